From an optimization exercise on the open Yosys and OpenROAD flow, aimed at small area, a short achievable clock period and few clock cycles per item; shortcuts taken in it are not production practice.
Where RTL was checked, it was by simulation tests only, not by an equivalence proof against the original.
Order is by start time. A run may have started before the one above it ended, and the first run may already hold edits.
Some runs may be left out. An edit can pass the tests and still lose a function that they never use.
Only the layout flow was run in runs 3 and 4; the RTL was not checked for function there.

$ cat flow/run.sh
#!/bin/bash
# synth_recipe.tcl (not shown) runs the flow's synth.tcl, then flattens the netlist and writes it again
# the make line also repeats each setting of config.mk as NAME=value (left out here)
make -C /OpenROAD-flow-scripts/flow DESIGN_CONFIG=/design/flow/config.mk WORK_HOME=/design/flow/orfs CLKGATE_MAP_FILE= SYNTH_SCRIPT=/design/flow/synth_recipe.tcl finish
$ cat flow/config.mk
export PLATFORM = sky130hd
export DESIGN_NAME = bitmap_fit_allocator
export DESIGN_NICKNAME = bitmap_fit_allocator
export VERILOG_FILES = /design/flow/design.v
export SDC_FILE = /design/flow/constraint.sdc
export NUM_CORES = 4
export LEC_CHECK = 0
export CAP_MARGIN = 20
export CORE_MARGIN = 2
export CORE_UTILIZATION = 40
export SLEW_MARGIN = 20
$ cat flow/constraint.sdc
create_clock -name core_clock -period 15.0 [get_ports {clk}]
set_input_delay 3.0000 -clock core_clock [delete_from_list [all_inputs] [get_ports {clk}]]
set_output_delay 3.0000 -clock core_clock [all_outputs]
set_load 0.01 [all_outputs]
$ cat flow/design.v
package bfa_pkg;
  localparam int Clusters = 1024;
  localparam int IdxW     = $clog2(Clusters);
  localparam int CntW     = IdxW + 1;
  localparam int WordW    = 16;
  localparam int Words    = Clusters / WordW;
  localparam int WordAw   = $clog2(Words);
  localparam int BitAw    = $clog2(WordW);
  localparam logic [0:0] ACT_ALLOC   = 1'b0;
  localparam logic [0:0] ACT_RELEASE = 1'b1;
  localparam logic [1:0] ALG_FIRST = 2'd0;
  localparam logic [1:0] ALG_BEST  = 2'd1;
  localparam logic [1:0] ALG_WORST = 2'd2;
  localparam logic [1:0] ALG_NONE  = 2'd3;   
  localparam logic [1:0] ST_OK       = 2'd0;
  localparam logic [1:0] ST_NOSPACE  = 2'd1;
  localparam logic [1:0] ST_NOFIT    = 2'd2;
  localparam logic [1:0] ST_BADRANGE = 2'd3;
  typedef struct packed {
    logic [0:0]      action;
    logic [1:0]      algorithm;
    logic [CntW-1:0] cluster_count;
    logic [IdxW-1:0] start_index;
  } req_t;
  typedef struct packed {
    logic [1:0]      status;
    logic [IdxW-1:0] granted_start;
    logic [CntW-1:0] granted_count;
    logic [CntW-1:0] free_count;
  } rsp_t;
endpackage
module bitmap_fit_allocator_unit (
  input  logic           clk,
  input  logic           rst,
  input  logic           req_valid,
  output logic           req_ready,
  input  bfa_pkg::req_t  req,
  output logic           rsp_valid,
  input  logic           rsp_ready,
  output bfa_pkg::rsp_t  rsp
);
  localparam int IdxW   = bfa_pkg::IdxW;
  localparam int CntW   = bfa_pkg::CntW;
  localparam int WordAw = bfa_pkg::WordAw;
  localparam int BitAw  = bfa_pkg::BitAw;
  typedef enum logic [6:0] {
    S_CLEAR  = 7'b0000001,
    S_IDLE   = 7'b0000010,
    S_CHECK  = 7'b0000100,
    S_SCAN   = 7'b0001000,
    S_MARK   = 7'b0010000,
    S_MARKWB = 7'b0100000,
    S_RESP   = 7'b1000000
  } state_t;
  state_t state;
  logic [bfa_pkg::WordW-1:0] fmap [bfa_pkg::Words];
  logic [bfa_pkg::WordW-1:0] rd_word;
  logic [WordAw-1:0]         rd_addr;
  logic                      wr_en;
  logic [WordAw-1:0]         wr_addr;
  logic [bfa_pkg::WordW-1:0] wr_word;
  always_ff @(posedge clk) begin
    if (wr_en) begin
      fmap[wr_addr] <= wr_word;
    end
    rd_word <= fmap[rd_addr];
  end
  bfa_pkg::req_t   cur;
  logic [CntW-1:0] free_total;
  logic [CntW-1:0] pos;         
  logic [CntW-1:0] pos_d;       
  logic            data_ok;     
  logic [CntW-1:0] run_start, run_len;
  logic            have;
  logic [IdxW-1:0] best_start;
  logic [CntW-1:0] best_len;
  logic [CntW-1:0] left;        
  logic [CntW-1:0] delta;       
  logic [bfa_pkg::WordW-1:0] wb_word;
  logic [WordAw-1:0]         wb_addr;
  logic            wb_pend;
  logic [WordAw-1:0]         clr_addr;
  logic [CntW-1:0] end_sum;
  logic            cur_bit;
  logic [BitAw-1:0] bsel;
  logic            take;
  logic            alloc;
  logic            scan_done;
  assign alloc   = (cur.action == bfa_pkg::ACT_ALLOC);
  assign end_sum = CntW'(cur.start_index) + cur.cluster_count;
  assign bsel    = pos_d[BitAw-1:0];
  assign cur_bit = (pos_d < CntW'(bfa_pkg::Clusters)) ?
                   (wb_pend && wb_addr == pos_d[IdxW-1:BitAw] ? wb_word[bsel]
                                                              : rd_word[bsel])
                   : 1'b0;
  always_comb begin
    take = 1'b0;
    if (run_len >= cur.cluster_count && run_len != '0) begin
      if (!have) begin
        take = 1'b1;
      end else begin
        case (cur.algorithm)
          bfa_pkg::ALG_BEST:  take = run_len < best_len;
          bfa_pkg::ALG_WORST: take = run_len > best_len;
          default:            take = 1'b0;
        endcase
      end
    end
  end
  assign scan_done = data_ok && !cur_bit &&
                     ((take && cur.algorithm == bfa_pkg::ALG_FIRST) ||
                      pos_d == CntW'(bfa_pkg::Clusters));
  assign req_ready = (state == S_IDLE);
  assign rd_addr   = pos[IdxW-1:BitAw];
  logic [1:0]      r_status;
  logic [IdxW-1:0] r_start;
  logic [CntW-1:0] r_count;
  assign rsp.status        = r_status;
  assign rsp.granted_start = r_start;
  assign rsp.granted_count = r_count;
  assign rsp.free_count    = free_total;
  assign rsp_valid         = (state == S_RESP);
  logic [bfa_pkg::WordW-1:0] mod_word;
  always_comb begin
    mod_word = (wb_pend && wb_addr == pos_d[IdxW-1:BitAw]) ? wb_word : rd_word;
    mod_word[bsel] = !alloc;
  end
  always_ff @(posedge clk) begin
    if (rst) begin
      state      <= S_CLEAR;
      clr_addr   <= '0;
      free_total <= CntW'(bfa_pkg::Clusters);
      wb_pend    <= 1'b0;
      data_ok    <= 1'b0;
      wr_en      <= 1'b0;
    end else begin
      case (state)
        S_CLEAR: begin
          wr_en    <= 1'b1;
          wr_addr  <= clr_addr;
          wr_word  <= '1;
          clr_addr <= clr_addr + 1'b1;
          if (clr_addr == WordAw'(bfa_pkg::Words - 1)) state <= S_IDLE;
        end
        S_IDLE: begin
          wr_en <= 1'b0;
          if (req_valid) begin
            cur   <= req;
            state <= S_CHECK;
          end
        end
        S_CHECK: begin
          wr_en      <= 1'b0;
          have       <= 1'b0;
          best_start <= '0;
          best_len   <= '0;
          run_len    <= '0;
          run_start  <= '0;
          delta      <= '0;
          wb_pend    <= 1'b0;
          data_ok    <= 1'b0;
          pos        <= CntW'(cur.start_index);
          if (alloc) begin
            r_start <= '0;
            r_count <= '0;
            if (cur.cluster_count == '0 || cur.algorithm == bfa_pkg::ALG_NONE) begin
              r_status <= bfa_pkg::ST_NOFIT;
              state    <= S_RESP;
            end else if (free_total < cur.cluster_count) begin
              r_status <= bfa_pkg::ST_NOSPACE;
              state    <= S_RESP;
            end else begin
              r_status <= bfa_pkg::ST_OK;
              state    <= S_SCAN;
            end
          end else begin
            if (cur.cluster_count == '0 ||
                end_sum > CntW'(bfa_pkg::Clusters) ||
                end_sum < cur.cluster_count) begin
              r_status <= bfa_pkg::ST_BADRANGE;
              r_start  <= '0;
              r_count  <= '0;
              state    <= S_RESP;
            end else begin
              r_status  <= bfa_pkg::ST_OK;
              r_start   <= cur.start_index;
              r_count   <= cur.cluster_count;
              left      <= cur.cluster_count;
              state     <= S_MARK;
            end
          end
        end
        S_SCAN: begin
          wr_en <= 1'b0;
          pos_d <= pos;
          if (scan_done) begin
            data_ok <= 1'b0;
            if (have || take) begin
              pos     <= take ? run_start : CntW'(best_start);
              r_start <= take ? run_start[IdxW-1:0] : best_start;
              r_count <= cur.cluster_count;
              left    <= cur.cluster_count;
              state   <= S_MARK;
            end else begin
              r_status <= bfa_pkg::ST_NOFIT;
              state    <= S_RESP;
            end
          end else begin
            pos     <= pos + 1'b1;
            data_ok <= 1'b1;
            if (data_ok) begin
              if (cur_bit) begin
                if (run_len == '0) run_start <= pos_d;
                run_len <= run_len + 1'b1;
              end else begin
                if (take) begin
                  have       <= 1'b1;
                  best_start <= run_start[IdxW-1:0];
                  best_len   <= run_len;
                end
                run_len <= '0;
              end
            end
          end
        end
        S_MARK: begin
          pos     <= pos + 1'b1;
          pos_d   <= pos;
          data_ok <= (left != '0);
          if (left != '0) left <= left - 1'b1;
          if (data_ok) begin
            wb_pend <= 1'b1;
            wb_addr <= pos_d[IdxW-1:BitAw];
            wb_word <= mod_word;
            if (cur_bit == alloc) delta <= delta + 1'b1;
            wr_en   <= wb_pend && wb_addr != pos_d[IdxW-1:BitAw];
            wr_addr <= wb_addr;
            wr_word <= wb_word;
          end else begin
            wr_en <= 1'b0;
            if (left == '0) state <= S_MARKWB;
          end
        end
        S_MARKWB: begin
          wr_en      <= wb_pend;
          wr_addr    <= wb_addr;
          wr_word    <= wb_word;
          wb_pend    <= 1'b0;
          free_total <= alloc ? free_total - delta : free_total + delta;
          state      <= S_RESP;
        end
        S_RESP: begin
          wr_en <= 1'b0;
          if (rsp_ready) state <= S_IDLE;
        end
        default: begin
          wr_en <= 1'b0;
          state <= S_IDLE;
        end
      endcase
    end
  end
endmodule
module bitmap_fit_allocator (
  input  logic        clk,
  input  logic        rst,
  input  logic        req_valid,
  output logic        req_ready,
  input  logic        req_action,
  input  logic [1:0]  req_algorithm,
  input  logic [10:0] req_count,
  input  logic [9:0]  req_start,
  output logic        rsp_valid,
  input  logic        rsp_ready,
  output logic [1:0]  rsp_status,
  output logic [9:0]  rsp_start,
  output logic [10:0] rsp_count,
  output logic [10:0] rsp_free
);
  bfa_pkg::req_t req;
  bfa_pkg::rsp_t rsp;
  assign req.action        = req_action;
  assign req.algorithm     = req_algorithm;
  assign req.cluster_count = req_count;
  assign req.start_index   = req_start;
  assign rsp_status = rsp.status;
  assign rsp_start  = rsp.granted_start;
  assign rsp_count  = rsp.granted_count;
  assign rsp_free   = rsp.free_count;
  bitmap_fit_allocator_unit u_unit (
    .clk       (clk),
    .rst       (rst),
    .req_valid (req_valid),
    .req_ready (req_ready),
    .req       (req),
    .rsp_valid (rsp_valid),
    .rsp_ready (rsp_ready),
    .rsp       (rsp)
  );
endmodule
==> results of run 1 <==
[kinds of logic after synthesis]
logic type / share of synthesized area, %
buffers and inverters: 1.30
adders and majority gates: 1.94
AOI/OAI and AO/OA: 2.77
muxes: 15.6
and+or+nand+nor: 4.62
DFF: 72.5
xor gates and xnor gates: 1.27
[Yosys cell counts (all sizes together), types with 3 or more instances]
master / instances / share of area [%]
a211oi: 11 / 0.16
a21o: 15 / 0.22
a21oi: 53 / 0.52
a221o: 15 / 0.29
a22oi: 3 / 0.044
a31oi: 8 / 0.098
and2: 21 / 0.26
and3: 14 / 0.17
and4: 3 / 0.052
buf: 31 / 0.24
clkbuf: 96 / 0.71
dfxtp: 43 / 1.7
edfxtp: 1203 / 71
ha: 76 / 1.9
inv: 48 / 0.35
mux2: 27 / 0.60
mux2i: 41 / 0.80
mux4: 322 / 14
nand2: 99 / 0.73
nand2b: 7 / 0.086
nand3: 35 / 0.35
nand3b: 10 / 0.15
nand4: 9 / 0.12
nand4b: 4 / 0.081
nor2: 170 / 1.3
nor2b: 18 / 0.22
nor3: 34 / 0.33
nor3b: 4 / 0.059
nor4: 10 / 0.12
nor4b: 3 / 0.052
o211ai: 8 / 0.14
o21a: 8 / 0.12
o21ai: 54 / 0.54
o21bai: 5 / 0.074
o22ai: 7 / 0.086
o31ai: 6 / 0.098
or2: 18 / 0.22
or3: 9 / 0.11
or4: 4 / 0.059
or4b: 3 / 0.059
xnor2: 38 / 0.65
xor2: 36 / 0.62
[registers in the layout (all words and copies together), names as in the netlist, 11 cells and up]
register / count
u_unit.delta: 11
u_unit.best_len: 11
u_unit.cur: 24
u_unit.pos: 11
u_unit.rd_word: 16
u_unit.free_total: 11
u_unit.r_count: 11
u_unit.run_len: 11
u_unit.wb_word: 16
u_unit.fmap: 1024
u_unit.run_start: 11
u_unit.pos_d: 11
u_unit.left: 11
u_unit.wr_word: 16
[per-layer routing]
| metal | GRT usage [%] | wire [um] | vias to the layer above | part of all wire [%] |
|---|---|---|---|---|
| met1 | 24.8 | 50800 | 13800 | 42 |
| met4 | 5.75 | 2720 | 0 | 2.3 |
| met3 | 2.95 | 6500 | 167 | 5.4 |
| met2 | 31.1 | 60300 | 840 | 50 |
| met5 | 0 | 0 | - | 0 |
| li1 | - | - | 11200 | - |
[stage by stage]
stage | hold slack, ps | setup WS (ps)
floorplan | 424 | 9680
global placement | 493 | 9710
detailed placement | 481 | 9580
CTS | 514 | 8960
global route | 529 | 8900
finish | 516 | 9090
[worst max-delay path, cell delays in order, from the launching register on]
cell and delay (ps):
dfxtp_1 360, nor2_1 160, or4b_2 660, nor3b_1 380, clkdlybuf4s50_1 620
[area by class of cell]
| type | instances | area (um^2) | share of cell area, % |
|---|---|---|---|
| sequential | 1246 | 37000 | 63.2 |
| tap | 1662 | 2080 | 3.56 |
| antenna | 3 | 7.51 | 0.0128 |
| multi-input combinational | 1238 | 13400 | 22.9 |
| inverter | 48 | 180 | 0.308 |
| clock inverter | 64 | 666 | 1.14 |
| timing repair buffer | 180 | 1590 | 2.72 |
| clock buffer | 169 | 3580 | 6.11 |
[placed cells by master, fill, tap and decap left out, types with 9 or more instances in the layout]
master	n
ha_1	76
edfxtp_1	1203
dfxtp_1	43
nand3_1	34
nor2_1	169
or3_1	9
clkinv_2	20
nand2_1	99
and3_1	14
nand3b_1	10
or2_2	18
a211oi_1	11
mux2i_1	41
clkinv_1	23
and2_1	21
clkbuf_1	27
nor2b_1	18
a21o_1	15
nor4_1	10
inv_1	47
a221o_1	15
xnor2_1	38
xor2_1	36
buf_4	109
mux2_2	27
a21oi_1	53
clkbuf_16	135
nor3_1	31
mux4_2	322
o21ai_0	53
clkdlybuf4s50_1	63
[final timing paths]
kind                                            end  cells after the start  slack, ps                               from
hold reg to reg   u_unit.free_total[0]$_SDFFE_PP0N_                      2        520  u_unit.free_total[0]$_SDFFE_PP0N_
setup / recovery                          rsp_valid                      4       9090       u_unit.state[5]$_SDFFE_PP0P_
hold / removal    u_unit.free_total[0]$_SDFFE_PP0N_                      2        520  u_unit.free_total[0]$_SDFFE_PP0N_
setup reg to reg           u_unit.left[2]$_DFFE_PP_                     14      10300           u_unit.cur[10]$_DFFE_PP_
==> run_results.csv, run 1 <==
group,metric,value,unit
run_status,status,"timing/DRC/antenna clean",
setup_path,required,12000,ps
timing,finalCritPeriodShare,39.4,%
global_routing,first_global_vias,26900,
placement,place_area,54200,um^2
die,dieHeight,361,um
synth,synth-warning-count,1,
timing,slew_violations,0,
synth,syn_nets,2765,
timing,fmax,169,MHz
finish,fin_util,46.0,%
route,drt_wl_total,120000,um
synth,post_synth.cell_area_avg,19.2,um^2
route,first_pass_iters,6,
die,io_pins,64,
cts,cts_tree,"done",
cts,hold_buffers,0,
synth,ys.flop_type,"edfxtp_1",
setup_path,crit_type,"register to output pin",
setup_path,path_max_fanout,8,
synth,ys_seq_area_share,72.5,%
timing,fin_crit,5910,ps
global_routing,grt_max_degree,150,
timing,hold_viol_final,0,
finish,num-fill-cells,10500,
route,num_vias,26000,
timing,worst_slew_pin_slew,1250,ps
cts,clock_latency,740,ps
placement,gp_congestion,0.872,
cts,numCtsBuffers,132,
setup_path,crit_path_end_kind,"output pin",
synth,async_flop_share,0,%
die,num_rows,131,
die,coreArea,127000,um^2
die,dieArea,130000,um^2
synth,synthCells,2659,
job,max-cap-violations,0,
cts,ctsResizeCount,0,
timing,fin_worst_skew,38.3,ps
setup_path,arrival,2910,ps
cts,cts_max_path_buffers,3,
setup_path,worst_setup_path_start_kind,"register",
placement,dp_hpwl,70300,um
die,start_util,40.2,%
route,drc,0,
global_routing,overflow,0,
timing,fin_setup_tns,0,ps
timing,setup_viol,0,
timing,rsz0062_at_grt,"false",
timing,relSlewSlack,16.6,%
global_routing,antenna_found_initial,3,
finish,fin_nets,2952,
cts,htree_levels,4,
route,first_iter_violations,2763,
synth,synth-edff-count,1203,
global_routing,grt_pass1_wl,177000,um
cts,cts_sinks,1246,
finish,final_cells,4610,
synth,synth.distinct_cells,72,
cts,post_cts.repair.setup_buffers,0,
die,die_w,361,um
global_routing,grtUsageTotal,18.5,%
finish,stdcell_area,58500,um^2
min_path,hold_class,"register to register",
route,avgViaCountPerCell,5.64,
synth,ys_ff_latch,1246,
cts,clk_pin_slew_worst_paths,50,ps
finish,syn_to_final_growth,14.6,%
route,ant_nets,0,
route,wl_per_cell,26.1,um
placement,post-place-cells,4372,
cts,cts-root-buf,"clkbuf_16",
finish,drive_gt1_share,23.3,%
placement,portBuffers,63,
synth,synth_area,51000,um^2
Testbench counts, summed over its fixed seeds: cycles 1,330,620, items 3,200.
Power of run 1 is not shown: the default activity estimate is doubtful for this run.
==> run 2: changes to the inputs <==
==> flow/design.v (replaced) <==
package bfa_pkg;
  localparam int Clusters = 1024;
  localparam int IdxW     = $clog2(Clusters);
  localparam int CntW     = IdxW + 1;
  localparam int WordW    = 16;
  localparam int Words    = Clusters / WordW;
  localparam int WordAw   = $clog2(Words);
  localparam int BitAw    = $clog2(WordW);
  localparam logic [0:0] ACT_ALLOC   = 1'b0;
  localparam logic [0:0] ACT_RELEASE = 1'b1;
  localparam logic [1:0] ALG_FIRST = 2'd0;
  localparam logic [1:0] ALG_BEST  = 2'd1;
  localparam logic [1:0] ALG_WORST = 2'd2;
  localparam logic [1:0] ALG_NONE  = 2'd3;   
  localparam logic [1:0] ST_OK       = 2'd0;
  localparam logic [1:0] ST_NOSPACE  = 2'd1;
  localparam logic [1:0] ST_NOFIT    = 2'd2;
  localparam logic [1:0] ST_BADRANGE = 2'd3;
  typedef struct packed {
    logic [0:0]      action;
    logic [1:0]      algorithm;
    logic [CntW-1:0] cluster_count;
    logic [IdxW-1:0] start_index;
  } req_t;
  typedef struct packed {
    logic [1:0]      status;
    logic [IdxW-1:0] granted_start;
    logic [CntW-1:0] granted_count;
    logic [CntW-1:0] free_count;
  } rsp_t;
endpackage
module bfa_word_scan #(
  parameter int W  = 128,
  parameter int LW = 7
) (
  input  logic [W-1:0]  b,
  input  logic [10:0]   n,
  input  logic          best,
  input  logic          worst,
  output logic [LW:0]   p,
  output logic [LW:0]   t,
  output logic          bv,
  output logic [LW:0]   bl,
  output logic [LW-1:0] bs
);
  logic [LW:0][W-1:0][LW:0]   P, T, L;
  logic [LW:0][W-1:0][LW-1:0] S;
  logic [LW:0][W-1:0]         V;
  for (genvar i = 0; i < W; i++) begin : g_leaf
    assign P[0][i] = (LW+1)'(b[i]);
    assign T[0][i] = (LW+1)'(b[i]);
    assign V[0][i] = 1'b0;
    assign L[0][i] = '0;
    assign S[0][i] = '0;
  end
  for (genvar k = 0; k < LW; k++) begin : g_lvl
    localparam int SZ = 1 << k;
    for (genvar i = 0; i < (W >> (k + 1)); i++) begin : g_node
      logic [LW:0]   lp, lt, rp, rt, ml;
      logic          lf, rf, mv, lv, rv, take_m, take_r;
      logic [LW:0]   ll, rl, xl;
      logic [LW-1:0] ls, rs, ms, xs;
      logic          xv;
      assign lp = P[k][2*i];   assign lt = T[k][2*i];
      assign rp = P[k][2*i+1]; assign rt = T[k][2*i+1];
      assign lf = lp[k];       assign rf = rp[k];
      assign lv = V[k][2*i];   assign ll = L[k][2*i];   assign ls = S[k][2*i];
      assign rv = V[k][2*i+1]; assign rl = L[k][2*i+1];
      assign rs = S[k][2*i+1] + (LW)'(SZ);
      assign ml = lt + rp;
      assign ms = (LW)'(SZ) - (LW)'(lt);
      assign mv = !lf && !rf && (ml != '0) && ({{(10-LW){1'b0}}, ml} >= n);
      assign take_m = mv && (!lv || (best && ml < ll) || (worst && ml > ll));
      assign xv = lv || mv;
      assign xl = take_m ? ml : ll;
      assign xs = take_m ? ms : ls;
      assign take_r = rv && (!xv || (best && rl < xl) || (worst && rl > xl));
      assign P[k+1][i] = lf ? (LW+1)'(SZ) + rp : lp;
      assign T[k+1][i] = rf ? (LW+1)'(SZ) + lt : rt;
      assign V[k+1][i] = xv || rv;
      assign L[k+1][i] = take_r ? rl : xl;
      assign S[k+1][i] = take_r ? rs : xs;
    end
  end
  assign p  = P[LW][0];
  assign t  = T[LW][0];
  assign bv = V[LW][0];
  assign bl = L[LW][0];
  assign bs = S[LW][0];
endmodule
module bitmap_fit_allocator_unit (
  input  logic           clk,
  input  logic           rst,
  input  logic           req_valid,
  output logic           req_ready,
  input  bfa_pkg::req_t  req,
  output logic           rsp_valid,
  input  logic           rsp_ready,
  output bfa_pkg::rsp_t  rsp
);
  localparam int IdxW  = bfa_pkg::IdxW;    
  localparam int CntW  = bfa_pkg::CntW;    
  localparam int LW    = 7;
  localparam int W     = 1 << LW;          
  localparam int NW    = 1024 / W;         
  localparam int AW    = IdxW - LW;        
  logic [W-1:0] fmap [NW];
  logic [W-1:0] rd;
  logic [AW-1:0] wp;         
  logic          wr_en;
  logic [W-1:0]  wr_word;
  always_ff @(posedge clk) begin
    for (int i = 0; i < NW; i++) begin
      if (rst) fmap[i] <= '1;
      else if (wr_en && wp == AW'(i)) fmap[i] <= wr_word;
    end
  end
  assign rd = fmap[wp];
  logic          cur_v, nxt_v;
  bfa_pkg::req_t cur, nxt;
  logic          marking;    
  logic [IdxW-1:0] lo;       
  logic [CntW-1:0] cl;       
  logic [IdxW-1:0] cs;       
  logic            hv;       
  logic [CntW-1:0] hl;
  logic [IdxW-1:0] hs;
  logic [CntW-1:0] free_total;
  logic [1:0]      r_status;
  logic [IdxW-1:0] r_start;
  logic [CntW-1:0] r_count;
  logic            r_valid;
  logic alloc, best, worst, first, bad, stall;
  assign alloc = (cur.action == bfa_pkg::ACT_ALLOC);
  assign best  = (cur.algorithm == bfa_pkg::ALG_BEST);
  assign worst = (cur.algorithm == bfa_pkg::ALG_WORST);
  assign first = (cur.algorithm == bfa_pkg::ALG_FIRST);
  assign bad   = (cur.cluster_count == '0) ||
                 (alloc ? (cur.algorithm == bfa_pkg::ALG_NONE)
                        : ((CntW+1)'(cur.start_index) + (CntW+1)'(cur.cluster_count)
                           > (CntW+1)'(1024)));
  assign stall = r_valid && !rsp_ready;
  logic [IdxW-1:0] me;
  logic [W-1:0]    lo_mask, hi_mask, mk_mask;
  assign me = lo + cur.cluster_count[IdxW-1:0] - 1'b1;
  always_comb begin
    for (int i = 0; i < W; i++) begin
      lo_mask[i] = (wp != lo[IdxW-1:LW]) || (LW'(i) >= lo[LW-1:0]);
      hi_mask[i] = (wp != me[IdxW-1:LW]) || (LW'(i) <= me[LW-1:0]);
    end
  end
  assign mk_mask = lo_mask & hi_mask;
  logic [LW:0]   wpre, wsuf, wbl;
  logic          wbv;
  logic [LW-1:0] wbs;
  bfa_word_scan #(.W(W), .LW(LW)) u_scan (
    .b(rd & lo_mask), .n(cur.cluster_count), .best(best), .worst(worst),
    .p(wpre), .t(wsuf), .bv(wbv), .bl(wbl), .bs(wbs)
  );
  logic            last_w, wfull;
  logic [IdxW-1:0] base;
  logic [CntW-1:0] c_len, f_len;
  logic [IdxW-1:0] c_start, f_start, i_start;
  logic            c_v, i_v, f_v;
  assign last_w  = (wp == AW'(NW - 1));
  assign wfull   = wpre[LW];
  assign base    = {wp, {LW{1'b0}}};
  assign c_len   = cl + CntW'(wpre);
  assign c_start = (cl == '0) ? base : cs;
  assign i_start = base | IdxW'(wbs);
  assign f_len   = CntW'(wsuf);
  assign f_start = base + IdxW'(W) - IdxW'(wsuf);
  assign c_v = (c_len >= cur.cluster_count) && (first || !wfull || last_w);
  assign i_v = wbv;
  assign f_v = (CntW'(wsuf) >= cur.cluster_count) && !wfull && (first || last_w);
  function automatic logic better(input logic v, input logic [CntW-1:0] l,
                                  input logic ov, input logic [CntW-1:0] ol);
    better = v && (!ov || (best && l < ol) || (worst && l > ol));
  endfunction
  logic            a_v, b_v, n_v;
  logic [CntW-1:0] a_l, b_l, n_l;
  logic [IdxW-1:0] a_s, b_s, n_s;
  always_comb begin
    a_v = hv;  a_l = hl;  a_s = hs;
    if (better(c_v, c_len, hv, hl)) begin a_v = 1'b1; a_l = c_len; a_s = c_start; end
    b_v = i_v; b_l = CntW'(wbl); b_s = i_start;
    if (better(f_v, f_len, i_v, CntW'(wbl))) begin b_v = 1'b1; b_l = f_len; b_s = f_start; end
    n_v = a_v; n_l = a_l; n_s = a_s;
    if (better(b_v, b_l, a_v, a_l)) begin n_v = 1'b1; n_l = b_l; n_s = b_s; end
  end
  logic scan_end;
  assign scan_end = last_w || (first && n_v);
  logic [W-1:0] set_bits;
  logic [LW:0]  rel_cnt;
  assign set_bits = ~rd & mk_mask;
  always_comb begin
    rel_cnt = '0;
    for (int i = 0; i < W; i++) rel_cnt = rel_cnt + (LW+1)'(set_bits[i]);
  end
  assign wr_word = alloc ? (rd & ~mk_mask) : (rd | mk_mask);
  logic mark_end;
  assign mark_end = (wp == me[IdxW-1:LW]);
  logic done;        
  always_comb begin
    done = 1'b0;
    if (cur_v && !stall) begin
      if (bad) done = 1'b1;
      else if (!marking) done = scan_end && !n_v;
      else done = mark_end;
    end
  end
  assign wr_en = cur_v && marking && !bad && !stall;
  assign req_ready = !nxt_v;
  logic take;
  assign take = req_valid && req_ready;
  bfa_pkg::req_t src;
  assign src = nxt_v ? nxt : req;
  logic load;
  assign load = (!cur_v || done) && (nxt_v || take);
  always_ff @(posedge clk) begin
    if (rst) begin
      cur_v      <= 1'b0;
      nxt_v      <= 1'b0;
      r_valid    <= 1'b0;
      free_total <= CntW'(1024);
    end else begin
      if (take && !((!cur_v || done) && !nxt_v)) begin
        nxt   <= req;
        nxt_v <= 1'b1;
      end else if (nxt_v && (!cur_v || done)) begin
        nxt_v <= 1'b0;
      end
      if (r_valid && rsp_ready) r_valid <= 1'b0;
      if (done) begin
        r_valid <= 1'b1;
        if (bad) begin
          r_status <= alloc ? bfa_pkg::ST_NOFIT : bfa_pkg::ST_BADRANGE;
          r_start  <= '0;
          r_count  <= '0;
        end else if (!marking) begin
          r_status <= (free_total < cur.cluster_count) ? bfa_pkg::ST_NOSPACE
                                                        : bfa_pkg::ST_NOFIT;
          r_start  <= '0;
          r_count  <= '0;
        end else begin
          r_status <= bfa_pkg::ST_OK;
          r_start  <= lo;
          r_count  <= cur.cluster_count;
        end
      end
      if (wr_en) begin
        if (!alloc) free_total <= free_total + CntW'(rel_cnt);
        else if (mark_end) free_total <= free_total - cur.cluster_count;
      end
      if (load) begin
        cur     <= src;
        cur_v   <= 1'b1;
        marking <= (src.action == bfa_pkg::ACT_RELEASE);
        lo      <= src.start_index;
        wp      <= src.start_index[IdxW-1:LW];
        cl      <= '0;
        cs      <= '0;
        hv      <= 1'b0;
        hl      <= '0;
        hs      <= '0;
      end else if (done) begin
        cur_v <= 1'b0;
      end else if (cur_v && !stall) begin
        if (!marking) begin
          hv <= n_v; hl <= n_l; hs <= n_s;
          if (wfull) begin
            cl <= c_len;
            cs <= c_start;
          end else begin
            cl <= f_len;
            cs <= f_start;
          end
          if (scan_end) begin
            marking <= 1'b1;
            lo      <= n_s;
            wp      <= n_s[IdxW-1:LW];
          end else begin
            wp <= wp + 1'b1;
          end
        end else begin
          wp <= wp + 1'b1;
        end
      end
    end
  end
  assign rsp.status        = r_status;
  assign rsp.granted_start = r_start;
  assign rsp.granted_count = r_count;
  assign rsp.free_count    = free_total;
  assign rsp_valid         = r_valid;
endmodule
module bitmap_fit_allocator (
  input  logic        clk,
  input  logic        rst,
  input  logic        req_valid,
  output logic        req_ready,
  input  logic        req_action,
  input  logic [1:0]  req_algorithm,
  input  logic [10:0] req_count,
  input  logic [9:0]  req_start,
  output logic        rsp_valid,
  input  logic        rsp_ready,
  output logic [1:0]  rsp_status,
  output logic [9:0]  rsp_start,
  output logic [10:0] rsp_count,
  output logic [10:0] rsp_free
);
  bfa_pkg::req_t req;
  bfa_pkg::rsp_t rsp;
  assign req.action        = req_action;
  assign req.algorithm     = req_algorithm;
  assign req.cluster_count = req_count;
  assign req.start_index   = req_start;
  assign rsp_status = rsp.status;
  assign rsp_start  = rsp.granted_start;
  assign rsp_count  = rsp.granted_count;
  assign rsp_free   = rsp.free_count;
  bitmap_fit_allocator_unit u_unit (
    .clk       (clk),
    .rst       (rst),
    .req_valid (req_valid),
    .req_ready (req_ready),
    .req       (req),
    .rsp_valid (rsp_valid),
    .rsp_ready (rsp_ready),
    .rsp       (rsp)
  );
endmodule
==> run 2 against run 1 <==
Net effect: the layout now fails its checks (negative setup slack); final area grew 140%; core utilization grew 6.5 points; die area is 110% higher; sequential cell count is 80 lower; synthesized cell count rose to 4.9 times the previous value; final cell count grew to 4.2 times the previous value; first-iteration DRC count grew to 3.7 times the previous value; global-route usage up 13 points; hold slack got worse by 59 ps; via count grew to 4.2 times the previous value; worst setup slack worse by 21000 ps; sequential share of layout area down 46 points.
==> run_results.csv, run 2 <==
group,metric,value,unit
run_status,status,"failed layout checks",
run_status,so_faults,"negative setup slack",
synth,synth_compound_area_share,23.1,%
route,first_pass_iters,7,
die,num_rows,190,
cts,hold_buffers,0,
setup_path,arrival,27090,ps
global_routing,grt_max_degree,243,
cts,cts_sinks,1166,
timing,rsz0062_at_grt,"true",
finish,num-fill-cells,25400,
setup_path,required,15590,ps
synth,synthTopCellsByCount,"nor2_1, ha_1, dfxtp_1",
route,drt_wl_total,443000,um
placement,place_area,133000,um^2
synth,synth_top_area_share,19.4,%
setup_path,crit_type,"register to register",
route,num_vias,108000,
synth,synth-warning-count,2,
timing,fin_crit,26500,ps
setup_path,worst_setup_path_start_kind,"register",
cts,htree_levels,3,
route,first_iter_violations,10300,
finish,stdcell_area,140000,um^2
route,met2_length,195000,um
synth,post_synth.cell_area_avg,8.25,um^2
cts,cts_tree,"done",
timing,hold_viol_final,0,
synth,ys_seq_area_share,22.9,%
route,ant_nets,0,
timing,fin_ws,-11500,ps
die,die_w,522,um
timing,fmax,37.7,MHz
synth,yosys.area_share.simple,16.5,%
route,avgViaCountPerCell,5.61,
setup_path,path_common_cell,"buf_4",
timing,slew_violations,0,
timing,fin_worst_skew,92.7,ps
synth,muxShareOfSynthArea,7.88,%
finish,drive_gt1_share,26.4,%
cts,clock_latency,850,ps
die,io_pins,64,
die,start_util,40.1,%
global_routing,overflow,0,
finish,largest_reg_flops,1024,
die,coreArea,267000,um^2
synth,ys_top_cells_by_area,"dfxtp_1, ha_1, a211o_1, nor2_1, mux2_2",
route,topRoutingLayerUsed,"met5",
timing,setup_viol,34,
synth,synth_comb_area_leader,"compound AO/OA/AOI/OAI gates",
route,met1_length,191000,um
timing,relSlewSlack,16.4,%
route,drc,0,
synth,ys_ff_latch,1166,
setup_path,path_delay_family,"compound AO/OA/AOI/OAI gates",
finish,reg_top3,"u_unit.fmap x1024, u_unit.cur x24, u_unit.nxt x24",
placement,dp_hpwl,337000,um
synth,post-synth-top-count-cell,"nor2_1",
timing,worst_slew_pin_slew,1240,ps
job,max-cap-violations,0,
route,wl_per_cell,23.0,um
synth,synth.distinct_cells,105,
die,dieHeight,522,um
finish,regMostFlops,"u_unit.fmap",
finish,syn_to_final_growth,30.9,%
global_routing,antenna_found_initial,19,
setup_path,path_max_fanout,8,
setup_path,crit_path_end_kind,"register",
synth,synthXorXnorAreaFrac,1.35,%
finish,final_cell_mix,"buf_4, nor2_1, ha_1",
setup_path,path_buf_inv,61,
finish,layout_commonest_cell,"buf_4",
placement,portBuffers,63,
cts,cts-root-buf,"clkbuf_16",
cts,numCtsBuffers,121,
placement,gp_congestion,1.07,
timing,fin_setup_tns,-384100,ps
die,dieArea,272000,um^2
cts,cts_max_path_buffers,3,
setup_path,crit_path_top_delay_cell,"edfxtp_1",
synth,yosysTopAreaCell,"dfxtp_1",
synth,ys.flop_type,"dfxtp_1",
min_path,hold_class,"register to register",
setup_path,cpPeakStageDelay,460,ps
timing,finalCritPeriodShare,177,%
synth,syn_nets,14800,
synth,yosys.area_share.adder,22.1,%
global_routing,grtUsageTotal,31.4,%
global_routing,grt_pass1_wl,652000,um
cts,clk_pin_slew_worst_paths,60,ps
synth,async_flop_share,0,%
synth,synthCells,13000,
finish,fin_nets,17400,
timing,holdWs,457,ps
global_routing,first_global_vias,103000,
synth,synth_area,107000,um^2
synth,synth-edff-count,128,
route,wl_met3,30300,um
-- run 2: cell type report --
class | instances | area [um^2] | share of cell area, %
well taps | 3552 | 4440 | 3.16
clock inverters | 51 | 754 | 0.537
inverters | 1035 | 3900 | 2.78
clock buffers | 173 | 3460 | 2.47
repair buffers | 3193 | 25100 | 17.9
multi-input cells | 10100 | 78100 | 55.6
flip-flops and latches | 1166 | 24600 | 17.5
diodes | 11 | 27.5 | 0.0196
-- run 2: worst reg2reg max path: cells and delay by family, from the launching register on --
family                   cells  cell delay (ps)
AND/OR/NAND/NOR             36             4530
adder cells (fa/ha/maj)     12             3040
flip-flops                   1              460
AO/OA/AOI/OAI               57             9490
multiplexers                 4             1240
buffers and inverters       61             7600
-- run 2: cells by family (layout without fill, tap and decap cells) --
kind of cell / count (synthesis) / count (layout)
multiplexers: 791 / 791
flip-flops: 1166 / 1166
other: 0 / 11
XOR/XNOR: 165 / 165
adder cells (fa/ha/maj): 1784 / 1784
AO/OA/AOI/OAI: 3486 / 3486
AND/OR/NAND/NOR: 3880 / 3881
buffers and inverters: 1740 / 4452
-- run 2: path summary, 6_finish.rpt --
path                                         from                               to  depth (start not counted)  slack, ps
hold reg to reg   u_unit.fmap[0][68]$_SDFFE_PP1P_  u_unit.fmap[0][68]$_SDFFE_PP1P_                          1        460
hold / removal    u_unit.fmap[0][68]$_SDFFE_PP1P_  u_unit.fmap[0][68]$_SDFFE_PP1P_                          1        460
setup reg to reg           u_unit.wp[1]$_DFFE_PP_           u_unit.wp[2]$_DFFE_PP_                        170     -11500
setup / recovery           u_unit.wp[1]$_DFFE_PP_           u_unit.wp[2]$_DFFE_PP_                        170     -11500
-- run 2: timing repair --
item	4_1_cts	5_1_grt
pin swaps	56	106
setup buffers	104	42
gates resized for setup	162	199
endpoints found under the hold margin	0	0
setup endpoints to repair	34	38
gates cloned	5	2
-- run 2: per-stage QoR --
stage,setup slack (ps),util [%],cells
after global placement,-11740,49.9,18900
after CTS,-11050,52.0,19200
final,-11500,52.5,19300
after floorplan,-11690,-,13000
after detailed placement,-12020,49.9,18900
after global routing,-12780,52.5,19300
-- run 2: layer usage --
metal | vias to the layer above | global-route usage (%)
li1 | 51800 | -
met1 | 51600 | 41.3
met2 | 3797 | 50.0
met3 | 941 | 4.37
met4 | 12 | 15.9
met5 | - | 0
Testbench counts for the RTL of run 2, summed over its fixed seeds: cycles 13,807, items 3,200.
Power of run 2 is not shown: the default activity estimate is doubtful for this run.
==> run 3: changes to the inputs <==
==> flow/design.v (replaced) <==
package bfa_pkg;
  localparam int Clusters = 1024;
  localparam int IdxW     = $clog2(Clusters);
  localparam int CntW     = IdxW + 1;
  localparam int WordW    = 16;
  localparam int Words    = Clusters / WordW;
  localparam int WordAw   = $clog2(Words);
  localparam int BitAw    = $clog2(WordW);
  localparam logic [0:0] ACT_ALLOC   = 1'b0;
  localparam logic [0:0] ACT_RELEASE = 1'b1;
  localparam logic [1:0] ALG_FIRST = 2'd0;
  localparam logic [1:0] ALG_BEST  = 2'd1;
  localparam logic [1:0] ALG_WORST = 2'd2;
  localparam logic [1:0] ALG_NONE  = 2'd3;   
  localparam logic [1:0] ST_OK       = 2'd0;
  localparam logic [1:0] ST_NOSPACE  = 2'd1;
  localparam logic [1:0] ST_NOFIT    = 2'd2;
  localparam logic [1:0] ST_BADRANGE = 2'd3;
  typedef struct packed {
    logic [0:0]      action;
    logic [1:0]      algorithm;
    logic [CntW-1:0] cluster_count;
    logic [IdxW-1:0] start_index;
  } req_t;
  typedef struct packed {
    logic [1:0]      status;
    logic [IdxW-1:0] granted_start;
    logic [CntW-1:0] granted_count;
    logic [CntW-1:0] free_count;
  } rsp_t;
endpackage
module bfa_word_scan #(
  parameter int W  = 128,
  parameter int LW = 7
) (
  input  logic [W-1:0]  b,
  input  logic [10:0]   n,
  input  logic          best,
  input  logic          worst,
  output logic [LW:0]   p,
  output logic [LW:0]   t,
  output logic          bv,
  output logic [LW:0]   bl,
  output logic [LW-1:0] bs
);
  logic [LW:0][W-1:0][LW:0]   P, T, L;
  logic [LW:0][W-1:0][LW-1:0] S;
  logic [LW:0][W-1:0]         V;
  for (genvar i = 0; i < W; i++) begin : g_leaf
    assign P[0][i] = (LW+1)'(b[i]);
    assign T[0][i] = (LW+1)'(b[i]);
    assign V[0][i] = 1'b0;
    assign L[0][i] = '0;
    assign S[0][i] = '0;
  end
  for (genvar k = 0; k < LW; k++) begin : g_lvl
    localparam int SZ = 1 << k;
    for (genvar i = 0; i < (W >> (k + 1)); i++) begin : g_node
      logic [LW:0]   lp, lt, rp, ml;
      logic          lf, rf, mv, lv, rv, m_l, r_l, r_m;
      logic [LW:0]   ll, rl;
      logic [LW-1:0] ls, rs, ms;
      assign lp = P[k][2*i];   assign lt = T[k][2*i];
      assign rp = P[k][2*i+1];
      assign lf = lp[k];       assign rf = rp[k];
      assign lv = V[k][2*i];   assign ll = L[k][2*i];   assign ls = S[k][2*i];
      assign rv = V[k][2*i+1]; assign rl = L[k][2*i+1];
      assign rs = S[k][2*i+1] + (LW)'(SZ);
      assign ml = lt + rp;
      assign ms = (LW)'(SZ) - (LW)'(lt);
      assign mv = !lf && !rf && (ml != '0) && ({{(10-LW){1'b0}}, ml} >= n);
      assign m_l = (best && ml < ll) || (worst && ml > ll);
      assign r_l = (best && rl < ll) || (worst && rl > ll);
      assign r_m = (best && rl < ml) || (worst && rl > ml);
      logic pick_m, pick_r;
      assign pick_r = rv && (!lv || r_l) && (!mv || r_m);
      assign pick_m = !pick_r && mv && (!lv || m_l);
      assign P[k+1][i] = lf ? (LW+1)'(SZ) + rp : lp;
      assign T[k+1][i] = rf ? (LW+1)'(SZ) + lt : T[k][2*i+1];
      assign V[k+1][i] = lv || mv || rv;
      assign L[k+1][i] = pick_r ? rl : (pick_m ? ml : ll);
      assign S[k+1][i] = pick_r ? rs : (pick_m ? ms : ls);
    end
  end
  assign p  = P[LW][0];
  assign t  = T[LW][0];
  assign bv = V[LW][0];
  assign bl = L[LW][0];
  assign bs = S[LW][0];
endmodule
module bitmap_fit_allocator_unit (
  input  logic           clk,
  input  logic           rst,
  input  logic           req_valid,
  output logic           req_ready,
  input  bfa_pkg::req_t  req,
  output logic           rsp_valid,
  input  logic           rsp_ready,
  output bfa_pkg::rsp_t  rsp
);
  localparam int IdxW  = bfa_pkg::IdxW;    
  localparam int CntW  = bfa_pkg::CntW;    
  localparam int LW    = 7;
  localparam int W     = 1 << LW;          
  localparam int NW    = 1024 / W;         
  localparam int AW    = IdxW - LW;        
  localparam logic [1:0] K_SCAN = 2'd0;    
  localparam logic [1:0] K_REL  = 2'd1;    
  localparam logic [1:0] K_BAD  = 2'd2;    
  localparam logic [1:0] M_IDLE = 2'd0;
  localparam logic [1:0] M_SCAN = 2'd1;
  localparam logic [1:0] M_WAIT = 2'd2;
  localparam logic [1:0] M_MARK = 2'd3;
  logic stall;
  logic r_valid;
  assign stall = r_valid && !rsp_ready;
  logic [W-1:0]  fmap [NW];
  logic [NW-1:0] wone;       
  logic [W-1:0]  rd;
  logic [AW-1:0] rp;         
  logic          wr_en;
  logic [W-1:0]  wr_word;
  always_ff @(posedge clk) begin
    for (int i = 0; i < NW; i++) begin
      if (rst) begin
        fmap[i] <= '1;
        wone[i] <= 1'b1;
      end else if (wr_en && rp == AW'(i)) begin
        fmap[i] <= wr_word;
        wone[i] <= &wr_word;
      end
    end
  end
  assign rd = fmap[rp];
  logic          nxt_v;
  bfa_pkg::req_t cur, nxt;
  logic [1:0]    mode;
  logic [IdxW-1:0] lo;       
  logic alloc, best, worst, first, bad;
  assign alloc = (cur.action == bfa_pkg::ACT_ALLOC);
  assign best  = (cur.algorithm == bfa_pkg::ALG_BEST);
  assign worst = (cur.algorithm == bfa_pkg::ALG_WORST);
  assign first = (cur.algorithm == bfa_pkg::ALG_FIRST);
  assign bad   = (cur.cluster_count == '0) ||
                 (alloc ? (cur.algorithm == bfa_pkg::ALG_NONE)
                        : ((CntW+1)'(cur.start_index) + (CntW+1)'(cur.cluster_count)
                           > (CntW+1)'(1024)));
  logic [IdxW-1:0] me;
  logic [W-1:0]    lo_mask, hi_mask, mk_mask;
  logic            scanning;
  assign scanning = (mode == M_SCAN);
  assign me = lo + cur.cluster_count[IdxW-1:0] - 1'b1;
  always_comb begin
    for (int i = 0; i < W; i++) begin
      lo_mask[i] = (rp != lo[IdxW-1:LW]) || (LW'(i) >= lo[LW-1:0]);
      hi_mask[i] = scanning || (rp != me[IdxW-1:LW]) || (LW'(i) <= me[LW-1:0]);
    end
  end
  assign mk_mask = lo_mask & hi_mask;
  assign wr_word = alloc ? (rd & ~mk_mask) : (rd | mk_mask);
  logic mark_last;
  assign mark_last = (rp == me[IdxW-1:LW]);
  assign wr_en = (mode == M_MARK) && !bad && !stall;
  logic            t_v;
  logic [1:0]      t_k;
  logic            t_last;
  logic [AW-1:0]   t_w;
  logic [IdxW-1:0] t_s;
  logic [CntW-1:0] t_n;
  logic [W-1:0]    t_bits;
  logic [LW:0]   wpre, wsuf, wbl;
  logic          wbv;
  logic [LW-1:0] wbs;
  logic [LW:0]   wcnt;
  bfa_word_scan #(.W(W), .LW(LW)) u_scan (
    .b(t_bits), .n(cur.cluster_count), .best(best), .worst(worst),
    .p(wpre), .t(wsuf), .bv(wbv), .bl(wbl), .bs(wbs)
  );
  always_comb begin
    wcnt = '0;
    for (int i = 0; i < W; i++) wcnt = wcnt + (LW+1)'(t_bits[i]);
  end
  logic            c_v;
  logic [1:0]      c_k;
  logic            c_last;
  logic [AW-1:0]   c_w;
  logic [IdxW-1:0] c_s;
  logic [CntW-1:0] c_n;
  logic [LW:0]     c_pre, c_suf, c_bl, c_cnt;
  logic            c_bv;
  logic [LW-1:0]   c_bs;
  logic [CntW-1:0] cl;       
  logic [IdxW-1:0] cs;
  logic            hv;       
  logic [CntW-1:0] hl;
  logic [IdxW-1:0] hs;
  logic [CntW-1:0] seen;     
  logic [CntW-1:0] free_total;
  logic            tail, wfull;
  logic [IdxW-1:0] base;
  logic [CntW-1:0] xtra, c_len, f_len;
  logic [IdxW-1:0] c_start, f_start, i_start;
  logic            cv, iv, fv;
  assign wfull   = c_pre[LW];
  assign base    = {c_w, {LW{1'b0}}};
  always_comb begin
    tail = 1'b1;
    for (int i = 0; i < NW; i++) if (AW'(i) > c_w && !wone[i]) tail = 1'b0;
  end
  assign xtra    = tail ? CntW'({~c_w, {LW{1'b0}}}) : '0;
  assign c_len   = cl + CntW'(c_pre) + (wfull ? xtra : '0);
  assign c_start = (cl == '0) ? base : cs;
  assign i_start = base | IdxW'(c_bs);
  assign f_len   = CntW'(c_suf) + xtra;
  assign f_start = base + IdxW'(W) - IdxW'(c_suf);
  assign cv = (c_len >= cur.cluster_count) && (first || !wfull || tail);
  assign iv = c_bv;
  assign fv = (f_len >= cur.cluster_count) && !wfull && (first || tail);
  function automatic logic beats(input logic [CntW-1:0] l, input logic [CntW-1:0] ol);
    beats = (best && l < ol) || (worst && l > ol);
  endfunction
  logic            n_v;
  logic [CntW-1:0] n_l;
  logic [IdxW-1:0] n_s;
  always_comb begin
    logic pc, pi, pf;
    pf = fv && (!hv || beats(f_len, hl)) && (!cv || beats(f_len, c_len)) &&
          (!iv || beats(f_len, CntW'(c_bl)));
    pi = !pf && iv && (!hv || beats(CntW'(c_bl), hl)) && (!cv || beats(CntW'(c_bl), c_len));
    pc = !pf && !pi && cv && (!hv || beats(c_len, hl));
    n_v = hv || cv || iv || fv;
    n_l = pf ? f_len : pi ? CntW'(c_bl) : pc ? c_len : hl;
    n_s = pf ? f_start : pi ? i_start : pc ? c_start : hs;
  end
  logic [CntW-1:0] ncl, seen_n, rem;
  logic [IdxW-1:0] ncs;
  logic            scan_end, found;
  assign ncl    = wfull ? c_len : CntW'(c_suf);
  assign ncs    = wfull ? c_start : f_start;
  assign seen_n = seen + CntW'(c_cnt);
  assign rem    = ncl + free_total - seen_n;    
  assign scan_end = c_v && (c_k == K_SCAN) &&
                    (tail || (first && n_v) || (rem < cur.cluster_count) ||
                     (best && n_v && n_l == cur.cluster_count) ||
                     (worst && n_v && n_l >= rem));
  assign found = n_v;
  logic [1:0]      r_status;
  logic [IdxW-1:0] r_start;
  logic [CntW-1:0] r_count;
  logic            answer;
  assign answer = c_v && ((c_k == K_SCAN) ? scan_end : (c_k == K_BAD || c_last));
  logic r_done;
  always_comb begin
    r_done = 1'b0;
    case (mode)
      M_IDLE: r_done = 1'b1;
      M_SCAN, M_WAIT: r_done = bad || (scan_end && !found);
      M_MARK: r_done = bad || mark_last;
      default: r_done = 1'b1;
    endcase
  end
  assign req_ready = !nxt_v;
  logic take, load;
  assign take = req_valid && req_ready;
  bfa_pkg::req_t src;
  assign src  = nxt_v ? nxt : req;
  assign load = !stall && r_done && (nxt_v || take);
  always_ff @(posedge clk) begin
    if (rst) begin
      nxt_v      <= 1'b0;
      mode       <= M_IDLE;
      t_v        <= 1'b0;
      c_v        <= 1'b0;
      r_valid    <= 1'b0;
      free_total <= CntW'(1024);
    end else begin
      if (r_valid && rsp_ready) r_valid <= 1'b0;
      if (take && !(load && !nxt_v)) begin
        nxt   <= req;
        nxt_v <= 1'b1;
      end else if (nxt_v && load) begin
        nxt_v <= 1'b0;
      end
      if (!stall) begin
        t_v    <= 1'b0;
        t_k    <= K_SCAN;
        t_last <= 1'b0;
        t_w    <= rp;
        t_s    <= lo;
        t_n    <= cur.cluster_count;
        t_bits <= alloc ? (rd & lo_mask) : (~rd & mk_mask);
        if (mode != M_IDLE && bad) begin
          t_v    <= 1'b1;
          t_k    <= K_BAD;
          t_last <= alloc;
        end else if (mode == M_SCAN) begin
          t_v    <= !scan_end;
          t_last <= (rp == AW'(NW - 1));
          if (rp == AW'(NW - 1)) mode <= M_WAIT;
          rp <= rp + 1'b1;
        end else if (mode == M_MARK) begin
          t_v    <= !alloc;
          t_k    <= K_REL;
          t_last <= mark_last;
          rp     <= rp + 1'b1;
        end
        if (load) begin
          cur  <= src;
          mode <= (src.action == bfa_pkg::ACT_ALLOC) ? M_SCAN : M_MARK;
          lo   <= src.start_index;
          rp   <= src.start_index[IdxW-1:LW];
        end else if (r_done) begin
          mode <= M_IDLE;
        end else if (scan_end) begin
          mode <= M_MARK;
          lo   <= n_s;
          rp   <= n_s[IdxW-1:LW];
        end
        c_v    <= t_v && !scan_end;
        c_k    <= t_k;
        c_last <= t_last;
        c_w    <= t_w;
        c_s    <= t_s;
        c_n    <= t_n;
        c_pre  <= wpre;
        c_suf  <= wsuf;
        c_bv   <= wbv;
        c_bl   <= wbl;
        c_bs   <= wbs;
        c_cnt  <= wcnt;
        if (load && src.action == bfa_pkg::ACT_ALLOC) begin
          cl <= '0; cs <= '0; hv <= 1'b0; hl <= '0; hs <= '0; seen <= '0;
        end else if (c_v && c_k == K_SCAN) begin
          cl <= ncl; cs <= ncs; hv <= n_v; hl <= n_l; hs <= n_s; seen <= seen_n;
        end
        if (c_v && c_k == K_REL) free_total <= free_total + CntW'(c_cnt);
        if (scan_end && found) free_total <= free_total - cur.cluster_count;
        if (answer) begin
          r_valid <= 1'b1;
          if (c_k == K_SCAN) begin
            r_status <= found ? bfa_pkg::ST_OK
                      : (free_total < cur.cluster_count) ? bfa_pkg::ST_NOSPACE
                                                         : bfa_pkg::ST_NOFIT;
            r_start  <= found ? n_s : '0;
            r_count  <= found ? cur.cluster_count : '0;
          end else if (c_k == K_REL) begin
            r_status <= bfa_pkg::ST_OK;
            r_start  <= c_s;
            r_count  <= c_n;
          end else begin
            r_status <= c_last ? bfa_pkg::ST_NOFIT : bfa_pkg::ST_BADRANGE;
            r_start  <= '0;
            r_count  <= '0;
          end
        end
      end
    end
  end
  assign rsp.status        = r_status;
  assign rsp.granted_start = r_start;
  assign rsp.granted_count = r_count;
  assign rsp.free_count    = free_total;
  assign rsp_valid         = r_valid;
endmodule
module bitmap_fit_allocator (
  input  logic        clk,
  input  logic        rst,
  input  logic        req_valid,
  output logic        req_ready,
  input  logic        req_action,
  input  logic [1:0]  req_algorithm,
  input  logic [10:0] req_count,
  input  logic [9:0]  req_start,
  output logic        rsp_valid,
  input  logic        rsp_ready,
  output logic [1:0]  rsp_status,
  output logic [9:0]  rsp_start,
  output logic [10:0] rsp_count,
  output logic [10:0] rsp_free
);
  bfa_pkg::req_t req;
  bfa_pkg::rsp_t rsp;
  assign req.action        = req_action;
  assign req.algorithm     = req_algorithm;
  assign req.cluster_count = req_count;
  assign req.start_index   = req_start;
  assign rsp_status = rsp.status;
  assign rsp_start  = rsp.granted_start;
  assign rsp_count  = rsp.granted_count;
  assign rsp_free   = rsp.free_count;
  bitmap_fit_allocator_unit u_unit (
    .clk       (clk),
    .rst       (rst),
    .req_valid (req_valid),
    .req_ready (req_ready),
    .req       (req),
    .rsp_valid (rsp_valid),
    .rsp_ready (rsp_ready),
    .rsp       (rsp)
  );
endmodule
==> run 3 against run 2 <==
Net effect: now clean on timing, DRC and antenna; critical path depth fell by 104; register-to-register slack better by 12000 ps; routed wire length is 18% higher; critical endpoint is now u_unit.c_bs[6]$_DFFE_PP_; synthesized cell count up 16%; final area up 1.2%; non-clock buffer count shrank 2397; hold slack worse by 40 ps; largest cell class unchanged; synthesized area is 18% higher; fmax grew 84%; global-route usage fell by 0.33 points; worst setup slack better by 12000 ps; die area rose by 18%.
==> run_results.csv, run 3 <==
group,metric,value,unit
run_status,status,"timing/DRC/antenna clean",
die,coreArea,315000,um^2
timing,finalCritPeriodShare,96.2,%
placement,preCtsSetupSlack,77.6,ps
route,ant_nets,0,
timing,worst_slew_pin_slew,1250,ps
job,max-cap-violations,0,
placement,dp_hpwl,392000,um
cts,numCtsBuffers,159,
cts,cts_sinks,1409,
route,drc,0,
synth,synth-warning-count,2,
finish,final_cell_mix,"nor2_1, ha_1, a211o_1",
finish,regMostFlops,"u_unit.fmap",
route,wl_per_cell,26.7,um
cts,cts_tree,"done",
die,num_rows,206,
synth,ys_ff_latch,1409,
synth,synth.distinct_cells,130,
cts,hold_buffers,0,
setup_path,arrival,14970,ps
die,dieHeight,566,um
synth,synth-edff-count,360,
synth,async_flop_share,0,%
cts,clk_pin_slew_worst_paths,60,ps
synth,synthCells,15100,
finish,syn_to_final_growth,12.6,%
timing,fin_ws,566,ps
timing,fin_setup_tns,0,ps
die,io_pins,64,
timing,fmax,69.3,MHz
cts,htree_levels,4,
cts,cts-root-buf,"clkbuf_16",
placement,portBuffers,63,
setup_path,worst_setup_path_start_kind,"register",
die,dieArea,320000,um^2
global_routing,grt_max_degree,203,
finish,reg_top3,"u_unit.fmap x1024, u_unit.t_bits x128",
global_routing,antenna_found_initial,24,
die,start_util,40.1,%
global_routing,grt_pass1_wl,753000,um
finish,fin_nets,17300,
finish,largest_reg_flops,1024,
placement,post-place-cells,19100,
synth,ys.flop_type,"dfxtp_1",
die,die_w,566,um
setup_path,cpPeakStageDelay,530,ps
setup_path,crit_type,"register to register",
finish,layout_commonest_cell,"nor2_1",
min_path,hold_class,"register to register",
synth,post-synth-top-count-cell,"nor2_1",
min_path,hold_path_depth,0,
route,first_pass_iters,10,
global_routing,first_global_vias,109000,
route,drt_wl_total,523000,um
timing,holdWs,417,ps
synth,ys_seq_area_share,25.2,%
timing,hold_viol_final,0,
timing,slew_violations,0,
cts,clock_latency,860,ps
global_routing,overflow,0,
setup_path,crit_path_end_kind,"register",
synth,synthTopCellsByCount,"nor2_1, ha_1, inv_1",
synth,synth_top_area_share,17.5,%
placement,gp_congestion,1.06,
synth,post_synth.cell_area_avg,8.34,um^2
route,num_vias,119000,
route,avgViaCountPerCell,6.09,
setup_path,crit_path_top_delay_cell,"edfxtp_1",
setup_path,path_max_fanout,8,
synth,yosysTopAreaCell,"ha_1",
global_routing,grtUsageTotal,31.0,%
setup_path,required,15540,ps
synth,synth_area,126000,um^2
setup_path,ff2ff_path_depth,66,
finish,drive_gt1_share,11.6,%
timing,fin_worst_skew,74.1,ps
timing,fin_crit,14430,ps
route,first_iter_violations,13200,
cts,cts_max_path_buffers,4,
setup_path,path_common_cell,"ha_1",
timing,setup_viol,0,
synth,syn_nets,17100,
timing,relSlewSlack,15.7,%
finish,final_cells,19600,
synth,ys_top_cells_by_area,"ha_1, dfxtp_1, edfxtp_1, a211o_1, nor2_1",
## run 3: critical path, delay by kind of cell (launching register included)
family                   cells  cell delay [ps]
AO/OA/AOI/OAI               31             6100
multiplexers                 7             2050
buffers and inverters        6              990
adder cells (fa/ha/maj)      8             2460
AND/OR/NAND/NOR             14             1980
flip-flops                   1              530
## run 3: cells by family (layout without fill, tap and decap cells)
logic type	after synthesis	count (layout)	share of synthesized area, %
flops	1409	1409	25.2
compound gates	4322	4323	24.2
fa+ha+maj	1940	1940	20.2
simple gates	4638	4638	17.0
buf+inv	1894	2155	5.75
mux	737	737	6.24
xor+xnor	208	208	1.44
other cells	0	11	0
## run 3: metal layers
layer / GRT usage, % / part of all wire [%] / vias up
li1: - / - / 55500
met1: 41.6 / 42 / 57700
met2: 48.4 / 44 / 4966
met3: 4.20 / 7.7 / 1052
met4: 16.4 / 6.3 / 12
met5: 0 / 0.016 / -
## run 3: metrics by stage
stage / instance area [um^2] / util, %
3_5_place_dp: 134000 / 42.7
3_3_place_gp: 134000 / 42.7
5_1_grt: 142000 / 45.2
6_report: 142000 / 45.2
4_1_cts: 140000 / 44.4
2_1_floorplan: 127000 / -
## run 3: path summary, 6_finish.rpt
kind / startpoint / to / slack [ps]
worst max-delay path: u_unit.t_bits[49]$_DFFE_PP_ / u_unit.c_bs[6]$_DFFE_PP_ / 570
worst min-delay path: u_unit.t_s[4]$_DFFE_PP_ / u_unit.c_s[4]$_DFFE_PP_ / 420
worst max register to register: u_unit.t_bits[49]$_DFFE_PP_ / u_unit.c_bs[6]$_DFFE_PP_ / 570
worst min register to register: u_unit.t_s[4]$_DFFE_PP_ / u_unit.c_s[4]$_DFFE_PP_ / 420
## run 3: cell type report
cell class	instances	area, um^2
fillers	30900	172000
multi-input cells	11800	89100
flip-flops and latches	1409	31800
repair buffers	796	6760
well taps	4160	5200
clock buffers	225	4680
inverters	1081	4100
clock inverters	53	576
diodes	11	27.5
## run 3: repair_timing
action / in CTS / in global routing
setup buffers: 0 / 154
gates resized for setup: 2 / 240
gates cloned: 0 / 3
endpoints found under the hold margin: 0 / 0
endpoints found under the setup margin: 7 / 15
pin swaps: 0 / 54
Power of run 3 is not shown: the default activity estimate is doubtful for this run.
==> run 4: changes to the inputs <==
--- a/flow/design.v
+++ b/flow/design.v
@@ -39,51 +39,53 @@
   input  logic          worst,
   output logic [LW:0]   p,
   output logic [LW:0]   t,
+  output logic [LW-1:0] ts,
   output logic          bv,
   output logic [LW:0]   bl,
   output logic [LW-1:0] bs
 );
   logic [LW:0][W-1:0][LW:0]   P, T, L;
-  logic [LW:0][W-1:0][LW-1:0] S;
+  logic [LW:0][W-1:0][LW-1:0] S, TS;
   logic [LW:0][W-1:0]         V;
   for (genvar i = 0; i < W; i++) begin : g_leaf
-    assign P[0][i] = (LW+1)'(b[i]);
-    assign T[0][i] = (LW+1)'(b[i]);
-    assign V[0][i] = 1'b0;
-    assign L[0][i] = '0;
-    assign S[0][i] = '0;
+    assign P[0][i]  = (LW+1)'(b[i]);
+    assign T[0][i]  = (LW+1)'(b[i]);
+    assign TS[0][i] = '0;
+    assign V[0][i]  = 1'b0;
+    assign L[0][i]  = '0;
+    assign S[0][i]  = '0;
   end
   for (genvar k = 0; k < LW; k++) begin : g_lvl
-    localparam int SZ = 1 << k;
+    localparam logic [LW:0] SZ = (LW+1)'(1) << k;
     for (genvar i = 0; i < (W >> (k + 1)); i++) begin : g_node
-      logic [LW:0]   lp, lt, rp, ml;
-      logic          lf, rf, mv, lv, rv, m_l, r_l, r_m;
-      logic [LW:0]   ll, rl;
+      logic [LW:0]   lp, lt, rp, rt, ml, ll, rl;
+      logic          lf, rf, mv, lv, rv, m_l, r_l, r_m, pick_m, pick_r;
       logic [LW-1:0] ls, rs, ms;
       assign lp = P[k][2*i];   assign lt = T[k][2*i];
-      assign rp = P[k][2*i+1];
+      assign rp = P[k][2*i+1]; assign rt = T[k][2*i+1];
       assign lf = lp[k];       assign rf = rp[k];
       assign lv = V[k][2*i];   assign ll = L[k][2*i];   assign ls = S[k][2*i];
       assign rv = V[k][2*i+1]; assign rl = L[k][2*i+1];
-      assign rs = S[k][2*i+1] + (LW)'(SZ);
+      assign rs = S[k][2*i+1] | SZ[LW-1:0];
       assign ml = lt + rp;
-      assign ms = (LW)'(SZ) - (LW)'(lt);
+      assign ms = (lt != '0) ? TS[k][2*i] : SZ[LW-1:0];
       assign mv = !lf && !rf && (ml != '0) && ({{(10-LW){1'b0}}, ml} >= n);
       assign m_l = (best && ml < ll) || (worst && ml > ll);
       assign r_l = (best && rl < ll) || (worst && rl > ll);
       assign r_m = (best && rl < ml) || (worst && rl > ml);
-      logic pick_m, pick_r;
       assign pick_r = rv && (!lv || r_l) && (!mv || r_m);
       assign pick_m = !pick_r && mv && (!lv || m_l);
-      assign P[k+1][i] = lf ? (LW+1)'(SZ) + rp : lp;
-      assign T[k+1][i] = rf ? (LW+1)'(SZ) + lt : T[k][2*i+1];
-      assign V[k+1][i] = lv || mv || rv;
-      assign L[k+1][i] = pick_r ? rl : (pick_m ? ml : ll);
-      assign S[k+1][i] = pick_r ? rs : (pick_m ? ms : ls);
+      assign P[k+1][i]  = !lf ? lp : rf ? (SZ << 1) : (rp | SZ);
+      assign T[k+1][i]  = !rf ? rt : lf ? (SZ << 1) : (lt | SZ);
+      assign TS[k+1][i] = rf ? ms : (TS[k][2*i+1] | SZ[LW-1:0]);
+      assign V[k+1][i]  = lv || mv || rv;
+      assign L[k+1][i]  = pick_r ? rl : (pick_m ? ml : ll);
+      assign S[k+1][i]  = pick_r ? rs : (pick_m ? ms : ls);
     end
   end
   assign p  = P[LW][0];
   assign t  = T[LW][0];
+  assign ts = TS[LW][0];
   assign bv = V[LW][0];
   assign bl = L[LW][0];
   assign bs = S[LW][0];
@@ -115,20 +117,19 @@
   logic r_valid;
   assign stall = r_valid && !rsp_ready;
   logic [W-1:0]  fmap [NW];
-  logic [NW-1:0] wone;       
+  logic [NW-1:1] wone;       
   logic [W-1:0]  rd;
   logic [AW-1:0] rp;         
   logic          wr_en;
   logic [W-1:0]  wr_word;
   always_ff @(posedge clk) begin
     for (int i = 0; i < NW; i++) begin
-      if (rst) begin
-        fmap[i] <= '1;
-        wone[i] <= 1'b1;
-      end else if (wr_en && rp == AW'(i)) begin
-        fmap[i] <= wr_word;
-        wone[i] <= &wr_word;
-      end
+      if (rst) fmap[i] <= '1;
+      else if (wr_en && rp == AW'(i)) fmap[i] <= wr_word;
+    end
+    for (int i = 1; i < NW; i++) begin
+      if (rst) wone[i] <= 1'b1;
+      else if (wr_en && rp == AW'(i)) wone[i] <= &wr_word;
     end
   end
   assign rd = fmap[rp];
@@ -170,11 +171,11 @@
   logic [W-1:0]    t_bits;
   logic [LW:0]   wpre, wsuf, wbl;
   logic          wbv;
-  logic [LW-1:0] wbs;
+  logic [LW-1:0] wbs, wts;
   logic [LW:0]   wcnt;
   bfa_word_scan #(.W(W), .LW(LW)) u_scan (
     .b(t_bits), .n(cur.cluster_count), .best(best), .worst(worst),
-    .p(wpre), .t(wsuf), .bv(wbv), .bl(wbl), .bs(wbs)
+    .p(wpre), .t(wsuf), .ts(wts), .bv(wbv), .bl(wbl), .bs(wbs)
   );
   always_comb begin
     wcnt = '0;
@@ -188,7 +189,7 @@
   logic [CntW-1:0] c_n;
   logic [LW:0]     c_pre, c_suf, c_bl, c_cnt;
   logic            c_bv;
-  logic [LW-1:0]   c_bs;
+  logic [LW-1:0]   c_bs, c_ts;
   logic [CntW-1:0] cl;       
   logic [IdxW-1:0] cs;
   logic            hv;       
@@ -205,14 +206,14 @@
   assign base    = {c_w, {LW{1'b0}}};
   always_comb begin
     tail = 1'b1;
-    for (int i = 0; i < NW; i++) if (AW'(i) > c_w && !wone[i]) tail = 1'b0;
+    for (int i = 1; i < NW; i++) if (AW'(i) > c_w && !wone[i]) tail = 1'b0;
   end
   assign xtra    = tail ? CntW'({~c_w, {LW{1'b0}}}) : '0;
   assign c_len   = cl + CntW'(c_pre) + (wfull ? xtra : '0);
   assign c_start = (cl == '0) ? base : cs;
   assign i_start = base | IdxW'(c_bs);
   assign f_len   = CntW'(c_suf) + xtra;
-  assign f_start = base + IdxW'(W) - IdxW'(c_suf);
+  assign f_start = (c_suf == '0) ? {c_w + 1'b1, {LW{1'b0}}} : (base | IdxW'(c_ts));
   assign cv = (c_len >= cur.cluster_count) && (first || !wfull || tail);
   assign iv = c_bv;
   assign fv = (f_len >= cur.cluster_count) && !wfull && (first || tail);
@@ -327,6 +328,7 @@
         c_bv   <= wbv;
         c_bl   <= wbl;
         c_bs   <= wbs;
+        c_ts   <= wts;
         c_cnt  <= wcnt;
         if (load && src.action == bfa_pkg::ACT_ALLOC) begin
           cl <= '0; cs <= '0; hv <= 1'b0; hl <= '0; hs <= '0; seen <= '0;
==> flow/flow/run.sh (new file) <==
#!/bin/bash
set -uo pipefail
WORK=$(pwd)
RES=orfs/results/${FLOW_PLATFORM:-sky130hd}/bitmap_fit_allocator/base

# 1. The standard synthesis, in orfs/ where standard.sh keeps its results.
bash standard.sh synth > synth_standard.log 2>&1 || exit 1

# 2. The same synthesis without the adder cell mapping, in orfs_na/.
sed -e "s#WORK_HOME=[^ ]*#WORK_HOME=$WORK/orfs_na#" \
    -e 's#"\${@:-finish}"#ADDER_MAP_FILE= "${@:-finish}"#' standard.sh > standard_na.sh
RES_NA=orfs_na/results/${FLOW_PLATFORM:-sky130hd}/bitmap_fit_allocator/base
if bash standard_na.sh synth > synth_noadder.log 2>&1; then
  regs() {
    grep -oE 'sky130_fd_sc_hd__[a-z0-9]*df[a-z0-9]*_[0-9]+ +[^ (]+' "$1" | sort
  }
  regs $RES/1_2_yosys.v > regs_standard.txt
  regs $RES_NA/1_2_yosys.v > regs_noadder.txt
  if [[ -s regs_standard.txt ]] && cmp -s regs_standard.txt regs_noadder.txt; then
    echo "registers match: using the synthesis without adder cells" > synth_choice.log
    for f in 1_2_yosys.v 1_2_yosys.sdc 1_synth.odb 1_synth.sdc; do
      cp $RES_NA/$f $RES/$f
    done
  else
    echo "registers differ: using the standard synthesis" > synth_choice.log
    diff regs_standard.txt regs_noadder.txt >> synth_choice.log
  fi
else
  echo "synthesis without adder cells failed: using the standard synthesis" > synth_choice.log
fi

# 3. The rest of the standard flow, from the floorplan to the final DEF.
bash standard.sh > layout.log 2>&1
==> flow/standard.sh (new file) <==
#!/bin/bash
# synth_recipe.tcl (not shown) runs the flow's synth.tcl, then flattens the netlist and writes it again
# the make line also repeats each setting of config.mk as NAME=value (left out here)
make -C /OpenROAD-flow-scripts/flow DESIGN_CONFIG=/design/flow/config.mk WORK_HOME=/design/flow/orfs CLKGATE_MAP_FILE= SYNTH_SCRIPT=/design/flow/synth_recipe.tcl "${@:-finish}"
removed: flow/run.sh
==> run 4 against run 3 <==
Net effect: still clean; global-route usage grew 3.3 points; clock-buffer cell count decreased by 10; routed wire length is 5.9% lower; via count decreased by 6.5%; non-clock buffer count shrank 376; sequential share of layout area up 4.8 points; clock skew shrank 21 ps; worst setup slack better by 1100 ps; final cell count shrank 13%; fmax is 8.6% higher; critical path type unchanged; largest cell class unchanged.
==> run_results.csv, run 4 <==
group,metric,value,unit
run_status,status,"timing/DRC/antenna clean",
route,drc,0,
timing,fin_ws,1710,ps
route,ant_nets,0,
route,first_pass_iters,8,
timing,fin_worst_skew,53.2,ps
finish,syn_to_final_growth,8.74,%
cts,cts_max_path_buffers,3,
route,first_iter_violations,14400,
synth,post_synth.cell_area_avg,7.83,um^2
finish,fin_util,43.8,%
min_path,hold_class,"register to register",
setup_path,required,15600,ps
setup_path,arrival,13890,ps
die,coreArea,268000,um^2
timing,fin_setup_tns,0,ps
finish,final_cell_mix,"nor2_1, a211o_1, dfxtp_1",
setup_path,crit_path_end_kind,"register",
finish,seq_area,32000,um^2
route,num_vias,112000,
timing,finalCritPeriodShare,88.6,%
finish,num-fill-cells,26900,
cts,post_cts.repair.setup_buffers,0,
timing,fmax,75.3,MHz
die,dieHeight,524,um
synth,synth-warning-count,2,
global_routing,antenna_found_initial,28,
global_routing,grt_pass1_wl,706000,um
synth,synthCells,13800,
route,drt_wl_total,492000,um
placement,gp_congestion,1.03,
finish,regMostFlops,"u_unit.fmap",
setup_path,path_max_fanout,20,
setup_path,crit_path_top_delay_cell,"nor2_1",
placement,dp_hpwl,356000,um
finish,multi_input_area,71400,um^2
cts,cts-root-buf,"clkbuf_16",
cts,hold_buffers,0,
global_routing,grtUsageTotal,34.3,%
synth,syn_nets,13800,
global_routing,overflow,0,
synth,synth_area,108000,um^2
finish,reg_top3,"u_unit.fmap x1024, u_unit.t_bits x128",
cts,ctsResizeCount,0,
timing,fin_crit,13290,ps
global_routing,first_global_vias,99800,
placement,portBuffers,63,
die,dieArea,275000,um^2
route,avgViaCountPerCell,6.55,
setup_path,crit_type,"register to register",
timing,hold_viol_final,0,
timing,rsz0062_at_grt,"false",
timing,worst_slew_pin_slew,1290,ps
die,num_rows,190,
finish,drive_gt1_share,8.35,%
finish,layout_commonest_cell,"nor2_1",
cts,clock_latency,860,ps
cts,cts_tree,"done",
cts,cts_sinks,1415,
global_routing,grt_max_degree,216,
job,max-cap-violations,0,
cts,numCtsBuffers,154,
die,die_w,524,um
finish,fin_nets,13400,
route,wl_per_cell,28.9,um
setup_path,worst_setup_path_start_kind,"register",
placement,preCtsSetupSlack,2050,ps
timing,slew_violations,0,
setup_path,cpPeakStageDelay,830,ps
die,io_pins,64,
finish,largest_reg_flops,1024,
cts,htree_levels,4,
timing,setup_viol,0,
cts,clk_pin_slew_worst_paths,60,ps
die,start_util,40.3,%
timing,relSlewSlack,14.3,%
## run 4: path summary, 6_finish.rpt
path                            slack [ps]  cells after the start                        to                startpoint
worst max register to register        1710                     33  u_unit.c_bl[2]$_DFFE_PP_  u_unit.cur[19]$_DFFE_PP_
worst max-delay path                  1710                     33  u_unit.c_bl[2]$_DFFE_PP_  u_unit.cur[19]$_DFFE_PP_
worst min register to register         390                      0   u_unit.c_n[0]$_DFFE_PP_   u_unit.t_n[0]$_DFFE_PP_
worst min-delay path                   390                      0   u_unit.c_n[0]$_DFFE_PP_   u_unit.t_n[0]$_DFFE_PP_
## run 4: critical path: cells and delay by family, from the launching register on
family	cells	cell delay [ps]
AO/OA/AOI/OAI	16	5090
adder cells (fa/ha/maj)	1	320
buffers and inverters	1	310
flip-flops	1	670
multiplexers	5	1990
AND/OR/NAND/NOR	10	4590
## run 4: area by class of cell
cell class	instances	area share [%]
Inverter	251	0.818
Tap cell	3552	3.78
Clock inverter	69	0.792
Multi-Input combinational cell	11100	60.7
Sequential cell	1415	27.2
Clock buffer	215	3.72
Antenna cell	11	0.0234
Timing Repair Buffer	420	2.99
## run 4: per-stage QoR
step | hold WS [ps] | instance area, um^2 | cells
finish | 394 | 118000 | 17000
global route | 399 | 118000 | 17000
CTS | 396 | 118000 | 17000
detailed placement | 405 | 112000 | 16700
global placement | 400 | 112000 | 16700
floorplan | 400 | 108000 | 13800
## run 4: routing by layer
layer	vias to the layer above	part of all wire (%)	track usage, %
li1	50600	-	-
met4	26	7.0	20.9
met1	54000	41	44.9
met2	5684	43	52.5
met3	1214	8.7	6.04
met5	-	0.038	0
Power of run 4 is not shown: the default activity estimate is doubtful for this run.
==> run 5: changes to the inputs <==
--- a/flow/design.v
+++ b/flow/design.v
@@ -29,33 +29,32 @@
     logic [CntW-1:0] free_count;
   } rsp_t;
 endpackage
-module bfa_word_scan #(
-  parameter int W  = 128,
-  parameter int LW = 7
+module bfa_tree #(
+  parameter int LW = 7,     
+  parameter int K0 = 0,     
+  parameter int K1 = 7,     
+  parameter int NI = 1 << (LW - K0),
+  parameter int NO = 1 << (LW - K1)
 ) (
-  input  logic [W-1:0]  b,
-  input  logic [10:0]   n,
-  input  logic          best,
-  input  logic          worst,
-  output logic [LW:0]   p,
-  output logic [LW:0]   t,
-  output logic [LW-1:0] ts,
-  output logic          bv,
-  output logic [LW:0]   bl,
-  output logic [LW-1:0] bs
+  input  logic [NI-1:0][LW:0]   pi, ti, li,
+  input  logic [NI-1:0][LW-1:0] tsi, si,
+  input  logic [NI-1:0]         vi,
+  input  logic [10:0]           n,
+  input  logic                  best,
+  input  logic                  worst,
+  output logic [NO-1:0][LW:0]   po, to, lo,
+  output logic [NO-1:0][LW-1:0] tso, so,
+  output logic [NO-1:0]         vo
 );
+  localparam int W = 1 << LW;
   logic [LW:0][W-1:0][LW:0]   P, T, L;
   logic [LW:0][W-1:0][LW-1:0] S, TS;
   logic [LW:0][W-1:0]         V;
-  for (genvar i = 0; i < W; i++) begin : g_leaf
-    assign P[0][i]  = (LW+1)'(b[i]);
-    assign T[0][i]  = (LW+1)'(b[i]);
-    assign TS[0][i] = '0;
-    assign V[0][i]  = 1'b0;
-    assign L[0][i]  = '0;
-    assign S[0][i]  = '0;
+  for (genvar i = 0; i < NI; i++) begin : g_in
+    assign P[K0][i] = pi[i];   assign T[K0][i] = ti[i];   assign TS[K0][i] = tsi[i];
+    assign V[K0][i] = vi[i];   assign L[K0][i] = li[i];   assign S[K0][i]  = si[i];
   end
-  for (genvar k = 0; k < LW; k++) begin : g_lvl
+  for (genvar k = K0; k < K1; k++) begin : g_lvl
     localparam logic [LW:0] SZ = (LW+1)'(1) << k;
     for (genvar i = 0; i < (W >> (k + 1)); i++) begin : g_node
       logic [LW:0]   lp, lt, rp, rt, ml, ll, rl;
@@ -83,12 +82,10 @@
       assign S[k+1][i]  = pick_r ? rs : (pick_m ? ms : ls);
     end
   end
-  assign p  = P[LW][0];
-  assign t  = T[LW][0];
-  assign ts = TS[LW][0];
-  assign bv = V[LW][0];
-  assign bl = L[LW][0];
-  assign bs = S[LW][0];
+  for (genvar i = 0; i < NO; i++) begin : g_out
+    assign po[i]  = P[K1][i];  assign to[i] = T[K1][i];  assign tso[i] = TS[K1][i];
+    assign vo[i]  = V[K1][i];  assign lo[i] = L[K1][i];  assign so[i]  = S[K1][i];
+  end
 endmodule
 module bitmap_fit_allocator_unit (
   input  logic           clk,
@@ -106,6 +103,8 @@
   localparam int W     = 1 << LW;          
   localparam int NW    = 1024 / W;         
   localparam int AW    = IdxW - LW;        
+  localparam int KS    = 4;                
+  localparam int NS    = W >> KS;          
   localparam logic [1:0] K_SCAN = 2'd0;    
   localparam logic [1:0] K_REL  = 2'd1;    
   localparam logic [1:0] K_BAD  = 2'd2;    
@@ -121,15 +120,14 @@
   logic [W-1:0]  rd;
   logic [AW-1:0] rp;         
   logic          wr_en;
-  logic [W-1:0]  wr_word;
+  logic [W-1:0]  wr_word, wr_bus;
+  assign wr_bus = wr_word | {W{rst}};
   always_ff @(posedge clk) begin
     for (int i = 0; i < NW; i++) begin
-      if (rst) fmap[i] <= '1;
-      else if (wr_en && rp == AW'(i)) fmap[i] <= wr_word;
+      if (rst || (wr_en && rp == AW'(i))) fmap[i] <= wr_bus;
     end
     for (int i = 1; i < NW; i++) begin
-      if (rst) wone[i] <= 1'b1;
-      else if (wr_en && rp == AW'(i)) wone[i] <= &wr_word;
+      if (rst || (wr_en && rp == AW'(i))) wone[i] <= &wr_bus;
     end
   end
   assign rd = fmap[rp];
@@ -147,7 +145,7 @@
                         : ((CntW+1)'(cur.start_index) + (CntW+1)'(cur.cluster_count)
                            > (CntW+1)'(1024)));
   logic [IdxW-1:0] me;
-  logic [W-1:0]    lo_mask, hi_mask, mk_mask;
+  logic [W-1:0]    lo_mask, hi_mask, mk_mask, r_bits;
   logic            scanning;
   assign scanning = (mode == M_SCAN);
   assign me = lo + cur.cluster_count[IdxW-1:0] - 1'b1;
@@ -159,37 +157,93 @@
   end
   assign mk_mask = lo_mask & hi_mask;
   assign wr_word = alloc ? (rd & ~mk_mask) : (rd | mk_mask);
+  assign r_bits  = alloc ? (rd & lo_mask) : (~rd & mk_mask);
   logic mark_last;
   assign mark_last = (rp == me[IdxW-1:LW]);
   assign wr_en = (mode == M_MARK) && !bad && !stall;
+  logic [W-1:0][LW:0]    lf_p;
+  logic [W-1:0][LW-1:0]  lf_ts;
+  logic [NS-1:0][LW:0]   r_p, r_t, r_l;
+  logic [NS-1:0][LW-1:0] r_ts, r_s;
+  logic [NS-1:0]         r_v;
+  logic [LW:0]           r_cnt;
+  for (genvar i = 0; i < W; i++) begin : g_leaf
+    assign lf_p[i]  = (LW+1)'(r_bits[i]);
+    assign lf_ts[i] = '0;
+  end
+  bfa_tree #(.LW(LW), .K0(0), .K1(KS)) u_tree_lo (
+    .pi(lf_p), .ti(lf_p), .li('0), .tsi(lf_ts), .si(lf_ts), .vi('0),
+    .n(cur.cluster_count), .best(best), .worst(worst),
+    .po(r_p), .to(r_t), .lo(r_l), .tso(r_ts), .so(r_s), .vo(r_v)
+  );
+  always_comb begin
+    r_cnt = '0;
+    for (int i = 0; i < W; i++) r_cnt = r_cnt + (LW+1)'(r_bits[i]);
+  end
   logic            t_v;
   logic [1:0]      t_k;
   logic            t_last;
   logic [AW-1:0]   t_w;
   logic [IdxW-1:0] t_s;
   logic [CntW-1:0] t_n;
-  logic [W-1:0]    t_bits;
+  logic [LW:0]     t_cnt;
+  logic [NS-1:0][KS:0]   t_p, t_t;
+  logic [NS-1:0][KS-1:0] t_ts, t_l, t_s4;
+  logic [NS-1:0]         t_vv;
+  logic [NS-1:0][LW:0]   u_p, u_t, u_l;
+  logic [NS-1:0][LW-1:0] u_ts, u_s;
+  for (genvar i = 0; i < NS; i++) begin : g_mid
+    assign u_p[i]  = (LW+1)'(t_p[i]);
+    assign u_t[i]  = (LW+1)'(t_t[i]);
+    assign u_l[i]  = (LW+1)'(t_l[i]);
+    assign u_ts[i] = LW'(t_ts[i]);
+    assign u_s[i]  = LW'(t_s4[i]);
+  end
   logic [LW:0]   wpre, wsuf, wbl;
   logic          wbv;
   logic [LW-1:0] wbs, wts;
-  logic [LW:0]   wcnt;
-  bfa_word_scan #(.W(W), .LW(LW)) u_scan (
-    .b(t_bits), .n(cur.cluster_count), .best(best), .worst(worst),
-    .p(wpre), .t(wsuf), .ts(wts), .bv(wbv), .bl(wbl), .bs(wbs)
+  bfa_tree #(.LW(LW), .K0(KS), .K1(LW)) u_tree_hi (
+    .pi(u_p), .ti(u_t), .li(u_l), .tsi(u_ts), .si(u_s), .vi(t_vv),
+    .n(cur.cluster_count), .best(best), .worst(worst),
+    .po(wpre), .to(wsuf), .lo(wbl), .tso(wts), .so(wbs), .vo(wbv)
   );
+  function automatic logic beats(input logic [CntW-1:0] l, input logic [CntW-1:0] ol);
+    beats = (best && l < ol) || (worst && l > ol);
+  endfunction
+  logic            tail, wfull;
+  logic [IdxW-1:0] base;
+  logic [CntW-1:0] xtra, f_len;
+  logic [IdxW-1:0] f_start, i_start;
+  logic            fv, iv, pf;
+  assign wfull = wpre[LW];
+  assign base  = {t_w, {LW{1'b0}}};
   always_comb begin
-    wcnt = '0;
-    for (int i = 0; i < W; i++) wcnt = wcnt + (LW+1)'(t_bits[i]);
+    tail = 1'b1;
+    for (int i = 1; i < NW; i++) if (AW'(i) > t_w && !wone[i]) tail = 1'b0;
   end
+  assign xtra    = tail ? CntW'({~t_w, {LW{1'b0}}}) : '0;
+  assign i_start = base | IdxW'(wbs);
+  assign f_len   = CntW'(wsuf) + xtra;
+  assign f_start = (wsuf == '0) ? {t_w + 1'b1, {LW{1'b0}}} : (base | IdxW'(wts));
+  assign iv = wbv;
+  assign fv = (f_len >= cur.cluster_count) && !wfull && (first || tail);
+  assign pf = fv && (!iv || beats(f_len, CntW'(wbl)));
   logic            c_v;
   logic [1:0]      c_k;
   logic            c_last;
-  logic [AW-1:0]   c_w;
   logic [IdxW-1:0] c_s;
   logic [CntW-1:0] c_n;
-  logic [LW:0]     c_pre, c_suf, c_bl, c_cnt;
+  logic [LW:0]     c_cnt;
+  logic [IdxW-1:0] c_base;
+  logic [CntW-1:0] c_add;     
+  logic            c_ends;    
+  logic            c_full;
+  logic [LW:0]     c_suf;
+  logic [IdxW-1:0] c_fs;
   logic            c_bv;
-  logic [LW-1:0]   c_bs, c_ts;
+  logic [CntW-1:0] c_bl;
+  logic [IdxW-1:0] c_bs;
+  logic            c_tail;
   logic [CntW-1:0] cl;       
   logic [IdxW-1:0] cs;
   logic            hv;       
@@ -197,51 +251,32 @@
   logic [IdxW-1:0] hs;
   logic [CntW-1:0] seen;     
   logic [CntW-1:0] free_total;
-  logic            tail, wfull;
-  logic [IdxW-1:0] base;
-  logic [CntW-1:0] xtra, c_len, f_len;
-  logic [IdxW-1:0] c_start, f_start, i_start;
-  logic            cv, iv, fv;
-  assign wfull   = c_pre[LW];
-  assign base    = {c_w, {LW{1'b0}}};
-  always_comb begin
-    tail = 1'b1;
-    for (int i = 1; i < NW; i++) if (AW'(i) > c_w && !wone[i]) tail = 1'b0;
-  end
-  assign xtra    = tail ? CntW'({~c_w, {LW{1'b0}}}) : '0;
-  assign c_len   = cl + CntW'(c_pre) + (wfull ? xtra : '0);
-  assign c_start = (cl == '0) ? base : cs;
-  assign i_start = base | IdxW'(c_bs);
-  assign f_len   = CntW'(c_suf) + xtra;
-  assign f_start = (c_suf == '0) ? {c_w + 1'b1, {LW{1'b0}}} : (base | IdxW'(c_ts));
-  assign cv = (c_len >= cur.cluster_count) && (first || !wfull || tail);
-  assign iv = c_bv;
-  assign fv = (f_len >= cur.cluster_count) && !wfull && (first || tail);
-  function automatic logic beats(input logic [CntW-1:0] l, input logic [CntW-1:0] ol);
-    beats = (best && l < ol) || (worst && l > ol);
-  endfunction
+  logic [CntW-1:0] c_len;
+  logic [IdxW-1:0] c_start;
+  logic            cv;
+  assign c_len   = cl + c_add;
+  assign c_start = (cl == '0) ? c_base : cs;
+  assign cv      = (c_len >= cur.cluster_count) && c_ends;
   logic            n_v;
   logic [CntW-1:0] n_l;
   logic [IdxW-1:0] n_s;
   always_comb begin
-    logic pc, pi, pf;
-    pf = fv && (!hv || beats(f_len, hl)) && (!cv || beats(f_len, c_len)) &&
-          (!iv || beats(f_len, CntW'(c_bl)));
-    pi = !pf && iv && (!hv || beats(CntW'(c_bl), hl)) && (!cv || beats(CntW'(c_bl), c_len));
-    pc = !pf && !pi && cv && (!hv || beats(c_len, hl));
-    n_v = hv || cv || iv || fv;
-    n_l = pf ? f_len : pi ? CntW'(c_bl) : pc ? c_len : hl;
-    n_s = pf ? f_start : pi ? i_start : pc ? c_start : hs;
+    logic pc, pb;
+    pb = c_bv && (!hv || beats(c_bl, hl)) && (!cv || beats(c_bl, c_len));
+    pc = !pb && cv && (!hv || beats(c_len, hl));
+    n_v = hv || cv || c_bv;
+    n_l = pb ? c_bl : pc ? c_len : hl;
+    n_s = pb ? c_bs : pc ? c_start : hs;
   end
   logic [CntW-1:0] ncl, seen_n, rem;
   logic [IdxW-1:0] ncs;
   logic            scan_end, found;
-  assign ncl    = wfull ? c_len : CntW'(c_suf);
-  assign ncs    = wfull ? c_start : f_start;
+  assign ncl    = c_full ? c_len : CntW'(c_suf);
+  assign ncs    = c_full ? c_start : c_fs;
   assign seen_n = seen + CntW'(c_cnt);
   assign rem    = ncl + free_total - seen_n;    
   assign scan_end = c_v && (c_k == K_SCAN) &&
-                    (tail || (first && n_v) || (rem < cur.cluster_count) ||
+                    (c_tail || (first && n_v) || (rem < cur.cluster_count) ||
                      (best && n_v && n_l == cur.cluster_count) ||
                      (worst && n_v && n_l >= rem));
   assign found = n_v;
@@ -289,7 +324,15 @@
         t_w    <= rp;
         t_s    <= lo;
         t_n    <= cur.cluster_count;
-        t_bits <= alloc ? (rd & lo_mask) : (~rd & mk_mask);
+        t_cnt  <= r_cnt;
+        for (int i = 0; i < NS; i++) begin
+          t_p[i]  <= r_p[i][KS:0];
+          t_t[i]  <= r_t[i][KS:0];
+          t_ts[i] <= r_ts[i][KS-1:0];
+          t_l[i]  <= r_l[i][KS-1:0];
+          t_s4[i] <= r_s[i][KS-1:0];
+          t_vv[i] <= r_v[i];
+        end
         if (mode != M_IDLE && bad) begin
           t_v    <= 1'b1;
           t_k    <= K_BAD;
@@ -320,16 +363,19 @@
         c_v    <= t_v && !scan_end;
         c_k    <= t_k;
         c_last <= t_last;
-        c_w    <= t_w;
         c_s    <= t_s;
         c_n    <= t_n;
-        c_pre  <= wpre;
+        c_cnt  <= t_cnt;
+        c_base <= base;
+        c_add  <= wfull ? CntW'(W) + xtra : CntW'(wpre);
+        c_ends <= first || !wfull || tail;
+        c_full <= wfull;
         c_suf  <= wsuf;
-        c_bv   <= wbv;
-        c_bl   <= wbl;
-        c_bs   <= wbs;
-        c_ts   <= wts;
-        c_cnt  <= wcnt;
+        c_fs   <= f_start;
+        c_bv   <= iv || fv;
+        c_bl   <= pf ? f_len : CntW'(wbl);
+        c_bs   <= pf ? f_start : i_start;
+        c_tail <= tail;
         if (load && src.action == bfa_pkg::ACT_ALLOC) begin
           cl <= '0; cs <= '0; hv <= 1'b0; hl <= '0; hs <= '0; seen <= '0;
         end else if (c_v && c_k == K_SCAN) begin
==> run 5 against run 4 <==
Net effect: first-iteration DRC count fell by 18%; global-route usage fell by 0.87 points; register-to-register slack improved by 2000 ps; highest routed layer unchanged; critical endpoint is now u_unit.t_s4[10]$_DFFE_PP_; fmax rose by 18%; sequential cell count rose by 78; synthesized cell count fell by 27%; clock-buffer cell count fell by 20; final area fell by 5.8%; still clean.
==> run_results.csv, run 5 <==
group,metric,value,unit
run_status,status,"timing/DRC/antenna clean",
setup_path,path_buf_inv,5,
setup_path,worst_setup_path_start_kind,"register",
route,topRoutingLayerUsed,"met5",
cts,clk_pin_slew_worst_paths,70,ps
cts,cts_max_path_buffers,3,
timing,setup_viol,0,
finish,fin_nets,10100,
finish,drive_gt1_share,10.3,%
timing,finalCritPeriodShare,75.2,%
cts,post_cts.repair.setup_buffers,0,
cts,clock_latency,900,ps
setup_path,crit_path_top_delay_cell,"o21ai_1",
route,met2_length,190000,um
route,wl_met3,41700,um
die,dieHeight,505,um
die,num_rows,183,
global_routing,grt_pass1_wl,621000,um
die,coreArea,249000,um^2
finish,syn_to_final_growth,10.3,%
finish,layout_commonest_cell,"edfxtp_1",
cts,cts_sinks,1493,
timing,hold_viol_final,0,
synth,post_synth.cell_area_avg,9.92,um^2
die,die_w,505,um
setup_path,required,15590,ps
route,drt_wl_total,445000,um
synth,synth_area,100000,um^2
die,dieArea,255000,um^2
synth,syn_nets,10100,
synth,synth-warning-count,3,
cts,hold_buffers,0,
timing,relSlewSlack,16.1,%
cts,htree_levels,4,
timing,fin_ws,3720,ps
placement,preCtsSetupSlack,3800,ps
global_routing,first_global_vias,81700,
setup_path,crit_type,"register to register",
route,drc,0,
setup_path,arrival,11870,ps
cts,cts-root-buf,"clkbuf_16",
cts,ctsResizeCount,0,
setup_path,cpPeakStageDelay,940,ps
timing,worst_slew_pin_slew,1250,ps
finish,largest_reg_flops,1024,
route,num_vias,89000,
route,wl_per_cell,32.9,um
global_routing,grtUsageTotal,33.4,%
timing,fmax,88.6,MHz
timing,fin_worst_skew,93.3,ps
cts,numCtsBuffers,163,
timing,fin_setup_tns,0,ps
finish,reg_top3,"u_unit.fmap x1024, u_unit.t_p x40, u_unit.t_t x40",
route,met1_length,183000,um
finish,final_cell_mix,"edfxtp_1, nor2_1, nand2_1",
setup_path,path_delay_family,"compound AO/OA/AOI/OAI gates",
synth,synthCells,10100,
min_path,hold_class,"register to register",
global_routing,antenna_found_initial,22,
route,first_pass_iters,6,
setup_path,crit_path_end_kind,"register",
setup_path,path_common_cell,"buf_4",
job,max-cap-violations,0,
timing,slew_violations,0,
timing,fin_crit,11280,ps
die,io_pins,64,
route,ant_nets,0,
placement,dp_hpwl,326000,um
global_routing,overflow,0,
route,avgViaCountPerCell,6.58,
timing,rsz0062_at_grt,"false",
global_routing,grt_max_degree,157,
placement,portBuffers,63,
finish,regMostFlops,"u_unit.fmap",
die,start_util,40.3,%
placement,gp_congestion,1.10,
cts,cts_tree,"done",
setup_path,path_max_fanout,29,
route,first_iter_violations,11700,
## run 5: final timing paths
path | from | to | slack (ps) | cells past startpoint
worst max-delay path | u_unit.lo[2]$_DFFE_PP_ | u_unit.t_s4[10]$_DFFE_PP_ | 3720 | 30
worst min-delay path | u_unit.t_n[0]$_DFFE_PP_ | u_unit.c_n[0]$_DFFE_PP_ | 410 | 0
worst max register to register | u_unit.lo[2]$_DFFE_PP_ | u_unit.t_s4[10]$_DFFE_PP_ | 3720 | 30
worst min register to register | u_unit.t_n[0]$_DFFE_PP_ | u_unit.c_n[0]$_DFFE_PP_ | 410 | 0
## run 5: cell type report
class	instances	area, um^2
sequential	1493	44700
antenna	12	30.0
timing repair buffer	338	2820
tap	3330	4170
clock inverter	110	1300
fill	23600	138000
inverter	210	811
clock buffer	195	4220
multi-input combinational	7838	52800
## run 5: per-stage QoR
step / cell area (um^2) / instances / utilization (%) / hold WS [ps]
2_1_floorplan: 100000 / 10100 / - / 400
3_3_place_gp: 105000 / 13200 / 42.2 / 400
3_5_place_dp: 105000 / 13200 / 42.2 / 405
4_1_cts: 111000 / 13500 / 44.4 / 401
5_1_grt: 111000 / 13500 / 44.5 / 423
6_report: 111000 / 13500 / 44.5 / 405
## run 5: per-layer routing
| layer | global-route usage, % | vias to the layer above |
|---|---|---|
| li1 | - | 38600 |
| met2 | 49.4 | 5264 |
| met4 | 19.0 | 10 |
| met3 | 6.37 | 1073 |
| met5 | 0 | - |
| met1 | 45.8 | 44100 |
Testbench counts for the RTL of run 5, summed over its fixed seeds: cycles 15,232, items 3,200.
Power of run 5 is left out: the tool's default activity adds up to more than one toggle a clock period on the data nets, which glitch-free logic cannot reach.
==> run 6: changes to the inputs <==
--- a/flow/config.mk
+++ b/flow/config.mk
@@ -8,4 +8,5 @@
 export CAP_MARGIN = 20
 export CORE_MARGIN = 2
 export CORE_UTILIZATION = 40
+export SETUP_SLACK_MARGIN = 5
 export SLEW_MARGIN = 20
==> run 6 against run 5 <==
Net effect: still clean; die area unchanged; via count fell by 0.29%; critical path depth down 2; core utilization rose by 0.62 points; sequential share of layout area is 0.55 points lower; synthesized area stayed put; clock-buffer cell count shrank 1; critical path type unchanged.
==> run_results.csv, run 6 <==
group,metric,value,unit
finish,multi_input_area,53600,um^2
synth,synth_area,100000,um^2
timing,fmax,101,MHz
global_routing,grt_max_degree,155,
finish,drive_gt1_share,12.1,%
global_routing,first_global_vias,82000,
synth,syn_nets,10100,
finish,fin_nets,10200,
global_routing,antenna_found_initial,22,
cts,cts_tree,"done",
cts,cts-root-buf,"clkbuf_16",
cts,hold_buffers,0,
synth,synth-warning-count,3,
finish,syn_to_final_growth,11.9,%
run_status,status,"timing/DRC/antenna clean",
timing,relSlewSlack,14.6,%
cts,htree_levels,4,
finish,seq_area,44700,um^2
timing,slew_violations,0,
route,wl_per_cell,33.6,um
route,avgViaCountPerCell,6.53,
setup_path,crit_path_end_kind,"register",
cts,numCtsBuffers,161,
global_routing,overflow,0,
finish,regMostFlops,"u_unit.fmap",
die,io_pins,64,
setup_path,crit_type,"register to register",
setup_path,path_max_fanout,81,
placement,dp_hpwl,339000,um
die,num_rows,183,
setup_path,arrival,10440,ps
placement,portBuffers,63,
setup_path,crit_path_top_delay_cell,"edfxtp_1",
timing,fin_worst_skew,75.0,ps
timing,finalCritPeriodShare,66.1,%
timing,fin_crit,9910,ps
job,max-cap-violations,0,
setup_path,cpPeakStageDelay,580,ps
placement,gp_congestion,1.03,
finish,num-fill-cells,23700,
route,drt_wl_total,457000,um
finish,final_cell_mix,"edfxtp_1, nor2_1, nand2_1",
cts,cts_sinks,1493,
timing,fin_setup_tns,0,ps
finish,layout_commonest_cell,"edfxtp_1",
setup_path,required,15530,ps
setup_path,worst_setup_path_start_kind,"register",
die,dieHeight,505,um
die,die_w,505,um
cts,clock_latency,870,ps
cts,cts_max_path_buffers,3,
setup_path,path_common_cell,"xnor2_1",
route,first_iter_violations,11100,
cts,clk_pin_slew_worst_paths,60,ps
die,coreArea,249000,um^2
min_path,hold_class,"register to register",
synth,synthCells,10100,
timing,setup_viol,0,
route,drc,0,
global_routing,grt_pass1_wl,634000,um
timing,rsz0062_at_grt,"true",
die,dieArea,255000,um^2
synth,post_synth.cell_area_avg,9.92,um^2
route,num_vias,88800,
die,start_util,40.3,%
timing,worst_slew_pin_slew,1270,ps
route,ant_nets,0,
timing,hold_viol_final,0,
finish,largest_reg_flops,1024,
global_routing,grtUsageTotal,34.4,%
finish,reg_top3,"u_unit.fmap x1024, u_unit.t_p x40, u_unit.t_t x40",
route,first_pass_iters,9,
run 6: critical path, delay by kind of cell, from the launching register on:
kind,cells,cell delay [ps]
adder cells (fa/ha/maj),3,1180
buffers and inverters,3,880
multiplexers,2,1020
AO/OA/AOI/OAI,8,1970
flip-flops,1,580
AND/OR/NAND/NOR,4,920
XOR/XNOR,8,2450
run 6: worst paths after layout:
kind | from | to | slack, ps | depth (start not counted)
max | u_unit.rp[0]$_DFFE_PP_ | u_unit.t_cnt[5]$_DFFE_PP_ | 5090 | 28
min | u_unit.t_n[1]$_DFFE_PP_ | u_unit.c_n[1]$_DFFE_PP_ | 420 | 0
max reg2reg | u_unit.rp[0]$_DFFE_PP_ | u_unit.t_cnt[5]$_DFFE_PP_ | 5090 | 28
min reg2reg | u_unit.t_n[1]$_DFFE_PP_ | u_unit.c_n[1]$_DFFE_PP_ | 420 | 0
run 6: layer usage:
layer | vias to the layer above | share of wire [%] | wire length, um | GRT usage [%]
li1 | 38700 | - | - | -
met1 | 44400 | 41 | 188000 | 46.3
met2 | 4691 | 44 | 202000 | 52.8
met3 | 945 | 8.1 | 36900 | 5.45
met4 | 4 | 6.5 | 29700 | 19.2
met5 | - | 0.023 | 106 | 0.263
run 6: area by class of cell:
class                   count  share of cell area, %
well taps                3330                   3.71
diodes                      9                 0.0201
flip-flops and latches   1493                   39.8
repair buffers            421                   3.25
clock inverters           101                   1.12
multi-input cells        7838                   47.7
clock buffers             194                   3.70
inverters                 210                  0.721
run 6: per-stage QoR:
stage	std cells	hold slack, ps	area (um^2)	util, %	worst slack [ps]
2_1_floorplan	10100	400	100000	-	5140
3_5_place_dp	13200	405	105000	42.3	3990
3_3_place_gp	13200	401	105000	42.3	4070
6_report	13600	417	112000	45.1	5090
4_1_cts	13500	416	111000	44.7	4930
5_1_grt	13600	422	112000	45.1	4890
run 6: timing repair:
item / CTS / global route
gates resized for setup: 56 / 140
setup buffers: 21 / 37
endpoints found under the setup margin: 143 / 135
endpoints found under the hold margin: 0 / 0
pin swaps: 7 / 12
Power of run 6 is left out for the same reason.
==> run 7: changes to the inputs <==
--- a/flow/design.v
+++ b/flow/design.v
@@ -133,17 +133,14 @@
   assign rd = fmap[rp];
   logic          nxt_v;
   bfa_pkg::req_t cur, nxt;
+  logic          bad;        
   logic [1:0]    mode;
   logic [IdxW-1:0] lo;       
-  logic alloc, best, worst, first, bad;
+  logic alloc, best, worst, first;
   assign alloc = (cur.action == bfa_pkg::ACT_ALLOC);
   assign best  = (cur.algorithm == bfa_pkg::ALG_BEST);
   assign worst = (cur.algorithm == bfa_pkg::ALG_WORST);
   assign first = (cur.algorithm == bfa_pkg::ALG_FIRST);
-  assign bad   = (cur.cluster_count == '0) ||
-                 (alloc ? (cur.algorithm == bfa_pkg::ALG_NONE)
-                        : ((CntW+1)'(cur.start_index) + (CntW+1)'(cur.cluster_count)
-                           > (CntW+1)'(1024)));
   logic [IdxW-1:0] me;
   logic [W-1:0]    lo_mask, hi_mask, mk_mask, r_bits;
   logic            scanning;
@@ -157,7 +154,9 @@
   end
   assign mk_mask = lo_mask & hi_mask;
   assign wr_word = alloc ? (rd & ~mk_mask) : (rd | mk_mask);
-  assign r_bits  = alloc ? (rd & lo_mask) : (~rd & mk_mask);
+  logic [W-1:0] c_bits;
+  assign r_bits  = rd & lo_mask;
+  assign c_bits  = alloc ? r_bits : (~rd & mk_mask);
   logic mark_last;
   assign mark_last = (rp == me[IdxW-1:LW]);
   assign wr_en = (mode == M_MARK) && !bad && !stall;
@@ -178,7 +177,7 @@
   );
   always_comb begin
     r_cnt = '0;
-    for (int i = 0; i < W; i++) r_cnt = r_cnt + (LW+1)'(r_bits[i]);
+    for (int i = 0; i < W; i++) r_cnt = r_cnt + (LW+1)'(c_bits[i]);
   end
   logic            t_v;
   logic [1:0]      t_k;
@@ -228,6 +227,13 @@
   assign iv = wbv;
   assign fv = (f_len >= cur.cluster_count) && !wfull && (first || tail);
   assign pf = fv && (!iv || beats(f_len, CntW'(wbl)));
+  logic [CntW-1:0] add_w, need_w;
+  logic [CntW:0]   db_w, kf_w, kp_w;
+  assign add_w  = wfull ? CntW'(W) + xtra : CntW'(wpre);
+  assign need_w = (cur.cluster_count > add_w) ? cur.cluster_count - add_w : '0;
+  assign db_w   = (CntW+1)'(pf ? f_len : CntW'(wbl)) - (CntW+1)'(add_w);
+  assign kf_w   = (CntW+1)'(add_w) - (CntW+1)'(t_cnt);
+  assign kp_w   = (CntW+1)'(wsuf) - (CntW+1)'(t_cnt);
   logic            c_v;
   logic [1:0]      c_k;
   logic            c_last;
@@ -244,42 +250,56 @@
   logic [CntW-1:0] c_bl;
   logic [IdxW-1:0] c_bs;
   logic            c_tail;
+  logic [CntW-1:0] c_need;    
+  logic [CntW:0]   c_db;      
+  logic [CntW:0]   c_kf, c_kp;  
   logic [CntW-1:0] cl;       
   logic [IdxW-1:0] cs;
   logic            hv;       
   logic [CntW-1:0] hl;
   logic [IdxW-1:0] hs;
-  logic [CntW-1:0] seen;     
+  logic [CntW-1:0] unseen;   
   logic [CntW-1:0] free_total;
   logic [CntW-1:0] c_len;
   logic [IdxW-1:0] c_start;
   logic            cv;
   assign c_len   = cl + c_add;
   assign c_start = (cl == '0) ? c_base : cs;
-  assign cv      = (c_len >= cur.cluster_count) && c_ends;
+  assign cv      = (cl >= c_need) && c_ends;
   logic            n_v;
   logic [CntW-1:0] n_l;
   logic [IdxW-1:0] n_s;
   always_comb begin
     logic pc, pb;
-    pb = c_bv && (!hv || beats(c_bl, hl)) && (!cv || beats(c_bl, c_len));
+    logic b_c;
+    b_c = (best && (c_db[CntW] || c_db[CntW-1:0] < cl)) ||
+          (worst && !c_db[CntW] && c_db[CntW-1:0] > cl);
+    pb = c_bv && (!hv || beats(c_bl, hl)) && (!cv || b_c);
     pc = !pb && cv && (!hv || beats(c_len, hl));
     n_v = hv || cv || c_bv;
     n_l = pb ? c_bl : pc ? c_len : hl;
     n_s = pb ? c_bs : pc ? c_start : hs;
   end
-  logic [CntW-1:0] ncl, seen_n, rem;
+  logic [CntW-1:0] ncl, rem;
+  logic [CntW:0]   rem_s;
   logic [IdxW-1:0] ncs;
   logic            scan_end, found;
   assign ncl    = c_full ? c_len : CntW'(c_suf);
   assign ncs    = c_full ? c_start : c_fs;
-  assign seen_n = seen + CntW'(c_cnt);
-  assign rem    = ncl + free_total - seen_n;    
+  assign rem_s  = c_full ? ((CntW+1)'(cl) + (CntW+1)'(unseen) + c_kf)
+                         : ((CntW+1)'(unseen) + c_kp);
+  assign rem    = rem_s[CntW-1:0];
   assign scan_end = c_v && (c_k == K_SCAN) &&
                     (c_tail || (first && n_v) || (rem < cur.cluster_count) ||
                      (best && n_v && n_l == cur.cluster_count) ||
                      (worst && n_v && n_l >= rem));
   assign found = n_v;
+  logic [CntW-1:0] free_n;
+  always_comb begin
+    free_n = free_total;
+    if (c_v && c_k == K_REL) free_n = free_total + CntW'(c_cnt);
+    if (scan_end && found)   free_n = free_total - cur.cluster_count;
+  end
   logic [1:0]      r_status;
   logic [IdxW-1:0] r_start;
   logic [CntW-1:0] r_count;
@@ -290,7 +310,7 @@
     r_done = 1'b0;
     case (mode)
       M_IDLE: r_done = 1'b1;
-      M_SCAN, M_WAIT: r_done = bad || (scan_end && !found);
+      M_SCAN, M_WAIT: r_done = bad;
       M_MARK: r_done = bad || mark_last;
       default: r_done = 1'b1;
     endcase
@@ -309,6 +329,7 @@
       c_v        <= 1'b0;
       r_valid    <= 1'b0;
       free_total <= CntW'(1024);
+      unseen     <= CntW'(1024);
     end else begin
       if (r_valid && rsp_ready) r_valid <= 1'b0;
       if (take && !(load && !nxt_v)) begin
@@ -350,13 +371,18 @@
         end
         if (load) begin
           cur  <= src;
+          bad  <= (src.cluster_count == '0) ||
+                  ((src.action == bfa_pkg::ACT_ALLOC)
+                     ? (src.algorithm == bfa_pkg::ALG_NONE)
+                     : ((CntW+1)'(src.start_index) + (CntW+1)'(src.cluster_count)
+                        > (CntW+1)'(1024)));
           mode <= (src.action == bfa_pkg::ACT_ALLOC) ? M_SCAN : M_MARK;
           lo   <= src.start_index;
           rp   <= src.start_index[IdxW-1:LW];
         end else if (r_done) begin
           mode <= M_IDLE;
         end else if (scan_end) begin
-          mode <= M_MARK;
+          mode <= found ? M_MARK : M_IDLE;
           lo   <= n_s;
           rp   <= n_s[IdxW-1:LW];
         end
@@ -367,7 +393,7 @@
         c_n    <= t_n;
         c_cnt  <= t_cnt;
         c_base <= base;
-        c_add  <= wfull ? CntW'(W) + xtra : CntW'(wpre);
+        c_add  <= add_w;
         c_ends <= first || !wfull || tail;
         c_full <= wfull;
         c_suf  <= wsuf;
@@ -376,13 +402,19 @@
         c_bl   <= pf ? f_len : CntW'(wbl);
         c_bs   <= pf ? f_start : i_start;
         c_tail <= tail;
+        c_need <= need_w;
+        c_db   <= db_w;
+        c_kf   <= kf_w;
+        c_kp   <= kp_w;
         if (load && src.action == bfa_pkg::ACT_ALLOC) begin
-          cl <= '0; cs <= '0; hv <= 1'b0; hl <= '0; hs <= '0; seen <= '0;
+          cl <= '0; cs <= '0; hv <= 1'b0; hl <= '0; hs <= '0;
         end else if (c_v && c_k == K_SCAN) begin
-          cl <= ncl; cs <= ncs; hv <= n_v; hl <= n_l; hs <= n_s; seen <= seen_n;
+          cl <= ncl; cs <= ncs; hv <= n_v; hl <= n_l; hs <= n_s;
         end
-        if (c_v && c_k == K_REL) free_total <= free_total + CntW'(c_cnt);
-        if (scan_end && found) free_total <= free_total - cur.cluster_count;
+        free_total <= free_n;
+        if (load && src.action == bfa_pkg::ACT_ALLOC) unseen <= free_n;
+        else if (c_v && c_k == K_REL) unseen <= unseen + CntW'(c_cnt);
+        else if (c_v && c_k == K_SCAN) unseen <= unseen - CntW'(c_cnt);
         if (answer) begin
           r_valid <= 1'b1;
           if (c_k == K_SCAN) begin
==> run 7 against run 6 <==
Net effect: first-iteration DRC count rose by 2.6%; fmax rose by 0.88%; core utilization rose by 0.49 points; via count rose by 1.2%; synthesized cell count rose by 3.0%; worst setup slack improved by 87 ps; die area rose by 0.32%.
==> run_results.csv, run 7 <==
group,metric,value,unit
cts,clock_latency,880,ps
die,die_w,506,um
finish,layout_commonest_cell,"edfxtp_1",
global_routing,first_global_vias,82700,
run_status,status,"timing/DRC/antenna clean",
timing,fin_worst_skew,79.4,ps
die,start_util,40.1,%
setup_path,path_max_fanout,13,
timing,holdWs,419,ps
setup_path,crit_path_top_delay_cell,"a311oi_2",
global_routing,antenna_found_initial,19,
timing,setup_viol,0,
setup_path,cpPeakStageDelay,820,ps
global_routing,overflow,0,
global_routing,grt_pass1_wl,651000,um
timing,rsz0062_at_grt,"true",
timing,relSlewSlack,14.1,%
cts,numCtsBuffers,167,
finish,reg_top3,"u_unit.fmap x1024, u_unit.t_p x40, u_unit.t_t x40",
setup_path,required,15630,ps
global_routing,grtUsageTotal,35.6,%
setup_path,worst_setup_path_start_kind,"register",
synth,synthCells,10400,
route,avgViaCountPerCell,6.40,
cts,htree_levels,4,
placement,dp_hpwl,357000,um
cts,clk_pin_slew_worst_paths,60,ps
placement,gp_congestion,1.04,
global_routing,grt_max_degree,162,
timing,fin_crit,9820,ps
timing,slew_violations,0,
setup_path,crit_path_end_kind,"register",
cts,cts_sinks,1527,
finish,fin_nets,10500,
finish,num-fill-cells,23800,
die,dieHeight,506,um
cts,cts-root-buf,"clkbuf_16",
job,max-cap-violations,0,
die,coreArea,251000,um^2
finish,regMostFlops,"u_unit.fmap",
setup_path,arrival,10460,ps
setup_path,crit_type,"register to register",
route,first_pass_iters,6,
timing,fmax,102,MHz
route,num_vias,89800,
die,io_pins,64,
route,ant_nets,0,
finish,syn_to_final_growth,13.5,%
cts,cts_tree,"done",
route,drt_wl_total,474000,um
synth,post_synth.cell_area_avg,9.67,um^2
route,drc,0,
route,wl_per_cell,33.8,um
synth,syn_nets,10400,
finish,largest_reg_flops,1024,
placement,portBuffers,63,
synth,synth-warning-count,3,
timing,finalCritPeriodShare,65.5,%
route,first_iter_violations,11400,
die,dieArea,256000,um^2
min_path,hold_class,"register to register",
synth,synth_area,101000,um^2
die,num_rows,184,
timing,fin_setup_tns,0,ps
setup_path,path_common_cell,"maj3_1",
timing,hold_viol_final,0,
finish,final_cell_mix,"edfxtp_1, nand2_1, nor2_1",
cts,cts_max_path_buffers,3,
timing,worst_slew_pin_slew,1280,ps
finish,drive_gt1_share,12.3,%
## run 7: worst max-delay path, delay by kind of cell, from the launching register on
family	cells	cell delay, ps
XOR/XNOR	1	270
buffers and inverters	1	220
AND/OR/NAND/NOR	3	860
AO/OA/AOI/OAI	14	4280
adder cells (fa/ha/maj)	6	2470
flip-flops	1	740
multiplexers	3	800
## run 7: final timing paths
kind	slack (ps)	start	cells after the start	endpoint
max	5180	u_unit.t_p[9]$_SDFFCE_PN0P_	28	u_unit.c_db[11]$_DFFE_PP_
max reg2reg	5180	u_unit.t_p[9]$_SDFFCE_PN0P_	28	u_unit.c_db[11]$_DFFE_PP_
min	420	u_unit.t_n[7]$_DFFE_PP_	0	u_unit.c_n[7]$_DFFE_PP_
min reg2reg	420	u_unit.t_n[7]$_DFFE_PP_	0	u_unit.c_n[7]$_DFFE_PP_
## run 7: what timing repair did
action,CTS,global route
endpoints found under the setup margin,99,100
hold buffers,0,0
gates resized for setup,89,213
pin swaps,6,30
cloned,0,4
setup buffers,16,66
## run 7: routing by layer
metal	wire, um	GRT usage, %
met3	39500	5.57
met1	194000	48.1
met4	31800	20.2
met5	55	0
met2	209000	54.4
## run 7: per-stage QoR
stage               instance area (um^2)  util, %  cells  setup WS (ps)
finish                            114000     45.6  14000           5180
global route                      114000     45.6  14000           4850
CTS                               113000     44.9  13900           4790
detailed placement                106000     42.4  13600           3680
global placement                  106000     42.3  13600           3640
floorplan                         101000        -  10400           5010
## run 7: area by class of cell
type / instances / area [um^2] / share of cell area (%)
antenna: 13 / 32.5 / 0.0284
clock buffer: 186 / 4250 / 3.72
clock inverter: 127 / 1590 / 1.39
inverter: 302 / 1150 / 1.01
multi-input combinational: 8032 / 53500 / 46.7
sequential: 1527 / 45600 / 39.8
tap: 3348 / 4190 / 3.66
timing repair buffer: 486 / 4120 / 3.60
Testbench counts for the RTL of run 7, summed over its fixed seeds: cycles 15,290, items 3,200.
Power of run 7 is left out for the same reason.
==> run 8: changes to the inputs <==
==> flow/flow/run.sh (replaced) <==
#!/bin/bash
set -uo pipefail
WORK=$(pwd)
PLAT=${FLOW_PLATFORM:-sky130hd}
RES=orfs/results/$PLAT/bitmap_fit_allocator/base

# 1. The standard synthesis, in orfs/ where standard.sh keeps its results.
bash standard.sh synth > synth_standard.log 2>&1 || exit 1

# 2. The own synthesis, in orfs_own/, with a copy of ORFS's scripts whose abc
#    script is flow/abc_map.script.
rm -rf scripts_own
cp -r "$FLOW_HOME/scripts" scripts_own
cp flow/abc_map.script scripts_own/abc_speed.script
sed -e "s#WORK_HOME=[^ ]*#WORK_HOME=$WORK/orfs_own#" \
    -e "s#\"\${@:-finish}\"#ADDER_MAP_FILE= SCRIPTS_DIR=$WORK/scripts_own \"\${@:-finish}\"#" \
    standard.sh > standard_own.sh
RES_OWN=orfs_own/results/$PLAT/bitmap_fit_allocator/base
if bash standard_own.sh synth > synth_own.log 2>&1; then
  regs() {
    grep -oE 'sky130_fd_sc_hd__[a-z0-9]*df[a-z0-9]*_[0-9]+ +[^ (]+' "$1" | sort
  }
  regs $RES/1_2_yosys.v > regs_standard.txt
  regs $RES_OWN/1_2_yosys.v > regs_own.txt
  if [[ -s regs_standard.txt ]] && cmp -s regs_standard.txt regs_own.txt; then
    echo "registers match: using the own synthesis" > synth_choice.log
    for f in 1_2_yosys.v 1_2_yosys.sdc 1_synth.odb 1_synth.sdc; do
      cp $RES_OWN/$f $RES/$f
    done
  else
    echo "registers differ: using the standard synthesis" > synth_choice.log
    diff regs_standard.txt regs_own.txt >> synth_choice.log
  fi
else
  echo "own synthesis failed: using the standard synthesis" > synth_choice.log
fi

# 3. The rest of the standard flow, from the floorplan to the final DEF.
bash standard.sh > layout.log 2>&1
==> flow/flow/abc_map.script (new file) <==
strash
dch
map -B 0.9
buffer
upsize
dnsize
==> run 8 against run 7 <==
Net effect: still clean; worst setup slack better by 270 ps; non-clock buffer count is 234 lower; register-to-register slack better by 270 ps; largest cell class is now sequential cells.
==> run_results.csv, run 8 <==
group,metric,value,unit
timing,fin_worst_skew,59.0,ps
cts,cts-root-buf,"clkbuf_16",
min_path,min_to,"u_unit.c_s[6]$_DFFE_PP_",
finish,regMostFlops,"u_unit.fmap",
finish,num-fill-cells,24700,
synth,syn_nets,13000,
synth,post_synth.cell_area_avg,7.63,um^2
route,num_vias,95400,
setup_path,path_max_fanout,18,
placement,gp_congestion,1.15,
finish,drive_gt1_share,5.67,%
timing,hold_viol_final,0,
route,first_iter_violations,12300,
global_routing,grt_use_met3,6.36,%
route,drt_wl_total,420000,um
synth,synth_area,99000,um^2
die,dieHeight,501,um
finish,final_cell_mix,"nand2_1, inv_1, nor2_1, edfxtp_1, o21ai_0",
die,dieArea,251000,um^2
setup_path,required,15460,ps
cts,cts_max_path_buffers,3,
cts,numCtsBuffers,167,
placement,portBuffers,63,
die,die_w,501,um
setup_path,worst_setup_path_start_kind,"register",
finish,largest_reg_flops,1024,
setup_path,r2r_start,"u_unit.cur[17]$_DFFE_PP_",
cts,cts_tree,"done",
run_status,status,"timing/DRC/antenna clean",
setup_path,ff2ff_path_depth,49,
setup_path,reg2reg_to,"u_unit.t_s4[13]$_DFFE_PP_",
global_routing,met1_usage,42.4,%
timing,fin_crit,9550,ps
timing,finalCritPeriodShare,63.7,%
setup_path,crit_path_top_delay_cell,"edfxtp_1",
cts,htree_levels,4,
placement,dp_hpwl,311000,um
global_routing,overflow,0,
setup_path,path_delay_family,"simple AND/OR/NAND/NOR gates",
cts,clk_pin_slew_worst_paths,60,ps
route,ant_nets,0,
timing,fin_setup_tns,0,ps
route,drc,0,
timing,rsz0062_at_grt,"false",
timing,fmax,105,MHz
finish,syn_to_final_growth,10.3,%
setup_path,crit_type,"register to register",
setup_path,arrival,10010,ps
finish,seq_area,45600,um^2
global_routing,grt_pass1_wl,598000,um
job,max-cap-violations,0,
setup_path,crit_path_end_kind,"register",
finish,reg_top3,"u_unit.fmap x1024, u_unit.t_p x40, u_unit.t_t x40",
timing,setup_viol,0,
finish,multi_input_area,45000,um^2
synth,synth-warning-count,3,
min_path,hold_path_depth,0,
cts,hold_buffers,0,
synth,synthCells,13000,
setup_path,cp-startpoint,"u_unit.cur[17]$_DFFE_PP_",
timing,relSlewSlack,17.5,%
setup_path,cpPeakStageDelay,600,ps
route,first_pass_iters,9,
setup_path,path_buf_inv,15,
min_path,min-delay-start,"u_unit.t_s[6]$_DFFE_PP_",
timing,worst_slew_pin_slew,1240,ps
die,start_util,40.2,%
global_routing,met2_usage,50.2,%
global_routing,grtUsageTotal,32.5,%
min_path,hold_class,"register to register",
global_routing,first_global_vias,85900,
route,wl_per_cell,25.6,um
cts,clock_latency,850,ps
die,num_rows,182,
finish,layout_commonest_cell,"nand2_1",
setup_path,r2r_setup_slack,5450,ps
route,avgViaCountPerCell,5.82,
cts,cts_sinks,1527,
timing,slew_violations,0,
die,coreArea,246000,um^2
global_routing,grt_max_degree,153,
finish,fin_nets,13100,
die,io_pins,64,
global_routing,top_usage_layer,"met2",
global_routing,antenna_found_initial,15,
## run 8: repair_timing
action                     4_1_cts  5_1_grt
cloned                           0        0
setup endpoints to repair       17       76
resized for setup                3       49
setup buffers                    0        6
## run 8: through the flow
| step | worst slack (ps) | instance area (um^2) | util, % | hold WS [ps] | cells |
|---|---|---|---|---|---|
| after global routing | 5000 | 109000 | 44.4 | 411 | 16400 |
| after detailed placement | 4570 | 104000 | 42.1 | 405 | 16100 |
| after global placement | 4620 | 104000 | 42.1 | 401 | 16100 |
| after CTS | 5090 | 109000 | 44.3 | 398 | 16400 |
| final | 5450 | 109000 | 44.4 | 403 | 16400 |
| after floorplan | 1780 | 99000 | - | 400 | 13000 |
## run 8: layout make-up
type / instances / area share, %
Clock inverter: 93 / 0.855
Inverter: 1871 / 6.51
Multi-Input combinational cell: 9220 / 41.2
Clock buffer: 201 / 3.96
Tap cell: 3220 / 3.69
Antenna cell: 9 / 0.0206
Timing Repair Buffer: 252 / 2.03
Sequential cell: 1527 / 41.7
## run 8: worst max-delay path by stage
stage / endpoint / slack [ps] / cells past startpoint
after floorplan: u_unit.fmap[1][0]$_DFFE_PP_ / 1780 / 4
after global placement: u_unit.t_s4[12]$_DFFE_PP_ / 4620 / 47
after detailed placement: u_unit.t_s4[12]$_DFFE_PP_ / 4570 / 47
after CTS: u_unit.t_s4[12]$_DFFE_PP_ / 5090 / 47
after global routing: u_unit.t_s4[21]$_DFFE_PP_ / 5000 / 46
final: u_unit.t_s4[13]$_DFFE_PP_ / 5450 / 49
## run 8: routing by layer
layer	vias up	wire length, um
li1	44300	-
met1	45000	167000
met2	5041	183000
met3	1005	42000
met4	4	28500
met5	-	24
Power of run 8 is not shown: the default activity estimate is doubtful for this run.
==> run 9: changes to the inputs <==
--- a/flow/design.v
+++ b/flow/design.v
@@ -40,6 +40,7 @@
   input  logic [NI-1:0][LW-1:0] tsi, si,
   input  logic [NI-1:0]         vi,
   input  logic [10:0]           n,
+  input  logic [LW-1:1]         hz,     
   input  logic                  best,
   input  logic                  worst,
   output logic [NO-1:0][LW:0]   po, to, lo,
@@ -68,7 +69,12 @@
       assign rs = S[k][2*i+1] | SZ[LW-1:0];
       assign ml = lt + rp;
       assign ms = (lt != '0) ? TS[k][2*i] : SZ[LW-1:0];
-      assign mv = !lf && !rf && (ml != '0) && ({{(10-LW){1'b0}}, ml} >= n);
+      if (k == 0) begin : g_m0
+        assign mv = 1'b0;
+      end else begin : g_m
+        assign mv = !lf && !rf && (ml != '0) && hz[k] &&
+                    (ml >= ((LW+1)'(n) & ((LW+1)'(SZ << 1) - 1'b1)));
+      end
       assign m_l = (best && ml < ll) || (worst && ml > ll);
       assign r_l = (best && rl < ll) || (worst && rl > ll);
       assign r_m = (best && rl < ml) || (worst && rl > ml);
@@ -137,10 +143,8 @@
   logic [1:0]    mode;
   logic [IdxW-1:0] lo;       
   logic alloc, best, worst, first;
+  logic [LW-1:1] hz;         
   assign alloc = (cur.action == bfa_pkg::ACT_ALLOC);
-  assign best  = (cur.algorithm == bfa_pkg::ALG_BEST);
-  assign worst = (cur.algorithm == bfa_pkg::ALG_WORST);
-  assign first = (cur.algorithm == bfa_pkg::ALG_FIRST);
   logic [IdxW-1:0] me;
   logic [W-1:0]    lo_mask, hi_mask, mk_mask, r_bits;
   logic            scanning;
@@ -172,7 +176,7 @@
   end
   bfa_tree #(.LW(LW), .K0(0), .K1(KS)) u_tree_lo (
     .pi(lf_p), .ti(lf_p), .li('0), .tsi(lf_ts), .si(lf_ts), .vi('0),
-    .n(cur.cluster_count), .best(best), .worst(worst),
+    .n(cur.cluster_count), .hz(hz), .best(best), .worst(worst),
     .po(r_p), .to(r_t), .lo(r_l), .tso(r_ts), .so(r_s), .vo(r_v)
   );
   always_comb begin
@@ -203,7 +207,7 @@
   logic [LW-1:0] wbs, wts;
   bfa_tree #(.LW(LW), .K0(KS), .K1(LW)) u_tree_hi (
     .pi(u_p), .ti(u_t), .li(u_l), .tsi(u_ts), .si(u_s), .vi(t_vv),
-    .n(cur.cluster_count), .best(best), .worst(worst),
+    .n(cur.cluster_count), .hz(hz), .best(best), .worst(worst),
     .po(wpre), .to(wsuf), .lo(wbl), .tso(wts), .so(wbs), .vo(wbv)
   );
   function automatic logic beats(input logic [CntW-1:0] l, input logic [CntW-1:0] ol);
@@ -370,7 +374,11 @@
           rp     <= rp + 1'b1;
         end
         if (load) begin
-          cur  <= src;
+          cur   <= src;
+          best  <= (src.algorithm == bfa_pkg::ALG_BEST);
+          worst <= (src.algorithm == bfa_pkg::ALG_WORST);
+          first <= (src.algorithm == bfa_pkg::ALG_FIRST);
+          for (int k = 1; k < LW; k++) hz[k] <= (src.cluster_count >> (k + 1)) == '0;
           bad  <= (src.cluster_count == '0) ||
                   ((src.action == bfa_pkg::ACT_ALLOC)
                      ? (src.algorithm == bfa_pkg::ALG_NONE)
==> run 9 against run 8 <==
Net effect: critical path depth is 12 lower; sequential share of layout area increased by 0.43 points; final area fell by 0.57%; non-clock buffer count is 10 lower; global-route usage decreased by 0.51 points; highest routed layer unchanged; synthesized area down 0.89%; still clean; fmax increased by 0.11%; first-iteration DRC count shrank 11%; largest cell class unchanged; synthesized cell count shrank 1.7%; hold slack gained 14 ps; clock skew up 62 ps; worst setup slack improved by 11 ps.
==> run_results.csv, run 9 <==
group,metric,value,unit
global_routing,first_global_vias,84500,
setup_path,r2r_start,"u_unit.rp[1]$_DFFE_PP_",
cts,numCtsBuffers,171,
global_routing,grt_max_degree,156,
die,num_rows,181,
synth,synth-warning-count,3,
timing,finalCritPeriodShare,63.6,%
die,die_w,499,um
timing,setup_viol,0,
die,io_pins,64,
placement,portBuffers,63,
timing,relSlewSlack,15.7,%
finish,fin_nets,12900,
finish,reg_top3,"u_unit.fmap x1024, u_unit.t_p x40, u_unit.t_t x40",
synth,syn_nets,12800,
setup_path,crit_type,"register to register",
route,first_pass_iters,8,
placement,gp_congestion,1.11,
route,topRoutingLayerUsed,"met5",
route,met2_length,184000,um
route,drc,0,
setup_path,path_buf_inv,9,
route,drt_wl_total,410000,um
cts,cts_sinks,1534,
min_path,hold_path_depth,0,
global_routing,grt_pass1_wl,586000,um
finish,largest_reg_flops,1024,
route,wl_per_cell,25.3,um
setup_path,reg2reg_to,"u_unit.t_s4[13]$_DFFE_PP_",
cts,htree_levels,4,
setup_path,r2r_setup_slack,5460,ps
die,dieHeight,499,um
route,avgViaCountPerCell,5.70,
setup_path,cpPeakStageDelay,620,ps
route,wl_met3,33600,um
timing,fmax,105,MHz
timing,fin_setup_tns,0,ps
finish,syn_to_final_growth,10.7,%
setup_path,required,15580,ps
route,met1_length,167000,um
global_routing,antenna_found_initial,10,
job,max-cap-violations,0,
setup_path,path_max_fanout,83,
setup_path,crit_path_top_delay_cell,"edfxtp_1",
min_path,min-delay-start,"u_unit.t_k[0]$_SDFFCE_PP0P_",
die,start_util,40.3,%
finish,layout_commonest_cell,"nand2_1",
timing,worst_slew_pin_slew,1260,ps
timing,slew_violations,0,
timing,holdWs,417,ps
cts,clock_latency,880,ps
setup_path,worst_setup_path_start_kind,"register",
setup_path,path_common_cell,"nand2_1",
cts,cts_max_path_buffers,3,
finish,drive_gt1_share,5.75,%
timing,hold_viol_final,0,
cts,cts_tree,"done",
timing,fin_crit,9540,ps
setup_path,path_delay_family,"simple AND/OR/NAND/NOR gates",
min_path,hold_class,"register to register",
min_path,min_to,"u_unit.c_k[0]$_DFFE_PP_",
cts,clk_pin_slew_worst_paths,60,ps
placement,dp_hpwl,301000,um
route,first_iter_violations,10900,
timing,rsz0062_at_grt,"true",
run_status,status,"timing/DRC/antenna clean",
synth,post_synth.cell_area_avg,7.69,um^2
setup_path,ff2ff_path_depth,37,
setup_path,crit_path_end_kind,"register",
setup_path,arrival,10120,ps
die,coreArea,243000,um^2
finish,regMostFlops,"u_unit.fmap",
synth,synthCells,12700,
global_routing,grtUsageTotal,32.0,%
finish,final_cell_mix,"nand2_1, inv_1, nor2_1",
cts,cts-root-buf,"clkbuf_16",
cts,hold_buffers,0,
timing,fin_worst_skew,121,ps
die,dieArea,249000,um^2
route,ant_nets,0,
global_routing,overflow,0,
route,num_vias,92200,
synth,synth_area,98100,um^2
run 9: cell type report:
| type | count | area (um^2) |
|---|---|---|
| Inverter | 2001 | 7530 |
| Multi-Input combinational cell | 8893 | 43400 |
| Timing Repair Buffer | 242 | 2170 |
| Sequential cell | 1534 | 45800 |
| Clock buffer | 210 | 4480 |
| Fill cell | 24400 | 135000 |
| Tap cell | 3202 | 4010 |
| Antenna cell | 7 | 17.5 |
| Clock inverter | 102 | 1150 |
run 9: how the worst max path moves through the flow:
stage | cells after the start | slack (ps) | from | endpoint
floorplan | 5 | 1290 | rsp_ready | u_unit.fmap[1][0]$_DFFE_PP_
global placement | 38 | 5550 | u_unit.rp[1]$_DFFE_PP_ | u_unit.t_s4[5]$_DFFE_PP_
detailed placement | 36 | 5530 | u_unit.rp[0]$_DFFE_PP_ | u_unit.t_l[2]$_DFFE_PP_
CTS | 36 | 5420 | u_unit.rp[0]$_DFFE_PP_ | u_unit.t_l[2]$_DFFE_PP_
global route | 37 | 4890 | u_unit.rp[0]$_DFFE_PP_ | u_unit.t_s4[5]$_DFFE_PP_
finish | 37 | 5460 | u_unit.rp[1]$_DFFE_PP_ | u_unit.t_s4[13]$_DFFE_PP_
run 9: timing repair:
action | in CTS | in global routing
endpoints found under the setup margin | 0 | 53
resized for setup | 0 | 12
setup buffers | 0 | 8
run 9: stage by stage:
step | cells | setup WS [ps] | utilization, % | instance area, um^2
after floorplan | 12700 | 1290 | - | 98200
after CTS | 16200 | 5420 | 44.5 | 108000
after global routing | 16200 | 4890 | 44.6 | 109000
after global placement | 15900 | 5550 | 42.2 | 103000
final | 16200 | 5460 | 44.6 | 109000
after detailed placement | 15900 | 5530 | 42.2 | 103000
run 9: layer usage:
layer | vias to the layer above | GRT usage, %
li1 | 43400 | -
met3 | 897 | 4.80
met2 | 4345 | 50.9
met4 | 4 | 16.9
met1 | 43600 | 42.0
met5 | - | 0
Testbench counts for the RTL of run 9, summed over its fixed seeds: cycles 15,290, items 3,200.
Power of run 9 is not shown: default switching activity piles up to over one toggle a cycle in this logic, so the estimate is an artifact.
==> run 10: changes to the inputs <==
--- a/flow/design.v
+++ b/flow/design.v
@@ -109,7 +109,7 @@
   localparam int W     = 1 << LW;          
   localparam int NW    = 1024 / W;         
   localparam int AW    = IdxW - LW;        
-  localparam int KS    = 4;                
+  localparam int KS    = 5;                
   localparam int NS    = W >> KS;          
   localparam logic [1:0] K_SCAN = 2'd0;    
   localparam logic [1:0] K_REL  = 2'd1;    
@@ -125,18 +125,22 @@
   logic [NW-1:1] wone;       
   logic [W-1:0]  rd;
   logic [AW-1:0] rp;         
+  logic [NW-1:0] rsel;       
   logic          wr_en;
   logic [W-1:0]  wr_word, wr_bus;
   assign wr_bus = wr_word | {W{rst}};
   always_ff @(posedge clk) begin
     for (int i = 0; i < NW; i++) begin
-      if (rst || (wr_en && rp == AW'(i))) fmap[i] <= wr_bus;
+      if (rst || (wr_en && rsel[i])) fmap[i] <= wr_bus;
     end
     for (int i = 1; i < NW; i++) begin
-      if (rst || (wr_en && rp == AW'(i))) wone[i] <= &wr_bus;
+      if (rst || (wr_en && rsel[i])) wone[i] <= &wr_bus;
     end
   end
-  assign rd = fmap[rp];
+  always_comb begin
+    rd = '0;
+    for (int i = 0; i < NW; i++) rd = rd | (fmap[i] & {W{rsel[i]}});
+  end
   logic          nxt_v;
   bfa_pkg::req_t cur, nxt;
   logic          bad;        
@@ -183,6 +187,11 @@
     r_cnt = '0;
     for (int i = 0; i < W; i++) r_cnt = r_cnt + (LW+1)'(c_bits[i]);
   end
+  logic r_tail, t_tail;
+  always_comb begin
+    r_tail = 1'b1;
+    for (int i = 1; i < NW; i++) if (AW'(i) > rp && !wone[i]) r_tail = 1'b0;
+  end
   logic            t_v;
   logic [1:0]      t_k;
   logic            t_last;
@@ -220,10 +229,7 @@
   logic            fv, iv, pf;
   assign wfull = wpre[LW];
   assign base  = {t_w, {LW{1'b0}}};
-  always_comb begin
-    tail = 1'b1;
-    for (int i = 1; i < NW; i++) if (AW'(i) > t_w && !wone[i]) tail = 1'b0;
-  end
+  assign tail = t_tail;
   assign xtra    = tail ? CntW'({~t_w, {LW{1'b0}}}) : '0;
   assign i_start = base | IdxW'(wbs);
   assign f_len   = CntW'(wsuf) + xtra;
@@ -347,6 +353,7 @@
         t_k    <= K_SCAN;
         t_last <= 1'b0;
         t_w    <= rp;
+        t_tail <= r_tail;
         t_s    <= lo;
         t_n    <= cur.cluster_count;
         t_cnt  <= r_cnt;
@@ -367,11 +374,13 @@
           t_last <= (rp == AW'(NW - 1));
           if (rp == AW'(NW - 1)) mode <= M_WAIT;
           rp <= rp + 1'b1;
+          rsel <= {rsel[NW-2:0], rsel[NW-1]};
         end else if (mode == M_MARK) begin
           t_v    <= !alloc;
           t_k    <= K_REL;
           t_last <= mark_last;
           rp     <= rp + 1'b1;
+          rsel   <= {rsel[NW-2:0], rsel[NW-1]};
         end
         if (load) begin
           cur   <= src;
@@ -387,12 +396,14 @@
           mode <= (src.action == bfa_pkg::ACT_ALLOC) ? M_SCAN : M_MARK;
           lo   <= src.start_index;
           rp   <= src.start_index[IdxW-1:LW];
+          rsel <= NW'(1) << src.start_index[IdxW-1:LW];
         end else if (r_done) begin
           mode <= M_IDLE;
         end else if (scan_end) begin
           mode <= found ? M_MARK : M_IDLE;
           lo   <= n_s;
           rp   <= n_s[IdxW-1:LW];
+          rsel <= NW'(1) << n_s[IdxW-1:LW];
         end
         c_v    <= t_v && !scan_end;
         c_k    <= t_k;
==> run 10 against run 9 <==
Net effect: synthesized cell count down 0.70%; routed wire length fell by 2.8%; sequential share of layout area down 0.96 points; critical endpoint is now u_unit.t_s4[12]$_DFFE_PP_; fmax rose by 2.0%; hold slack worse by 35 ps; critical path depth grew 12; via count fell by 0.71%; final cell count shrank 0.81%; synthesized area shrank 1.6%.
==> run_results.csv, run 10 <==
group,metric,value,unit
cts,cts_tree,"done",
route,drt_wl_total,399000,um
finish,stdcell_area,106000,um^2
global_routing,grt_max_degree,156,
global_routing,first_global_vias,81600,
finish,drive_gt1_share,7.03,%
finish,regMostFlops,"u_unit.fmap",
placement,gp_congestion,1.12,
timing,hold_viol_final,0,
timing,finalCritPeriodShare,62.4,%
timing,fin_crit,9360,ps
timing,rsz0062_at_grt,"false",
placement,place_area,101000,um^2
route,first_pass_iters,9,
setup_path,path_delay_family,"simple AND/OR/NAND/NOR gates",
finish,fin_nets,12800,
setup_path,crit_path_top_delay_cell,"edfxtp_1",
die,start_util,40.2,%
setup_path,crit_type,"register to register",
global_routing,antenna_found_initial,11,
synth,post_synth.cell_area_avg,7.63,um^2
setup_path,path_common_cell,"nand2_1",
timing,slew_violations,0,
die,dieHeight,495,um
setup_path,crit_path_end_kind,"register",
global_routing,grtUsageTotal,31.6,%
die,dieArea,245000,um^2
setup_path,r2r_setup_slack,5640,ps
setup_path,cpPeakStageDelay,710,ps
cts,htree_levels,4,
route,first_iter_violations,11500,
cts,cts-root-buf,"clkbuf_16",
finish,largest_reg_flops,1024,
setup_path,arrival,9890,ps
synth,synth-warning-count,3,
global_routing,overflow,0,
route,drc,0,
setup_path,r2r_start,"u_unit.rsel[0]$_DFFE_PP_",
cts,cts_max_path_buffers,3,
route,wl_per_cell,24.8,um
timing,fin_worst_skew,70.1,ps
finish,fin_util,44.3,%
synth,syn_nets,12700,
setup_path,path_max_fanout,30,
job,max-cap-violations,0,
timing,relSlewSlack,20.6,%
timing,worst_slew_pin_slew,1180,ps
cts,clock_latency,880,ps
min_path,hold_class,"register to register",
placement,post-place-cells,15700,
die,die_w,495,um
cts,cts_sinks,1471,
timing,setup_viol,0,
setup_path,reg2reg_to,"u_unit.t_s4[12]$_DFFE_PP_",
finish,final_cells,16100,
synth,synthCells,12700,
setup_path,worst_setup_path_start_kind,"register",
cts,numCtsBuffers,164,
global_routing,grt_pass1_wl,568000,um
finish,syn_to_final_growth,10.3,%
die,num_rows,180,
placement,portBuffers,63,
min_path,min-delay-start,"u_unit.t_n[3]$_DFFE_PP_",
finish,final_cell_mix,"nand2_1, inv_1, edfxtp_1",
setup_path,required,15530,ps
setup_path,ff2ff_path_depth,49,
synth,synth_area,96500,um^2
min_path,hold_path_depth,0,
route,num_vias,91600,
setup_path,path_buf_inv,6,
placement,dp_hpwl,297000,um
die,io_pins,64,
min_path,min_to,"u_unit.c_n[3]$_DFFE_PP_",
route,ant_nets,0,
finish,layout_commonest_cell,"nand2_1",
timing,fmax,107,MHz
cts,post_cts.repair.setup_buffers,0,
die,coreArea,240000,um^2
timing,fin_setup_tns,0,ps
route,avgViaCountPerCell,5.70,
cts,clk_pin_slew_worst_paths,60,ps
run_status,status,"timing/DRC/antenna clean",
run 10: layer usage:
metal  wire (um)  GRT usage, %  share of wire, %  vias to the layer above
met5          28             0            0.0070                        -
met4       27100          18.4               6.8                        4
met3       35400          5.26               8.9                      880
met2      173000          48.4                43                     4482
met1      163000          42.1                41                    43300
li1            -             -                 -                    42900
run 10: worst max-delay path by stage:
stage | startpoint | to | depth (start not counted)
2_1_floorplan | rsp_ready | u_unit.fmap[1][0]$_DFFE_PP_ | 4
3_3_place_gp | u_unit.cur[11]$_DFFE_PP_ | u_unit.t_cnt[5]$_DFFE_PP_ | 46
3_5_place_dp | u_unit.cur[11]$_DFFE_PP_ | u_unit.t_cnt[5]$_DFFE_PP_ | 48
4_1_cts | u_unit.rsel[0]$_DFFE_PP_ | u_unit.t_s4[12]$_DFFE_PP_ | 49
5_1_grt | u_unit.rsel[0]$_DFFE_PP_ | u_unit.t_s4[12]$_DFFE_PP_ | 49
6_report | u_unit.rsel[0]$_DFFE_PP_ | u_unit.t_s4[12]$_DFFE_PP_ | 49
run 10: repair_timing:
action / CTS / global route
gates resized for setup: 0 / 0
hold buffers: 0 / 0
setup endpoints to repair: 0 / 2
run 10: final cells by class:
class | instances | area (um^2)
antenna | 6 | 15.0
clock buffer | 201 | 4290
clock inverter | 101 | 1220
fill | 24100 | 134000
inverter | 1768 | 6660
multi-input combinational | 9102 | 44400
sequential | 1471 | 43900
tap | 3185 | 3990
timing repair buffer | 226 | 1980
run 10: metrics by stage:
step	hold slack (ps)	worst slack, ps
after floorplan	400	1760
after detailed placement	405	5950
after CTS	382	5920
final	383	5640
after global placement	401	5940
after global routing	389	5040
Testbench counts for the RTL of run 10, summed over its fixed seeds: cycles 15,290, items 3,200.
Power of run 10 is not shown: the default activity estimate is doubtful for this run.
==> run 11: changes to the inputs <==
--- a/flow/design.v
+++ b/flow/design.v
@@ -244,6 +244,9 @@
   assign db_w   = (CntW+1)'(pf ? f_len : CntW'(wbl)) - (CntW+1)'(add_w);
   assign kf_w   = (CntW+1)'(add_w) - (CntW+1)'(t_cnt);
   assign kp_w   = (CntW+1)'(wsuf) - (CntW+1)'(t_cnt);
+  logic beq_w, nge_w;
+  assign beq_w  = (pf ? f_len : CntW'(wbl)) == cur.cluster_count;
+  assign nge_w  = cur.cluster_count >= add_w;
   logic            c_v;
   logic [1:0]      c_k;
   logic            c_last;
@@ -263,11 +266,14 @@
   logic [CntW-1:0] c_need;    
   logic [CntW:0]   c_db;      
   logic [CntW:0]   c_kf, c_kp;  
+  logic            c_beq;     
+  logic            c_nge;     
   logic [CntW-1:0] cl;       
   logic [IdxW-1:0] cs;
   logic            hv;       
   logic [CntW-1:0] hl;
   logic [IdxW-1:0] hs;
+  logic            heq;      
   logic [CntW-1:0] unseen;   
   logic [CntW-1:0] free_total;
   logic [CntW-1:0] c_len;
@@ -276,11 +282,11 @@
   assign c_len   = cl + c_add;
   assign c_start = (cl == '0) ? c_base : cs;
   assign cv      = (cl >= c_need) && c_ends;
-  logic            n_v;
+  logic            n_v, n_eq;
   logic [CntW-1:0] n_l;
   logic [IdxW-1:0] n_s;
+  logic            pc, pb;
   always_comb begin
-    logic pc, pb;
     logic b_c;
     b_c = (best && (c_db[CntW] || c_db[CntW-1:0] < cl)) ||
           (worst && !c_db[CntW] && c_db[CntW-1:0] > cl);
@@ -289,6 +295,7 @@
     n_v = hv || cv || c_bv;
     n_l = pb ? c_bl : pc ? c_len : hl;
     n_s = pb ? c_bs : pc ? c_start : hs;
+    n_eq = pb ? c_beq : pc ? (c_nge && cl == c_need) : heq;
   end
   logic [CntW-1:0] ncl, rem;
   logic [CntW:0]   rem_s;
@@ -299,10 +306,12 @@
   assign rem_s  = c_full ? ((CntW+1)'(cl) + (CntW+1)'(unseen) + c_kf)
                          : ((CntW+1)'(unseen) + c_kp);
   assign rem    = rem_s[CntW-1:0];
+  logic ge_rem;
+  assign ge_rem = pb ? (c_bl >= rem) : pc ? (c_len >= rem) : (hl >= rem);
   assign scan_end = c_v && (c_k == K_SCAN) &&
                     (c_tail || (first && n_v) || (rem < cur.cluster_count) ||
-                     (best && n_v && n_l == cur.cluster_count) ||
-                     (worst && n_v && n_l >= rem));
+                     (best && n_v && n_eq) ||
+                     (worst && n_v && ge_rem));
   assign found = n_v;
   logic [CntW-1:0] free_n;
   always_comb begin
@@ -425,10 +434,12 @@
         c_db   <= db_w;
         c_kf   <= kf_w;
         c_kp   <= kp_w;
+        c_beq  <= beq_w;
+        c_nge  <= nge_w;
         if (load && src.action == bfa_pkg::ACT_ALLOC) begin
-          cl <= '0; cs <= '0; hv <= 1'b0; hl <= '0; hs <= '0;
+          cl <= '0; cs <= '0; hv <= 1'b0; hl <= '0; hs <= '0; heq <= 1'b0;
         end else if (c_v && c_k == K_SCAN) begin
-          cl <= ncl; cs <= ncs; hv <= n_v; hl <= n_l; hs <= n_s;
+          cl <= ncl; cs <= ncs; hv <= n_v; hl <= n_l; hs <= n_s; heq <= n_eq;
         end
         free_total <= free_n;
         if (load && src.action == bfa_pkg::ACT_ALLOC) unseen <= free_n;
--- a/flow/flow/run.sh
+++ b/flow/flow/run.sh
@@ -35,5 +35,11 @@
   echo "own synthesis failed: using the standard synthesis" > synth_choice.log
 fi
 
-# 3. The rest of the standard flow, from the floorplan to the final DEF.
-bash standard.sh > layout.log 2>&1
+# 3. The rest of the standard flow, from the floorplan to the final DEF, with
+#    the resizer aiming at REPAIR_MARGIN ns of setup slack (at the design's
+#    clock period and constraints) instead of config.mk's SETUP_SLACK_MARGIN.
+REPAIR_MARGIN=$(cat flow/repair_margin.txt)
+sed -e "s#SETUP_SLACK_MARGIN=[^ ]*##" \
+    -e "s#\"\${@:-finish}\"#SETUP_SLACK_MARGIN=$REPAIR_MARGIN \"\${@:-finish}\"#" \
+    standard.sh > standard_layout.sh
+bash standard_layout.sh > layout.log 2>&1
==> flow/flow/repair_margin.txt (new file) <==
8
==> run 11 against run 10 <==
Net effect: critical path depth decreased by 6; clock skew decreased by 18 ps; first-iteration DRC count increased by 14%; sequential cell count increased by 3; global-route usage increased by 1.3 points; register-to-register slack improved by 2200 ps; via count increased by 7.9%; final area increased by 15%; hold slack improved by 35 ps; synthesized cell count increased by 0.47%; synthesized area increased by 0.42%.
==> run_results.csv, run 11 <==
group,metric,value,unit
finish,final_cells,16900,
finish,syn_to_final_growth,26.8,%
synth,synth_area,96900,um^2
route,drc,0,
cts,cts_sinks,1474,
cts,cts-root-buf,"clkbuf_16",
route,first_pass_iters,8,
cts,clk_pin_slew_worst_paths,60,ps
timing,worst_slew_pin_slew,1220,ps
global_routing,grt_pass1_wl,591000,um
route,drt_wl_total,446000,um
finish,drive_gt1_share,23.1,%
die,die_w,496,um
synth,post_synth.cell_area_avg,7.62,um^2
placement,post-place-cells,15800,
setup_path,crit_path_end_kind,"register",
cts,hold_buffers,0,
finish,largest_reg_flops,1024,
synth,synthCells,12700,
placement,place_area,101000,um^2
job,max-cap-violations,0,
finish,num-fill-cells,22700,
synth,syn_nets,12700,
route,wl_per_cell,26.4,um
synth,synth-warning-count,3,
setup_path,required,15550,ps
timing,hold_viol_final,0,
route,ant_nets,0,
cts,cts_tree,"done",
timing,fin_setup_tns,0,ps
die,dieHeight,496,um
die,num_rows,180,
die,dieArea,246000,um^2
min_path,min-delay-start,"u_unit.t_s[5]$_DFFE_PP_",
global_routing,grt_max_degree,89,
global_routing,first_global_vias,84500,
setup_path,worst_setup_path_start_kind,"register",
timing,fin_worst_skew,52.1,ps
timing,rsz0062_at_grt,"true",
setup_path,crit_type,"register to register",
timing,setup_viol,0,
placement,gp_congestion,1.07,
setup_path,arrival,7710,ps
global_routing,antenna_found_initial,19,
timing,fin_crit,7150,ps
cts,numCtsBuffers,158,
placement,dp_hpwl,296000,um
setup_path,path_common_cell,"nand2_1",
global_routing,overflow,0,
die,coreArea,241000,um^2
die,start_util,40.3,%
finish,regMostFlops,"u_unit.fmap",
finish,final_cell_mix,"nand2_1, inv_1, edfxtp_1",
cts,cts_max_path_buffers,3,
setup_path,cpPeakStageDelay,770,ps
timing,slew_violations,0,
run_status,status,"timing/DRC/antenna clean",
route,avgViaCountPerCell,5.86,
setup_path,cp-startpoint,"u_unit.cur[19]$_DFFE_PP_",
setup_path,path_max_fanout,19,
route,num_vias,98800,
finish,fin_nets,13600,
finish,layout_commonest_cell,"nand2_1",
global_routing,grtUsageTotal,32.9,%
cts,htree_levels,4,
placement,portBuffers,63,
route,first_iter_violations,13200,
finish,stdcell_area,123000,um^2
min_path,hold_class,"register to register",
timing,relSlewSlack,18.0,%
finish,fin_util,51.0,%
timing,finalCritPeriodShare,47.7,%
setup_path,r2r_start,"u_unit.cur[19]$_DFFE_PP_",
die,io_pins,64,
timing,fmax,140,MHz
cts,clock_latency,850,ps
setup_path,crit_path_top_delay_cell,"edfxtp_1",
==> run 11: repair_timing <==
item	in CTS	in global routing
cloned	22	52
resized for setup	675	1669
setup buffers	162	538
setup endpoints to repair	90	119
pin swaps	89	412
==> run 11: area by class of cell <==
| class | instances | area, um^2 | share of cell area (%) |
|---|---|---|---|
| antenna | 19 | 47.5 | 0.0387 |
| clock inverter | 96 | 1060 | 0.859 |
| multi-input combinational | 9139 | 52700 | 42.9 |
| sequential | 1474 | 44000 | 35.8 |
| inverter | 1801 | 7070 | 5.76 |
| timing repair buffer | 975 | 9930 | 8.08 |
| clock buffer | 192 | 4110 | 3.35 |
| tap | 3185 | 3990 | 3.24 |
==> run 11: layer usage <==
metal / share of wire [%] / vias up / routed length [um] / global-route usage [%]
li1: - / 44700 / - / -
met1: 39 / 47000 / 172000 / 43.8
met2: 43 / 5797 / 190000 / 50.4
met3: 11 / 1290 / 49500 / 6.46
met4: 7.7 / 6 / 34500 / 18.1
met5: 0.0099 / - / 44 / 0
==> run 11: final timing paths <==
check                                            endpoint  slack (ps)  depth (start not counted)
worst max register to register  u_unit.t_cnt[1]$_DFFE_PP_        7850                         43
worst max-delay path            u_unit.t_cnt[1]$_DFFE_PP_        7850                         43
worst min register to register    u_unit.c_s[5]$_DFFE_PP_         420                          0
worst min-delay path              u_unit.c_s[5]$_DFFE_PP_         420                          0
==> run 11: stage by stage <==
step                setup slack [ps]  hold slack, ps
CTS                             7990             417
global route                    7490             424
detailed placement              6380             405
floorplan                       4900             400
global placement                6340             401
finish                          7850             417
==> run 11: worst max-delay path: cells and delay by family (launching register included) <==
family / cells / cell delay [ps]
buffers and inverters: 6 / 720
AO/OA/AOI/OAI: 3 / 980
flip-flops: 1 / 770
XOR/XNOR: 3 / 1120
AND/OR/NAND/NOR: 31 / 3230
Testbench counts for the RTL of run 11, summed over its fixed seeds: cycles 15,290, items 3,200.
Power of run 11 is not shown: the default activity estimate is doubtful for this run.
==> run 12: changes to the inputs <==
--- a/flow/design.v
+++ b/flow/design.v
@@ -118,9 +118,13 @@
   localparam logic [1:0] M_SCAN = 2'd1;
   localparam logic [1:0] M_WAIT = 2'd2;
   localparam logic [1:0] M_MARK = 2'd3;
-  logic stall;
-  logic r_valid;
-  assign stall = r_valid && !rsp_ready;
+  logic            stall;
+  logic            r_valid, q_valid;
+  logic [1:0]      r_status, q_status;
+  logic [IdxW-1:0] r_start, q_start;
+  logic [CntW-1:0] r_count, q_count, r_free, q_free;
+  assign stall = q_valid;
+  logic rst_q;
   logic [W-1:0]  fmap [NW];
   logic [NW-1:1] wone;       
   logic [W-1:0]  rd;
@@ -128,13 +132,14 @@
   logic [NW-1:0] rsel;       
   logic          wr_en;
   logic [W-1:0]  wr_word, wr_bus;
-  assign wr_bus = wr_word | {W{rst}};
+  assign wr_bus = wr_word | {W{rst_q}};
   always_ff @(posedge clk) begin
+    rst_q <= rst;
     for (int i = 0; i < NW; i++) begin
-      if (rst || (wr_en && rsel[i])) fmap[i] <= wr_bus;
+      if (rst_q || (wr_en && rsel[i])) fmap[i] <= wr_bus;
     end
     for (int i = 1; i < NW; i++) begin
-      if (rst || (wr_en && rsel[i])) wone[i] <= &wr_bus;
+      if (rst_q || (wr_en && rsel[i])) wone[i] <= &wr_bus;
     end
   end
   always_comb begin
@@ -319,10 +324,27 @@
     if (c_v && c_k == K_REL) free_n = free_total + CntW'(c_cnt);
     if (scan_end && found)   free_n = free_total - cur.cluster_count;
   end
-  logic [1:0]      r_status;
-  logic [IdxW-1:0] r_start;
-  logic [CntW-1:0] r_count;
   logic            answer;
+  logic [1:0]      a_status;
+  logic [IdxW-1:0] a_start;
+  logic [CntW-1:0] a_count;
+  always_comb begin
+    if (c_k == K_SCAN) begin
+      a_status = found ? bfa_pkg::ST_OK
+               : (free_total < cur.cluster_count) ? bfa_pkg::ST_NOSPACE
+                                                  : bfa_pkg::ST_NOFIT;
+      a_start  = found ? n_s : '0;
+      a_count  = found ? cur.cluster_count : '0;
+    end else if (c_k == K_REL) begin
+      a_status = bfa_pkg::ST_OK;
+      a_start  = c_s;
+      a_count  = c_n;
+    end else begin
+      a_status = c_last ? bfa_pkg::ST_NOFIT : bfa_pkg::ST_BADRANGE;
+      a_start  = '0;
+      a_count  = '0;
+    end
+  end
   assign answer = c_v && ((c_k == K_SCAN) ? scan_end : (c_k == K_BAD || c_last));
   logic r_done;
   always_comb begin
@@ -347,10 +369,25 @@
       t_v        <= 1'b0;
       c_v        <= 1'b0;
       r_valid    <= 1'b0;
+      q_valid    <= 1'b0;
       free_total <= CntW'(1024);
       unseen     <= CntW'(1024);
     end else begin
-      if (r_valid && rsp_ready) r_valid <= 1'b0;
+      if (!r_valid || rsp_ready) begin
+        if (q_valid) begin
+          r_valid  <= 1'b1;
+          r_status <= q_status; r_start <= q_start; r_count <= q_count; r_free <= q_free;
+          q_valid  <= 1'b0;
+        end else if (answer) begin
+          r_valid  <= 1'b1;
+          r_status <= a_status; r_start <= a_start; r_count <= a_count; r_free <= free_n;
+        end else begin
+          r_valid  <= 1'b0;
+        end
+      end else if (!q_valid && answer) begin
+        q_valid  <= 1'b1;
+        q_status <= a_status; q_start <= a_start; q_count <= a_count; q_free <= free_n;
+      end
       if (take && !(load && !nxt_v)) begin
         nxt   <= req;
         nxt_v <= 1'b1;
@@ -445,31 +482,13 @@
         if (load && src.action == bfa_pkg::ACT_ALLOC) unseen <= free_n;
         else if (c_v && c_k == K_REL) unseen <= unseen + CntW'(c_cnt);
         else if (c_v && c_k == K_SCAN) unseen <= unseen - CntW'(c_cnt);
-        if (answer) begin
-          r_valid <= 1'b1;
-          if (c_k == K_SCAN) begin
-            r_status <= found ? bfa_pkg::ST_OK
-                      : (free_total < cur.cluster_count) ? bfa_pkg::ST_NOSPACE
-                                                         : bfa_pkg::ST_NOFIT;
-            r_start  <= found ? n_s : '0;
-            r_count  <= found ? cur.cluster_count : '0;
-          end else if (c_k == K_REL) begin
-            r_status <= bfa_pkg::ST_OK;
-            r_start  <= c_s;
-            r_count  <= c_n;
-          end else begin
-            r_status <= c_last ? bfa_pkg::ST_NOFIT : bfa_pkg::ST_BADRANGE;
-            r_start  <= '0;
-            r_count  <= '0;
-          end
-        end
       end
     end
   end
   assign rsp.status        = r_status;
   assign rsp.granted_start = r_start;
   assign rsp.granted_count = r_count;
-  assign rsp.free_count    = free_total;
+  assign rsp.free_count    = r_free;
   assign rsp_valid         = r_valid;
 endmodule
 module bitmap_fit_allocator (
==> flow/flow/repair_margin.txt (replaced) <==
8.5
==> run 12 against run 11 <==
Net effect: largest cell class unchanged; non-clock buffer count up 429; routed wire length up 1.1%; core utilization up 2.7 points; hold slack worse by 1.3 ps; global-route usage up 0.97 points; worst setup slack worse by 160 ps; via count up 3.8%; sequential share of layout area down 1.5 points; final area up 7.6%; fmax down 2.2%; synthesized area up 2.2%; final cell count up 3.7%.
==> run_results.csv, run 12 <==
group,metric,value,unit
route,avgViaCountPerCell,5.86,
setup_path,worst_setup_path_start_kind,"register",
setup_path,cp-startpoint,"u_unit.lo[3]$_DFFE_PP_",
die,coreArea,246000,um^2
placement,preCtsSetupSlack,6090,ps
global_routing,antenna_found_initial,19,
finish,drive_gt1_share,29.2,%
die,die_w,502,um
setup_path,ff2ff_path_depth,58,
job,max-cap-violations,0,
cts,clock_latency,880,ps
placement,gp_congestion,1.12,
cts,clk_pin_slew_worst_paths,60,ps
synth,synth_area,99100,um^2
setup_path,path_max_fanout,5,
global_routing,grtUsageTotal,33.9,%
route,num_vias,103000,
finish,fin_nets,14100,
setup_path,required,15580,ps
timing,slew_violations,0,
global_routing,grt_max_degree,157,
route,drt_wl_total,451000,um
die,dieHeight,502,um
die,dieArea,252000,um^2
setup_path,cpPeakStageDelay,500,ps
setup_path,reg2reg_to,"u_unit.t_cnt[6]$_DFFE_PP_",
finish,final_cell_mix,"nand2_1, edfxtp_1, inv_1",
setup_path,crit_path_end_kind,"register",
setup_path,r2r_setup_slack,7690,ps
finish,regMostFlops,"u_unit.fmap",
setup_path,r2r_start,"u_unit.lo[3]$_DFFE_PP_",
synth,post_synth.cell_area_avg,7.74,um^2
synth,syn_nets,12800,
timing,setup_viol,0,
cts,htree_levels,4,
setup_path,arrival,7890,ps
route,first_pass_iters,9,
die,io_pins,64,
timing,rsz0062_at_grt,"true",
setup_path,path_common_cell,"nand2_1",
timing,fin_ws,7690,ps
timing,fin_crit,7310,ps
timing,worst_slew_pin_slew,1340,ps
timing,finalCritPeriodShare,48.8,%
synth,synth-warning-count,3,
finish,largest_reg_flops,1024,
cts,hold_buffers,0,
timing,fmax,137,MHz
finish,final_cells,17500,
timing,fin_setup_tns,0,ps
synth,synthCells,12800,
route,drc,0,
route,ant_nets,0,
die,num_rows,182,
die,start_util,40.3,%
route,first_iter_violations,13300,
timing,relSlewSlack,9.69,%
timing,fin_worst_skew,64.9,ps
cts,cts-root-buf,"clkbuf_16",
finish,num-fill-cells,22200,
global_routing,first_global_vias,91300,
global_routing,grt_pass1_wl,625000,um
placement,post-place-cells,16000,
setup_path,crit_type,"register to register",
cts,cts_sinks,1521,
cts,cts_max_path_buffers,3,
placement,portBuffers,63,
route,wl_per_cell,25.8,um
finish,layout_commonest_cell,"nand2_1",
timing,hold_viol_final,0,
setup_path,crit_path_top_delay_cell,"nand3b_1",
finish,syn_to_final_growth,33.4,%
setup_path,crit_path_end,"u_unit.t_cnt[6]$_DFFE_PP_",
global_routing,overflow,0,
run_status,status,"timing/DRC/antenna clean",
cts,numCtsBuffers,165,
cts,cts_tree,"done",
min_path,hold_class,"register to register",
placement,dp_hpwl,283000,um
[run 12: worst max-delay path, delay by kind of cell, from the launching register on]
family	cells	cell delay, ps
flops	1	440
compound gates	5	840
simple gates	44	4770
buf+inv	9	920
[run 12: final cells by class]
class                   count  area [um^2]  area share [%]
flip-flops and latches   1521        45400            34.3
repair buffers           1404        13800            10.5
well taps                3312         4140            3.14
clock buffers             204         4410            3.34
inverters                1777         7180            5.43
diodes                      8         20.0          0.0151
multi-input cells        9186        55900            42.3
clock inverters            99         1310           0.990
[run 12: how the worst min path moves through the flow]
stage / startpoint / slack, ps / end / cells past startpoint
3_5_place_dp: u_unit.t_s[7]$_DFFE_PP_ / 400 / u_unit.c_s[7]$_DFFE_PP_ / 0
5_1_grt: u_unit.t_n[1]$_DFFE_PP_ / 430 / u_unit.c_n[1]$_DFFE_PP_ / 0
6_report: u_unit.t_s[7]$_DFFE_PP_ / 420 / u_unit.c_s[7]$_DFFE_PP_ / 0
3_3_place_gp: u_unit.t_s[5]$_DFFE_PP_ / 400 / u_unit.c_s[5]$_DFFE_PP_ / 0
4_1_cts: u_unit.t_s[7]$_DFFE_PP_ / 420 / u_unit.c_s[7]$_DFFE_PP_ / 0
2_1_floorplan: u_unit.t_k[0]$_SDFFCE_PP0P_ / 400 / u_unit.c_k[0]$_DFFE_PP_ / 0
[run 12: per-layer routing]
layer  track usage (%)  up-vias  share of wire [%]
met4              22.9       16                8.7
met5            0.0772        -              0.065
li1                  -    45900                  -
met3              9.18     1814                 12
met1              42.6    48600                 37
met2              50.8     6354                 42
[run 12: per-stage QoR]
step           utilization (%)  hold slack [ps]  area, um^2
6_report                  53.7              416      132000
5_1_grt                   53.7              426      132000
4_1_cts                   50.2              418      124000
3_5_place_dp              42.1              405      104000
3_3_place_gp              42.1              400      104000
2_1_floorplan                -              400       99200
[run 12: repair_timing]
item	in CTS	in global routing
gates resized for setup	1788	1427
pin swaps	467	624
setup buffers	708	429
cloned	61	6
endpoints found under the setup margin	226	218
Testbench counts for the RTL of run 12, summed over its fixed seeds: cycles 15,290, items 3,200.
Power of run 12 is not shown: the default activity estimate is doubtful for this run.
==> run 13: changes to the inputs <==
==> flow/flow/abc_map.script (replaced) <==
strash
dch
map -B 0.9
topo
buffer
upsize
dnsize
==> flow/flow/repair_margin.txt (replaced) <==
7.5
==> run 13 against run 12 <==
Net effect: still clean on timing, DRC and antenna; sequential share of layout area grew 3.7 points; register-to-register slack gained 30 ps; core utilization down 5.2 points; non-clock buffer count is 716 lower; critical path depth up 1; critical endpoint unchanged; largest cell class unchanged.
==> run_results.csv, run 13 <==
group,metric,value,unit
run_status,status,"timing/DRC/antenna clean",
die,die_w,502,um
cts,numCtsBuffers,166,
die,num_rows,182,
setup_path,worst_setup_path_start_kind,"register",
synth,synthCells,12800,
timing,setup_viol,0,
global_routing,antenna_found_initial,7,
cts,htree_levels,4,
global_routing,grt_pass1_wl,576000,um
cts,clock_latency,870,ps
timing,hold_viol_final,0,
timing,fin_setup_tns,0,ps
cts,cts_max_path_buffers,3,
setup_path,crit_type,"register to register",
synth,syn_nets,12800,
setup_path,cpPeakStageDelay,390,ps
global_routing,grt_use_met3,6.64,%
placement,portBuffers,63,
finish,drive_gt1_share,17.8,%
global_routing,top_usage_layer,"met2",
global_routing,met2_usage,48.8,%
cts,clk_pin_slew_worst_paths,60,ps
setup_path,path_common_cell,"nand2_1",
setup_path,crit_path_top_delay_cell,"edfxtp_1",
timing,rsz0062_at_grt,"true",
finish,syn_to_final_growth,20.4,%
setup_path,arrival,7850,ps
timing,relSlewSlack,17.9,%
placement,gp_congestion,1.10,
route,drc,0,
timing,finalCritPeriodShare,48.5,%
finish,regMostFlops,"u_unit.fmap",
setup_path,cp-startpoint,"u_unit.lo[3]$_DFFE_PP_",
route,num_vias,96600,
synth,post_synth.cell_area_avg,7.74,um^2
route,ant_nets,0,
setup_path,crit_path_end_kind,"register",
setup_path,path_max_fanout,11,
route,wl_per_cell,25.4,um
cts,cts_sinks,1521,
die,start_util,40.3,%
die,coreArea,246000,um^2
timing,slew_violations,0,
job,max-cap-violations,0,
min_path,hold_class,"register to register",
timing,fin_crit,7280,ps
setup_path,r2r_setup_slack,7720,ps
min_path,min-delay-start,"u_unit.t_n[6]$_DFFE_PP_",
die,io_pins,64,
global_routing,grtUsageTotal,31.1,%
cts,cts-root-buf,"clkbuf_16",
timing,worst_slew_pin_slew,1230,ps
die,dieHeight,502,um
global_routing,met1_usage,39.8,%
synth,synth-warning-count,3,
setup_path,required,15560,ps
placement,dp_hpwl,291000,um
route,avgViaCountPerCell,5.76,
global_routing,overflow,0,
finish,final_cell_mix,"nand2_1, inv_1, edfxtp_1",
cts,cts_tree,"done",
timing,fin_worst_skew,67.0,ps
global_routing,first_global_vias,84200,
setup_path,r2r_start,"u_unit.lo[3]$_DFFE_PP_",
cts,hold_buffers,0,
route,first_pass_iters,9,
timing,fmax,137,MHz
finish,largest_reg_flops,1024,
global_routing,grt_max_degree,85,
finish,layout_commonest_cell,"nand2_1",
synth,synth_area,99100,um^2
finish,fin_nets,13400,
route,first_iter_violations,12300,
die,dieArea,252000,um^2
route,drt_wl_total,427000,um
==> run 13: cell type report <==
type,instances,area (um^2)
Antenna cell,5,12.5
Clock buffer,196,4320
Clock inverter,106,1040
Fill cell,23800,127000
Inverter,1777,6960
Multi-Input combinational cell,9179,50500
Sequential cell,1521,45400
Tap cell,3312,4140
Timing Repair Buffer,688,6980
Timing Repair inverter,1,11.3
==> run 13: worst max-delay path: cells and delay by family (launching register included) <==
| kind | cells | cell delay, ps |
|---|---|---|
| compound gates | 3 | 540 |
| flops | 1 | 390 |
| simple gates | 48 | 4980 |
| buf+inv | 8 | 1020 |
==> run 13: worst paths after layout <==
check                              end  cells past startpoint
max reg2reg  u_unit.t_cnt[6]$_DFFE_PP_                     59
max          u_unit.t_cnt[6]$_DFFE_PP_                     59
min reg2reg    u_unit.c_n[6]$_DFFE_PP_                      0
min            u_unit.c_n[6]$_DFFE_PP_                      0
==> run 13: metrics by stage <==
stage               instance area [um^2]  setup slack, ps  hold WS (ps)  std cells  util (%)
global route                      119000             7290           418      16800      48.5
global placement                  104000             5810           401      16000      42.1
finish                            119000             7720           396      16800      48.5
detailed placement                104000             5910           405      16000      42.1
CTS                               111000             7490           383      16400      45.3
floorplan                          99200             4100           400      12800         -
==> run 13: routing by layer <==
layer	vias up	share of wire [%]
li1	44400	-
met1	45700	38
met2	5368	44
met3	1209	11
met4	4	7.4
met5	-	0.0080
==> run 13: repair_timing <==
item                       in CTS  in global routing
pin swaps                      33                281
resized for setup             364               1132
setup buffers                  79                345
setup endpoints to repair      78                122
gates cloned                    8                 40
Power of run 13 is not shown: the default activity estimate is doubtful for this run.
==> run 14: changes to the inputs <==
==> flow/flow/repair_margin.txt (replaced) <==
7
==> run 14 against run 13 <==
Net effect: via count shrank 3.2%; register-to-register slack worse by 430 ps; critical endpoint is now u_unit.t_s4[12]$_DFFE_PP_; still clean; fmax is 5.6% lower; worst setup slack worse by 430 ps; synthesized cell count did not move; critical path depth is 12 lower; critical path type unchanged.
==> run_results.csv, run 14 <==
group,metric,value,unit
route,avgViaCountPerCell,5.68,
placement,portBuffers,63,
route,first_iter_violations,11500,
cts,hold_buffers,0,
die,num_rows,182,
finish,regMostFlops,"u_unit.fmap",
global_routing,grt_use_met3,5.24,%
die,coreArea,246000,um^2
global_routing,met2_usage,49.0,%
die,io_pins,64,
synth,synthCells,12800,
route,drt_wl_total,413000,um
cts,cts_tree,"done",
timing,hold_viol_final,0,
setup_path,worst_setup_path_start_kind,"register",
die,dieHeight,502,um
cts,clock_latency,870,ps
run_status,status,"timing/DRC/antenna clean",
finish,fin_nets,13100,
timing,holdWs,361,ps
global_routing,grt_max_degree,153,
finish,final_cells,16500,
min_path,hold_class,"register to register",
cts,clk_pin_slew_worst_paths,60,ps
cts,htree_levels,4,
timing,slew_violations,0,
global_routing,grt_pass1_wl,581000,um
cts,cts-root-buf,"clkbuf_16",
setup_path,arrival,8220,ps
route,drc,0,
timing,fin_setup_tns,0,ps
global_routing,antenna_found_initial,13,
cts,cts_sinks,1521,
finish,largest_reg_flops,1024,
die,die_w,502,um
timing,finalCritPeriodShare,51.4,%
setup_path,path_max_fanout,16,
synth,syn_nets,12800,
cts,numCtsBuffers,168,
finish,fin_util,46.1,%
finish,syn_to_final_growth,14.6,%
route,wl_per_cell,25.1,um
timing,fin_crit,7710,ps
setup_path,crit_path_end_kind,"register",
setup_path,crit_path_top_delay_cell,"edfxtp_1",
global_routing,first_global_vias,83900,
setup_path,cpPeakStageDelay,430,ps
global_routing,top_usage_layer,"met2",
timing,relSlewSlack,16.0,%
finish,drive_gt1_share,11.9,%
route,first_pass_iters,9,
route,ant_nets,0,
setup_path,crit_type,"register to register",
finish,layout_commonest_cell,"nand2_1",
synth,post_synth.cell_area_avg,7.74,um^2
timing,worst_slew_pin_slew,1250,ps
setup_path,required,15510,ps
setup_path,path_common_cell,"nand2_1",
job,max-cap-violations,0,
placement,gp_congestion,1.06,
timing,fmax,130,MHz
timing,fin_worst_skew,84.3,ps
die,start_util,40.3,%
cts,cts_max_path_buffers,3,
route,num_vias,93600,
placement,post-place-cells,16000,
die,dieArea,252000,um^2
timing,setup_viol,0,
global_routing,met1_usage,41.3,%
synth,synth-warning-count,3,
timing,rsz0062_at_grt,"true",
global_routing,overflow,0,
global_routing,grtUsageTotal,31.4,%
placement,dp_hpwl,299000,um
finish,final_cell_mix,"nand2_1, inv_1, edfxtp_1",
synth,synth_area,99100,um^2
run 14: metrics by stage:
step | setup slack, ps | instance area (um^2)
floorplan | 4250 | 99200
global placement | 5660 | 104000
detailed placement | 5670 | 104000
CTS | 7000 | 110000
global route | 6950 | 114000
finish | 7290 | 114000
run 14: area by class of cell:
| type | instances | area, um^2 |
|---|---|---|
| fillers | 24300 | 133000 |
| multi-input cells | 9173 | 47600 |
| flip-flops and latches | 1521 | 45400 |
| inverters | 1777 | 6850 |
| clock buffers | 208 | 4430 |
| well taps | 3312 | 4140 |
| repair buffers | 389 | 4080 |
| clock inverters | 97 | 1060 |
| diodes | 5 | 12.5 |
run 14: repair_timing:
| action | in CTS | in global routing |
|---|---|---|
| setup buffers | 28 | 121 |
| pin swaps | 7 | 55 |
| resized for setup | 140 | 537 |
| endpoints found under the setup margin | 58 | 61 |
| gates cloned | 5 | 13 |
run 14: worst paths after layout:
kind                      startpoint  cells past startpoint  slack, ps                        end
min          u_unit.t_s[6]$_DFFE_PP_                      0        360    u_unit.c_s[6]$_DFFE_PP_
min reg2reg  u_unit.t_s[6]$_DFFE_PP_                      0        360    u_unit.c_s[6]$_DFFE_PP_
max reg2reg   u_unit.lo[3]$_DFFE_PP_                     47       7290  u_unit.t_s4[12]$_DFFE_PP_
max           u_unit.lo[3]$_DFFE_PP_                     47       7290  u_unit.t_s4[12]$_DFFE_PP_
run 14: worst max-delay path, delay by kind of cell, from the launching register on:
kind / cells / cell delay, ps
flops: 1 / 430
simple gates: 35 / 4900
compound gates: 5 / 810
buf+inv: 7 / 1110
run 14: routing by layer:
metal	up-vias	wire length, um
li1	43800	-
met1	44400	166000
met2	4472	183000
met3	921	37200
met4	6	27100
met5	-	89
Power of run 14 is not shown: the default activity estimate is doubtful for this run.
==> run 15: changes to the inputs <==
==> flow/design.v: back to that of run 11 <==
==> flow/flow/repair_margin.txt (replaced) <==
7.5
==> run 15 against run 14 <==
Net effect: critical path depth fell by 36; first-iteration DRC count down 2.7%; synthesized area is 2.2% lower; register-to-register slack better by 390 ps.
==> run_results.csv, run 15 <==
group,metric,value,unit
die,num_rows,180,
synth,synthCells,12700,
route,first_pass_iters,8,
timing,fmax,136,MHz
placement,portBuffers,63,
setup_path,crit_path_top_delay_cell,"nor4_1",
setup_path,cpPeakStageDelay,790,ps
die,start_util,40.3,%
timing,fin_setup_tns,0,ps
route,drc,0,
synth,synth_area,96900,um^2
cts,hold_buffers,0,
cts,cts_max_path_buffers,3,
finish,final_cell_mix,"nand2_1, inv_1, edfxtp_1",
global_routing,overflow,0,
cts,cts_sinks,1474,
die,io_pins,64,
synth,post_synth.cell_area_avg,7.62,um^2
timing,slew_violations,0,
finish,fin_nets,13200,
setup_path,crit_path_end_kind,"register",
route,first_iter_violations,11200,
die,dieArea,246000,um^2
setup_path,crit_type,"primary input to register",
finish,multi_input_area,48900,um^2
timing,relSlewSlack,8.85,%
route,avgViaCountPerCell,5.79,
global_routing,grt_pass1_wl,581000,um
placement,dp_hpwl,296000,um
setup_path,required,15680,ps
cts,cts_tree,"done",
finish,syn_to_final_growth,19.2,%
timing,fin_crit,7350,ps
setup_path,path_buf_inv,4,
placement,gp_congestion,1.05,
setup_path,worst_setup_path_start_kind,"primary input",
cts,numCtsBuffers,163,
job,max-cap-violations,0,
finish,drive_gt1_share,15.4,%
timing,setup_viol,0,
timing,worst_slew_pin_slew,1350,ps
timing,fin_worst_skew,124,ps
cts,clock_latency,920,ps
setup_path,path_max_fanout,33,
cts,htree_levels,4,
setup_path,path_common_cell,"buf_4",
finish,largest_reg_flops,1024,
setup_path,cp_cell_sequence,"buf_4 -> inv_4 -> buf_4 -> o211ai_1 -> nand4_1 -> nor4_1 -> nand2_1 -> nor4_1 -> nand4_1 -> nor4_2 -> buf_4",
setup_path,arrival,8040,ps
route,num_vias,95500,
route,ant_nets,0,
global_routing,first_global_vias,83600,
die,die_w,496,um
timing,finalCritPeriodShare,49.0,%
cts,clk_pin_slew_worst_paths,60,ps
run_status,status,"timing/DRC/antenna clean",
setup_path,path_delay_family,"simple AND/OR/NAND/NOR gates",
finish,num-fill-cells,23500,
route,wl_per_cell,26.4,um
global_routing,grtUsageTotal,32.3,%
cts,cts-root-buf,"clkbuf_16",
finish,layout_commonest_cell,"nand2_1",
synth,syn_nets,12700,
min_path,hold_class,"register to register",
finish,seq_area,44000,um^2
route,drt_wl_total,434000,um
die,coreArea,241000,um^2
synth,synth-warning-count,3,
die,dieHeight,496,um
global_routing,antenna_found_initial,14,
timing,hold_viol_final,0,
finish,regMostFlops,"u_unit.fmap",
global_routing,grt_max_degree,166,
timing,rsz0062_at_grt,"true",
[run 15: cell count changes in the layout (fill, tap and decap cells not counted), sizes merged, moves of 20 or more]
cell / delta
a211o: +24
buf: +193
o211ai: -27
nand4: -20
nand3b: -27
nand2: -55
nand3: +76
edfxtp: -45
[run 15: what timing repair did]
| action | in CTS | in global routing |
|---|---|---|
| setup buffers | 62 | 275 |
| resized for setup | 280 | 969 |
| setup endpoints to repair | 68 | 84 |
| pin swaps | 28 | 180 |
| gates cloned | 6 | 48 |
[run 15: metrics by stage]
step / util, % / hold WS (ps) / worst slack [ps] / instances / cell area, um^2
floorplan: - / 400 / 4900 / 12700 / 97000
global placement: 42.1 / 401 / 6240 / 15800 / 101000
detailed placement: 42.1 / 405 / 6210 / 15800 / 101000
CTS: 45.2 / 411 / 7480 / 16200 / 109000
global route: 48.0 / 416 / 7340 / 16500 / 116000
finish: 48.0 / 414 / 7650 / 16500 / 116000
[run 15: worst paths after layout]
kind,end,cells after the start,from,slack (ps)
worst max-delay path,u_unit.wone[6]$_DFFE_PP_,11,rst,7650
worst max register to register,u_unit.t_l[13]$_DFFE_PP_,44,u_unit.rsel[0]$_DFFE_PP_,7680
worst min-delay path,u_unit.c_s[4]$_DFFE_PP_,0,u_unit.t_s[4]$_DFFE_PP_,410
worst min register to register,u_unit.c_s[4]$_DFFE_PP_,0,u_unit.t_s[4]$_DFFE_PP_,410
[run 15: metal layers]
| layer | vias to the layer above | GRT usage, % | part of all wire, % |
|---|---|---|---|
| met5 | - | 0 | 0.011 |
| met4 | 6 | 16.9 | 6.8 |
| met3 | 1083 | 5.86 | 10 |
| met2 | 4980 | 50.0 | 43 |
| met1 | 45500 | 43.0 | 40 |
| li1 | 43900 | - | - |
[run 15: worst register-to-register path: cells and delay by family (launching register included)]
family | cells | cell delay [ps]
AOI/OAI and AO/OA | 7 | 1240
xor gates and xnor gates | 1 | 330
buffers and inverters | 6 | 1180
DFF | 1 | 430
and+or+nand+nor | 30 | 3830
[run 15: cell type report]
type	instances	area share (%)
Tap cell	3185	3.45
Clock buffer	200	3.69
Sequential cell	1474	38.1
Timing Repair Buffer	600	5.53
Inverter	1801	6.04
Clock inverter	87	0.867
Antenna cell	3	0.00650
Multi-Input combinational cell	9133	42.3
Testbench counts for the RTL of run 15, summed over its fixed seeds: cycles 15,290, items 3,200.
Power of run 15 is not shown: the default activity estimate is doubtful for this run.
==> run 16: changes to the inputs <==
==> flow/design.v: back to that of run 12 <==
--- a/flow/config.mk
+++ b/flow/config.mk
@@ -7,6 +7,6 @@
 export LEC_CHECK = 0
 export CAP_MARGIN = 20
 export CORE_MARGIN = 2
-export CORE_UTILIZATION = 40
+export CORE_UTILIZATION = 50
 export SETUP_SLACK_MARGIN = 5
 export SLEW_MARGIN = 20
==> run 16 against run 15 <==
Net effect: global-route usage rose by 7.3 points; sequential share of layout area rose by 0.29 points; non-clock buffer count rose by 102; clock skew fell by 70 ps; first-iteration DRC count rose by 23%; critical path depth rose by 9; critical path type is now register to register; die area fell by 18%.
==> run_results.csv, run 16 <==
group,metric,value,unit
cts,cts_sinks,1521,
finish,layout_commonest_cell,"nand2_1",
timing,setup_viol,0,
finish,final_cells,16100,
setup_path,crit_path_top_delay_cell,"nor4_1",
finish,largest_reg_flops,1024,
setup_path,worst_setup_path_start_kind,"register",
global_routing,overflow,0,
die,die_w,449,um
timing,rsz0062_at_grt,"true",
finish,regMostFlops,"u_unit.fmap",
timing,slew_violations,0,
finish,final_cell_mix,"nand2_1, inv_1, edfxtp_1",
timing,finalCritPeriodShare,49.6,%
route,num_vias,99300,
die,start_util,50.3,%
setup_path,path_delay_family,"simple AND/OR/NAND/NOR gates",
min_path,hold_class,"register to register",
cts,clock_latency,850,ps
die,num_rows,163,
setup_path,path_common_cell,"buf_4",
global_routing,first_global_vias,87600,
cts,numCtsBuffers,161,
cts,htree_levels,4,
route,first_pass_iters,11,
setup_path,arrival,7990,ps
die,coreArea,197000,um^2
placement,portBuffers,63,
cts,cts_tree,"done",
die,io_pins,64,
route,wl_per_cell,27.0,um
timing,fmax,134,MHz
global_routing,grt_pass1_wl,589000,um
setup_path,required,15560,ps
setup_path,cpPeakStageDelay,1050,ps
die,dieArea,202000,um^2
timing,fin_worst_skew,54.2,ps
setup_path,path_buf_inv,7,
cts,cts_max_path_buffers,3,
synth,syn_nets,12800,
route,drt_wl_total,436000,um
cts,hold_buffers,0,
die,dieHeight,449,um
setup_path,crit_path_end_kind,"register",
timing,hold_viol_final,0,
timing,fin_crit,7440,ps
global_routing,grtUsageTotal,39.5,%
route,drc,0,
cts,clk_pin_slew_worst_paths,60,ps
setup_path,path_max_fanout,11,
global_routing,grt_max_degree,167,
timing,relSlewSlack,19.5,%
global_routing,antenna_found_initial,16,
run_status,status,"timing/DRC/antenna clean",
setup_path,cp_cell_sequence,"inv_4 -> nand2_1 -> nand2_2 -> nand2_1 -> inv_1 -> nor2_4 -> inv_2 -> buf_4 -> nor2_4 -> clkinvlp_4 -> buf_4 -> nor2_2 -> o21ai_0 -> o21ai_0 -> buf_4 -> o21ai_1 -> nand4_1 -> nor4_1 -> nand4_1 -> nor2_1",
finish,syn_to_final_growth,19.4,%
timing,worst_slew_pin_slew,1190,ps
setup_path,crit_type,"register to register",
cts,cts-root-buf,"clkbuf_16",
placement,gp_congestion,1.11,
timing,fin_setup_tns,0,ps
route,avgViaCountPerCell,6.16,
job,max-cap-violations,0,
synth,synth-warning-count,3,
finish,drive_gt1_share,17.1,%
placement,dp_hpwl,301000,um
placement,post-place-cells,15300,
route,first_iter_violations,13800,
synth,post_synth.cell_area_avg,7.74,um^2
synth,synthCells,12800,
synth,synth_area,99100,um^2
finish,fin_nets,13400,
route,ant_nets,0,
==> run 16: layout make-up <==
type                       count  area (um^2)
clock buffer                 198         4260
inverter                    1777         6950
multi-input combinational   9177        50000
timing repair buffer         702         7100
sequential                  1521        45400
fill                       17600        78900
antenna                       11         27.5
tap                         2640         3300
clock inverter                97         1270
==> run 16: metrics by stage <==
step / utilization [%] / instance area (um^2) / worst slack (ps) / hold slack [ps]
2_1_floorplan: - / 99200 / 4100 / 400
5_1_grt: 60.0 / 118000 / 7250 / 420
3_5_place_dp: 52.2 / 103000 / 5820 / 405
4_1_cts: 56.1 / 111000 / 7460 / 414
3_3_place_gp: 52.2 / 103000 / 5660 / 401
6_report: 60.0 / 118000 / 7560 / 415
==> run 16: final timing paths <==
path	cells after the start	endpoint	from	slack, ps
min reg2reg	0	u_unit.c_k[0]$_DFFE_PP_	u_unit.t_k[0]$_SDFFCE_PP0P_	420
max	20	u_unit.wone[4]$_DFFE_PP_	u_unit.cur[10]$_DFFE_PP_	7560
min	0	u_unit.c_k[0]$_DFFE_PP_	u_unit.t_k[0]$_SDFFCE_PP0P_	420
max reg2reg	20	u_unit.wone[4]$_DFFE_PP_	u_unit.cur[10]$_DFFE_PP_	7560
==> run 16: worst register-to-register path, stage by stage, from the launching register on <==
cell and delay [ps]:
edfxtp_1 440, inv_4 280, nand2_1 180, nand2_2 160, nand2_1 210, inv_1 170, nor2_4 70, inv_2 190
buf_4 350, nor2_4 100, clkinvlp_4 80, buf_4 170, nor2_2 100, o21ai_0 630, o21ai_0 270, buf_4 210
o21ai_1 610, nand4_1 250, nor4_1 1050, nand4_1 870, nor2_1 770
==> run 16: repair_timing <==
item,4_1_cts,5_1_grt
cloned,10,43
endpoints found under the hold margin,0,0
resized for setup,314,1027
setup buffers,68,346
pin swaps,23,212
setup endpoints to repair,66,190
==> run 16: layer usage <==
metal / up-vias / track usage [%] / routed length, um
li1: 44400 / - / -
met4: 8 / 22.4 / 31800
met3: 1390 / 9.68 / 54200
met2: 6346 / 59.3 / 184000
met1: 47200 / 52.3 / 165000
met5: - / 0.284 / 460
Testbench counts for the RTL of run 16, summed over its fixed seeds: cycles 15,290, items 3,200.
Power of run 16 is not shown: the default activity estimate is doubtful for this run.
==> run 17: changes to the inputs <==
==> flow/design.v: back to that of run 11 <==
==> flow/flow/repair_margin.txt (replaced) <==
7
--- a/flow/config.mk
+++ b/flow/config.mk
@@ -7,6 +7,6 @@
 export LEC_CHECK = 0
 export CAP_MARGIN = 20
 export CORE_MARGIN = 2
-export CORE_UTILIZATION = 50
+export CORE_UTILIZATION = 40
 export SETUP_SLACK_MARGIN = 5
 export SLEW_MARGIN = 20
==> run 17 against run 16 <==
Net effect: non-clock buffer count down 308; hold slack worse by 12 ps; register-to-register slack worse by 200 ps; critical endpoint is now u_unit.t_s4[13]$_DFFE_PP_; final cell count up 0.96%; die area up 22%; routed wire length down 4.1%; via count down 5.9%; synthesized area down 2.2%; highest routed layer unchanged.
==> run_results.csv, run 17 <==
group,metric,value,unit
setup_path,reg2reg_to,"u_unit.t_s4[13]$_DFFE_PP_",
placement,portBuffers,63,
die,dieArea,246000,um^2
route,ant_nets,0,
die,dieHeight,496,um
timing,fmax,131,MHz
route,avgViaCountPerCell,5.74,
timing,relSlewSlack,12.9,%
timing,setup_viol,0,
setup_path,r2r_setup_slack,7360,ps
finish,fin_util,46.0,%
setup_path,path_max_fanout,20,
die,num_rows,180,
global_routing,first_global_vias,82900,
global_routing,grt_pass1_wl,574000,um
cts,cts-root-buf,"clkbuf_16",
synth,synthCells,12700,
finish,layout_commonest_cell,"nand2_1",
min_path,hold_class,"register to register",
setup_path,required,15550,ps
route,first_pass_iters,9,
setup_path,crit_path_top_delay_cell,"edfxtp_1",
setup_path,cpPeakStageDelay,500,ps
setup_path,arrival,8190,ps
timing,fin_ws,7360,ps
finish,num-fill-cells,23900,
setup_path,path_delay_family,"simple AND/OR/NAND/NOR gates",
timing,slew_violations,0,
cts,cts_sinks,1474,
timing,fin_crit,7640,ps
timing,fin_setup_tns,0,ps
die,die_w,496,um
synth,post_synth.cell_area_avg,7.62,um^2
placement,gp_congestion,1.05,
timing,worst_slew_pin_slew,1290,ps
cts,clock_latency,910,ps
job,max-cap-violations,0,
die,coreArea,241000,um^2
die,start_util,40.3,%
global_routing,grtUsageTotal,31.8,%
placement,dp_hpwl,296000,um
run_status,status,"timing/DRC/antenna clean",
route,drc,0,
min_path,min_to,"u_unit.c_s[4]$_DFFE_PP_",
route,first_iter_violations,11000,
setup_path,ff2ff_path_depth,45,
setup_path,path_common_cell,"nand2_1",
setup_path,path_buf_inv,4,
finish,fin_nets,13000,
cts,hold_buffers,0,
finish,syn_to_final_growth,14.3,%
global_routing,overflow,0,
finish,regMostFlops,"u_unit.fmap",
cts,numCtsBuffers,163,
cts,htree_levels,4,
cts,cts_max_path_buffers,3,
synth,synth-warning-count,3,
placement,preCtsSetupSlack,6210,ps
global_routing,antenna_found_initial,17,
die,io_pins,64,
timing,hold_viol_final,0,
min_path,min-delay-start,"u_unit.t_s[4]$_DFFE_PP_",
finish,seq_area,44000,um^2
finish,multi_input_area,46500,um^2
finish,largest_reg_flops,1024,
min_path,hold_path_depth,0,
finish,drive_gt1_share,10.6,%
setup_path,crit_path_end_kind,"register",
synth,syn_nets,12700,
timing,rsz0062_at_grt,"true",
timing,finalCritPeriodShare,50.9,%
timing,fin_worst_skew,117,ps
synth,synth_area,96900,um^2
route,wl_per_cell,25.7,um
global_routing,grt_max_degree,166,
route,num_vias,93500,
cts,cts_tree,"done",
setup_path,r2r_start,"u_unit.lo[7]$_DFFE_PP_",
cts,clk_pin_slew_worst_paths,60,ps
finish,final_cell_mix,"nand2_1, inv_1, edfxtp_1",
setup_path,worst_setup_path_start_kind,"register",
route,drt_wl_total,418000,um
setup_path,crit_type,"register to register",
-- run 17: cell count changes in the layout (fill, tap and decap cells not counted), sizes merged, moves of 19 or more --
cell and delta:
edfxtp -45, a211oi +19, inv +39, nand3 +74, a31oi +19, buf -288, nand3b -27, o211ai -27
nand2 -62, a211o +24, nand4 -20
-- run 17: what timing repair did --
item	in CTS	in global routing
setup buffers	17	133
gates resized for setup	70	469
endpoints found under the setup margin	62	67
pin swaps	5	62
gates cloned	1	29
-- run 17: per-stage QoR --
step / cell area [um^2] / std cells / hold WS, ps
2_1_floorplan: 97000 / 12700 / 400
3_3_place_gp: 101000 / 15800 / 401
3_5_place_dp: 101000 / 15800 / 405
4_1_cts: 107000 / 16100 / 411
5_1_grt: 111000 / 16300 / 414
6_report: 111000 / 16300 / 403
-- run 17: worst max-delay path by stage --
stage | startpoint | end | slack [ps] | cells past startpoint
after floorplan | rst | u_unit.r_count[0]$_DFFE_PP_ | 4900 | 6
after global placement | u_unit.cur[12]$_DFFE_PP_ | u_unit.t_cnt[6]$_DFFE_PP_ | 6240 | 50
after detailed placement | u_unit.cur[12]$_DFFE_PP_ | u_unit.t_cnt[6]$_DFFE_PP_ | 6210 | 48
after CTS | u_unit.cur[12]$_DFFE_PP_ | u_unit.t_cnt[6]$_DFFE_PP_ | 6990 | 45
after global routing | u_unit.lo[7]$_DFFE_PP_ | u_unit.t_l[16]$_DFFE_PP_ | 6920 | 50
final | u_unit.lo[7]$_DFFE_PP_ | u_unit.t_s4[13]$_DFFE_PP_ | 7360 | 45
-- run 17: worst reg2reg max path: cells and delay by family (launching register included) --
| family | cells | cell delay, ps |
|---|---|---|
| DFF | 1 | 500 |
| buffers and inverters | 4 | 500 |
| AOI/OAI and AO/OA | 7 | 1230 |
| and+or+nand+nor | 32 | 4390 |
| xor gates and xnor gates | 2 | 700 |
-- run 17: layout make-up --
class | instances | share of cell area [%]
well taps | 3185 | 3.60
repair buffers | 394 | 3.74
flip-flops and latches | 1474 | 39.7
multi-input cells | 9128 | 42.0
inverters | 1801 | 6.21
clock buffers | 200 | 3.85
diodes | 8 | 0.0181
clock inverters | 87 | 0.905
-- run 17: metal layers --
layer	GRT usage, %	share of wire (%)	routed length [um]
met1	42.6	41	171000
met2	49.2	44	183000
met3	5.75	9.2	38200
met4	16.3	6.1	25700
met5	0	0.0065	27
Testbench counts for the RTL of run 17, summed over its fixed seeds: cycles 15,290, items 3,200.
Power of run 17 is not shown: the default activity estimate is doubtful for this run.

## re-timing with driven ports
No port has a modelled driver above. Below, the same layouts with a new extraction and two added sets of constraints.
Step 1 sets driving cells, clkbuf_16 on the clock port and buf_2 on the other inputs (assumed; they add their load-dependent delay and slew).
Step 2 moves the port delays by t, midway between the first and last clock arrival at a register: inputs arrive t later, outputs are due t later. That takes back most of the time a late clock gives input paths.
Three values: ideal, step 1, step 2; two values: the first two.
| run | shift t [ns] | slack for setup (ns) | clock arrival spread, ns | slew at the worst register clock pin (ns) | cell pins on the clock port's net |
|---|---|---|---|---|---|
| run 1 | 0.805 | 9.088 / 9.006 / 9.592 | 0.043 / 0.044 | 0.06 / 0.06 | 1 |
| run 2 | 0.891 | -11.503 / -11.503 / -11.503 | 0.094 / 0.094 | 0.07 / 0.07 | 1 |
| run 3 | 0.912 | 0.566 / 0.566 / 0.566 | 0.075 / 0.075 | 0.08 / 0.08 | 1 |
| run 4 | 0.928 | 1.713 / 1.713 / 1.713 | 0.058 / 0.057 | 0.09 / 0.09 | 1 |
| run 5 | 0.946 | 3.720 / 3.720 / 3.720 | 0.097 / 0.096 | 0.08 / 0.08 | 1 |
| run 6 | 0.941 | 5.089 / 5.089 / 5.089 | 0.081 / 0.081 | 0.08 / 0.08 | 1 |
| run 7 | 0.938 | 5.176 / 5.176 / 5.176 | 0.081 / 0.081 | 0.07 / 0.07 | 1 |
| run 8 | 0.916 | 5.449 / 5.449 / 5.449 | 0.069 / 0.070 | 0.07 / 0.07 | 1 |
| run 9 | 0.915 | 5.459 / 5.459 / 5.459 | 0.121 / 0.121 | 0.07 / 0.07 | 1 |
| run 10 | 0.923 | 5.643 / 5.643 / 5.643 | 0.073 / 0.074 | 0.09 / 0.09 | 1 |
| run 11 | 0.921 | 7.847 / 7.847 / 7.252 | 0.056 / 0.056 | 0.08 / 0.08 | 1 |
| run 12 | 0.938 | 7.687 / 7.687 / 7.687 | 0.065 / 0.065 | 0.07 / 0.07 | 1 |
| run 13 | 0.931 | 7.719 / 7.719 / 7.685 | 0.067 / 0.067 | 0.09 / 0.09 | 1 |
| run 14 | 0.919 | 7.287 / 7.287 / 7.287 | 0.088 / 0.087 | 0.07 / 0.07 | 1 |
| run 15 | 0.954 | 7.648 / 7.682 / 6.770 | 0.131 / 0.130 | 0.09 / 0.09 | 1 |
| run 16 | 0.925 | 7.563 / 7.563 / 7.563 | 0.062 / 0.063 | 0.07 / 0.07 | 1 |
| run 17 | 0.942 | 7.360 / 7.360 / 6.857 | 0.123 / 0.124 | 0.08 / 0.08 | 1 |
For run 15, which loses most, drivers alone change the setup slack by +0.034 ns; drivers and shift together by -0.878 ns.
